From an optimization exercise on the open Yosys and OpenROAD flow, aimed at small area; shortcuts taken in it are not production practice.
Where RTL was checked, it was by simulation tests only, not by an equivalence proof against the original.
Order is by start time. A run may have started before the one above it ended, and the first run may already hold edits.
Not every run is shown, and edits may drop behaviour that the tests do not exercise.
Function not checked in runs 2 and 3: the RTL went through the layout flow alone.
In runs 5 to 15 the design's own scripts or RTL, not TritonCTS, make the clock network.
The flow treats the clock pin as an ideal source. Dropping or thinning the clock tree relies on that and would not hold on a real chip.
Power and IR drop assume default switching activity.

==> design/flow/constraint.sdc <==
create_clock -name core_clock -period 5.0 [get_ports {clk}]
set_input_delay 1.0000 -clock core_clock [delete_from_list [all_inputs] [get_ports {clk}]]
set_output_delay 1.0000 -clock core_clock [all_outputs]
set_load 0.01 [all_outputs]
==> design/flow/run.sh <==
#!/bin/bash
# synth_recipe.tcl (not shown) runs the flow's synth.tcl, then flattens the netlist and writes it again
# the make line also repeats each setting of config.mk as NAME=value (left out here)
make -C /OpenROAD-flow-scripts/flow DESIGN_CONFIG=/design/flow/config.mk WORK_HOME=/design/flow/orfs CLKGATE_MAP_FILE= SYNTH_SCRIPT=/design/flow/synth_recipe.tcl finish
==> design/flow/design.v <==
module register_file #(
    parameter int DATA_W = 64,
    parameter int ADDR_W = 5
) (
    input  logic              clk,
    input  logic              rst_n,
    input  logic              wb_regwr,
    input  logic [ADDR_W-1:0] wb_wrreg,
    input  logic [DATA_W-1:0] wb_write_data,
    input  logic              rd_en,
    input  logic [ADDR_W-1:0] rs1_addr,
    input  logic [ADDR_W-1:0] rs2_addr,
    output logic [DATA_W-1:0] rs1_data,
    output logic [DATA_W-1:0] rs2_data,
    input  logic              iss_valid,
    input  logic              iss_regwr,
    input  logic [ADDR_W-1:0] iss_wrreg,
    output logic              stall
);
    localparam int NREG = 1 << ADDR_W;
    logic [DATA_W-1:0] regs_q [NREG];
    logic [NREG-1:0]   busy_q;
    logic [NREG-1:0]   busy_d;
    logic [NREG-1:0]   busy_view;
    logic [DATA_W-1:0] rs1_data_q;
    logic [DATA_W-1:0] rs1_data_d;
    logic [DATA_W-1:0] rs2_data_q;
    logic [DATA_W-1:0] rs2_data_d;
    logic [DATA_W-1:0] rs1_rd;
    logic [DATA_W-1:0] rs2_rd;
    logic              wb_wr_en;
    assign wb_wr_en = wb_regwr && (wb_wrreg != '0);
    assign busy_view = busy_q;
    assign rs1_rd    = regs_q[rs1_addr];
    assign rs2_rd    = regs_q[rs2_addr];
    assign stall = rd_en && (busy_view[rs1_addr] || busy_view[rs2_addr]);
    always_comb begin
        busy_d = busy_q;
        if (wb_regwr) busy_d[wb_wrreg] = 1'b0;
        if (iss_valid && iss_regwr && !stall && iss_wrreg != '0)
            busy_d[iss_wrreg] = 1'b1;
        busy_d[0] = 1'b0;
    end
    always_comb begin
        rs1_data_d = rs1_data_q;
        rs2_data_d = rs2_data_q;
        if (rd_en) begin
            rs1_data_d = rs1_rd;
            rs2_data_d = rs2_rd;
        end
    end
    always_ff @(posedge clk or negedge rst_n) begin
        if (!rst_n) begin
            for (int i = 0; i < NREG; i++) regs_q[i] <= '0;
            busy_q     <= '0;
            rs1_data_q <= '0;
            rs2_data_q <= '0;
        end else begin
            if (wb_wr_en) regs_q[wb_wrreg] <= wb_write_data;
            busy_q     <= busy_d;
            rs1_data_q <= rs1_data_d;
            rs2_data_q <= rs2_data_d;
        end
    end
    assign rs1_data = rs1_data_q;
    assign rs2_data = rs2_data_q;
endmodule
==> design/flow/config.mk <==
export PLATFORM = sky130hd
export DESIGN_NAME = register_file
export DESIGN_NICKNAME = register_file
export VERILOG_FILES = /design/flow/design.v
export SDC_FILE = /design/flow/constraint.sdc
export NUM_CORES = 8
export LEC_CHECK = 0
export CAP_MARGIN = 20
export CORE_MARGIN = 2
export CORE_UTILIZATION = 30
export PLACE_DENSITY = 0.35
export SLEW_MARGIN = 20
==> results of run 1 <==
## metrics by stage
stage / instance area, um^2 / hold WS, ns / cells / util / worst slack [ns]
2_1_floorplan: 109000 / 0.4387 / 9266 / - / 1.494
3_3_place_gp: 120900 / 0.3762 / 13860 / 0.3341 / 0.3329
3_5_place_dp: 120900 / 0.3785 / 13860 / 0.3341 / 0.3109
4_1_cts: 130100 / 0.02085 / 14360 / 0.3595 / 0.5631
5_1_grt: 130100 / 0.03207 / 14380 / 0.3594 / 0.5468
6_report: 130300 / 0.003425 / 14480 / 0.3601 / 0.5703
## power groups by stage
stage	registers [mW]	clock network, mW	logic [mW]
finish	24.8	21.1	7.93
global route	25.0	22.0	8.31
CTS	24.6	21.3	7.83
detailed placement	24.9	0	7.81
global placement	24.9	0	7.67
floorplan	23.4	0	4.28
## sequential cells by signal (all words and copies together) (netlist names)
signal / cells
busy_q: 31
regs_q: 2048
rs1_data_q: 64
rs2_data_q: 64
## metal layers
| metal | vias up | GRT usage |
|---|---|---|
| met1 | 53560 | 0.5108 |
| met4 | 26 | 0.2043 |
| li1 | 36040 | - |
| met2 | 8417 | 0.5785 |
| met3 | 2249 | 0.1027 |
| met5 | - | 0 |
## cell families after synthesis
| logic type | count (synthesis) | synth area share |
|---|---|---|
| compound gates | 2084 | 0.1424 |
| fa+ha+maj | 10 | 0.001148 |
| mux | 2018 | 0.2096 |
| simple gates | 1856 | 0.09902 |
| xor+xnor | 8 | 0.0006428 |
| buf+inv | 1083 | 0.04046 |
| flops | 2207 | 0.5067 |
## how the worst max path moves through the flow
stage / from / to / slack [ns] / depth (start not counted)
after floorplan: rs1_addr[0] / stall / 1.49 / 8
after global placement: rs1_addr[0] / rs1_data_q[34] / 0.33 / 11
after detailed placement: rs1_addr[0] / rs1_data_q[34] / 0.31 / 11
after CTS: rs2_addr[2] / stall / 0.56 / 7
after global routing: rs2_addr[2] / stall / 0.55 / 7
final: rs2_addr[2] / stall / 0.57 / 7
## layout by cell type, fill, tap and decap left out, drive strengths merged, types with 12 or more instances in the layout
master and instances:
a2111oi 270, a21oi 109, a221oi 26, a222oi 26, a22oi 1282, and2 43
and3 793, buf 710, bufinv 14, clkbuf 416, clkdlybuf4s50 168, clkinv 48
dfrtp 2207, diode 113, inv 23, mux2 1990, mux2i 16, mux4 12
nand2 101, nand2b 19, nand3 397, nand4 207, nor2 63, nor2b 15
nor3 30, nor4 126, o21ai 201, o2bb2ai 122, or3 14
## cell type report
class | count | area [um^2] | area share
antenna | 113 | 282.8 | 0.002169
inverter | 10 | 45.04 | 0.0003456
clock inverter | 82 | 927.1 | 0.007113
tap | 4794 | 5998 | 0.04602
clock buffer | 415 | 8295 | 0.06364
multi-input combinational | 5976 | 50070 | 0.3841
sequential | 2207 | 55230 | 0.4237
timing repair buffer | 879 | 9498 | 0.07287
## worst max-delay path: stages
cell and delay (ns):
buf_2 0.62, nand2_1 0.47, nor3_1 0.27, a2111o_1 0.13, o21ai_0 0.10, a21oi_2 0.23, clkdlybuf4s50_1 0.57
==> impl_metrics.py, run 1 <==
metrics = {
    "critical_path": {
        "rr_startpoint": "regs_q[20][58]",
        "worstReg2RegEnd": "rs2_data_q[58]",
        "required_ns": 4.00,
        "arrival_ns": 3.43,
        "r2r_slack_ns": 2.36,
        "crit_type": "input pin to output pin",
        "r2r_cells": 6,
        "crit_fanout": 19,
        "end_kind": "output pin",
        "setup.worst_path.start_class": "input pin",
    },
    "logic_synthesis": {
        "postSynthCellCount": 9266,
        "synth.avg_cell_area_um2": 11.76,
        "synth_edf_count": 0,
        "synthDistinctLibCells": 68,
        "ys_async_sr_fraction": 1.000,
        "synthTopCellsByCount": "2207 x dfrtp_1, 1990 x mux2_2, 1282 x a22oi_1, 799 x clkbuf_1, 791 x and3_1",
        "synth_area_leader_cell": "dfrtp_1",
        "synth.most_common_cell": "dfrtp_1",
        "yosysWarnings": 2,
        "synth.area.top_cells": "dfrtp_1 51%, mux2_2 21%, a22oi_1 8.8%",
        "synthesis.area_mm2": 0.1090,
        "synth_seq_cells": 2207,
        "ys_seq_area_frac": 0.5067,
        "synth_top_area_frac": 0.5067,
        "syn_nets": 9366,
        "synth_ff_type": "dfrtp_1",
    },
    "route": {
        "top_layer_used": "met5",
        "wl_met2_um": 315700,
        "routed-via-count": 100300,
        "firstDrtPassIters": 7,
        "met1_length_um": 293800,
        "wl_per_cell_um": 50.41,
        "final_antenna_net_count": 0,
        "met3_length_um": 76200,
        "vias_per_cell": 6.928,
        "route.detailed.drc": 0,
        "drt_iter0_markers": 15900,
        "wl_um": 729800,
    },
    "grt": {
        "grt_first_pass_wirelength_um": 952700,
        "grt_pass1_vias": 95210,
        "grt_max_degree": 139,
        "grt-ovfl-total": 0,
        "track_usage": 0.3871,
        "antenna_found_initial": 124,
    },
    "power": {
        "power_switching_mw": 16.49,
        "power-per-cell-area_mw_per_mm2": 413.0,
        "switching_share": 0.3064,
        "power_mw": 53.83,
        "power.internal_mw": 37.33,
        "leakage_nw": 58.04,
        "ir_worst_vdd_uv": 241.6,
        "pwr-share-comb": 0.147,
        "clkPwrFrac": 0.392,
        "power.share.sequential": 0.461,
    },
    "cells_and_area": {
        "fin_nets": 9454,
        "nFillCells": 35440,
        "drive_gt1_frac": 0.3444,
        "syn_to_final_growth_pct": 19.59,
    },
    "cts": {
        "clk_latency_ns": 0.97,
        "clk_pin_slew_ns": 0.06,
        "cts_buffers": 280,
        "htree_num_levels": 5,
        "clockBufferDepth": 4,
        "cts_sinks": 2207,
        "cts_tree": "done",
        "cts-root-buf": "clkbuf_16",
        "postCtsSetupBuffers": 0,
        "ctsHoldBuffers": 0,
        "cts.repair.resized": 0,
    },
    "status": {
        "outcome": "no timing/DRC/antenna violations",
    },
    "placement": {
        "place.gp.congestion": 0.9171,
        "post-dp-hpwl_um": 437100,
        "io_buffers": 218,
    },
    "sta": {
        "min_period_ns": 4.430,
        "drv_slew": 0,
        "fmax_mhz": 225.8,
        "setup_viol": 0,
        "hold_viol": 0,
        "tightestPinTransition_ns": 1.245,
        "max_slew_margin": 0.1697,
        "rsz0062_at_grt": "no",
        "fin_tns_setup_ns": 0,
        "period_share": 0.8859,
        "fin_skew_ns": 0.03050,
    },
    "die": {
        "initial_core_util": 0.3011,
        "rows": 221,
        "dieWidth_um": 606.7,
        "core_mm2": 0.3620,
        "ios": 219,
        "die_y_um": 606.7,
        "die_area_mm2": 0.3681,
    },
    "run": {
        "maxCapViolCount": 0,
    },
    "min_path": {
        "hold_path.class": "input pin to asynchronous set/reset pin",
    },
}
==> run 2, diff against run 1 <==
==> design/flow/design.v (replaced) <==
module rf_bit_next (
    input  logic q,
    input  logic we,
    input  logic we_n,
    input  logic x,
    output logic d
);
    assign d = ~((q | we) & (we_n | x));
endmodule
module rf_aoi222 (
    input  logic a1, a2, b1, b2, c1, c2,
    output logic y
);
    assign y = ~((a1 & a2) | (b1 & b2) | (c1 & c2));
endmodule
module rf_read_bit (
    input  logic [31:0] sel,
    input  logic [31:0] dat,
    input  logic        inv,
    output logic        y
);
    logic [10:0] z;
    for (genvar k = 0; k < 10; k++) begin : g_aoi
        rf_aoi222 u_aoi (
            .a1(sel[3*k]),   .a2(dat[3*k]),
            .b1(sel[3*k+1]), .b2(dat[3*k+1]),
            .c1(sel[3*k+2]), .c2(dat[3*k+2]),
            .y (z[k])
        );
    end
    assign z[10] = ~((sel[30] & dat[30]) | (sel[31] & dat[31]));
    assign y = ~(&z) ^ inv;
endmodule
module register_file #(
    parameter int DATA_W = 64,
    parameter int ADDR_W = 5
) (
    input  logic              clk,
    input  logic              rst_n,
    input  logic              wb_regwr,
    input  logic [ADDR_W-1:0] wb_wrreg,
    input  logic [DATA_W-1:0] wb_write_data,
    input  logic              rd_en,
    input  logic [ADDR_W-1:0] rs1_addr,
    input  logic [ADDR_W-1:0] rs2_addr,
    output logic [DATA_W-1:0] rs1_data,
    output logic [DATA_W-1:0] rs2_data,
    input  logic              iss_valid,
    input  logic              iss_regwr,
    input  logic [ADDR_W-1:0] iss_wrreg,
    output logic              stall
);
    localparam int NREG = 1 << ADDR_W;
    logic [DATA_W-1:0] regs_q [1:NREG-1];
    logic [DATA_W-1:0] regs_d [1:NREG-1];
    logic [NREG-1:1]   vld_q;
    logic [NREG-1:1]   busy_q;
    logic              phase_q;
    logic [DATA_W-1:0] rs1_data_q;
    logic [DATA_W-1:0] rs2_data_q;
    logic [DATA_W-1:0] rs1_d, rs2_d;
    logic [NREG-1:1]   we, we_n;
    logic [NREG-1:0]   sel1, sel2;
    logic [DATA_W-1:0] wr_enc;
    logic              inv1, inv2;
    logic              b1, b2;
    logic              iss_set;
    always_comb begin
        for (int i = 1; i < NREG; i++) begin
            we[i]   = wb_regwr && (wb_wrreg == ADDR_W'(i));
            we_n[i] = !we[i];
            sel1[i] = rd_en && vld_q[i] && (rs1_addr == ADDR_W'(i));
            sel2[i] = rd_en && vld_q[i] && (rs2_addr == ADDR_W'(i));
        end
        sel1[0] = !rd_en;
        sel2[0] = !rd_en;
    end
    assign wr_enc = wb_write_data ^ {DATA_W{phase_q}};
    for (genvar i = 1; i < NREG; i++) begin : g_row
        for (genvar j = 0; j < DATA_W; j++) begin : g_col
            rf_bit_next u_nx (
                .q   (regs_q[i][j]),
                .we  (we[i]),
                .we_n(we_n[i]),
                .x   (wr_enc[j]),
                .d   (regs_d[i][j])
            );
        end
    end
    always_ff @(posedge clk) begin
        for (int i = 1; i < NREG; i++) regs_q[i] <= regs_d[i];
    end
    assign inv1 = phase_q && |sel1[NREG-1:1];
    assign inv2 = phase_q && |sel2[NREG-1:1];
    for (genvar j = 0; j < DATA_W; j++) begin : g_rd
        logic [NREG-1:0] dat1, dat2;
        always_comb begin
            dat1[0] = rs1_data_q[j];
            dat2[0] = rs2_data_q[j];
            for (int i = 1; i < NREG; i++) begin
                dat1[i] = regs_q[i][j];
                dat2[i] = regs_q[i][j];
            end
        end
        rf_read_bit u_rd1 (.sel(sel1), .dat(dat1), .inv(inv1), .y(rs1_d[j]));
        rf_read_bit u_rd2 (.sel(sel2), .dat(dat2), .inv(inv2), .y(rs2_d[j]));
    end
    always_comb begin
        b1 = 1'b0;
        b2 = 1'b0;
        for (int i = 1; i < NREG; i++) begin
            b1 = b1 | (busy_q[i] && rs1_addr == ADDR_W'(i));
            b2 = b2 | (busy_q[i] && rs2_addr == ADDR_W'(i));
        end
    end
    assign stall   = rd_en && (b1 || b2);
    assign iss_set = iss_valid && iss_regwr && !stall;
    always_ff @(posedge clk or negedge rst_n) begin
        if (!rst_n) begin
            phase_q    <= 1'b0;
            vld_q      <= '0;
            busy_q     <= '0;
            rs1_data_q <= '0;
            rs2_data_q <= '0;
        end else begin
            phase_q <= !phase_q;
            for (int i = 1; i < NREG; i++) begin
                if (we[i]) vld_q[i] <= 1'b1;
                if (iss_set && iss_wrreg == ADDR_W'(i))
                    busy_q[i] <= 1'b1;
                else if (wb_regwr && wb_wrreg == ADDR_W'(i))
                    busy_q[i] <= 1'b0;
            end
            rs1_data_q <= rs1_d;
            rs2_data_q <= rs2_d;
        end
    end
    assign rs1_data = rs1_data_q;
    assign rs2_data = rs2_data_q;
endmodule
==> design/flow/flow/run.sh (new file) <==
#!/bin/bash
# Own layout flow: the standard ORFS flow (standard.sh), run unchanged for synthesis, then
# for the layout with settings aimed at cell area:
#  - ports buffered with the smallest buffer instead of the default clkdlybuf4s50_1;
#  - CTS without dummy loads, with larger sink clusters driven by clkbuf_8.
# Each step's full output goes to a log file of its own here; ORFS's own per-step logs are
# under orfs/logs/.
set -euo pipefail
cd "$(dirname "$0")/.."
bash standard.sh synth > log_synth.txt 2>&1
bash standard.sh \
  BUFFER_PORTS_ARGS="-inputs -outputs -buffer_cell sky130_fd_sc_hd__buf_1" \
  CTS_ARGS="-sink_clustering_enable -repair_clock_nets -dont_use_dummy_load -sink_clustering_size 20 -sink_clustering_max_diameter 50 -buf_list {sky130_fd_sc_hd__clkbuf_8}" \
  finish > log_layout.txt 2>&1
==> design/flow/standard.sh (new file) <==
#!/bin/bash
# synth_recipe.tcl (not shown) runs the flow's synth.tcl, then flattens the netlist and writes it again
# the make line also repeats each setting of config.mk as NAME=value (left out here)
make -C /OpenROAD-flow-scripts/flow DESIGN_CONFIG=/design/flow/config.mk WORK_HOME=/design/flow/orfs CLKGATE_MAP_FILE= SYNTH_SCRIPT=/design/flow/synth_recipe.tcl "${@:-finish}"
--- a/design/flow/config.mk
+++ b/design/flow/config.mk
@@ -7,6 +7,8 @@
 export LEC_CHECK = 0
-export CAP_MARGIN = 20
+export CAP_MARGIN = 10
 export CORE_MARGIN = 2
-export CORE_UTILIZATION = 30
-export PLACE_DENSITY = 0.35
-export SLEW_MARGIN = 20
+export CORE_UTILIZATION = 40
+export GPL_TIMING_DRIVEN = 0
+export PLACE_DENSITY = 0.5
+export SLEW_MARGIN = 10
+export SYNTH_HIERARCHICAL = 1
removed: design/flow/run.sh
==> run 2 against run 1 <==
Clock-buffer cell count decreased by 198. Combinational power decreased by 18%. Register-to-register slack got worse by 0.98 ns. Global-route usage increased by 3.3 points. Synthesized cell count decreased by 26%. Hold slack improved by 0.38 ns. Clock skew increased by 0.10 ns. Non-clock buffer count decreased by 343. Critical path depth increased by 6. Critical path type is now input pin to flop. Highest routed layer unchanged.
==> impl_metrics.py, run 2 <==
metrics = {
    "logic_synthesis": {
        "synth.area.top_cells": "dfxtp_1 50%, a222oi_1 16%, o22ai_1 16%",
        "syn_nets": 6913,
        "postSynthCellCount": 6823,
        "ys_seq_area_frac": 0.5606,
        "synthTopCellsByCount": "1985 x o22ai_1, 1984 x dfxtp_1, 1280 x a222oi_1, 259 x nand4_1, 232 x nand2_1",
        "synth_ff_type": "dfxtp_1",
        "synthesis.area_mm2": 0.07937,
        "synth_top_area_frac": 0.5004,
        "synth.most_common_cell": "o22ai_1",
        "synth_seq_cells": 2175,
        "synth_area_leader_cell": "dfxtp_1",
        "synth_edf_count": 0,
        "synth.avg_cell_area_um2": 11.63,
        "synthDistinctLibCells": 56,
        "yosysWarnings": 10,
        "ys_async_sr_fraction": 0.08782,
    },
    "critical_path": {
        "r2r_slack_ns": 1.38,
        "crit_fanout": 34,
        "cp_slowest_cell": "and3_4",
        "path_cells": "buf_1, nand2_1, nor3_1, and3_4, buf_16, nor4_1, and4_1, a41oi_4, buf_16, buf_12, buf_16, buf_8, xnor2_1",
        "setup.worst_path.start_class": "input pin",
        "cp_common_cell": "buf_16",
        "path_buf_inv": 6,
        "crit_type": "input pin to flop",
        "critPathTopFamily": "simple AND/OR/NAND/NOR gates",
        "required_ns": 5.94,
        "worst_path_largest_cell_delay_ns": 0.91,
        "arrival_ns": 5.59,
        "end_kind": "flop",
    },
    "cts": {
        "cts-root-buf": "clkbuf_8",
        "cts_buffers": 217,
        "clockBufferDepth": 3,
        "clk_latency_ns": 1.11,
        "clk_pin_slew_ns": 0.09,
        "htree_num_levels": 4,
        "postCtsSetupBuffers": 0,
        "cts.repair.resized": 0,
        "cts_tree": "done",
        "cts_sinks": 2175,
    },
    "grt": {
        "grt_max_degree": 67,
        "antenna_found_initial": 15,
        "grt_pass1_vias": 81040,
        "track_usage": 0.4199,
        "grt_first_pass_wirelength_um": 615500,
        "grt-ovfl-total": 0,
    },
    "min_path": {
        "hold_path.class": "input pin to flop",
    },
    "die": {
        "die_area_mm2": 0.2020,
        "rows": 163,
        "core_mm2": 0.1972,
        "dieWidth_um": 449.4,
        "initial_core_util": 0.4024,
        "die_y_um": 449.4,
        "ios": 219,
    },
    "placement": {
        "place.gp.congestion": 0.8343,
        "io_buffers": 213,
        "post-dp-hpwl_um": 264400,
        "dpl_cell_area_mm2": 0.09060,
    },
    "sta": {
        "hold_viol": 0,
        "fin_hold_ws_ns": 0.3786,
        "max_slew_margin": 0.1691,
        "period_share": 0.9286,
        "fmax_mhz": 215.4,
        "fin_tns_setup_ns": 0,
        "setup_viol": 0,
        "rsz0062_at_grt": "no",
        "drv_slew": 0,
        "tightestPinTransition_ns": 1.242,
        "fin_skew_ns": 0.1308,
        "min_period_ns": 4.643,
    },
    "route": {
        "wl_per_cell_um": 44.20,
        "route.detailed.drc": 0,
        "wl_um": 447700,
        "vias_per_cell": 8.333,
        "routed-via-count": 84420,
        "firstDrtPassIters": 14,
        "final_antenna_net_count": 0,
        "drt_iter0_markers": 18780,
    },
    "run": {
        "maxCapViolCount": 0,
    },
    "power": {
        "power_mw": 41.43,
        "power-per-cell-area_mw_per_mm2": 442.4,
        "leakage_nw": 32.44,
        "ir_worst_vdd_uv": 333.8,
    },
    "cells_and_area": {
        "final_common_cell": "o22ai_1",
        "fin_nets": 7567,
        "drive_gt1_frac": 0.1146,
        "finish.instance_area_mm2": 0.09366,
        "regMostFlops": "regs_q",
        "syn_to_final_growth_pct": 18.00,
        "largest_reg_flops": 1984,
        "nFillCells": 18110,
        "top_regs": "regs_q x1984, rs1_data_q x64, rs2_data_q x64",
        "most-common-layout-cells": "1985 x o22ai_1, 1984 x dfxtp_1, 1280 x a222oi_1",
    },
    "status": {
        "outcome": "no timing/DRC/antenna violations",
    },
}
==> run 2: tightest hold or removal path: stages <==
cell and delay, ns:
buf_1 0.11, nand4b_1 0.16, o31ai_1 0.09
==> run 2: timing repair <==
| action | CTS | global route |
|---|---|---|
| endpoints found under the setup margin | 0 | 0 |
| endpoints found under the hold margin | 16 | 0 |
| hold buffers | 1 | 0 |
==> run 2: per-layer routing <==
layer / track usage / routed length, um / vias up / share of wire
met1: 0.5197 / 159900 / 41630 / 0.36
met2: 0.6049 / 183200 / 7828 / 0.41
li1: - / - / 32470 / -
met3: 0.1436 / 64530 / 2468 / 0.14
met4: 0.3059 / 39800 / 24 / 0.089
met5: 0.006155 / 303 / - / 0.00068
==> run 2: final timing paths <==
kind	startpoint	end	depth (start not counted)
setup / recovery	rd_en	rs1_data_q[51]	13
hold reg to reg	regs_q[31][28]	regs_q[31][28]	1
setup reg to reg	phase_q	regs_q[22][60]	6
max in group asynchronous	rst_n	rs2_data_q[5]	7
hold / removal	iss_regwr	busy_q[18]	3
min in group asynchronous	rst_n	rs1_data_q[38]	2
==> run 2: modules after synthesis, one instance, submodules excluded <==
module / flops+latches / area (um^2) / times used / cells inside
rf_bit_next: 0 / 6.256 / 1984 / 1
register_file: 2175 / 48220 / 1 / 2791
rf_read_bit: 0 / 46.29 / 128 / 6
rf_aoi222: 0 / 10.01 / 1280 / 1
==> run 2: where the power goes <==
part / internal, mW / switching (mW) / total (mW)
registers: 21.7 / 3.31 / 25.0
logic: 3.34 / 3.14 / 6.48
clock network: 3.82 / 6.09 / 9.91
total: 28.9 / 12.5 / 41.4
==> run 2: metrics by stage <==
stage               instances  setup WS [ns]  utilization
floorplan                6823        0.02102            -
global placement         9676         -9.121       0.4236
detailed placement       9896        -0.3848       0.4594
CTS                     10110         0.5357       0.4746
global route            10120         0.3787       0.4748
finish                  10130         0.3571       0.4749
==> run 2: logic make-up (layout without fill, tap and decap cells) <==
logic type | after synthesis | after routing | share of synthesized area
AND/OR/NAND/NOR | 842 | 842 | 0.06839
AO/OA/AOI/OAI | 3465 | 3465 | 0.3382
multiplexers | 11 | 11 | 0.001592
other | 0 | 15 | 0
buffers and inverters | 138 | 790 | 0.009995
flip-flops | 2175 | 2175 | 0.5606
XOR/XNOR | 192 | 192 | 0.02119
==> run 2: area by class of cell <==
type                            count  area (um^2)  area share
Buffer                            101        663.1    0.007080
Timing Repair Buffer              435         6000     0.06406
Inverter                           37        301.5    0.003220
Multi-Input combinational cell   4510        35870      0.3830
Sequential cell                  2175        44500      0.4751
Tap cell                         2640         3303     0.03527
Antenna cell                       15        37.54   0.0004008
Clock buffer                      217         2987     0.03189
==> run 3, diff against run 2 <==
--- a/design/flow/config.mk
+++ b/design/flow/config.mk
@@ -10,3 +10,2 @@
 export CORE_UTILIZATION = 40
-export GPL_TIMING_DRIVEN = 0
 export PLACE_DENSITY = 0.5
==> run 3 against run 2 <==
Utilization is 1.6 points lower. Still clean on timing, DRC and antenna. Critical path depth is 5 lower. Routed wire length is 4.0% lower. Power is 0.96% lower. First-iteration DRC count is 2.5% higher. Critical endpoint is now stall. Register-to-register slack better by 0.78 ns. Fmax is 9.3% higher.
==> impl_metrics.py, run 3 <==
metrics = {
    "logic_synthesis": {
        "synth.avg_cell_area_um2": 11.63,
        "ys_async_sr_fraction": 0.08782,
        "synth.area.top_cells": "dfxtp_1 50%, a222oi_1 16%, o22ai_1 16%",
        "synth_area_leader_cell": "dfxtp_1",
        "ys_seq_area_frac": 0.5606,
        "synthDistinctLibCells": 56,
        "synth_edf_count": 0,
        "synth.most_common_cell": "o22ai_1",
        "syn_nets": 6913,
        "synthesis.area_mm2": 0.07937,
        "postSynthCellCount": 6823,
        "synth_ff_type": "dfxtp_1",
        "synthTopCellsByCount": "1985 x o22ai_1, 1984 x dfxtp_1, 1280 x a222oi_1, 259 x nand4_1, 232 x nand2_1",
        "synth_top_area_frac": 0.5004,
        "yosysWarnings": 10,
        "synth_seq_cells": 2175,
    },
    "status": {
        "outcome": "no timing/DRC/antenna violations",
    },
    "sta": {
        "fmax_mhz": 235.4,
        "hold_viol": 0,
        "fin_skew_ns": 0.1125,
        "max_slew_margin": 0.1945,
        "setup_viol": 0,
        "fin_tns_setup_ns": 0,
        "period_share": 0.8497,
        "worst_slack_ns": 0.7516,
        "min_period_ns": 4.248,
        "rsz0062_at_grt": "no",
        "tightestPinTransition_ns": 1.208,
        "fin_hold_ws_ns": 0.07075,
        "drv_slew": 0,
    },
    "cells_and_area": {
        "final_common_cell": "o22ai_1",
        "nFillCells": 18550,
        "drive_gt1_frac": 0.1176,
        "largest_reg_flops": 1984,
        "multi_input_area_mm2": 0.03519,
        "regMostFlops": "regs_q",
        "most-common-layout-cells": "1985 x o22ai_1, 1984 x dfxtp_1, 1280 x a222oi_1",
        "fin_nets": 7581,
        "regArea_mm2": 0.04450,
        "top_regs": "regs_q x1984, rs1_data_q x64, rs2_data_q x64",
        "syn_to_final_growth_pct": 14.01,
        "final_util": 0.4588,
    },
    "critical_path": {
        "setup.worst_path.start_class": "input pin",
        "path_cells": "buf_1, buf_4, and2_1, a31oi_1, o32ai_1, a211oi_1, a31oi_2, buf_1",
        "required_ns": 4.00,
        "cp_slowest_cell": "buf_1",
        "critPathTopFamily": "buffers and inverters",
        "crit_type": "input pin to output pin",
        "path_buf_inv": 3,
        "worstReg2RegEnd": "regs_q[18][61]",
        "arrival_ns": 3.25,
        "worst_path_largest_cell_delay_ns": 0.47,
        "r2r_cells": 4,
        "crit_fanout": 12,
        "rr_startpoint": "phase_q",
        "r2r_slack_ns": 2.16,
        "cp_common_cell": "buf_1",
        "end_kind": "output pin",
    },
    "route": {
        "route.detailed.drc": 0,
        "firstDrtPassIters": 14,
        "drt_iter0_markers": 19250,
        "routed-via-count": 82990,
        "final_antenna_net_count": 0,
        "vias_per_cell": 8.178,
        "wl_um": 430000,
        "wl_per_cell_um": 42.37,
    },
    "grt": {
        "grt_pass1_vias": 79590,
        "grt_first_pass_wirelength_um": 599200,
        "grt_max_degree": 71,
        "track_usage": 0.4045,
        "grt-ovfl-total": 0,
        "antenna_found_initial": 20,
    },
    "power": {
        "power.share.sequential": 0.614,
        "ir_worst_vdd_uv": 318.4,
        "clkPwrFrac": 0.240,
        "power-per-cell-area_mw_per_mm2": 453.5,
        "power_switching_mw": 12.51,
        "leakage_nw": 31.53,
        "pwr-share-comb": 0.147,
        "power.internal_mw": 28.53,
        "switching_share": 0.3049,
        "power_mw": 41.04,
    },
    "cts": {
        "ctsHoldBuffers": 0,
        "cts.repair.resized": 0,
        "clk_latency_ns": 1.08,
        "cts_tree": "done",
        "clk_pin_slew_ns": 0.11,
        "cts_buffers": 214,
        "clockBufferDepth": 3,
        "postCtsSetupBuffers": 0,
        "cts_sinks": 2175,
        "cts-root-buf": "clkbuf_8",
        "htree_num_levels": 4,
    },
    "placement": {
        "dp_slack_ns": 0.6257,
        "io_buffers": 218,
        "post-dp-hpwl_um": 248800,
        "place.gp.congestion": 0.9369,
    },
    "die": {
        "ios": 219,
        "core_mm2": 0.1972,
        "die_area_mm2": 0.2020,
        "dieWidth_um": 449.4,
        "rows": 163,
        "initial_core_util": 0.4024,
        "die_y_um": 449.4,
    },
    "run": {
        "maxCapViolCount": 0,
    },
    "min_path": {
        "hold_path.class": "input pin to asynchronous set/reset pin",
    },
}
-- run 3: cell counts after synthesis --
No cell type changed its count.
-- run 3: worst max path at each step --
stage                     start              to  slack [ns]  depth (start not counted)
global placement    rs2_addr[0]  rs2_data_q[56]        0.67                         10
finish              rs2_addr[3]           stall        0.75                          8
CTS                 rs2_addr[3]           stall        0.85                          8
detailed placement  rs2_addr[0]  rs2_data_q[19]        0.63                         10
global route        rs2_addr[3]           stall        0.64                          8
floorplan           rs1_addr[2]   rs1_data_q[0]        0.02                          8
-- run 3: final cells by class --
cell class,instances,share of cell area
well taps,2640,0.03650
flip-flops and latches,2175,0.4918
clock buffers,214,0.03255
inverters,37,0.002143
multi-input cells,4510,0.3888
diodes,19,0.0005254
repair buffers,553,0.04766
-- run 3: kinds of logic (layout without fill, tap and decap cells) --
logic type      Yosys count  count (layout)  share of synthesized area
mux                      11              11                   0.001592
buf+inv                 138             804                   0.009995
flops                  2175            2175                     0.5606
xor+xnor                192             192                    0.02119
compound gates         3465            3465                     0.3382
other cells               0              19                          0
simple gates            842             842                    0.06839
-- run 3: power by group through the flow --
stage               registers [mW]  clock network (mW)  logic (mW)
finish                        25.2                9.84        6.02
CTS                           25.0                9.87        5.92
global placement              25.2                   0        5.74
global route                  25.6                10.5        6.48
floorplan                     24.5                   0        4.49
detailed placement            25.4                   0        5.94
-- run 3: Yosys stat by module, one instance, submodules excluded --
module         copies in the design  flops+latches
register_file                     1           2175
rf_aoi222                      1280              0
rf_bit_next                    1984              0
rf_read_bit                     128              0
-- run 3: worst register-to-register path, stage by stage, from the launching register on --
cell     delay (ns)
dfrtp_4        1.23
buf_4          0.62
xor2_2         0.17
buf_4          0.41
o22ai_1        0.20
-- run 3: stage by stage --
stage	instances	instance area [um^2]
2_1_floorplan	6823	79440
3_3_place_gp	9915	87500
3_5_place_dp	9915	87500
4_1_cts	10130	90440
5_1_grt	10130	90460
6_report	10150	90490
-- run 3: routing by layer --
| layer | share of wire | track usage | routed length, um | vias to the layer above |
|---|---|---|---|---|
| met2 | 0.42 | 0.5943 | 180400 | 7480 |
| met4 | 0.069 | 0.2423 | 29590 | 12 |
| met5 | 0.00020 | 0.003314 | 86 | - |
| li1 | - | - | - | 32400 |
| met3 | 0.14 | 0.1226 | 60230 | 1804 |
| met1 | 0.37 | 0.5210 | 159600 | 41300 |
==> run 4, diff against run 3 <==
--- a/design/flow/design.v
+++ b/design/flow/design.v
@@ -15,2 +15,17 @@
 endmodule
+module rf_ao22 (input logic a1, a2, b1, b2, output logic y);
+    assign y = (a1 & a2) | (b1 & b2);
+endmodule
+module rf_nand4 (input logic a, b, c, d, output logic y);
+    assign y = ~(a & b & c & d);
+endmodule
+module rf_nand2 (input logic a, b, output logic y);
+    assign y = ~(a & b);
+endmodule
+module rf_or4 (input logic a, b, c, d, output logic y);
+    assign y = a | b | c | d;
+endmodule
+module rf_xor2 (input logic a, b, output logic y);
+    assign y = a ^ b;
+endmodule
 module rf_read_bit (
@@ -21,3 +36,4 @@
 );
-    logic [10:0] z;
+    logic [9:0]  z;
+    logic        m;
     for (genvar k = 0; k < 10; k++) begin : g_aoi
@@ -30,4 +46,9 @@
     end
-    assign z[10] = ~((sel[30] & dat[30]) | (sel[31] & dat[31]));
-    assign y = ~(&z) ^ inv;
+    logic [3:0] h;
+    rf_ao22 u_ao_last (.a1(sel[30]), .a2(dat[30]), .b1(sel[31]), .b2(dat[31]), .y(h[3]));
+    rf_nand4 u_n0 (.a(z[0]), .b(z[1]), .c(z[2]), .d(z[3]), .y(h[0]));
+    rf_nand4 u_n1 (.a(z[4]), .b(z[5]), .c(z[6]), .d(z[7]), .y(h[1]));
+    rf_nand2 u_n2 (.a(z[8]), .b(z[9]), .y(h[2]));
+    rf_or4 u_o (.a(h[0]), .b(h[1]), .c(h[2]), .d(h[3]), .y(m));
+    rf_xor2 u_x (.a(m), .b(inv), .y(y));
 endmodule
--- a/design/flow/flow/run.sh
+++ b/design/flow/flow/run.sh
@@ -12,3 +12,3 @@
   BUFFER_PORTS_ARGS="-inputs -outputs -buffer_cell sky130_fd_sc_hd__buf_1" \
-  CTS_ARGS="-sink_clustering_enable -repair_clock_nets -dont_use_dummy_load -sink_clustering_size 20 -sink_clustering_max_diameter 50 -buf_list {sky130_fd_sc_hd__clkbuf_8}" \
+  CTS_ARGS="-sink_clustering_enable -repair_clock_nets -dont_use_dummy_load -sink_clustering_size 16 -sink_clustering_max_diameter 45 -buf_list {sky130_fd_sc_hd__clkbuf_8}" \
   finish > log_layout.txt 2>&1
==> run 4 against run 3 <==
Global-route usage is 1.0 points lower. Sequential cell count stayed put. Largest cell class unchanged. Critical endpoint unchanged. Clock-buffer cell count is 81 higher. Clock power is 19% higher. Still clean.
==> impl_metrics.py, run 4 <==
metrics = {
    "die": {
        "die_y_um": 447.6,
        "initial_core_util": 0.4033,
        "ios": 219,
        "dieWidth_um": 447.6,
        "core_mm2": 0.1952,
        "die_area_mm2": 0.2004,
        "rows": 162,
    },
    "grt": {
        "grt_first_pass_wirelength_um": 576500,
        "grt-ovfl-total": 0,
        "grt_pass1_vias": 78440,
        "grt_max_degree": 67,
        "antenna_found_initial": 28,
        "track_usage": 0.3944,
    },
    "sta": {
        "tightestPinTransition_ns": 1.260,
        "fin_skew_ns": 0.1288,
        "min_period_ns": 4.012,
        "fin_tns_setup_ns": 0,
        "fmax_mhz": 249.2,
        "period_share": 0.8024,
        "max_slew_margin": 0.1602,
        "hold_viol": 0,
        "drv_slew": 0,
        "rsz0062_at_grt": "no",
        "setup_viol": 0,
    },
    "placement": {
        "post-dp-hpwl_um": 249400,
        "place.gp.congestion": 0.9339,
        "io_buffers": 218,
    },
    "cts": {
        "cts_tree": "done",
        "clk_latency_ns": 1.10,
        "clk_pin_slew_ns": 0.10,
        "ctsHoldBuffers": 0,
        "cts_sinks": 2175,
        "cts.repair.resized": 0,
        "cts-root-buf": "clkbuf_8",
        "htree_num_levels": 5,
        "cts_buffers": 295,
        "postCtsSetupBuffers": 0,
        "clockBufferDepth": 4,
    },
    "route": {
        "firstDrtPassIters": 14,
        "wl_per_cell_um": 40.52,
        "routed-via-count": 81920,
        "drt_iter0_markers": 16630,
        "final_antenna_net_count": 0,
        "vias_per_cell": 8.021,
        "wl_um": 413800,
        "route.detailed.drc": 0,
    },
    "run": {
        "maxCapViolCount": 0,
    },
    "critical_path": {
        "end_kind": "output pin",
        "crit_type": "input pin to output pin",
        "crit_fanout": 12,
        "arrival_ns": 3.01,
        "required_ns": 4.00,
        "crit_start": "rs2_addr[0]",
        "rr_startpoint": "vld_q[14]",
        "setup.worst_path.start_class": "input pin",
    },
    "logic_synthesis": {
        "synth.most_common_cell": "o22ai_1",
        "synth_seq_cells": 2175,
        "synth_top_area_frac": 0.5045,
        "synth_edf_count": 0,
        "synth_area_leader_cell": "dfxtp_1",
        "synth.avg_cell_area_um2": 11.54,
        "yosysWarnings": 10,
        "synthesis.area_mm2": 0.07873,
        "synth.area.top_cells": "dfxtp_1 50%, a222oi_1 16%, o22ai_1 16%",
        "synth_ff_type": "dfxtp_1",
        "postSynthCellCount": 6823,
        "syn_nets": 6913,
        "ys_async_sr_fraction": 0.08782,
        "synthDistinctLibCells": 54,
        "ys_seq_area_frac": 0.5652,
        "synthTopCellsByCount": "1985 x o22ai_1, 1984 x dfxtp_1, 1280 x a222oi_1, 259 x nand4_1, 232 x nand2_1",
    },
    "power": {
        "leakage_nw": 33.08,
        "power-per-cell-area_mw_per_mm2": 467.9,
        "ir_worst_vdd_uv": 282.8,
        "power_mw": 42.59,
    },
    "cells_and_area": {
        "fin_nets": 7673,
        "final_util": 0.4664,
        "final_common_cell": "o22ai_1",
        "regMostFlops": "regs_q",
        "drive_gt1_frac": 0.1115,
        "largest_reg_flops": 1984,
        "most-common-layout-cells": "1985 x o22ai_1, 1984 x dfxtp_1, 1280 x a222oi_1",
        "top_regs": "regs_q x1984, rs1_data_q x64, rs2_data_q x64",
        "syn_to_final_growth_pct": 15.63,
    },
    "min_path": {
        "hold_path.class": "input pin to asynchronous set/reset pin",
    },
    "status": {
        "outcome": "no timing/DRC/antenna violations",
    },
}
## run 4: metal layers
metal / part of all wire / GRT usage
met1: 0.37 / 0.5050
met2: 0.43 / 0.5875
met3: 0.13 / 0.1097
met4: 0.069 / 0.2437
met5: 0.00033 / 0
## run 4: logic make-up after synthesis
kind of cell	after synthesis	synth area share
AO/OA/AOI/OAI	3465	0.3409
multiplexers	11	0.001605
AND/OR/NAND/NOR	842	0.06081
XOR/XNOR	192	0.02136
buffers and inverters	138	0.01008
flip-flops	2175	0.5652
## run 4: final cells by class
type	instances	area [um^2]
repair buffers	564	4471
inverters	37	185.2
clock buffers	295	4060
multi-input cells	4510	34510
diodes	7	17.52
flip-flops and latches	2175	44500
well taps	2624	3283
fillers	18200	104200
## run 4: critical path, cell delays in order
cell       delay [ns]
buf_1            0.48
buf_4            0.28
nand3b_1         0.11
a2111oi_0        0.09
nor4_1           0.28
o2111ai_1        0.22
a2111oi_4        0.24
a31oi_2          0.15
buf_1            0.15
## run 4: path summary, 6_finish.rpt
path / to / slack [ns] / cells after the start
hold reg to reg: regs_q[28][6] / 0.47 / 1
max in group asynchronous: rs1_data_q[19] / 3.93 / 3
setup / recovery: stall / 0.99 / 9
min in group core_clock: regs_q[28][6] / 0.47 / 1
setup reg to reg: rs1_data_q[1] / 1.96 / 7
hold / removal: vld_q[5] / 0.05 / 1
## run 4: power by group
group	internal, mW	switching, mW
logic	2.80	2.86
registers	21.7	3.50
clock network	5.24	6.44
## run 4: through the flow
step	worst slack [ns]	hold slack, ns	area [um^2]	instances
5_1_grt	0.7442	0.04593	91020	10210
6_report	0.9878	0.04793	91030	10210
3_5_place_dp	0.6441	0.4587	86950	9910
3_3_place_gp	0.6996	0.4494	86950	9910
4_1_cts	1.034	0.009336	91010	10210
2_1_floorplan	0.004619	0.4399	78790	6823
## run 4: modules after synthesis, one instance, submodules excluded, a selection
module         flip-flops and latches  times used  area, um^2  cells
rf_nand4                            0         256       6.256      1
rf_ao22                             0         128       8.758      1
rf_xor2                             0         128       8.758      1
rf_bit_next                         0        1984       6.256      1
rf_or4                              0         128       7.507      1
register_file                    2175           1       48220   2791
rf_aoi222                           0        1280       10.01      1
rf_nand2                            0         128       3.754      1
==> run 5, diff against run 4 <==
--- a/design/flow/design.v
+++ b/design/flow/design.v
@@ -113,4 +113,6 @@
     end
-    assign inv1 = phase_q && |sel1[NREG-1:1];
-    assign inv2 = phase_q && |sel2[NREG-1:1];
+    logic [NREG-1:0] vld_ext;
+    assign vld_ext = {vld_q, 1'b0};
+    assign inv1 = phase_q && rd_en && vld_ext[rs1_addr];
+    assign inv2 = phase_q && rd_en && vld_ext[rs2_addr];
     for (genvar j = 0; j < DATA_W; j++) begin : g_rd
==> design/flow/flow/run.sh (replaced) <==
#!/bin/bash
# Own layout flow: the standard ORFS flow (standard.sh), run unchanged for synthesis, then
# for the layout with settings aimed at cell area:
#  - ports buffered with the smallest buffer instead of the default clkdlybuf4s50_1;
#  - a clock tree built by mycts.tcl (recursive bisection of the flip-flops into clusters,
#    one clock buffer per cluster, level by level) in place of TritonCTS, through the
#    PRE_CTS_TCL hook (cts_hook.tcl);
#  - placement without ORFS's timing-driven mode, after removing synthesis's buffers
#    (place_hook.tcl), and high-fanout nets buffered by myhf.tcl before repair_design
#    (resize_hook.tcl).
# Each step's full output goes to a log file of its own here; ORFS's own per-step logs are
# under orfs/logs/.
set -euo pipefail
cd "$(dirname "$0")/.."
FLOWDIR="$(pwd)/flow"
bash standard.sh synth > log_synth.txt 2>&1
bash standard.sh \
  BUFFER_PORTS_ARGS="-inputs -outputs -buffer_cell sky130_fd_sc_hd__buf_1" \
  PRE_GLOBAL_PLACE_TCL="$FLOWDIR/place_hook.tcl" \
  PRE_RESIZE_TCL="$FLOWDIR/resize_hook.tcl" \
  PRE_CTS_TCL="$FLOWDIR/cts_hook.tcl" \
  finish > log_layout.txt 2>&1
==> design/flow/flow/cts_hook.tcl (new file) <==
# PRE_CTS_TCL hook: build the clock tree with mycts.tcl, then make cts.tcl's own
# clock_tree_synthesis call a no-op; cts.tcl goes on as usual (placement legalization,
# timing repair) on the tree built here.
source [file join [file dirname [info script]] mycts.tcl]
mycts_build clk {
  {sky130_fd_sc_hd__clkbuf_8 16 100}
  {sky130_fd_sc_hd__clkbuf_8 6 400}
  {sky130_fd_sc_hd__clkbuf_16 4 1000}
} 4
set_propagated_clock [all_clocks]
rename clock_tree_synthesis mycts_orig_clock_tree_synthesis
proc clock_tree_synthesis {args} {
  puts "mycts: clock tree already built; skipping clock_tree_synthesis $args"
}
==> design/flow/flow/mycts.tcl (new file) <==
# Custom clock tree: recursive-bisection clustering of the clock sinks, one buffer per
# cluster, repeated level by level until at most ROOT_MAX buffers remain, which the clock
# port drives directly.
proc mycts_split {items maxn maxspan} {
  # items: list of {x y payload}; returns list of groups (each a list of items) of at most
  # maxn items whose bounding box's half perimeter is at most maxspan (dbu)
  set xs {}; set ys {}
  foreach it $items { lappend xs [lindex $it 0]; lappend ys [lindex $it 1] }
  set xs [lsort -integer $xs]; set ys [lsort -integer $ys]
  set dx [expr {[lindex $xs end] - [lindex $xs 0]}]
  set dy [expr {[lindex $ys end] - [lindex $ys 0]}]
  if {[llength $items] <= 1 || ([llength $items] <= $maxn && $dx + $dy <= $maxspan)} { return [list $items] }
  set idx [expr {$dx >= $dy ? 0 : 1}]
  set sorted [lsort -integer -index $idx $items]
  set n [llength $sorted]
  # split so that both halves have a whole number of groups where possible
  set ngroups [expr {max(2, ($n + $maxn - 1) / $maxn)}]
  set left_groups [expr {$ngroups / 2}]
  set cut [expr {int(round(double($n) * $left_groups / $ngroups))}]
  if {$cut < 1} { set cut 1 }
  if {$cut >= $n} { set cut [expr {$n - 1}] }
  set a [lrange $sorted 0 [expr {$cut - 1}]]
  set b [lrange $sorted $cut end]
  return [concat [mycts_split $a $maxn $maxspan] [mycts_split $b $maxn $maxspan]]
}

proc mycts_build {clk_port_name levels root_max} {
  # levels: list of {master maxfanout} from the leaves up
  set block [ord::get_db_block]
  set clknet [$block findNet $clk_port_name]
  set items {}
  foreach it [$clknet getITerms] {
    set inst [$it getInst]
    set bb [$inst getBBox]
    set x [expr {([$bb xMin] + [$bb xMax]) / 2}]
    set y [expr {([$bb yMin] + [$bb yMax]) / 2}]
    lappend items [list $x $y [$it getName]]
  }
  set lvl 0
  set bufcount 0
  # repeat the last level's spec until the clock port drives at most root_max pins
  set last [lindex $levels end]
  for {set k 0} {$k < 8} {incr k} { lappend levels $last }
  foreach spec $levels {
    lassign $spec master maxn maxspan_um
    if {[llength $items] <= $root_max} break
    if {$maxn > $root_max && [llength $items] <= $maxn} { set maxn $root_max }
    set maxspan [expr {int($maxspan_um * [$block getDbUnitsPerMicron])}]
    set groups [mycts_split $items $maxn $maxspan]
    set next {}
    set g 0
    foreach grp $groups {
      set sx 0; set sy 0
      foreach it $grp { incr sx [lindex $it 0]; incr sy [lindex $it 1] }
      set cx [expr {$sx / [llength $grp]}]
      set cy [expr {$sy / [llength $grp]}]
      set bname "mycts_l${lvl}_${g}"
      set nname "mycts_n${lvl}_${g}"
      set m [[ord::get_db] findMaster $master]
      set binst [odb::dbInst_create $block $m $bname]
      $binst setLocation $cx $cy
      $binst setPlacementStatus PLACED
      set net [odb::dbNet_create $block $nname]
      $net setSigType CLOCK
      foreach it $grp {
        set iterm [$block findITerm [lindex $it 2]]
        $iterm disconnect
        $iterm connect $net
      }
      set outp [$binst findITerm X]
      $outp connect $net
      set inp [$binst findITerm A]
      $inp connect $clknet
      lappend next [list $cx $cy [$inp getName]]
      incr g
      incr bufcount
    }
    puts "mycts: level $lvl: [llength $items] sinks -> $g buffers ($master, up to $maxn each)"
    set items $next
    incr lvl
  }
  puts "mycts: clock port drives [llength $items] pins; $bufcount buffers in all"
}
==> design/flow/flow/myhf.tcl (new file) <==
# Buffer high-fanout signal nets: the net's loads are split by recursive bisection into
# groups (at most maxn loads, bounding-box half perimeter at most maxspan um), and each group
# gets one buffer of the given master at its centroid.
proc myhf_split {items maxn maxspan} {
  set xs {}; set ys {}
  foreach it $items { lappend xs [lindex $it 0]; lappend ys [lindex $it 1] }
  set xs [lsort -integer $xs]; set ys [lsort -integer $ys]
  set dx [expr {[lindex $xs end] - [lindex $xs 0]}]
  set dy [expr {[lindex $ys end] - [lindex $ys 0]}]
  if {[llength $items] <= 1 || ([llength $items] <= $maxn && $dx + $dy <= $maxspan)} { return [list $items] }
  set idx [expr {$dx >= $dy ? 0 : 1}]
  set sorted [lsort -integer -index $idx $items]
  set n [llength $sorted]
  set ngroups [expr {max(2, ($n + $maxn - 1) / $maxn)}]
  set cut [expr {int(round(double($n) * ($ngroups / 2) / $ngroups))}]
  if {$cut < 1} { set cut 1 }
  if {$cut >= $n} { set cut [expr {$n - 1}] }
  return [concat [myhf_split [lrange $sorted 0 [expr {$cut - 1}]] $maxn $maxspan] \
                 [myhf_split [lrange $sorted $cut end] $maxn $maxspan]]
}

proc myhf_buffer {min_fanout master maxn maxspan_um} {
  set block [ord::get_db_block]
  set dbu [$block getDbUnitsPerMicron]
  set maxspan [expr {int($maxspan_um * $dbu)}]
  set m [[ord::get_db] findMaster $master]
  set nbuf 0
  set nnets 0
  foreach net [$block getNets] {
    set st [$net getSigType]
    if {$st ne "SIGNAL"} continue
    if {[llength [$net getBTerms]] > 0} continue
    set loads {}
    set drv ""
    foreach it [$net getITerms] {
      if {[$it isOutputSignal]} { set drv $it; continue }
      if {![$it isInputSignal]} continue
      set inst [$it getInst]
      if {[[$inst getMaster] isSequential] && [[$it getMTerm] getSigType] eq "CLOCK"} { set loads {}; break }
      set bb [$inst getBBox]
      lappend loads [list [expr {([$bb xMin] + [$bb xMax]) / 2}] [expr {([$bb yMin] + [$bb yMax]) / 2}] $it]
    }
    if {$drv eq "" || [llength $loads] < $min_fanout} continue
    incr nnets
    set groups [myhf_split $loads $maxn $maxspan]
    set g 0
    foreach grp $groups {
      set sx 0; set sy 0
      foreach it $grp { incr sx [lindex $it 0]; incr sy [lindex $it 1] }
      set cx [expr {$sx / [llength $grp]}]
      set cy [expr {$sy / [llength $grp]}]
      set bname "myhf_[$net getId]_$g"
      set binst [odb::dbInst_create $block $m $bname]
      $binst setLocation $cx $cy
      $binst setPlacementStatus PLACED
      set bnet [odb::dbNet_create $block "${bname}_n"]
      foreach it $grp {
        set iterm [lindex $it 2]
        $iterm disconnect
        $iterm connect $bnet
      }
      [$binst findITerm X] connect $bnet
      [$binst findITerm A] connect $net
      incr g
      incr nbuf
    }
  }
  puts "myhf: $nbuf buffers ($master) on $nnets nets of fanout >= $min_fanout"
}
==> design/flow/flow/place_hook.tcl (new file) <==
# PRE_GLOBAL_PLACE hook: remove the buffers synthesis inserted (as ORFS does in its
# timing-driven mode), before the ports are buffered and the design is placed.
remove_buffers
==> design/flow/flow/resize_hook.tcl (new file) <==
# PRE_RESIZE hook: buffer the high-fanout nets (the register file's row selects and write
# enables) with one buffer per compact group of loads, before repair_design fixes what is left.
source [file join [file dirname [info script]] myhf.tcl]
myhf_buffer 24 sky130_fd_sc_hd__buf_4 70 2000
--- a/design/flow/config.mk
+++ b/design/flow/config.mk
@@ -10,2 +10,3 @@
 export CORE_UTILIZATION = 40
+export GPL_TIMING_DRIVEN = 0
 export PLACE_DENSITY = 0.5
==> run 5 against run 4 <==
The layout now fails its checks (capacitance limit, slew limit, setup timing). Via count up 2.8%. Die area up 0.19%. Fmax down 23%. Hold slack better by 0.43 ns. Global-route usage up 3.9 points. Register-to-register slack worse by 1.5 ns. Cell count down 2.2%. Critical path depth unchanged. Power down 5.3%. Sequential power about the same. Synthesized cell count down 0.40%. Critical path type is now input pin to flop. Critical endpoint is now rs1_data_q[6]. Largest power group unchanged. Highest routed layer unchanged.
==> impl_metrics.py, run 5 <==
metrics = {
    "run": {
        "maxCapViolCount": 4,
    },
    "cells_and_area": {
        "nFillCells": 18570,
        "fin_nets": 7411,
        "syn_to_final_growth_pct": 10.98,
        "largest_reg_flops": 1984,
        "final_util": 0.4453,
        "most-common-layout-cells": "1989 x o22ai_1, 1984 x dfxtp_1, 1280 x a222oi_1",
        "drive_gt1_frac": 0.05984,
        "top_regs": "regs_q x1984, rs1_data_q x64, rs2_data_q x64",
        "final_common_cell": "o22ai_1",
        "regMostFlops": "regs_q",
    },
    "critical_path": {
        "end_kind": "flop",
        "worstReg2RegEnd": "rs1_data_q[34]",
        "setup.worst_path.start_class": "input pin",
        "crit_type": "input pin to flop",
        "r2r_slack_ns": 0.47,
        "r2r_cells": 7,
        "rr_startpoint": "phase_q",
        "required_ns": 5.64,
        "cp-endpoint": "rs1_data_q[6]",
        "crit_fanout": 64,
        "arrival_ns": 5.85,
        "crit_start": "rs1_addr[1]",
    },
    "route": {
        "wl_per_cell_um": 45.67,
        "final_antenna_net_count": 0,
        "vias_per_cell": 8.431,
        "routed-via-count": 84230,
        "route.detailed.drc": 0,
        "firstDrtPassIters": 17,
        "drt_iter0_markers": 20650,
        "wl_um": 456300,
    },
    "cts": {
        "clk_pin_slew_ns": 0.10,
        "postCtsSetupBuffers": 0,
        "cts.repair.resized": 0,
        "clk_latency_ns": 0.83,
        "ctsHoldBuffers": 0,
    },
    "logic_synthesis": {
        "synth_ff_type": "dfxtp_1",
        "synth.area.top_cells": "dfxtp_1 50%, a222oi_1 16%, o22ai_1 16%",
        "postSynthCellCount": 6796,
        "synth_edf_count": 0,
        "synthTopCellsByCount": "1989 x o22ai_1, 1984 x dfxtp_1, 1280 x a222oi_1, 259 x nand4_1, 205 x nand2_1",
        "ys_async_sr_fraction": 0.08782,
        "ys_seq_area_frac": 0.5641,
        "syn_nets": 6886,
        "synth_area_leader_cell": "dfxtp_1",
        "synthesis.area_mm2": 0.07888,
        "synth_seq_cells": 2175,
        "synth.avg_cell_area_um2": 11.61,
        "synth_top_area_frac": 0.5035,
        "synth.most_common_cell": "o22ai_1",
        "yosysWarnings": 10,
        "synthDistinctLibCells": 54,
    },
    "min_path": {
        "hold_path.class": "flop to flop",
    },
    "sta": {
        "fin_skew_ns": 0.09853,
        "rsz0062_at_grt": "yes",
        "fin_tns_setup_ns": -1.071,
        "drv_slew": 566,
        "tightestPinTransition_ns": 1.576,
        "worst_slack_ns": -0.2067,
        "fin_hold_ws_ns": 0.4732,
        "hold_viol": 0,
        "setup_viol": 18,
        "max_slew_margin": -0.05057,
        "min_period_ns": 5.207,
        "fmax_mhz": 192.1,
        "period_share": 1.041,
    },
    "grt": {
        "grt_max_degree": 68,
        "grt-ovfl-total": 0,
        "grt_first_pass_wirelength_um": 621300,
        "antenna_found_initial": 43,
        "track_usage": 0.4333,
        "grt_pass1_vias": 79010,
    },
    "die": {
        "initial_core_util": 0.4012,
        "die_y_um": 448.1,
        "rows": 163,
        "die_area_mm2": 0.2008,
        "core_mm2": 0.1966,
        "dieWidth_um": 448.1,
        "ios": 219,
    },
    "placement": {
        "io_buffers": 218,
        "place.gp.congestion": 0.8367,
        "post-dp-hpwl_um": 219400,
    },
    "power": {
        "ir_worst_vdd_uv": 211.0,
        "leakage_nw": 31.55,
        "power-per-cell-area_mw_per_mm2": 460.8,
    },
    "status": {
        "so_faults": "capacitance limit, slew limit, setup timing",
        "outcome": "finished with violations",
    },
}
## run 5: how the worst min path moves through the flow
| stage | cells after the start | start | to |
|---|---|---|---|
| global placement | 1 | regs_q[6][58] | regs_q[6][58] |
| detailed placement | 1 | regs_q[3][13] | regs_q[3][13] |
| global route | 1 | regs_q[7][29] | regs_q[7][29] |
| finish | 1 | regs_q[22][0] | regs_q[22][0] |
| CTS | 1 | regs_q[22][4] | regs_q[22][4] |
| floorplan | 1 | regs_q[12][0] | regs_q[12][0] |
## run 5: cell families after synthesis
group	count (synthesis)	share of synthesized area
AO/OA/AOI/OAI	3461	0.3396
flip-flops	2175	0.5641
AND/OR/NAND/NOR	800	0.05839
XOR/XNOR	192	0.02132
buffers and inverters	137	0.009739
multiplexers	31	0.006820
## run 5: metrics by stage
| step | worst slack, ns | std cells | power (mW) | area, um^2 |
|---|---|---|---|---|
| 3_3_place_gp | -8.930 | 9559 | 30.62 | 82420 |
| 2_1_floorplan | 0.4121 | 6796 | 28.74 | 78910 |
| 6_report | -0.2067 | 9990 | 40.34 | 87540 |
| 5_1_grt | -0.02126 | 9969 | 41.82 | 87490 |
| 4_1_cts | 0.09303 | 9941 | 39.94 | 86920 |
| 3_5_place_dp | -0.5193 | 9772 | 31.12 | 84500 |
## run 5: cell type report
cell class	instances	area [um^2]	area share
sequential	2175	44500	0.5083
multi-input combinational	4484	33640	0.3843
buffer	367	4158	0.04749
tap	2640	3303	0.03773
timing repair buffer	251	1707	0.01949
inverter	42	157.7	0.001801
antenna	31	77.57	0.0008861
## run 5: per-module statistics from Yosys (local to each module, per instance), excerpt
module | flip-flops and latches | cells | cell area (um^2)
rf_bit_next | 0 | 1 | 6.256
rf_ao22 | 0 | 1 | 8.758
rf_xor2 | 0 | 1 | 8.758
rf_aoi222 | 0 | 1 | 10.01
rf_nand4 | 0 | 1 | 6.256
rf_nand2 | 0 | 1 | 3.754
rf_or4 | 0 | 1 | 7.507
register_file | 2175 | 2764 | 48370
## run 5: power by group
part | internal (mW) | switching, mW | total (mW) | leakage (nW)
Clock | 3.22 | 6.03 | 9.24 | 1.26
Combinational | 2.83 | 3.18 | 6.01 | 10.9
Sequential | 21.7 | 3.36 | 25.1 | 19.4
Total | 27.8 | 12.6 | 40.3 | 31.6
## run 5: per-layer routing
| layer | GRT usage | vias up | wire length (um) |
|---|---|---|---|
| li1 | - | 32130 | - |
| met1 | 0.5105 | 41560 | 155500 |
| met2 | 0.6173 | 8154 | 186200 |
| met3 | 0.1918 | 2338 | 72350 |
| met4 | 0.3159 | 44 | 41210 |
| met5 | 0.05147 | - | 1039 |
## run 5: worst max-delay path: stages
cell and delay, ns:
buf_1 0.89, nand2_1 0.47, nor2_1 0.37, and3_1 0.72, buf_4 1.24, a222oi_1 0.22
nand4_1 0.27, or4_1 0.16, xor2_1 0.39
==> run 6, diff against run 5 <==
--- a/design/flow/config.mk
+++ b/design/flow/config.mk
@@ -7,3 +7,3 @@
 export LEC_CHECK = 0
-export CAP_MARGIN = 10
+export CAP_MARGIN = 30
 export CORE_MARGIN = 2
@@ -12,3 +12,3 @@
 export PLACE_DENSITY = 0.5
-export SLEW_MARGIN = 10
+export SLEW_MARGIN = 30
 export SYNTH_HIERARCHICAL = 1
==> run 6 against run 5 <==
Now clean on timing, DRC and antenna. Sequential power barely moved. Synthesized area did not move. Combinational power barely moved. Critical path type unchanged. Routed wire length fell by 0.41%. First-iteration DRC count rose by 3.6%.
==> impl_metrics.py, run 6 <==
metrics = {
    "sta": {
        "min_period_ns": 4.801,
        "tightestPinTransition_ns": 1.261,
        "fin_skew_ns": 0.09946,
        "fin_tns_setup_ns": 0,
        "setup_viol": 0,
        "rsz0062_at_grt": "no",
        "period_share": 0.9602,
        "hold_viol": 0,
        "drv_slew": 0,
        "fmax_mhz": 208.3,
        "max_slew_margin": 0.1593,
        "worst_slack_ns": 0.1989,
    },
    "critical_path": {
        "crit_fanout": 65,
        "rr_startpoint": "phase_q",
        "arrival_ns": 5.45,
        "required_ns": 5.65,
        "crit_start": "rs2_addr[3]",
        "cp-endpoint": "rs2_data_q[20]",
        "r2r_slack_ns": 1.11,
        "end_kind": "flop",
        "crit_type": "input pin to flop",
        "worstReg2RegEnd": "rs1_data_q[22]",
        "setup.worst_path.start_class": "input pin",
        "worst_path_largest_cell_delay_ns": 0.75,
        "cp_slowest_cell": "clkbuf_8",
        "r2r_cells": 7,
        "path_cells": "buf_1, inv_1, nor2_1, and3_1, clkbuf_8, a222oi_1, nand4_1, or4_1, xor2_1",
    },
    "die": {
        "rows": 163,
        "dieWidth_um": 448.1,
        "initial_core_util": 0.4012,
        "core_mm2": 0.1966,
        "die_area_mm2": 0.2008,
        "ios": 219,
        "die_y_um": 448.1,
    },
    "cells_and_area": {
        "fin_nets": 7415,
        "drive_gt1_frac": 0.06063,
        "top_regs": "regs_q x1984, rs1_data_q x64, rs2_data_q x64",
        "syn_to_final_growth_pct": 11.47,
        "finish.instance_area_mm2": 0.08793,
        "largest_reg_flops": 1984,
        "nFillCells": 18510,
        "most-common-layout-cells": "1989 x o22ai_1, 1984 x dfxtp_1, 1280 x a222oi_1",
        "final_util": 0.4472,
        "multi_input_area_mm2": 0.03364,
        "regArea_mm2": 0.04450,
        "regMostFlops": "regs_q",
        "final_common_cell": "o22ai_1",
    },
    "placement": {
        "post-dp-hpwl_um": 219700,
        "place.gp.congestion": 0.8367,
        "io_buffers": 218,
        "dpl_cell_area_mm2": 0.08484,
        "dp_slack_ns": -0.1615,
    },
    "grt": {
        "grt_max_degree": 68,
        "busiest_layer": "met2",
        "antenna_found_initial": 45,
        "met2_usage": 0.6090,
        "grt_first_pass_wirelength_um": 621500,
        "grt_pass1_vias": 79160,
        "grt-ovfl-total": 0,
        "track_usage": 0.4333,
        "grt_use_met3": 0.2011,
        "grt.met1_usage": 0.5076,
    },
    "logic_synthesis": {
        "synthDistinctLibCells": 54,
        "ys_seq_area_frac": 0.5641,
        "postSynthCellCount": 6796,
        "synth_edf_count": 0,
        "synth_area_leader_cell": "dfxtp_1",
        "synth_top_area_frac": 0.5035,
        "synthesis.area_mm2": 0.07888,
        "synth.area.top_cells": "dfxtp_1 50%, a222oi_1 16%, o22ai_1 16%",
        "yosysWarnings": 10,
        "synth_seq_cells": 2175,
        "synthTopCellsByCount": "1989 x o22ai_1, 1984 x dfxtp_1, 1280 x a222oi_1, 259 x nand4_1, 205 x nand2_1",
        "ys_async_sr_fraction": 0.08782,
        "syn_nets": 6886,
        "synth.most_common_cell": "o22ai_1",
        "synth_ff_type": "dfxtp_1",
        "synth.avg_cell_area_um2": 11.61,
    },
    "route": {
        "wl_per_cell_um": 45.51,
        "firstDrtPassIters": 15,
        "final_antenna_net_count": 0,
        "routed-via-count": 83650,
        "vias_per_cell": 8.377,
        "drt_iter0_markers": 21400,
        "wl_um": 454400,
        "route.detailed.drc": 0,
    },
    "run": {
        "maxCapViolCount": 0,
    },
    "power": {
        "power_switching_mw": 12.63,
        "ir_worst_vdd_uv": 230.7,
        "power-per-cell-area_mw_per_mm2": 459.6,
        "clkPwrFrac": 0.231,
        "pwr-share-comb": 0.149,
        "switching_share": 0.3124,
        "power.internal_mw": 27.79,
        "power.share.sequential": 0.621,
        "leakage_nw": 31.67,
    },
    "min_path": {
        "hold_path.class": "flop to flop",
        "min-delay-start": "regs_q[10][37]",
    },
    "cts": {
        "clk_latency_ns": 0.86,
        "cts.repair.resized": 0,
        "clk_pin_slew_ns": 0.10,
        "postCtsSetupBuffers": 0,
        "ctsHoldBuffers": 0,
    },
    "status": {
        "outcome": "no timing/DRC/antenna violations",
    },
}
-- run 6: worst min path at each step --
stage / endpoint / slack [ns] / cells past startpoint
6_report: regs_q[10][37] / 0.47 / 1
3_5_place_dp: regs_q[3][13] / 0.46 / 1
5_1_grt: regs_q[22][2] / 0.48 / 1
3_3_place_gp: regs_q[6][58] / 0.45 / 1
4_1_cts: regs_q[7][56] / 0.47 / 1
2_1_floorplan: regs_q[12][0] / 0.44 / 1
-- run 6: cells by family after synthesis --
kind of cell	share of synthesized area
compound gates	0.3396
simple gates	0.05839
mux	0.006820
flops	0.5641
buf+inv	0.009739
xor+xnor	0.02132
-- run 6: final cells by class --
| cell class | count | share of cell area |
|---|---|---|
| repair buffers | 255 | 0.02055 |
| flip-flops and latches | 2175 | 0.5061 |
| inverters | 42 | 0.001793 |
| well taps | 2640 | 0.03757 |
| plain buffers | 367 | 0.05081 |
| multi-input cells | 4484 | 0.3826 |
| diodes | 22 | 0.0006261 |
-- run 6: through the flow --
step,std cells,hold WS [ns],total power [mW]
2_1_floorplan,6796,0.4415,28.74
3_3_place_gp,9559,0.4489,30.62
3_5_place_dp,9772,0.4586,31.12
4_1_cts,9941,0.4744,40.00
5_1_grt,9971,0.4841,41.84
6_report,9985,0.4737,40.42
-- run 6: routing by layer --
metal	routed length (um)	up-vias
met4	40880	50
met2	183800	7795
met3	69920	2275
li1	-	32130
met1	158200	41400
met5	1535	-
-- run 6: modules after synthesis, one instance, submodules excluded, a selection --
module,times used,cells inside
rf_nand2,128,1
rf_ao22,128,1
rf_bit_next,1984,1
rf_nand4,256,1
rf_aoi222,1280,1
rf_or4,128,1
register_file,1,2764
rf_xor2,128,1
-- run 6: power groups by stage --
stage | clock [mW] | combinational, mW | sequential (mW)
3_5_place_dp | 0 | 5.87 | 25.2
2_1_floorplan | 0 | 4.23 | 24.5
5_1_grt | 9.85 | 6.43 | 25.6
4_1_cts | 9.25 | 5.86 | 24.9
6_report | 9.33 | 6.01 | 25.1
3_3_place_gp | 0 | 5.54 | 25.1
-- run 6: critical path, delay by kind of cell --
kind | cells | cell delay (ns)
AO/OA/AOI/OAI | 1 | 0.24
XOR/XNOR | 1 | 0.29
buffers and inverters | 3 | 1.83
AND/OR/NAND/NOR | 4 | 1.70
==> run 7, diff against run 6 <==
--- a/design/flow/flow/run.sh
+++ b/design/flow/flow/run.sh
@@ -5,3 +5,4 @@
 #  - a clock tree built by mycts.tcl (recursive bisection of the flip-flops into clusters,
-#    one clock buffer per cluster, level by level) in place of TritonCTS, through the
+#    one clock inverter per cluster, level by level, an even number of levels) in place of
+#    TritonCTS, through the
 #    PRE_CTS_TCL hook (cts_hook.tcl);
==> design/flow/flow/cts_hook.tcl (replaced) <==
# PRE_CTS_TCL hook: build the clock tree with mycts.tcl (inverters, an even number of levels,
# so every flip-flop sees the clock's own sense), then make cts.tcl's own
# repair_clock_inverters and clock_tree_synthesis calls no-ops; cts.tcl goes on as usual
# (placement legalization, timing repair) on the tree built here.
source [file join [file dirname [info script]] mycts.tcl]
mycts_build clk {
  {sky130_fd_sc_hd__inv_8 20 110}
  {sky130_fd_sc_hd__inv_12 5 400}
  {sky130_fd_sc_hd__inv_12 4 1000}
} 4 sky130_fd_sc_hd__inv_12
set_propagated_clock [all_clocks]
rename repair_clock_inverters mycts_orig_repair_clock_inverters
proc repair_clock_inverters {args} {
  puts "mycts: clock tree already built; skipping repair_clock_inverters"
}
rename clock_tree_synthesis mycts_orig_clock_tree_synthesis
proc clock_tree_synthesis {args} {
  puts "mycts: clock tree already built; skipping clock_tree_synthesis $args"
}
--- a/design/flow/flow/mycts.tcl
+++ b/design/flow/flow/mycts.tcl
@@ -26,3 +26,3 @@
 
-proc mycts_build {clk_port_name levels root_max} {
+proc mycts_build {clk_port_name levels root_max {top_master ""}} {
   # levels: list of {master maxfanout} from the leaves up
@@ -69,3 +69,4 @@
       }
-      set outp [$binst findITerm X]
+      set outp ""
+      foreach it [$binst getITerms] { if {[$it isOutputSignal]} { set outp $it } }
       $outp connect $net
@@ -81,3 +82,26 @@
   }
-  puts "mycts: clock port drives [llength $items] pins; $bufcount buffers in all"
+  # with inverters the number of levels must be even: one more cell on top if it is not
+  if {$top_master ne "" && $lvl % 2 == 1} {
+    set m [[ord::get_db] findMaster $top_master]
+    set sx 0; set sy 0
+    foreach it $items { incr sx [lindex $it 0]; incr sy [lindex $it 1] }
+    set cx [expr {$sx / [llength $items]}]; set cy [expr {$sy / [llength $items]}]
+    set binst [odb::dbInst_create $block $m "mycts_l${lvl}_0"]
+    $binst setLocation $cx $cy
+    $binst setPlacementStatus PLACED
+    set net [odb::dbNet_create $block "mycts_n${lvl}_0"]
+    $net setSigType CLOCK
+    foreach it $items {
+      set iterm [$block findITerm [lindex $it 2]]
+      $iterm disconnect
+      $iterm connect $net
+    }
+    foreach it [$binst getITerms] { if {[$it isOutputSignal]} { $it connect $net } }
+    [$binst findITerm A] connect $clknet
+    incr bufcount
+    incr lvl
+    set items [list [list $cx $cy "[$binst getName]/A"]]
+    puts "mycts: level [expr {$lvl - 1}]: one $top_master on top to keep the clock's sense"
+  }
+  puts "mycts: clock port drives [llength $items] pins; $bufcount cells in $lvl levels"
 }
==> run 7 against run 6 <==
Cell area shrank 0.77%. Now fails the layout checks on setup timing. Largest power group unchanged. First-iteration DRC count shrank 3.9%. Fmax shrank 5.7%. Critical endpoint is now rs2_data_q[6]. Sequential share of layout area grew 0.39 points.
==> impl_metrics.py, run 7 <==
metrics = {
    "cts": {
        "clk_latency_ns": 0.52,
        "clk_pin_slew_ns": 0.11,
        "postCtsSetupBuffers": 0,
    },
    "power": {
        "power_mw": 39.50,
        "power-per-cell-area_mw_per_mm2": 452.7,
        "leakage_nw": 31.31,
        "power_switching_mw": 13.80,
        "clkPwrFrac": 0.213,
        "pwr-share-comb": 0.152,
        "power.share.sequential": 0.635,
        "switching_share": 0.3495,
        "ir_worst_vdd_uv": 226.0,
        "power.internal_mw": 25.70,
    },
    "cells_and_area": {
        "largest_reg_flops": 1984,
        "finish.instance_area_mm2": 0.08726,
        "stdcell_count": 9958,
        "final_common_cell": "o22ai_1",
        "regMostFlops": "regs_q",
        "most-common-layout-cells": "1989 x o22ai_1, 1984 x dfxtp_1, 1280 x a222oi_1",
        "top_regs": "regs_q x1984, rs1_data_q x64, rs2_data_q x64",
        "drive_gt1_frac": 0.05690,
        "syn_to_final_growth_pct": 10.62,
        "fin_nets": 7386,
    },
    "critical_path": {
        "required_ns": 5.37,
        "setup.worst_path.start_class": "input pin",
        "crit_type": "input pin to flop",
        "arrival_ns": 5.47,
        "crit_fanout": 64,
        "end_kind": "flop",
    },
    "die": {
        "die_area_mm2": 0.2008,
        "dieWidth_um": 448.1,
        "initial_core_util": 0.4012,
        "ios": 219,
        "core_mm2": 0.1966,
        "rows": 163,
        "die_y_um": 448.1,
    },
    "grt": {
        "track_usage": 0.4343,
        "grt-ovfl-total": 0,
        "grt_pass1_vias": 78560,
        "grt_first_pass_wirelength_um": 621500,
        "antenna_found_initial": 40,
        "grt_max_degree": 68,
    },
    "status": {
        "so_faults": "setup timing",
        "outcome": "finished with violations",
    },
    "logic_synthesis": {
        "synthTopCellsByCount": "1989 x o22ai_1, 1984 x dfxtp_1, 1280 x a222oi_1, 259 x nand4_1, 205 x nand2_1",
        "synth_edf_count": 0,
        "postSynthCellCount": 6796,
        "synth_top_area_frac": 0.5035,
        "synth.area.top_cells": "dfxtp_1 50%, a222oi_1 16%, o22ai_1 16%",
        "yosysWarnings": 10,
        "synth.avg_cell_area_um2": 11.61,
        "synth_ff_type": "dfxtp_1",
        "synth.most_common_cell": "o22ai_1",
        "synth_seq_cells": 2175,
        "synthesis.area_mm2": 0.07888,
        "synthDistinctLibCells": 54,
        "ys_seq_area_frac": 0.5641,
        "synth_area_leader_cell": "dfxtp_1",
        "ys_async_sr_fraction": 0.08782,
        "syn_nets": 6886,
    },
    "placement": {
        "io_buffers": 218,
        "post-dp-hpwl_um": 219700,
        "place.gp.congestion": 0.8367,
        "dp_cells": 9772,
        "dp_slack_ns": -0.1615,
        "dpl_cell_area_mm2": 0.08484,
    },
    "route": {
        "routed-via-count": 83900,
        "wl_um": 455600,
        "drt_iter0_markers": 20550,
        "route.detailed.drc": 0,
        "vias_per_cell": 8.426,
        "firstDrtPassIters": 17,
        "wl_per_cell_um": 45.75,
        "final_antenna_net_count": 0,
    },
    "sta": {
        "setup_viol": 1,
        "max_slew_margin": 0.1764,
        "fin_skew_ns": 0.1037,
        "min_period_ns": 5.092,
        "tightestPinTransition_ns": 1.235,
        "worst_slack_ns": -0.09217,
        "hold_viol": 0,
        "rsz0062_at_grt": "no",
        "drv_slew": 0,
        "period_share": 1.018,
        "fmax_mhz": 196.4,
    },
    "run": {
        "maxCapViolCount": 0,
    },
    "min_path": {
        "hold_path.class": "flop to flop",
    },
}
[run 7: metrics by stage]
stage                     utilization  setup TNS (ns)  hold WS (ns)
after detailed placement       0.4315         -0.7194        0.4586
final                          0.4438        -0.09217        0.4745
after global routing           0.4436               0        0.4860
after global placement         0.4192               -        0.4489
after CTS                      0.4403               0        0.4745
after floorplan                     -               0        0.4415
[run 7: power by group through the flow]
stage,combinational (mW),sequential (mW),clock (mW)
floorplan,4.23,24.5,0
global placement,5.54,25.1,0
detailed placement,5.87,25.2,0
CTS,5.86,24.9,8.38
global route,6.44,25.6,8.98
finish,6.01,25.1,8.40
[run 7: path summary, 6_finish.rpt]
path	cells past startpoint	to	start	slack (ns)
max in group asynchronous	4	rs1_data_q[13]	rst_n	3.49
setup / recovery	9	rs2_data_q[6]	rs2_addr[3]	-0.09
hold reg to reg	1	regs_q[19][30]	regs_q[19][30]	0.47
setup reg to reg	7	rs1_data_q[20]	phase_q	1.01
hold / removal	1	regs_q[19][30]	regs_q[19][30]	0.47
min in group asynchronous	3	rs1_data_q[8]	rst_n	0.83
[run 7: cell type report]
cell class	instances	area [um^2]
repair buffers	255	1813
fillers	18620	109300
flip-flops and latches	2175	44500
plain buffers	198	2057
multi-input cells	4484	33640
diodes	24	60.06
well taps	2640	3303
inverters	182	1884
[run 7: metal layers]
layer,GRT usage,routed length [um],vias up
met4,0.3307,40190,38
met3,0.1941,70510,2187
li1,-,-,32130
met5,0.05387,1181,-
met1,0.5124,157200,41510
met2,0.6098,186500,8039
[run 7: critical path: stages]
cell and delay [ns]:
clkdlybuf4s15_1 0.67, inv_1 0.33, nor2_1 0.62, and3_1 0.76, buf_8 0.73, a222oi_1 0.29
nand4_1 0.27, or4_1 0.17, xor2_1 0.35
[run 7: modules after synthesis (local to each module, per instance), a selection]
module / cells inside / cell area, um^2
register_file: 2764 / 48370
rf_nand4: 1 / 6.256
rf_aoi222: 1 / 10.01
rf_bit_next: 1 / 6.256
rf_or4: 1 / 7.507
rf_xor2: 1 / 8.758
rf_nand2: 1 / 3.754
[run 7: repair_timing]
item	in CTS	in global routing
hold buffers	0	0
gates resized for setup	0	3
hold endpoints to repair	0	0
endpoints found under the setup margin	0	2
[run 7: cells by family (layout without fill, tap and decap cells)]
logic type	after synthesis	after routing	synth area share
multiplexers	31	31	0.006820
AND/OR/NAND/NOR	800	800	0.05839
XOR/XNOR	192	192	0.02132
other	0	24	0
flip-flops	2175	2175	0.5641
buffers and inverters	137	635	0.009739
AO/OA/AOI/OAI	3461	3461	0.3396
==> run 8, diff against run 7 <==
--- a/design/flow/flow/cts_hook.tcl
+++ b/design/flow/flow/cts_hook.tcl
@@ -6,3 +6,3 @@
 mycts_build clk {
-  {sky130_fd_sc_hd__inv_8 20 110}
+  {sky130_fd_sc_hd__inv_12 24 120}
   {sky130_fd_sc_hd__inv_12 5 400}
--- a/design/flow/flow/mycts.tcl
+++ b/design/flow/flow/mycts.tcl
@@ -107 +107,28 @@
 }
+
+# Upsize clock-tree cells whose sinks' estimated slew (placement parasitics) is above the
+# target: leaf_ns for the cells that drive flip-flops (level 0), upper_ns for the others.
+# Each pass swaps a cell for the next master in its size list.
+proc mycts_fix {leaf_ns upper_ns sizes {passes 3}} {
+  for {set pass 0} {$pass < $passes} {incr pass} {
+    estimate_parasitics -placement
+    set changed 0
+    foreach inst [get_cells mycts_*] {
+      set target [expr {[string match mycts_l0_* [get_full_name $inst]] ? $leaf_ns : $upper_ns}]
+      set op [get_pins -of_objects $inst -filter "direction==output"]
+      set net [get_nets -of_objects $op]
+      set w 0
+      foreach p [get_pins -of_objects $net -filter "direction==input"] {
+        foreach e {rise fall} { set s [get_property $p slew_max_$e]; if {$s > $w} { set w $s } }
+      }
+      if {$w <= $target} continue
+      set ref [get_property $inst ref_name]
+      set i [lsearch $sizes $ref]
+      if {$i < 0 || $i + 1 >= [llength $sizes]} continue
+      replace_cell $inst [lindex $sizes [expr {$i + 1}]]
+      incr changed
+    }
+    puts "mycts: pass $pass: upsized $changed clock-tree cells (target slew $leaf_ns ns at flip-flops, $upper_ns ns above)"
+    if {$changed == 0} break
+  }
+}
--- a/design/flow/flow/myhf.tcl
+++ b/design/flow/flow/myhf.tcl
@@ -21,5 +21,35 @@
 
-proc myhf_buffer {min_fanout master maxn maxspan_um} {
+# Spread the buffers: at most per_bin buffers in each bin_um x bin_um bin; a buffer whose
+# bin is full goes to the nearest bin with room.
+proc myhf_spot {x y bin per_bin} {
+  upvar #0 myhf_bins bins
+  set bx [expr {$x / $bin}]; set by [expr {$y / $bin}]
+  for {set r 0} {$r < 50} {incr r} {
+    set best ""
+    for {set dx -$r} {$dx <= $r} {incr dx} {
+      for {set dy -$r} {$dy <= $r} {incr dy} {
+        if {max(abs($dx), abs($dy)) != $r} continue
+        set k "[expr {$bx + $dx}],[expr {$by + $dy}]"
+        set c [expr {[info exists bins($k)] ? $bins($k) : 0}]
+        if {$c >= $per_bin} continue
+        set d [expr {abs($dx) + abs($dy)}]
+        if {$best eq "" || $d < [lindex $best 0]} { set best [list $d [expr {$bx + $dx}] [expr {$by + $dy}] $k] }
+      }
+    }
+    if {$best ne ""} {
+      lassign $best d nx ny k
+      set bins($k) [expr {[info exists bins($k)] ? $bins($k) + 1 : 1}]
+      if {$nx == $bx && $ny == $by} { return [list $x $y] }
+      return [list [expr {$nx * $bin + $bin / 2}] [expr {$ny * $bin + $bin / 2}]]
+    }
+  }
+  return [list $x $y]
+}
+
+proc myhf_buffer {min_fanout master maxn maxspan_um {bin_um 0} {per_bin 0}} {
   set block [ord::get_db_block]
   set dbu [$block getDbUnitsPerMicron]
+  array unset ::myhf_bins
+  array set ::myhf_bins {}
+  set bin [expr {int($bin_um * $dbu)}]
   set maxspan [expr {int($maxspan_um * $dbu)}]
@@ -51,2 +81,3 @@
       set cy [expr {$sy / [llength $grp]}]
+      if {$bin > 0} { lassign [myhf_spot $cx $cy $bin $per_bin] cx cy }
       set bname "myhf_[$net getId]_$g"
--- a/design/flow/flow/resize_hook.tcl
+++ b/design/flow/flow/resize_hook.tcl
@@ -3,2 +3,2 @@
 source [file join [file dirname [info script]] myhf.tcl]
-myhf_buffer 24 sky130_fd_sc_hd__buf_4 70 2000
+myhf_buffer 24 sky130_fd_sc_hd__buf_6 70 2000 25 4
--- a/design/flow/config.mk
+++ b/design/flow/config.mk
@@ -7,3 +7,3 @@
 export LEC_CHECK = 0
-export CAP_MARGIN = 30
+export CAP_MARGIN = 25
 export CORE_MARGIN = 2
@@ -12,3 +12,3 @@
 export PLACE_DENSITY = 0.5
-export SLEW_MARGIN = 30
+export SLEW_MARGIN = 25
 export SYNTH_HIERARCHICAL = 1
==> run 8 against run 7 <==
Die area unchanged. Combinational power about the same. Routed wire length grew 0.18%. Power up 0.67%. First-iteration DRC count down 2.3%. Global-route usage shrank 0.11 points. Synthesized cell count unchanged. Sequential cell count unchanged. Largest power group unchanged. Worst setup slack got worse by 0.17 ns. Cell count fell by 0.46%. Still fails the layout checks on setup timing. Critical path depth did not move. Sequential share of layout area grew 0.13 points.
==> impl_metrics.py, run 8 <==
metrics = {
    "cts": {
        "postCtsSetupBuffers": 0,
        "clk_pin_slew_ns": 0.09,
        "ctsHoldBuffers": 0,
        "clk_latency_ns": 0.52,
    },
    "logic_synthesis": {
        "synth.avg_cell_area_um2": 11.61,
        "synthTopCellsByCount": "1989 x o22ai_1, 1984 x dfxtp_1, 1280 x a222oi_1, 259 x nand4_1, 205 x nand2_1",
        "synth_edf_count": 0,
        "syn_nets": 6886,
        "postSynthCellCount": 6796,
        "synthesis.area_mm2": 0.07888,
        "ys_async_sr_fraction": 0.08782,
        "synth_ff_type": "dfxtp_1",
        "synth_seq_cells": 2175,
        "yosysWarnings": 10,
        "ys_seq_area_frac": 0.5641,
        "synth.most_common_cell": "o22ai_1",
        "synthDistinctLibCells": 54,
        "synth.area.top_cells": "dfxtp_1 50%, a222oi_1 16%, o22ai_1 16%",
        "synth_area_leader_cell": "dfxtp_1",
        "synth_top_area_frac": 0.5035,
    },
    "sta": {
        "fmax_mhz": 189.9,
        "min_period_ns": 5.266,
        "drv_slew": 0,
        "rsz0062_at_grt": "no",
        "max_slew_margin": 0.07328,
        "setup_viol": 32,
        "hold_viol": 0,
        "fin_skew_ns": 0.1318,
        "tightestPinTransition_ns": 1.390,
        "worst_slack_ns": -0.2656,
        "period_share": 1.053,
    },
    "placement": {
        "dp_slack_ns": -0.3052,
        "io_buffers": 218,
        "place.gp.congestion": 0.8367,
        "post-dp-hpwl_um": 214400,
    },
    "cells_and_area": {
        "most-common-layout-cells": "1989 x o22ai_1, 1984 x dfxtp_1, 1280 x a222oi_1",
        "final_util": 0.4427,
        "largest_reg_flops": 1984,
        "regMostFlops": "regs_q",
        "fin_nets": 7340,
        "nFillCells": 18620,
        "drive_gt1_frac": 0.05091,
        "syn_to_final_growth_pct": 10.33,
        "top_regs": "regs_q x1984, rs1_data_q x64, rs2_data_q x64",
        "final_common_cell": "o22ai_1",
    },
    "power": {
        "power.internal_mw": 25.80,
        "switching_share": 0.3512,
        "power_switching_mw": 13.97,
        "power.share.sequential": 0.631,
        "leakage_nw": 31.07,
        "pwr-share-comb": 0.151,
        "ir_worst_vdd_uv": 281.4,
        "clkPwrFrac": 0.219,
        "power-per-cell-area_mw_per_mm2": 456.9,
    },
    "critical_path": {
        "r2r_cells": 5,
        "required_ns": 5.29,
        "crit_start": "rs2_addr[3]",
        "end_kind": "flop",
        "setup.worst_path.start_class": "input pin",
        "r2r_slack_ns": 0.88,
        "rr_startpoint": "phase_q",
        "path_cells": "clkdlybuf4s15_1, inv_1, nor2_1, and3_1, buf_6, a222oi_1, nand4_1, or4_1, xor2_1",
        "worst_path_largest_cell_delay_ns": 0.82,
        "arrival_ns": 5.56,
        "cp_slowest_cell": "and3_1",
        "crit_fanout": 64,
        "cp-endpoint": "rs2_data_q[34]",
        "crit_type": "input pin to flop",
        "worstReg2RegEnd": "rs2_data_q[6]",
    },
    "route": {
        "route.detailed.drc": 0,
        "wl_per_cell_um": 46.05,
        "drt_iter0_markers": 20080,
        "wl_um": 456400,
        "firstDrtPassIters": 12,
        "routed-via-count": 83770,
        "vias_per_cell": 8.452,
        "final_antenna_net_count": 0,
    },
    "min_path": {
        "hold_path.class": "flop to flop",
    },
    "die": {
        "core_mm2": 0.1966,
        "ios": 219,
        "die_y_um": 448.1,
        "initial_core_util": 0.4012,
        "rows": 163,
        "die_area_mm2": 0.2008,
        "dieWidth_um": 448.1,
    },
    "grt": {
        "antenna_found_initial": 41,
        "grt_first_pass_wirelength_um": 619300,
        "grt_max_degree": 68,
        "grt_pass1_vias": 78270,
        "grt-ovfl-total": 0,
        "track_usage": 0.4332,
    },
    "run": {
        "maxCapViolCount": 0,
    },
    "status": {
        "outcome": "finished with violations",
        "so_faults": "setup timing",
    },
}
## run 8: cell counts after synthesis
No cell type changed its count.
## run 8: area by class of cell
type | instances | area, um^2 | area share
sequential | 2175 | 44500 | 0.5113
antenna | 24 | 60.06 | 0.0006901
buffer | 198 | 2271 | 0.02609
timing repair buffer | 231 | 1180 | 0.01356
tap | 2640 | 3303 | 0.03795
multi-input combinational | 4484 | 33640 | 0.3866
inverter | 160 | 2077 | 0.02386
## run 8: worst max-delay path, delay by kind of cell
kind	cells	cell delay [ns]
AOI/OAI and AO/OA	1	0.23
buffers and inverters	3	1.75
and+or+nand+nor	4	1.85
xor gates and xnor gates	1	0.28
## run 8: power groups by stage
stage / combinational, mW / sequential (mW) / clock [mW]
2_1_floorplan: 4.23 / 24.5 / 0
3_3_place_gp: 5.54 / 25.1 / 0
3_5_place_dp: 5.86 / 25.2 / 0
4_1_cts: 5.85 / 24.9 / 8.68
5_1_grt: 6.42 / 25.6 / 9.27
6_report: 5.99 / 25.1 / 8.70
## run 8: what timing repair did
item	CTS	global route
hold endpoints to repair	0	0
gates resized for setup	0	1
setup endpoints to repair	0	2
## run 8: per-stage QoR
step	std cells	TNS (ns)	total power [mW]	hold WS, ns	cell area (um^2)
2_1_floorplan	6796	0	28.74	0.4415	78910
3_3_place_gp	9559	-	30.62	0.4489	82420
3_5_place_dp	9759	-6.177	31.11	0.4587	84710
4_1_cts	9877	0	39.42	0.4731	86630
5_1_grt	9891	0	41.25	0.4862	86980
6_report	9912	-4.389	39.77	0.4718	87030
## run 8: worst min path at each step
stage | depth (start not counted) | slack [ns] | end | from
after global placement | 1 | 0.45 | regs_q[6][58] | regs_q[6][58]
after floorplan | 1 | 0.44 | regs_q[12][0] | regs_q[12][0]
after detailed placement | 1 | 0.46 | regs_q[6][63] | regs_q[6][63]
after CTS | 1 | 0.47 | regs_q[1][33] | regs_q[1][33]
final | 1 | 0.47 | regs_q[7][56] | regs_q[7][56]
after global routing | 1 | 0.49 | regs_q[22][59] | regs_q[22][59]
## run 8: metal layers
| layer | up-vias | global-route usage | part of all wire |
|---|---|---|---|
| met5 | - | 0.01876 | 0.0014 |
| met4 | 36 | 0.3170 | 0.092 |
| met3 | 2287 | 0.2000 | 0.16 |
| met2 | 7867 | 0.6157 | 0.41 |
| met1 | 41550 | 0.5087 | 0.35 |
| li1 | 32040 | - | - |
## run 8: per-module statistics from Yosys, one instance, submodules excluded, excerpt
module | cell area, um^2 | cells inside | times used
register_file | 48370 | 2764 | 1
rf_aoi222 | 10.01 | 1 | 1280
rf_ao22 | 8.758 | 1 | 128
rf_xor2 | 8.758 | 1 | 128
rf_or4 | 7.507 | 1 | 128
rf_bit_next | 6.256 | 1 | 1984
rf_nand4 | 6.256 | 1 | 256
rf_nand2 | 3.754 | 1 | 128
## run 8: cells by family after synthesis
family | count (synthesis) | synth area share
compound gates | 3461 | 0.3396
flops | 2175 | 0.5641
simple gates | 800 | 0.05839
xor+xnor | 192 | 0.02132
buf+inv | 137 | 0.009739
mux | 31 | 0.006820
==> run 9, diff against run 8 <==
--- a/design/flow/design.v
+++ b/design/flow/design.v
@@ -15,15 +15,24 @@
 endmodule
-module rf_ao22 (input logic a1, a2, b1, b2, output logic y);
-    assign y = (a1 & a2) | (b1 & b2);
-endmodule
-module rf_nand4 (input logic a, b, c, d, output logic y);
+module rf_nand4 (
+    input  logic a, b, c, d,
+    output logic y
+);
     assign y = ~(a & b & c & d);
 endmodule
-module rf_nand2 (input logic a, b, output logic y);
-    assign y = ~(a & b);
+module rf_tail (
+    input  logic z8, z9, s30, d30, s31, d31,
+    output logic y
+);
+    assign y = ~(z8 & z9 & ~((s30 & d30) | (s31 & d31)));
 endmodule
-module rf_or4 (input logic a, b, c, d, output logic y);
-    assign y = a | b | c | d;
+module rf_or3 (
+    input  logic a, b, c,
+    output logic y
+);
+    assign y = a | b | c;
 endmodule
-module rf_xor2 (input logic a, b, output logic y);
+module rf_xor2 (
+    input  logic a, b,
+    output logic y
+);
     assign y = a ^ b;
@@ -36,4 +45,5 @@
 );
-    logic [9:0]  z;
-    logic        m;
+    logic [9:0] z;
+    logic [2:0] h;
+    logic       m;
     for (genvar k = 0; k < 10; k++) begin : g_aoi
@@ -46,9 +56,12 @@
     end
-    logic [3:0] h;
-    rf_ao22 u_ao_last (.a1(sel[30]), .a2(dat[30]), .b1(sel[31]), .b2(dat[31]), .y(h[3]));
     rf_nand4 u_n0 (.a(z[0]), .b(z[1]), .c(z[2]), .d(z[3]), .y(h[0]));
     rf_nand4 u_n1 (.a(z[4]), .b(z[5]), .c(z[6]), .d(z[7]), .y(h[1]));
-    rf_nand2 u_n2 (.a(z[8]), .b(z[9]), .y(h[2]));
-    rf_or4 u_o (.a(h[0]), .b(h[1]), .c(h[2]), .d(h[3]), .y(m));
-    rf_xor2 u_x (.a(m), .b(inv), .y(y));
+    rf_tail  u_n2 (
+        .z8 (z[8]),    .z9 (z[9]),
+        .s30(sel[30]), .d30(dat[30]),
+        .s31(sel[31]), .d31(dat[31]),
+        .y  (h[2])
+    );
+    rf_or3   u_o  (.a(h[0]), .b(h[1]), .c(h[2]), .y(m));
+    rf_xor2  u_x  (.a(m), .b(inv), .y(y));
 endmodule
--- a/design/flow/flow/myhf.tcl
+++ b/design/flow/flow/myhf.tcl
@@ -100 +100,26 @@
 }
+
+# Downsize the buffers myhf_buffer inserted: each takes the smallest master in sizes (smallest
+# first) whose slew at its loads, with placement parasitics, stays within target_ns.
+proc myhf_downsize {target_ns sizes} {
+  estimate_parasitics -placement
+  set n 0
+  foreach inst [get_cells myhf_*] {
+    set orig [get_property $inst ref_name]
+    set op [get_pins -of_objects $inst -filter "direction==output"]
+    set best $orig
+    foreach m $sizes {
+      if {$m eq $orig} break
+      replace_cell $inst $m
+      set w 0
+      foreach p [get_pins -of_objects [get_nets -of_objects $op] -filter "direction==input"] {
+        set s [get_property $p slew_max]
+        if {$s > $w} { set w $s }
+      }
+      if {$w <= $target_ns} { set best $m; break }
+    }
+    if {[get_property $inst ref_name] ne $best} { replace_cell $inst $best }
+    if {$best ne $orig} { incr n }
+  }
+  puts "myhf: downsized $n buffers (target slew $target_ns ns)"
+}
==> design/flow/flow/resize_hook.tcl (replaced) <==
# PRE_RESIZE hook: buffer the high-fanout nets (the register file's row selects, write
# enables and write-data columns) with one buffer per group of loads, spread so that no
# spot gets crowded; then give each the smallest buffer that keeps its loads' estimated slew
# within 0.7 ns; repair_design then fixes what is left.
source [file join [file dirname [info script]] myhf.tcl]
myhf_buffer 24 sky130_fd_sc_hd__buf_6 70 2000 25 4
myhf_downsize 0.7 {sky130_fd_sc_hd__buf_2 sky130_fd_sc_hd__buf_4 sky130_fd_sc_hd__buf_6}
--- a/design/flow/config.mk
+++ b/design/flow/config.mk
@@ -12,2 +12,3 @@
 export PLACE_DENSITY = 0.5
+export SETUP_SLACK_MARGIN = 0.6
 export SLEW_MARGIN = 25
==> run 9 against run 8 <==
Sequential power hardly changed. Critical path depth is 1 higher. Global-route usage is 0.33 points higher. Largest cell class unchanged. Hold slack better by 0.0017 ns. Critical path type unchanged. Utilization is 0.054 points higher. Die area hardly changed. Clock skew is 0.022 ns higher. Synthesized area hardly changed. The run now finishes clean. Clock power is 0.6% lower. Highest routed layer unchanged.
==> impl_metrics.py, run 9 <==
metrics = {
    "critical_path": {
        "setup.worst_path.start_class": "input pin",
        "crit_fanout": 43,
        "crit_type": "input pin to flop",
        "rr_startpoint": "phase_q",
        "required_ns": 5.35,
        "arrival_ns": 4.88,
        "worstReg2RegEnd": "rs2_data_q[16]",
        "r2r_slack_ns": 1.56,
        "r2r_cells": 5,
        "end_kind": "flop",
    },
    "logic_synthesis": {
        "synth_top_area_frac": 0.5037,
        "synthDistinctLibCells": 57,
        "synthTopCellsByCount": "1985 x o22ai_1, 1984 x dfxtp_1, 1280 x a222oi_1, 263 x nand4_1, 192 x xor2_1",
        "synth.area.top_cells": "dfxtp_1 50%, a222oi_1 16%, o22ai_1 16%",
        "synth_edf_count": 0,
        "synth.most_common_cell": "o22ai_1",
        "syn_nets": 6901,
        "synthesis.area_mm2": 0.07886,
        "synth_seq_cells": 2175,
        "ys_seq_area_frac": 0.5643,
        "yosysWarnings": 10,
        "synth_area_leader_cell": "dfxtp_1",
        "ys_async_sr_fraction": 0.08782,
        "postSynthCellCount": 6811,
        "synth_ff_type": "dfxtp_1",
        "synth.avg_cell_area_um2": 11.58,
    },
    "grt": {
        "track_usage": 0.4365,
        "grt_max_degree": 68,
        "grt_pass1_vias": 78000,
        "antenna_found_initial": 42,
        "grt_first_pass_wirelength_um": 622600,
        "grt-ovfl-total": 0,
    },
    "die": {
        "initial_core_util": 0.4036,
        "ios": 219,
        "die_y_um": 448.0,
        "rows": 162,
        "core_mm2": 0.1954,
        "dieWidth_um": 448.0,
        "die_area_mm2": 0.2007,
    },
    "cells_and_area": {
        "fin_nets": 7346,
        "final_common_cell": "o22ai_1",
        "syn_to_final_growth_pct": 9.818,
        "drive_gt1_frac": 0.05238,
        "regMostFlops": "regs_q",
        "most-common-layout-cells": "1985 x o22ai_1, 1984 x dfxtp_1, 1280 x a222oi_1",
        "largest_reg_flops": 1984,
        "top_regs": "regs_q x1984, rs1_data_q x64, rs2_data_q x64",
    },
    "min_path": {
        "min_to": "regs_q[1][52]",
        "min-delay-start": "regs_q[1][52]",
        "hold_depth": 1,
        "hold_path.class": "flop to flop",
    },
    "route": {
        "firstDrtPassIters": 17,
        "routed-via-count": 83580,
        "vias_per_cell": 8.439,
        "route.detailed.drc": 0,
        "wl_per_cell_um": 46.40,
        "drt_iter0_markers": 19890,
        "wl_um": 459600,
        "final_antenna_net_count": 0,
    },
    "placement": {
        "dp_slack_ns": -0.09156,
        "io_buffers": 218,
        "post-dp-hpwl_um": 215900,
        "place.gp.congestion": 0.8217,
    },
    "sta": {
        "tightestPinTransition_ns": 1.367,
        "fin_hold_ws_ns": 0.4736,
        "worst_slack_ns": 0.4760,
        "fmax_mhz": 221.0,
        "fin_skew_ns": 0.1536,
        "min_period_ns": 4.524,
        "setup_viol": 0,
        "max_slew_margin": 0.08864,
        "hold_viol": 0,
        "rsz0062_at_grt": "yes",
        "drv_slew": 0,
        "period_share": 0.9048,
    },
    "cts": {
        "clk_latency_ns": 0.58,
        "ctsHoldBuffers": 0,
        "cts.repair.resized": 23,
        "postCtsSetupBuffers": 0,
        "clk_pin_slew_ns": 0.09,
    },
    "status": {
        "outcome": "no timing/DRC/antenna violations",
    },
    "power": {
        "ir_worst_vdd_uv": 275.1,
        "power-per-cell-area_mw_per_mm2": 457.3,
        "leakage_nw": 30.43,
    },
    "run": {
        "maxCapViolCount": 0,
    },
}
run 9: logic make-up (layout without fill, tap and decap cells):
family,count (synthesis),count (layout),synth area share
muxes,33,33,0.007219
other,0,26,0
AOI/OAI and AO/OA,3460,3460,0.3382
DFF,2175,2175,0.5643
and+or+nand+nor,811,811,0.05867
xor gates and xnor gates,192,192,0.02132
buffers and inverters,140,583,0.01031
run 9: power by group:
| part | internal (mW) | switching [mW] |
|---|---|---|
| clock | 1.23 | 7.42 |
| sequential | 21.7 | 3.29 |
| combinational | 2.80 | 3.12 |
| total | 25.8 | 13.8 |
run 9: layout make-up:
cell class | count | area, um^2
fillers | 18680 | 108800
flip-flops and latches | 2175 | 44500
multi-input cells | 4496 | 33580
well taps | 2624 | 3283
inverters | 152 | 2047
plain buffers | 199 | 1866
repair buffers | 232 | 1259
diodes | 26 | 65.06
run 9: per-layer routing:
layer,track usage,routed length (um)
met5,0.03920,1286
met4,0.3248,43300
met3,0.2039,74050
met2,0.6168,184700
met1,0.5104,156300
run 9: worst max-delay path, cell delays in order:
cell and delay (ns):
clkdlybuf4s15_2 0.53, nor2b_2 0.47, nor2b_1 0.35, and4b_1 0.85
buf_6 0.47, buf_16 0.28, a222oi_1 0.14, nand4_1 0.18
or3_1 0.16, xor2_1 0.18
run 9: through the flow:
stage	utilization	cell area, um^2	setup TNS (ns)	instances	power [mW]
after floorplan	-	78870	0	6811	28.74
after global placement	0.4211	82290	-	9547	30.53
after detailed placement	0.4305	84130	-0.6649	9746	30.99
after CTS	0.4408	86120	0	9864	39.25
after global routing	0.4430	86560	0	9887	41.11
final	0.4432	86600	0	9904	39.60
run 9: worst max path at each step:
stage / start / endpoint / slack, ns / depth (start not counted)
after floorplan: rd_en / stall / 0.84 / 3
after global placement: rst_n / rs2_data_q[26] / -8.90 / 1
after detailed placement: rs2_addr[2] / rs2_data_q[19] / -0.09 / 9
after CTS: rs2_addr[0] / stall / 0.71 / 9
after global routing: rs2_addr[2] / stall / 0.54 / 8
final: rs2_addr[2] / rs2_data_q[49] / 0.48 / 10
run 9: per-module statistics from Yosys (local to each module, per instance), a selection:
module,cells,copies in the design,flip-flops and latches,cell area (um^2)
rf_aoi222,1,1280,0,10.01
rf_or3,1,128,0,6.256
rf_tail,2,128,0,12.51
rf_bit_next,1,1984,0,6.256
register_file,2779,1,2175,48510
rf_nand4,1,256,0,6.256
rf_xor2,1,128,0,8.758
==> run 10, diff against run 9 <==
--- a/design/flow/flow/myhf.tcl
+++ b/design/flow/flow/myhf.tcl
@@ -101,13 +101,12 @@
 
-# Downsize the buffers myhf_buffer inserted: each takes the smallest master in sizes (smallest
-# first) whose slew at its loads, with placement parasitics, stays within target_ns.
-proc myhf_downsize {target_ns sizes} {
+# Size the buffers myhf_buffer inserted: each takes the smallest master in sizes (smallest
+# first) whose slew at its loads, with placement parasitics, stays within target_ns; the
+# largest if none does.
+proc myhf_size {target_ns sizes} {
   estimate_parasitics -placement
-  set n 0
+  set count [dict create]
   foreach inst [get_cells myhf_*] {
-    set orig [get_property $inst ref_name]
     set op [get_pins -of_objects $inst -filter "direction==output"]
-    set best $orig
+    set best [lindex $sizes end]
     foreach m $sizes {
-      if {$m eq $orig} break
       replace_cell $inst $m
@@ -121,5 +120,6 @@
     if {[get_property $inst ref_name] ne $best} { replace_cell $inst $best }
-    if {$best ne $orig} { incr n }
+    dict incr count $best
   }
-  puts "myhf: downsized $n buffers (target slew $target_ns ns)"
+  puts "myhf: buffer sizes for a slew within $target_ns ns: $count"
 }
+
==> design/flow/flow/resize_hook.tcl (replaced) <==
# PRE_RESIZE hook: buffer the high-fanout nets (the register file's row selects, write
# enables and write-data columns) with one buffer per group of loads, spread so that no
# spot gets crowded; then give each the smallest buffer that keeps its loads' estimated slew
# within 0.75 ns; repair_design then fixes what is left.
source [file join [file dirname [info script]] myhf.tcl]
myhf_buffer 24 sky130_fd_sc_hd__buf_6 70 2000 25 4
myhf_size 1.0 {sky130_fd_sc_hd__buf_2 sky130_fd_sc_hd__buf_4 sky130_fd_sc_hd__buf_6 sky130_fd_sc_hd__buf_8 sky130_fd_sc_hd__buf_12}
==> run 10 against run 9 <==
Global-route usage is 0.097 points higher. Still clean. Power is 0.10% higher. Clock power hardly changed. Critical endpoint is now rs2_data_q[30]. Synthesized area stayed put. Sequential power hardly changed.
==> impl_metrics.py, run 10 <==
metrics = {
    "power": {
        "leakage_nw": 30.33,
        "power.share.sequential": 0.631,
        "power_mw": 39.64,
        "ir_worst_vdd_uv": 249.5,
        "switching_share": 0.3501,
        "clkPwrFrac": 0.219,
        "power_switching_mw": 13.88,
        "power-per-cell-area_mw_per_mm2": 458.7,
        "pwr-share-comb": 0.150,
        "power.internal_mw": 25.76,
    },
    "critical_path": {
        "setup.worst_path.start_class": "input pin",
        "arrival_ns": 4.95,
        "required_ns": 5.37,
        "crit_fanout": 64,
        "crit_type": "input pin to flop",
        "end_kind": "flop",
    },
    "cts": {
        "clk_latency_ns": 0.51,
        "postCtsSetupBuffers": 0,
        "clk_pin_slew_ns": 0.10,
    },
    "logic_synthesis": {
        "syn_nets": 6901,
        "synth_area_leader_cell": "dfxtp_1",
        "synth_seq_cells": 2175,
        "synth_top_area_frac": 0.5037,
        "synth.area.top_cells": "dfxtp_1 50%, a222oi_1 16%, o22ai_1 16%",
        "yosysWarnings": 10,
        "ys_seq_area_frac": 0.5643,
        "synth_edf_count": 0,
        "postSynthCellCount": 6811,
        "synth_ff_type": "dfxtp_1",
        "synth.most_common_cell": "o22ai_1",
        "ys_async_sr_fraction": 0.08782,
        "synthesis.area_mm2": 0.07886,
        "synthDistinctLibCells": 57,
        "synth.avg_cell_area_um2": 11.58,
        "synthTopCellsByCount": "1985 x o22ai_1, 1984 x dfxtp_1, 1280 x a222oi_1, 263 x nand4_1, 192 x xor2_1",
    },
    "cells_and_area": {
        "stdcell_count": 9898,
        "top_regs": "regs_q x1984, rs1_data_q x64, rs2_data_q x64",
        "regMostFlops": "regs_q",
        "final_common_cell": "o22ai_1",
        "largest_reg_flops": 1984,
        "fin_nets": 7335,
        "syn_to_final_growth_pct": 9.589,
        "most-common-layout-cells": "1985 x o22ai_1, 1984 x dfxtp_1, 1280 x a222oi_1",
        "drive_gt1_frac": 0.05095,
    },
    "sta": {
        "fmax_mhz": 218.3,
        "worst_slack_ns": 0.4187,
        "fin_tns_setup_ns": 0,
        "period_share": 0.9163,
        "tightestPinTransition_ns": 1.353,
        "min_period_ns": 4.581,
        "rsz0062_at_grt": "no",
        "setup_viol": 0,
        "drv_slew": 0,
        "hold_viol": 0,
        "fin_skew_ns": 0.1449,
        "max_slew_margin": 0.09825,
    },
    "grt": {
        "grt-ovfl-total": 0,
        "grt_pass1_vias": 78130,
        "grt_max_degree": 68,
        "track_usage": 0.4375,
        "grt_first_pass_wirelength_um": 623700,
        "antenna_found_initial": 53,
    },
    "die": {
        "ios": 219,
        "rows": 162,
        "core_mm2": 0.1954,
        "die_area_mm2": 0.2007,
        "dieWidth_um": 448.0,
        "initial_core_util": 0.4036,
        "die_y_um": 448.0,
    },
    "min_path": {
        "hold_path.class": "flop to flop",
    },
    "route": {
        "wl_um": 461100,
        "routed-via-count": 84010,
        "vias_per_cell": 8.488,
        "firstDrtPassIters": 14,
        "final_antenna_net_count": 0,
        "drt_iter0_markers": 21160,
        "route.detailed.drc": 0,
        "wl_per_cell_um": 46.59,
    },
    "run": {
        "maxCapViolCount": 0,
    },
    "placement": {
        "dp_cells": 9746,
        "place.gp.congestion": 0.8217,
        "dp_slack_ns": -0.06786,
        "post-dp-hpwl_um": 215900,
        "io_buffers": 218,
    },
    "status": {
        "outcome": "no timing/DRC/antenna violations",
    },
}
run 10: per-module statistics from Yosys (local to each module, per instance), excerpt:
module	flops+latches	cell area [um^2]	cells
register_file	2175	48510	2779
rf_aoi222	0	10.01	1
rf_bit_next	0	6.256	1
rf_nand4	0	6.256	1
rf_or3	0	6.256	1
rf_tail	0	12.51	2
rf_xor2	0	8.758	1
run 10: power groups by stage:
| stage | Combinational [mW] | Clock [mW] | Sequential, mW |
|---|---|---|---|
| after floorplan | 4.23 | 0 | 24.5 |
| after global placement | 5.48 | 0 | 25.0 |
| after detailed placement | 5.79 | 0 | 25.2 |
| after CTS | 5.78 | 8.66 | 24.8 |
| after global routing | 6.35 | 9.23 | 25.5 |
| final | 5.93 | 8.68 | 25.0 |
run 10: layout make-up:
cell class / instances / area (um^2)
Multi-Input combinational cell: 4496 / 33590
Buffer: 199 / 1971
Fill cell: 18600 / 109000
Timing Repair Buffer: 221 / 950.9
Tap cell: 2624 / 3283
Inverter: 152 / 2047
Sequential cell: 2175 / 44500
Antenna cell: 31 / 77.57
run 10: critical path: stages:
cell and delay (ns):
buf_1 0.13, buf_4 0.39, inv_1 0.13, nand2_1 0.24
nor2_1 0.15, and3_1 0.47, buf_8 0.43, a222oi_1 0.58
nand4_1 0.50, or3_1 0.58, xor2_1 0.16
run 10: cell families (layout without fill, tap and decap cells):
| group | after synthesis | after routing | synth area share |
|---|---|---|---|
| buffers and inverters | 140 | 572 | 0.01031 |
| and+or+nand+nor | 811 | 811 | 0.05867 |
| xor gates and xnor gates | 192 | 192 | 0.02132 |
| other | 0 | 31 | 0 |
| DFF | 2175 | 2175 | 0.5643 |
| AOI/OAI and AO/OA | 3460 | 3460 | 0.3382 |
| muxes | 33 | 33 | 0.007219 |
run 10: stage by stage:
step           utilization  instance area, um^2  hold slack (ns)
2_1_floorplan            -                78870           0.4415
3_3_place_gp        0.4211                82290           0.4490
3_5_place_dp        0.4312                84250           0.4587
4_1_cts             0.4413                86240           0.4729
5_1_grt             0.4420                86370           0.4815
6_report            0.4423                86420           0.4705
run 10: metal layers:
| metal | global-route usage | wire [um] | share of wire |
|---|---|---|---|
| met1 | 0.5136 | 158500 | 0.34 |
| met2 | 0.6127 | 185100 | 0.40 |
| met3 | 0.2024 | 72930 | 0.16 |
| met4 | 0.3284 | 42660 | 0.093 |
| met5 | 0.07047 | 2008 | 0.0044 |
run 10: worst paths after layout:
| check | end | start | slack, ns | cells after the start |
|---|---|---|---|---|
| worst max register to register | rs2_data_q[30] | vld_q[14] | 1.62 | 6 |
| max in group asynchronous | busy_q[8] | rst_n | 3.03 | 2 |
| min in group asynchronous | rs2_data_q[21] | rst_n | 1.24 | 2 |
| worst min-delay path | regs_q[18][58] | regs_q[18][58] | 0.47 | 1 |
| worst min register to register | regs_q[18][58] | regs_q[18][58] | 0.47 | 1 |
| worst max-delay path | rs2_data_q[30] | rs2_addr[0] | 0.42 | 11 |
run 10: repair_timing:
| action | 4_1_cts | 5_1_grt |
|---|---|---|
| hold buffers | 0 | 0 |
| resized for setup | 22 | 12 |
| endpoints found under the hold margin | 0 | 0 |
| pin swaps | 0 | 1 |
| setup endpoints to repair | 79 | 3 |
==> run 11, diff against run 10 <==
--- a/design/flow/flow/myhf.tcl
+++ b/design/flow/flow/myhf.tcl
@@ -125 +125,34 @@
 
+
+# Size the input ports' buffers: each takes the smallest master in sizes whose slew at its
+# loads, with placement parasitics, stays within target_ns.
+proc myhf_inputs {target_ns sizes} {
+  estimate_parasitics -placement
+  set count [dict create]
+  foreach bt [[ord::get_db_block] getBTerms] {
+    if {[$bt getIoType] ne "INPUT"} continue
+    set bnet [$bt getNet]
+    if {$bnet eq "NULL" || [$bnet getSigType] eq "CLOCK"} continue
+    foreach it [$bnet getITerms] {
+      set dinst [$it getInst]
+      if {![string match input* [$dinst getName]]} continue
+      set inst [get_cells [$dinst getName]]
+      set op [get_pins -of_objects $inst -filter "direction==output"]
+      set onet [get_nets -of_objects $op]
+      if {[llength [get_pins -of_objects $onet -filter "direction==input"]] == 0} continue
+      set best [lindex $sizes end]
+      foreach m $sizes {
+        replace_cell $inst $m
+        set w 0
+        foreach p [get_pins -of_objects $onet -filter "direction==input"] {
+          set sl [get_property $p slew_max]
+          if {$sl > $w} { set w $sl }
+        }
+        if {$w <= $target_ns} { set best $m; break }
+      }
+      if {[get_property $inst ref_name] ne $best} { replace_cell $inst $best }
+      dict incr count $best
+    }
+  }
+  puts "myhf: input buffer sizes for a slew within $target_ns ns: $count"
+}
--- a/design/flow/flow/resize_hook.tcl
+++ b/design/flow/flow/resize_hook.tcl
@@ -3,3 +3,4 @@
 # spot gets crowded; then give each the smallest buffer that keeps its loads' estimated slew
-# within 0.75 ns; repair_design then fixes what is left.
+# within 1.0 ns, and each input port's buffer the smallest that keeps it within 0.3 ns;
+# repair_design then fixes what is left.
 source [file join [file dirname [info script]] myhf.tcl]
@@ -7 +8,2 @@
 myhf_size 1.0 {sky130_fd_sc_hd__buf_2 sky130_fd_sc_hd__buf_4 sky130_fd_sc_hd__buf_6 sky130_fd_sc_hd__buf_8 sky130_fd_sc_hd__buf_12}
+myhf_inputs 0.3 {sky130_fd_sc_hd__buf_1 sky130_fd_sc_hd__buf_2 sky130_fd_sc_hd__buf_4 sky130_fd_sc_hd__buf_6}
==> run 11 against run 10 <==
Critical endpoint unchanged. Via count rose by 0.25%. Synthesized cell count did not move. Register-to-register slack barely moved. Synthesized area did not move. Largest cell class unchanged.
==> impl_metrics.py, run 11 <==
metrics = {
    "status": {
        "outcome": "no timing/DRC/antenna violations",
    },
    "cts": {
        "ctsHoldBuffers": 0,
        "clk_pin_slew_ns": 0.10,
        "clk_latency_ns": 0.55,
        "postCtsSetupBuffers": 0,
        "cts.repair.resized": 4,
    },
    "cells_and_area": {
        "nFillCells": 18640,
        "regMostFlops": "regs_q",
        "most-common-layout-cells": "1985 x o22ai_1, 1984 x dfxtp_1, 1280 x a222oi_1",
        "top_regs": "regs_q x1984, rs1_data_q x64, rs2_data_q x64",
        "fin_nets": 7335,
        "final_common_cell": "o22ai_1",
        "drive_gt1_frac": 0.05191,
        "finish.instance_area_mm2": 0.08639,
        "syn_to_final_growth_pct": 9.545,
        "largest_reg_flops": 1984,
    },
    "die": {
        "die_y_um": 448.0,
        "ios": 219,
        "rows": 162,
        "die_area_mm2": 0.2007,
        "core_mm2": 0.1954,
        "dieWidth_um": 448.0,
        "initial_core_util": 0.4036,
    },
    "placement": {
        "place.gp.congestion": 0.8217,
        "post-dp-hpwl_um": 216100,
        "io_buffers": 218,
        "dp_slack_ns": 0.1820,
        "dpl_cell_area_mm2": 0.08430,
    },
    "sta": {
        "drv_slew": 0,
        "tightestPinTransition_ns": 1.325,
        "period_share": 0.8978,
        "setup_viol": 0,
        "rsz0062_at_grt": "no",
        "hold_viol": 0,
        "max_slew_margin": 0.1165,
        "fin_skew_ns": 0.1305,
        "fin_tns_setup_ns": 0,
        "worst_slack_ns": 0.5111,
        "min_period_ns": 4.489,
        "fmax_mhz": 222.8,
    },
    "logic_synthesis": {
        "synthesis.area_mm2": 0.07886,
        "synth.most_common_cell": "o22ai_1",
        "postSynthCellCount": 6811,
        "synth.avg_cell_area_um2": 11.58,
        "synth.area.top_cells": "dfxtp_1 50%, a222oi_1 16%, o22ai_1 16%",
        "synth_ff_type": "dfxtp_1",
        "synth_top_area_frac": 0.5037,
        "synth_area_leader_cell": "dfxtp_1",
        "synth_seq_cells": 2175,
        "synthDistinctLibCells": 57,
        "ys_seq_area_frac": 0.5643,
        "yosysWarnings": 10,
        "syn_nets": 6901,
        "synth_edf_count": 0,
        "ys_async_sr_fraction": 0.08782,
        "synthTopCellsByCount": "1985 x o22ai_1, 1984 x dfxtp_1, 1280 x a222oi_1, 263 x nand4_1, 192 x xor2_1",
    },
    "route": {
        "drt_iter0_markers": 19910,
        "vias_per_cell": 8.510,
        "wl_um": 461100,
        "routed-via-count": 84220,
        "final_antenna_net_count": 0,
        "wl_per_cell_um": 46.59,
        "route.detailed.drc": 0,
        "firstDrtPassIters": 17,
    },
    "min_path": {
        "hold_path.class": "flop to flop",
    },
    "grt": {
        "antenna_found_initial": 41,
        "grt-ovfl-total": 0,
        "grt_max_degree": 68,
        "track_usage": 0.4357,
        "grt_pass1_vias": 77850,
        "grt_first_pass_wirelength_um": 622100,
    },
    "critical_path": {
        "worst_path_largest_cell_delay_ns": 0.58,
        "end_kind": "flop",
        "setup.worst_path.start_class": "input pin",
        "r2r_slack_ns": 1.62,
        "crit_type": "input pin to flop",
        "cp_slowest_cell": "buf_6",
        "crit_fanout": 64,
        "required_ns": 5.40,
        "path_cells": "buf_1, buf_4, inv_1, nand2_1, nor2_1, and3_1, buf_6, a222oi_1, nand4_1, or3_1, xor2_1",
        "arrival_ns": 4.89,
    },
    "power": {
        "power-per-cell-area_mw_per_mm2": 459.0,
        "ir_worst_vdd_uv": 243.1,
        "leakage_nw": 30.35,
        "power_mw": 39.65,
    },
    "run": {
        "maxCapViolCount": 0,
    },
}
run 11: power by group:
part / switching (mW) / total, mW / internal, mW / leakage [nW]
registers: 3.31 / 25.0 / 21.7 / 19.4
logic: 3.13 / 5.93 / 2.80 / 10.1
clock network: 7.45 / 8.68 / 1.23 / 0.861
run 11: metal layers:
layer / track usage / share of wire
met1: 0.5078 / 0.34
met2: 0.6148 / 0.40
met3: 0.2063 / 0.16
met4: 0.3235 / 0.092
met5: 0.05051 / 0.0030
run 11: worst paths after layout:
path,startpoint,to,cells after the start
setup / recovery,rs2_addr[0],rs2_data_q[30],11
hold reg to reg,regs_q[22][46],regs_q[22][46],1
min in group asynchronous,rst_n,rs2_data_q[21],2
max in group asynchronous,rst_n,rs1_data_q[32],2
hold / removal,regs_q[22][46],regs_q[22][46],1
setup reg to reg,vld_q[14],rs2_data_q[30],6
run 11: final cells by class:
type                            instances  area [um^2]  area share
Buffer                                199         1961     0.02270
Antenna cell                           30        75.07   0.0008690
Tap cell                             2624         3283     0.03801
Inverter                              152         2047     0.02370
Timing Repair Buffer                  221        955.9     0.01107
Multi-Input combinational cell       4496        33570      0.3886
Sequential cell                      2175        44500      0.5151
run 11: worst max-delay path: cells and delay by family:
kind                   cells  cell delay, ns
AND/OR/NAND/NOR            5            1.89
buffers and inverters      4            1.23
AO/OA/AOI/OAI              1            0.56
XOR/XNOR                   1            0.16
run 11: metrics by stage:
stage                     std cells  hold WS (ns)  utilization
after floorplan                6811        0.4415            -
after global placement         9547        0.4490       0.4211
after detailed placement       9746        0.4587       0.4314
after CTS                      9864        0.4731       0.4413
after global routing           9877        0.4817       0.4419
final                          9897        0.4719       0.4421
run 11: Yosys stat by module, one instance, submodules excluded, excerpt:
module         area [um^2]  cells  flops+latches
register_file        48510   2779           2175
rf_xor2              8.758      1              0
rf_tail              12.51      2              0
rf_nand4             6.256      1              0
rf_or3               6.256      1              0
rf_aoi222            10.01      1              0
run 11: logic make-up after synthesis:
logic type,count (synthesis),share of synthesized area
buffers and inverters,140,0.01031
AO/OA/AOI/OAI,3460,0.3382
XOR/XNOR,192,0.02132
AND/OR/NAND/NOR,811,0.05867
multiplexers,33,0.007219
flip-flops,2175,0.5643
==> run 12, diff against run 11 <==
--- a/design/flow/flow/myhf.tcl
+++ b/design/flow/flow/myhf.tcl
@@ -158 +158,53 @@
 }
+
+# A buffer that myhf_buffer put behind an inverter driving nothing else is merged into that
+# inverter: the inverter drives the buffer's loads itself and takes the smallest master in
+# sizes whose slew at its loads, with placement parasitics, stays within target_ns.
+proc myhf_merge_inverters {target_ns sizes} {
+  set block [ord::get_db_block]
+  set merged 0
+  foreach b [$block getInsts] {
+    if {![string match myhf_* [$b getName]]} continue
+    set a [[$b findITerm A] getNet]
+    set y ""
+    foreach it [$b getITerms] { if {[$it isOutputSignal]} { set y [$it getNet] } }
+    if {$a eq "NULL" || $y eq "" || $y eq "NULL"} continue
+    set drv ""; set nload 0
+    foreach it [$a getITerms] { if {[$it isOutputSignal]} { set drv [$it getInst] } elseif {[$it isInputSignal]} { incr nload } }
+    if {$drv eq "" || $nload != 1 || [llength [$a getBTerms]] > 0} continue
+    if {![regexp {__(clk)?inv_\d+$} [[$drv getMaster] getName]]} continue
+    lappend todo [list $b $a $y $drv]
+  }
+  if {![info exists todo]} { puts "myhf: merged 0 buffers into inverters"; return }
+  foreach t $todo {
+    lassign $t b a y drv
+    set loads {}
+    foreach it [$y getITerms] { if {[$it isInputSignal]} { lappend loads $it } }
+    [$b findITerm A] disconnect
+    foreach it [$b getITerms] { if {[$it isOutputSignal]} { $it disconnect } }
+    foreach it $loads { $it disconnect; $it connect $a }
+    odb::dbInst_destroy $b
+    odb::dbNet_destroy $y
+    lappend invs [$drv getName]
+    incr merged
+  }
+  estimate_parasitics -placement
+  set count [dict create]
+  foreach name $invs {
+    set inst [get_cells $name]
+    set op [get_pins -of_objects $inst -filter "direction==output"]
+    set best [lindex $sizes end]
+    foreach m $sizes {
+      replace_cell $inst $m
+      set w 0
+      foreach p [get_pins -of_objects [get_nets -of_objects $op] -filter "direction==input"] {
+        set s [get_property $p slew_max]
+        if {$s > $w} { set w $s }
+      }
+      if {$w <= $target_ns} { set best $m; break }
+    }
+    if {[get_property $inst ref_name] ne $best} { replace_cell $inst $best }
+    dict incr count $best
+  }
+  puts "myhf: merged $merged buffers into the inverters driving them: $count"
+}
==> design/flow/flow/resize_hook.tcl (replaced) <==
# PRE_RESIZE hook: buffer the high-fanout nets (the register file's row selects, write
# enables and write-data columns) with one buffer per group of loads, spread so that no
# spot gets crowded; then give each the smallest buffer that keeps its loads' estimated slew
# within 1.0 ns; fold a buffer that follows a lone inverter into that inverter; give each
# input port's buffer the smallest size that keeps its loads within 0.3 ns; repair_design
# then fixes what is left.
source [file join [file dirname [info script]] myhf.tcl]
myhf_buffer 24 sky130_fd_sc_hd__buf_6 70 2000 25 4
myhf_size 1.0 {sky130_fd_sc_hd__buf_2 sky130_fd_sc_hd__buf_4 sky130_fd_sc_hd__buf_6 sky130_fd_sc_hd__buf_8 sky130_fd_sc_hd__buf_12}
myhf_merge_inverters 1.0 {sky130_fd_sc_hd__inv_2 sky130_fd_sc_hd__inv_4 sky130_fd_sc_hd__inv_6 sky130_fd_sc_hd__inv_8 sky130_fd_sc_hd__inv_12}
myhf_inputs 0.3 {sky130_fd_sc_hd__buf_1 sky130_fd_sc_hd__buf_2 sky130_fd_sc_hd__buf_4 sky130_fd_sc_hd__buf_6}
==> run 12 against run 11 <==
Still clean. Global-route usage decreased by 0.40 points. Sequential power about the same. Register-to-register slack got worse by 0.17 ns. Die area unchanged. Worst setup slack got worse by 0.089 ns. Clock skew increased by 0.0027 ns. Sequential cell count unchanged. Hold slack got worse by 0.00063 ns. Critical path depth decreased by 2. Fmax decreased by 1.9%. Cell count decreased by 0.39%. Synthesized area unchanged.
==> impl_metrics.py, run 12 <==
metrics = {
    "cts": {
        "postCtsSetupBuffers": 0,
        "clk_pin_slew_ns": 0.10,
        "clk_latency_ns": 0.51,
    },
    "logic_synthesis": {
        "synth_mux_area_frac": 0.007219,
        "synth_seq_cells": 2175,
        "synthXorXnorAreaFrac": 0.02132,
        "synth_compound_area_frac": 0.3382,
        "yosysWarnings": 10,
        "synth.area.top_cells": "dfxtp_1 50%, a222oi_1 16%, o22ai_1 16%",
        "synth_comb_area_leader": "compound AO/OA/AOI/OAI gates",
        "synthesis.area_mm2": 0.07886,
        "synth_fa_ha_area_frac": 0,
        "synthDistinctLibCells": 57,
        "synth-simple-area-share": 0.05867,
        "synth.most_common_cell": "o22ai_1",
        "synth_edf_count": 0,
        "synth_area_leader_cell": "dfxtp_1",
        "postSynthCellCount": 6811,
        "synthTopCellsByCount": "1985 x o22ai_1, 1984 x dfxtp_1, 1280 x a222oi_1, 263 x nand4_1, 192 x xor2_1",
        "ys_seq_area_frac": 0.5643,
        "synth_ff_type": "dfxtp_1",
        "synth.avg_cell_area_um2": 11.58,
        "ys_async_sr_fraction": 0.08782,
        "synth_top_area_frac": 0.5037,
        "syn_nets": 6901,
    },
    "cells_and_area": {
        "largest_reg_flops": 1984,
        "drive_gt1_frac": 0.05228,
        "final_common_cell": "o22ai_1",
        "fin_nets": 7303,
        "nFillCells": 18600,
        "multi_input_area_mm2": 0.03357,
        "regMostFlops": "regs_q",
        "regArea_mm2": 0.04450,
        "top_regs": "regs_q x1984, rs1_data_q x64, rs2_data_q x64",
        "syn_to_final_growth_pct": 9.248,
        "most-common-layout-cells": "1985 x o22ai_1, 1984 x dfxtp_1, 1280 x a222oi_1",
    },
    "sta": {
        "min_period_ns": 4.578,
        "hold_viol": 0,
        "drv_slew": 0,
        "max_slew_margin": 0.1083,
        "tightestPinTransition_ns": 1.338,
        "period_share": 0.9155,
        "setup_viol": 0,
        "rsz0062_at_grt": "no",
        "fin_tns_setup_ns": 0,
        "fin_skew_ns": 0.1332,
        "fmax_mhz": 218.5,
    },
    "grt": {
        "grt-ovfl-total": 0,
        "track_usage": 0.4317,
        "grt_max_degree": 68,
        "antenna_found_initial": 47,
        "grt_first_pass_wirelength_um": 616400,
        "grt_pass1_vias": 77590,
    },
    "die": {
        "ios": 219,
        "rows": 162,
        "dieWidth_um": 448.0,
        "core_mm2": 0.1954,
        "initial_core_util": 0.4036,
        "die_y_um": 448.0,
        "die_area_mm2": 0.2007,
    },
    "route": {
        "routed-via-count": 83160,
        "vias_per_cell": 8.436,
        "route.detailed.drc": 0,
        "firstDrtPassIters": 22,
        "drt_iter0_markers": 20410,
        "final_antenna_net_count": 0,
        "wl_um": 456700,
        "wl_per_cell_um": 46.33,
    },
    "power": {
        "switching_share": 0.3501,
        "clkPwrFrac": 0.219,
        "power.internal_mw": 25.76,
        "ir_worst_vdd_uv": 237.3,
        "power-per-cell-area_mw_per_mm2": 460.1,
        "power_mw": 39.64,
        "pwr-share-comb": 0.149,
        "power.share.sequential": 0.632,
        "leakage_nw": 30.03,
        "power_switching_mw": 13.88,
    },
    "placement": {
        "io_buffers": 218,
        "post-dp-hpwl_um": 213000,
        "place.gp.congestion": 0.8217,
    },
    "status": {
        "outcome": "no timing/DRC/antenna violations",
    },
    "min_path": {
        "hold_path.class": "flop to flop",
    },
    "critical_path": {
        "crit_type": "input pin to flop",
        "end_kind": "flop",
        "arrival_ns": 4.90,
        "required_ns": 5.32,
        "crit_fanout": 64,
        "setup.worst_path.start_class": "input pin",
    },
    "run": {
        "maxCapViolCount": 0,
    },
}
-- run 12: final cells by class --
class,count,share of cell area
well taps,2624,0.03811
multi-input cells,4496,0.3897
diodes,23,0.0006681
flip-flops and latches,2175,0.5165
inverters,152,0.02568
repair buffers,220,0.01078
plain buffers,168,0.01857
-- run 12: final timing paths --
check / start / depth (start not counted) / slack, ns / endpoint
setup reg to reg: vld_q[15] / 6 / 1.45 / rs2_data_q[9]
max in group asynchronous: rst_n / 2 / 3.33 / rs1_data_q[14]
hold reg to reg: regs_q[7][61] / 1 / 0.47 / regs_q[7][61]
min in group asynchronous: rst_n / 2 / 0.88 / phase_q
setup / recovery: rs2_addr[2] / 9 / 0.42 / rs2_data_q[10]
hold / removal: regs_q[7][61] / 1 / 0.47 / regs_q[7][61]
-- run 12: per-module statistics from Yosys (local to each module, per instance), excerpt --
| module | cells | flops+latches |
|---|---|---|
| rf_nand4 | 1 | 0 |
| rf_aoi222 | 1 | 0 |
| rf_tail | 2 | 0 |
| rf_bit_next | 1 | 0 |
| rf_xor2 | 1 | 0 |
| rf_or3 | 1 | 0 |
| register_file | 2779 | 2175 |
-- run 12: power by group through the flow --
stage,sequential (mW),combinational (mW),clock (mW)
floorplan,24.5,4.23,0
global placement,25.0,5.48,0
detailed placement,25.2,5.78,0
CTS,24.8,5.78,8.66
global route,25.5,6.33,9.24
finish,25.0,5.91,8.69
-- run 12: routing by layer --
layer	routed length (um)	GRT usage
met4	40860	0.3106
met2	184300	0.6120
met3	74400	0.1960
met1	155900	0.5114
met5	1222	0.03102
-- run 12: through the flow --
stage                     hold WS, ns    util  std cells  cell area (um^2)  setup slack, ns
after floorplan                0.4415       -       6811             78870           0.8448
after global placement         0.4490  0.4211       9547             82290           -8.899
after detailed placement       0.4587  0.4303       9715             84090           0.1991
after CTS                      0.4735  0.4402       9833             86020           0.6915
after global routing           0.4818  0.4407       9842             86110           0.6183
final                          0.4712  0.4409       9858             86150           0.4223
-- run 12: kinds of logic after synthesis --
group,after synthesis
compound gates,3460
flops,2175
simple gates,811
xor+xnor,192
buf+inv,140
mux,33
-- run 12: worst max-delay path, stage by stage --
cell	delay, ns
buf_4	0.26
nor2b_1	0.55
nor2b_1	0.40
and4b_1	0.81
clkbuf_8	0.78
a222oi_1	0.17
nand4_1	0.19
or3_1	0.19
xor2_1	0.15
-- run 12: repair_timing --
| item | CTS | global route |
|---|---|---|
| cloned | 0 | 0 |
| gates resized for setup | 4 | 8 |
| hold buffers | 0 | 0 |
| endpoints found under the setup margin | 1 | 18 |
==> run 13, diff against run 12 <==
==> design/flow/flow/run.sh (replaced) <==
#!/bin/bash
# Own layout flow: the standard ORFS flow (standard.sh), run unchanged for synthesis, then
# for the layout with the same steps and a few hooks aimed at cell area:
#  - ports buffered with the smallest buffer (buf_1) instead of the default clkdlybuf4s50_1;
#  - placement without ORFS's timing-driven mode, after removing synthesis's buffers
#    (place_hook.tcl);
#  - high-fanout nets (row selects, write enables, write-data columns) buffered by myhf.tcl
#    before repair_design, one right-sized buffer per net, and input-port buffers sized to
#    their loads (resize_hook.tcl);
set -euo pipefail
cd "$(dirname "$0")/.."
FLOWDIR="$(pwd)/flow"
bash standard.sh synth > log_synth.txt 2>&1
bash standard.sh \
  BUFFER_PORTS_ARGS="-inputs -outputs -buffer_cell sky130_fd_sc_hd__buf_1" \
  PRE_GLOBAL_PLACE_TCL="$FLOWDIR/place_hook.tcl" \
  PRE_RESIZE_TCL="$FLOWDIR/resize_hook.tcl" \
  PRE_CTS_TCL="$FLOWDIR/cts_hook.tcl" \
  finish > log_layout.txt 2>&1
--- a/design/flow/flow/cts_hook.tcl
+++ b/design/flow/flow/cts_hook.tcl
@@ -7,5 +7,5 @@
   {sky130_fd_sc_hd__inv_12 24 120}
-  {sky130_fd_sc_hd__inv_12 5 400}
-  {sky130_fd_sc_hd__inv_12 4 1000}
-} 4 sky130_fd_sc_hd__inv_12
+  {sky130_fd_sc_hd__inv_16 8 400}
+  {sky130_fd_sc_hd__inv_16 4 1000}
+} 4 sky130_fd_sc_hd__inv_16
 set_propagated_clock [all_clocks]
--- a/design/flow/flow/mycts.tcl
+++ b/design/flow/flow/mycts.tcl
@@ -1,4 +1,4 @@
-# Custom clock tree: recursive-bisection clustering of the clock sinks, one buffer per
-# cluster, repeated level by level until at most ROOT_MAX buffers remain, which the clock
-# port drives directly.
+# Custom clock tree: recursive-bisection clustering of the clock sinks, one buffer (or
+# inverter) per cluster, repeated level by level until at most root_max cells remain, which
+# the clock port drives directly.
 proc mycts_split {items maxn maxspan} {
@@ -107,28 +107 @@
 }
-
-# Upsize clock-tree cells whose sinks' estimated slew (placement parasitics) is above the
-# target: leaf_ns for the cells that drive flip-flops (level 0), upper_ns for the others.
-# Each pass swaps a cell for the next master in its size list.
-proc mycts_fix {leaf_ns upper_ns sizes {passes 3}} {
-  for {set pass 0} {$pass < $passes} {incr pass} {
-    estimate_parasitics -placement
-    set changed 0
-    foreach inst [get_cells mycts_*] {
-      set target [expr {[string match mycts_l0_* [get_full_name $inst]] ? $leaf_ns : $upper_ns}]
-      set op [get_pins -of_objects $inst -filter "direction==output"]
-      set net [get_nets -of_objects $op]
-      set w 0
-      foreach p [get_pins -of_objects $net -filter "direction==input"] {
-        foreach e {rise fall} { set s [get_property $p slew_max_$e]; if {$s > $w} { set w $s } }
-      }
-      if {$w <= $target} continue
-      set ref [get_property $inst ref_name]
-      set i [lsearch $sizes $ref]
-      if {$i < 0 || $i + 1 >= [llength $sizes]} continue
-      replace_cell $inst [lindex $sizes [expr {$i + 1}]]
-      incr changed
-    }
-    puts "mycts: pass $pass: upsized $changed clock-tree cells (target slew $leaf_ns ns at flip-flops, $upper_ns ns above)"
-    if {$changed == 0} break
-  }
-}
==> run 13 against run 12 <==
Global-route usage barely moved. Clock skew decreased by 0.10 ns. Register-to-register slack improved by 0.04 ns. Fmax increased by 3.0%. Worst setup slack gained 0.13 ns. Power is 0.48% lower. Combinational power hardly changed. Sequential power about the same. Via count grew 0.83%. Sequential cell count stayed put. Routed wire length about the same. Largest cell class unchanged. Highest routed layer unchanged.
==> impl_metrics.py, run 13 <==
metrics = {
    "power": {
        "ir_worst_vdd_uv": 374.1,
        "clkPwrFrac": 0.215,
        "power.internal_mw": 25.67,
        "leakage_nw": 29.98,
        "pwr-share-comb": 0.150,
        "power.share.sequential": 0.635,
        "switching_share": 0.3492,
        "power_switching_mw": 13.78,
        "power-per-cell-area_mw_per_mm2": 458.5,
    },
    "route": {
        "vias_per_cell": 8.508,
        "wl_um": 457000,
        "wl_per_cell_um": 46.37,
        "route.detailed.drc": 0,
        "drt_iter0_markers": 20540,
        "routed-via-count": 83850,
        "firstDrtPassIters": 17,
        "final_antenna_net_count": 0,
    },
    "min_path": {
        "hold_depth": 1,
        "min-delay-start": "regs_q[10][48]",
        "hold_path.class": "flop to flop",
        "min_to": "regs_q[10][48]",
    },
    "sta": {
        "rsz0062_at_grt": "no",
        "drv_slew": 0,
        "fin_skew_ns": 0.03304,
        "tightestPinTransition_ns": 1.341,
        "fin_hold_ws_ns": 0.4728,
        "fmax_mhz": 225.1,
        "max_slew_margin": 0.1058,
        "setup_viol": 0,
        "hold_viol": 0,
        "fin_tns_setup_ns": 0,
        "worst_slack_ns": 0.5570,
        "min_period_ns": 4.443,
        "period_share": 0.8886,
    },
    "critical_path": {
        "cp_common_cell": "nor2b_1",
        "worstReg2RegEnd": "rs2_data_q[9]",
        "setup.worst_path.start_class": "input pin",
        "rr_startpoint": "vld_q[15]",
        "required_ns": 5.47,
        "r2r_slack_ns": 1.49,
        "crit_fanout": 64,
        "r2r_cells": 6,
        "arrival_ns": 4.92,
        "worst_path_largest_cell_delay_ns": 0.94,
        "path_cells": "buf_4, nor2b_1, nor2b_1, and4_1, buf_6, a222oi_1, nand4_1, or3_1, xor2_1",
        "cp_slowest_cell": "buf_6",
        "crit_type": "input pin to flop",
        "end_kind": "flop",
    },
    "die": {
        "die_area_mm2": 0.2007,
        "dieWidth_um": 448.0,
        "core_mm2": 0.1954,
        "initial_core_util": 0.4036,
        "ios": 219,
        "rows": 162,
        "die_y_um": 448.0,
    },
    "logic_synthesis": {
        "synth.area.top_cells": "dfxtp_1 50%, a222oi_1 16%, o22ai_1 16%",
        "synth_seq_cells": 2175,
        "synth_area_leader_cell": "dfxtp_1",
        "synthDistinctLibCells": 57,
        "synthTopCellsByCount": "1985 x o22ai_1, 1984 x dfxtp_1, 1280 x a222oi_1, 263 x nand4_1, 192 x xor2_1",
        "yosysWarnings": 10,
        "synth_top_area_frac": 0.5037,
        "synth.most_common_cell": "o22ai_1",
        "ys_async_sr_fraction": 0.08782,
        "synth.avg_cell_area_um2": 11.58,
        "ys_seq_area_frac": 0.5643,
        "synth_ff_type": "dfxtp_1",
        "postSynthCellCount": 6811,
        "synthesis.area_mm2": 0.07886,
        "syn_nets": 6901,
        "synth_edf_count": 0,
    },
    "cells_and_area": {
        "fin_nets": 7292,
        "top_regs": "regs_q x1984, rs1_data_q x64, rs2_data_q x64",
        "largest_reg_flops": 1984,
        "regMostFlops": "regs_q",
        "finish.instance_area_mm2": 0.08603,
        "syn_to_final_growth_pct": 9.093,
        "final_util": 0.4403,
        "final_common_cell": "o22ai_1",
        "most-common-layout-cells": "1985 x o22ai_1, 1984 x dfxtp_1, 1280 x a222oi_1",
        "drive_gt1_frac": 0.05069,
    },
    "grt": {
        "grt_first_pass_wirelength_um": 616600,
        "grt_max_degree": 68,
        "track_usage": 0.4317,
        "antenna_found_initial": 47,
        "grt-ovfl-total": 0,
        "grt_pass1_vias": 77400,
    },
    "cts": {
        "ctsHoldBuffers": 0,
        "clk_latency_ns": 0.55,
        "clk_pin_slew_ns": 0.10,
    },
    "placement": {
        "io_buffers": 218,
        "dp_slack_ns": 0.1991,
        "place.gp.congestion": 0.8217,
        "post-dp-hpwl_um": 213000,
        "dpl_cell_area_mm2": 0.08409,
    },
    "status": {
        "outcome": "no timing/DRC/antenna violations",
    },
    "run": {
        "maxCapViolCount": 0,
    },
}
==> run 13: cell counts after synthesis <==
No cell type changed its count.
==> run 13: power by group through the flow <==
stage          Combinational [mW]  Sequential, mW  Clock [mW]
4_1_cts                      5.78            24.8        8.46
5_1_grt                      6.34            25.5        9.04
2_1_floorplan                4.23            24.5           0
6_report                     5.92            25.0        8.49
3_5_place_dp                 5.78            25.2           0
3_3_place_gp                 5.48            25.0           0
==> run 13: through the flow <==
step | instances | power [mW]
3_3_place_gp | 9547 | 30.53
6_report | 9855 | 39.45
4_1_cts | 9823 | 39.08
3_5_place_dp | 9715 | 31.00
2_1_floorplan | 6811 | 28.74
5_1_grt | 9828 | 40.89
==> run 13: layout make-up <==
class                           instances  area, um^2
Antenna cell                           31       77.57
Fill cell                           18610      109400
Tap cell                             2624        3283
Inverter                              142        2110
Buffer                                168        1589
Sequential cell                      2175       44500
Multi-Input combinational cell       4496       33570
Timing Repair Buffer                  219       900.9
==> run 13: kinds of logic after synthesis <==
| kind of cell | after synthesis | share of synthesized area |
|---|---|---|
| xor+xnor | 192 | 0.02132 |
| simple gates | 811 | 0.05867 |
| mux | 33 | 0.007219 |
| buf+inv | 140 | 0.01031 |
| compound gates | 3460 | 0.3382 |
| flops | 2175 | 0.5643 |
==> run 13: how the worst max path moves through the flow <==
stage | from | end
after global routing | rs2_addr[1] | stall
final | rs2_addr[2] | rs2_data_q[9]
after floorplan | rd_en | stall
after global placement | rst_n | rs2_data_q[26]
after CTS | rs1_addr[2] | stall
after detailed placement | rs2_addr[0] | rs2_data_q[13]
==> run 13: modules after synthesis (local to each module, per instance), a selection <==
module,cells,flip-flops and latches
register_file,2779,2175
rf_or3,1,0
rf_xor2,1,0
rf_tail,2,0
rf_aoi222,1,0
rf_nand4,1,0
rf_bit_next,1,0
==> run 13: metal layers <==
layer  wire, um  global-route usage  up-vias
met5       1402             0.04978        -
met2     184700              0.6104     7951
met1     156700              0.5092    41510
met4      40850              0.3172       46
met3      73350              0.1953     2340
li1           -                   -    32000
==> run 13: what timing repair did <==
action                                  in CTS  in global routing
setup buffers                                0                  0
endpoints found under the hold margin        0                  0
pin swaps                                    0                  1
endpoints found under the setup margin       1                  2
gates resized for setup                      4                  3
==> run 13: critical path, delay by kind of cell <==
family,cells,cell delay (ns)
AND/OR/NAND/NOR,5,2.28
XOR/XNOR,1,0.16
AO/OA/AOI/OAI,1,0.24
buffers and inverters,2,1.20
==> run 14, diff against run 13 <==
--- a/design/flow/flow/cts_hook.tcl
+++ b/design/flow/flow/cts_hook.tcl
@@ -6,3 +6,3 @@
 mycts_build clk {
-  {sky130_fd_sc_hd__inv_12 24 120}
+  {sky130_fd_sc_hd__inv_12 28 130}
   {sky130_fd_sc_hd__inv_16 8 400}
==> run 14 against run 13 <==
Critical path depth is the same. Worst setup slack lost 0.11 ns. Still clean on timing, DRC and antenna. Sequential power is essentially flat. Combinational power is essentially flat. Synthesized area is the same.
==> impl_metrics.py, run 14 <==
metrics = {
    "logic_synthesis": {
        "synth_area_leader_cell": "dfxtp_1",
        "synthDistinctLibCells": 57,
        "synth.avg_cell_area_um2": 11.58,
        "synth.most_common_cell": "o22ai_1",
        "ys_async_sr_fraction": 0.08782,
        "synth.area.top_cells": "dfxtp_1 50%, a222oi_1 16%, o22ai_1 16%",
        "yosysWarnings": 10,
        "postSynthCellCount": 6811,
        "synth_top_area_frac": 0.5037,
        "synth_ff_type": "dfxtp_1",
        "syn_nets": 6901,
        "ys_seq_area_frac": 0.5643,
        "synthTopCellsByCount": "1985 x o22ai_1, 1984 x dfxtp_1, 1280 x a222oi_1, 263 x nand4_1, 192 x xor2_1",
        "synth_seq_cells": 2175,
        "synth_edf_count": 0,
        "synthesis.area_mm2": 0.07886,
    },
    "cells_and_area": {
        "stdcell_count": 9838,
        "top_regs": "regs_q x1984, rs1_data_q x64, rs2_data_q x64",
        "most-common-layout-cells": "1985 x o22ai_1, 1984 x dfxtp_1, 1280 x a222oi_1",
        "largest_reg_flops": 1984,
        "syn_to_final_growth_pct": 8.771,
        "multi_input_area_mm2": 0.03357,
        "nFillCells": 18620,
        "drive_gt1_frac": 0.04871,
        "fin_nets": 7277,
        "regArea_mm2": 0.04450,
        "regMostFlops": "regs_q",
        "finish.instance_area_mm2": 0.08578,
        "final_common_cell": "o22ai_1",
    },
    "die": {
        "initial_core_util": 0.4036,
        "die_y_um": 448.0,
        "die_area_mm2": 0.2007,
        "dieWidth_um": 448.0,
        "rows": 162,
        "ios": 219,
        "core_mm2": 0.1954,
    },
    "sta": {
        "fin_skew_ns": 0.08567,
        "max_slew_margin": 0.1295,
        "period_share": 0.9113,
        "fin_hold_ws_ns": 0.4757,
        "rsz0062_at_grt": "no",
        "setup_viol": 0,
        "drv_slew": 0,
        "tightestPinTransition_ns": 1.306,
        "fin_tns_setup_ns": 0,
        "min_period_ns": 4.556,
        "fmax_mhz": 219.5,
        "hold_viol": 0,
    },
    "grt": {
        "met2_usage": 0.6086,
        "track_usage": 0.4310,
        "grt_max_degree": 68,
        "grt_pass1_vias": 77350,
        "grt-ovfl-total": 0,
        "grt_first_pass_wirelength_um": 615900,
        "grt.met1_usage": 0.5103,
        "busiest_layer": "met2",
        "antenna_found_initial": 44,
        "grt_use_met3": 0.1942,
    },
    "critical_path": {
        "path_buf_inv": 2,
        "cp_slowest_cell": "and4b_1",
        "setup.worst_path.start_class": "input pin",
        "crit_fanout": 64,
        "arrival_ns": 4.98,
        "r2r_cells": 6,
        "crit_start": "rs2_addr[2]",
        "worstReg2RegEnd": "rs2_data_q[9]",
        "crit_type": "input pin to flop",
        "required_ns": 5.42,
        "r2r_slack_ns": 1.65,
        "end_kind": "flop",
        "cp-endpoint": "rs2_data_q[10]",
        "cp_common_cell": "nor2b_1",
        "critPathTopFamily": "simple AND/OR/NAND/NOR gates",
        "rr_startpoint": "vld_q[15]",
        "path_cells": "buf_4, nor2b_1, nor2b_1, and4b_1, buf_6, a222oi_1, nand4_1, or3_1, xor2_1",
        "path_depth": 9,
        "worst_path_largest_cell_delay_ns": 0.87,
    },
    "placement": {
        "place.gp.congestion": 0.8217,
        "post-dp-hpwl_um": 213000,
        "dpl_cell_area_mm2": 0.08409,
        "dp_cells": 9715,
        "io_buffers": 218,
    },
    "route": {
        "route.detailed.drc": 0,
        "wl_per_cell_um": 46.36,
        "wl_um": 456100,
        "final_antenna_net_count": 0,
        "vias_per_cell": 8.478,
        "routed-via-count": 83410,
        "drt_iter0_markers": 20950,
        "firstDrtPassIters": 17,
    },
    "power": {
        "power_mw": 38.96,
        "ir_worst_vdd_uv": 340.0,
        "power-per-cell-area_mw_per_mm2": 454.2,
        "leakage_nw": 29.87,
    },
    "min_path": {
        "hold_depth": 1,
        "hold_path.class": "flop to flop",
    },
    "cts": {
        "clk_pin_slew_ns": 0.11,
        "ctsHoldBuffers": 0,
        "postCtsSetupBuffers": 0,
        "clk_latency_ns": 0.57,
    },
    "run": {
        "maxCapViolCount": 0,
    },
    "status": {
        "outcome": "no timing/DRC/antenna violations",
    },
}
## run 14: cell count changes in the layout (fill, tap and decap cells not counted)
cell	delta
diode_2	-2
inv_16	-2
buf_6	-1
inv_12	-13
clkbuf_8	+1
## run 14: where the power goes
| group | switching (mW) | total [mW] | internal [mW] |
|---|---|---|---|
| Combinational | 3.12 | 5.92 | 2.80 |
| Clock | 7.01 | 8.01 | 0.994 |
| Sequential | 3.31 | 25.0 | 21.7 |
## run 14: layout make-up
class / count / area share
repair buffers: 219 / 0.01050
flip-flops and latches: 2175 / 0.5188
well taps: 2624 / 0.03828
inverters: 127 / 0.02166
multi-input cells: 4496 / 0.3914
diodes: 29 / 0.0008460
plain buffers: 168 / 0.01855
## run 14: timing repair
item / 4_1_cts / 5_1_grt
endpoints found under the hold margin: 0 / 0
pin swaps: 0 / 0
endpoints found under the setup margin: 1 / 1
gates resized for setup: 4 / 3
## run 14: metrics by stage
stage / worst slack, ns / utilization
6_report: 0.4437 / 0.4390
5_1_grt: 0.6250 / 0.4387
4_1_cts: 0.6943 / 0.4384
3_5_place_dp: 0.1991 / 0.4303
3_3_place_gp: -8.899 / 0.4211
2_1_floorplan: 0.8448 / -
## run 14: cells by family after synthesis
group	share of synthesized area
xor gates and xnor gates	0.02132
DFF	0.5643
and+or+nand+nor	0.05867
AOI/OAI and AO/OA	0.3382
muxes	0.007219
buffers and inverters	0.01031
## run 14: worst min path at each step
stage,startpoint,end,slack [ns]
floorplan,regs_q[12][0],regs_q[12][0],0.44
global placement,regs_q[15][59],regs_q[15][59],0.45
detailed placement,regs_q[21][54],regs_q[21][54],0.46
CTS,regs_q[4][41],regs_q[4][41],0.48
global route,regs_q[19][38],regs_q[19][38],0.48
finish,regs_q[7][13],regs_q[7][13],0.48
## run 14: Yosys stat by module, one instance, submodules excluded, excerpt
module         copies in the design  cells inside  flip-flops and latches  area, um^2
register_file                     1          2779                    2175       48510
rf_aoi222                      1280             1                       0       10.01
rf_xor2                         128             1                       0       8.758
rf_tail                         128             2                       0       12.51
rf_nand4                        256             1                       0       6.256
rf_or3                          128             1                       0       6.256
rf_bit_next                    1984             1                       0       6.256
## run 14: routing by layer
| metal | vias up | share of wire |
|---|---|---|
| met2 | 7754 | 0.41 |
| met4 | 38 | 0.087 |
| met3 | 2165 | 0.16 |
| met5 | - | 0.0031 |
| li1 | 31950 | - |
| met1 | 41500 | 0.35 |
==> run 15, diff against run 14 <==
--- a/design/flow/flow/cts_hook.tcl
+++ b/design/flow/flow/cts_hook.tcl
@@ -6,3 +6,3 @@
 mycts_build clk {
-  {sky130_fd_sc_hd__inv_12 28 130}
+  {sky130_fd_sc_hd__inv_12 26 125}
   {sky130_fd_sc_hd__inv_16 8 400}
==> run 15 against run 14 <==
Still clean on timing, DRC and antenna. Sequential cell count is the same. Clock skew grew 0.0063 ns. Sequential power is essentially flat. Synthesized cell count is the same. Via count shrank 0.22%. Global-route usage is essentially flat. Critical path type unchanged. Largest power group unchanged. Highest routed layer unchanged.
==> impl_metrics.py, run 15 <==
metrics = {
    "logic_synthesis": {
        "synthDistinctLibCells": 57,
        "synth.area.top_cells": "dfxtp_1 50%, a222oi_1 16%, o22ai_1 16%",
        "ys_seq_area_frac": 0.5643,
        "syn_nets": 6901,
        "synth_area_leader_cell": "dfxtp_1",
        "postSynthCellCount": 6811,
        "synth_seq_cells": 2175,
        "synthTopCellsByCount": "1985 x o22ai_1, 1984 x dfxtp_1, 1280 x a222oi_1, 263 x nand4_1, 192 x xor2_1",
        "synthesis.area_mm2": 0.07886,
        "yosysWarnings": 10,
        "synth.avg_cell_area_um2": 11.58,
        "synth_ff_type": "dfxtp_1",
        "synth_top_area_frac": 0.5037,
        "synth_edf_count": 0,
        "synth.most_common_cell": "o22ai_1",
        "ys_async_sr_fraction": 0.08782,
    },
    "cells_and_area": {
        "multi_input_area_mm2": 0.03357,
        "largest_reg_flops": 1984,
        "most-common-layout-cells": "1985 x o22ai_1, 1984 x dfxtp_1, 1280 x a222oi_1",
        "nFillCells": 18620,
        "regArea_mm2": 0.04450,
        "drive_gt1_frac": 0.04951,
        "top_regs": "regs_q x1984, rs1_data_q x64, rs2_data_q x64",
        "fin_nets": 7283,
        "final_common_cell": "o22ai_1",
        "syn_to_final_growth_pct": 8.896,
        "regMostFlops": "regs_q",
        "final_util": 0.4395,
    },
    "sta": {
        "fin_hold_ws_ns": 0.4723,
        "tightestPinTransition_ns": 1.346,
        "rsz0062_at_grt": "no",
        "min_period_ns": 4.616,
        "drv_slew": 0,
        "hold_viol": 0,
        "max_slew_margin": 0.1028,
        "setup_viol": 0,
        "fin_skew_ns": 0.09202,
        "fin_tns_setup_ns": 0,
        "fmax_mhz": 216.7,
        "period_share": 0.9231,
    },
    "power": {
        "power_switching_mw": 13.58,
        "leakage_nw": 29.91,
        "power.share.sequential": 0.639,
        "switching_share": 0.3468,
        "clkPwrFrac": 0.210,
        "power.internal_mw": 25.58,
        "pwr-share-comb": 0.151,
        "power-per-cell-area_mw_per_mm2": 456.0,
        "ir_worst_vdd_uv": 330.9,
    },
    "placement": {
        "place.gp.congestion": 0.8217,
        "post-dp-hpwl_um": 213000,
        "io_buffers": 218,
    },
    "cts": {
        "postCtsSetupBuffers": 0,
        "clk_latency_ns": 0.56,
        "ctsHoldBuffers": 0,
        "clk_pin_slew_ns": 0.10,
    },
    "critical_path": {
        "path_depth": 9,
        "required_ns": 5.42,
        "r2r_slack_ns": 1.63,
        "crit_type": "input pin to flop",
        "worst_path_largest_cell_delay_ns": 0.90,
        "cp-endpoint": "rs2_data_q[10]",
        "cp_slowest_cell": "and4b_1",
        "rr_startpoint": "vld_q[7]",
        "worstReg2RegEnd": "rs2_data_q[10]",
        "critPathTopFamily": "simple AND/OR/NAND/NOR gates",
        "path_buf_inv": 2,
        "setup.worst_path.start_class": "input pin",
        "cp_common_cell": "nor2b_1",
        "end_kind": "flop",
        "arrival_ns": 5.03,
        "r2r_cells": 6,
        "crit_fanout": 64,
        "crit_start": "rs2_addr[2]",
        "path_cells": "buf_4, nor2b_1, nor2b_1, and4b_1, buf_6, a222oi_1, nand4_1, or3_1, xor2_1",
    },
    "route": {
        "final_antenna_net_count": 0,
        "route.detailed.drc": 0,
        "top_layer_used": "met5",
        "firstDrtPassIters": 14,
        "drt_iter0_markers": 21050,
        "routed-via-count": 83220,
        "met3_length_um": 72690,
        "wl_um": 456100,
        "wl_per_cell_um": 46.33,
        "vias_per_cell": 8.454,
        "met1_length_um": 157000,
        "wl_met2_um": 184200,
    },
    "die": {
        "ios": 219,
        "core_mm2": 0.1954,
        "initial_core_util": 0.4036,
        "dieWidth_um": 448.0,
        "rows": 162,
        "die_y_um": 448.0,
        "die_area_mm2": 0.2007,
    },
    "grt": {
        "grt_max_degree": 68,
        "grt_first_pass_wirelength_um": 616300,
        "track_usage": 0.4315,
        "antenna_found_initial": 50,
        "grt-ovfl-total": 0,
        "grt_pass1_vias": 77490,
    },
    "run": {
        "maxCapViolCount": 0,
    },
    "min_path": {
        "hold_path.class": "flop to flop",
    },
    "status": {
        "outcome": "no timing/DRC/antenna violations",
    },
}
## run 15: cell counts after synthesis
No cell type changed its count.
## run 15: worst register-to-register path: stages, from the launching register on
cell and delay [ns]:
dfrtp_1 0.43, and4b_1 0.55, buf_6 0.48, a222oi_1 0.91, nand4_1 0.19, or3_1 0.45
xor2_1 0.17
## run 15: area by class of cell
class,count,share of cell area
multi-input combinational,4496,0.3909
inverter,133,0.02282
timing repair buffer,219,0.01049
buffer,168,0.01850
sequential,2175,0.5182
antenna,29,0.0008451
tap,2624,0.03823
## run 15: cells by family (layout without fill, tap and decap cells)
| group | after synthesis | after routing | share of synthesized area |
|---|---|---|---|
| AOI/OAI and AO/OA | 3460 | 3460 | 0.3382 |
| xor gates and xnor gates | 192 | 192 | 0.02132 |
| buffers and inverters | 140 | 520 | 0.01031 |
| DFF | 2175 | 2175 | 0.5643 |
| muxes | 33 | 33 | 0.007219 |
| other | 0 | 29 | 0 |
| and+or+nand+nor | 811 | 811 | 0.05867 |
## run 15: routing by layer
| metal | up-vias | global-route usage |
|---|---|---|
| li1 | 31970 | - |
| met3 | 2234 | 0.1951 |
| met4 | 39 | 0.3146 |
| met5 | - | 0.05315 |
| met2 | 7821 | 0.6098 |
| met1 | 41150 | 0.5098 |
## run 15: worst min path at each step
stage	from	to	cells past startpoint
detailed placement	regs_q[21][54]	regs_q[21][54]	1
floorplan	regs_q[12][0]	regs_q[12][0]	1
CTS	regs_q[4][41]	regs_q[4][41]	1
global placement	regs_q[15][59]	regs_q[15][59]	1
finish	regs_q[7][61]	regs_q[7][61]	1
global route	regs_q[19][38]	regs_q[19][38]	1
## run 15: modules after synthesis (local to each module, per instance), excerpt
module         copies in the design  flip-flops and latches  cells inside
register_file                     1                    2175          2779
rf_tail                         128                       0             2
rf_aoi222                      1280                       0             1
rf_xor2                         128                       0             1
rf_bit_next                    1984                       0             1
rf_nand4                        256                       0             1
rf_or3                          128                       0             1
## run 15: per-stage QoR
| step | worst slack [ns] | total power [mW] | cell area (um^2) | instances |
|---|---|---|---|---|
| CTS | 0.6943 | 38.79 | 85760 | 9814 |
| global route | 0.6250 | 40.57 | 85830 | 9827 |
| detailed placement | 0.1991 | 31.00 | 84090 | 9715 |
| global placement | -8.899 | 30.53 | 82290 | 9547 |
| finish | 0.3843 | 39.16 | 85870 | 9844 |
| floorplan | 0.8448 | 28.74 | 78870 | 6811 |
## run 15: what timing repair did
item / CTS / global route
setup endpoints to repair: 1 / 1
pin swaps: 0 / 0
gates resized for setup: 4 / 3
## run 15: power by group through the flow
stage                     Combinational, mW  Clock [mW]  Sequential, mW
after floorplan                        4.23           0            24.5
after global placement                 5.48           0            25.0
after detailed placement               5.78           0            25.2
after CTS                              5.78        8.17            24.8
after global routing                   6.34        8.72            25.5
final                                  5.92        8.21            25.0

port drivers added, routing unchanged:
The results above use ideal ports. As a check the final layouts listed here were re-extracted and re-timed, cells and wires unchanged.
Step 1 (the two cells are an assumption about what drives the block):
set clk [get_ports {clk}]
set_driving_cell -lib_cell sky130_fd_sc_hd__clkbuf_16 $clk
set_driving_cell -lib_cell sky130_fd_sc_hd__buf_2 [delete_from_list [all_inputs] $clk]
Step 2 also shifts input and output timing later by t, the mid clock arrival at the registers, as if the neighbouring blocks saw the same clock.
Slacks: ideal ports / drivers / drivers and shift; pairs: ideal ports / drivers.
run | t (ns) | setup slack, ns | hold WS [ns] | cell pins on the clock port's net
run 1 | 1.067 | 0.570 / 0.546 / 0.091 | 0.003 / -0.030 / 0.389 | 1
run 2 | 1.129 | 0.357 / 0.379 / -0.704 | 0.379 / 0.310 / 0.468 | 1
run 3 | 1.100 | 0.752 / 0.724 / 0.536 | 0.071 / 0.001 / 0.468 | 1
run 4 | 1.115 | 0.988 / 0.964 / 0.592 | 0.048 / -0.009 / 0.466 | 1
run 5 | 0.933 | -0.207 / -0.088 / -1.021 | 0.473 / 0.473 / 0.473 | 2
run 6 | 0.940 | 0.199 / 0.179 / -0.621 | 0.474 / 0.369 / 0.474 | 2
run 7 | 0.619 | -0.092 / 0.018 / -0.601 | 0.475 / 0.475 / 0.475 | 2
run 8 | 0.653 | -0.266 / -0.094 / -0.747 | 0.472 / 0.472 / 0.472 | 2
run 9 | 0.649 | 0.476 / 0.589 / -0.060 | 0.474 / 0.474 / 0.474 | 2
run 10 | 0.624 | 0.419 / 0.572 / -0.052 | 0.471 / 0.471 / 0.471 | 2
run 11 | 0.646 | 0.511 / 0.644 / -0.002 | 0.472 / 0.472 / 0.472 | 2
run 12 | 0.649 | 0.422 / 0.600 / -0.049 | 0.471 / 0.471 / 0.471 | 2
run 13 | 0.665 | 0.557 / 0.659 / -0.006 | 0.473 / 0.473 / 0.473 | 1
run 14 | 0.660 | 0.444 / 0.550 / -0.111 | 0.476 / 0.476 / 0.476 | 1
run 15 | 0.650 | 0.384 / 0.484 / -0.166 | 0.472 / 0.472 / 0.472 | 1
With both steps, setup timing fails in 9 of these runs, where it was met with ideal ports. For run 2, which loses most, drivers alone change the setup slack by +0.022 ns; drivers and shift together by -1.061 ns.
